What follows belongs to an exercise in optimizing a design on an open flow for small area, a short achievable clock period and few clock cycles per item; a production flow would make more cautious choices.
At most, simulation tests tie the RTL to the original design; equivalence was not proved.
Runs are listed by start time; runs that overlapped did not see each other's results, and the first one shown may already differ from the original design.
The series may have gaps, and a smaller design here may also do less where the tests do not look.
Only the layout flow was run in runs 2 to 9 and 26; the RTL was not checked for function there.
No activity file was given, so power comes from the tool's default toggle rates.

==> flow/design.v <==
module limb_mul_sequencer #(
  parameter int W       = 32,
  parameter int LIMBS   = 4,
  parameter int MUL_LAT = 2
) (
  input  logic                   clk,
  input  logic                   rst,
  input  logic                   start,
  input  logic [W*LIMBS-1:0]     a,
  input  logic [W*LIMBS-1:0]     b,
  output logic                   busy,
  output logic [2*W*LIMBS-1:0]   product,
  output logic                   done,
  output logic                   mul_start,
  output logic [W-1:0]           mul_a,
  output logic [W-1:0]           mul_b,
  input  logic [2*W-1:0]         mul_product
);
  localparam int N  = W * LIMBS;
  localparam int IW = (LIMBS > 1) ? $clog2(LIMBS) : 1;
  localparam int SW = $clog2(2 * LIMBS);
  localparam logic [IW-1:0] LAST_IDX = IW'(LIMBS - 1);
  typedef enum logic [1:0] {
    S_IDLE,
    S_ISSUE,
    S_DRAIN,
    S_FIN
  } state_t;
  state_t          state_q, state_d;
  logic [N-1:0]    a_q, a_d;
  logic [N-1:0]    b_q, b_d;
  logic [IW-1:0]   i_q, i_d;
  logic [IW-1:0]   j_q, j_d;
  logic            mul_start_q, mul_start_d;
  logic [W-1:0]    mul_a_q, mul_a_d;
  logic [W-1:0]    mul_b_q, mul_b_d;
  logic [2*N-1:0]  acc_q, acc_d;
  logic [2*N-1:0]  product_q, product_d;
  logic            tag_v_q [MUL_LAT];
  logic [SW-1:0]   tag_s_q [MUL_LAT];
  logic [W-1:0]    a_limb [LIMBS];
  logic [W-1:0]    b_limb [LIMBS];
  logic [SW-1:0]   s_cur;
  logic            pipe_busy;
  logic [2*N-1:0]  addend;
  logic [2*N-1:0]  acc_add;
  for (genvar gi = 0; gi < LIMBS; gi++) begin : g_limb
    assign a_limb[gi] = a_q[gi*W +: W];
    assign b_limb[gi] = b_q[gi*W +: W];
  end
  assign s_cur = SW'(i_q) + SW'(j_q);
  for (genvar gi = 0; gi < MUL_LAT; gi++) begin : g_tag
    if (gi == 0) begin : g_head
      always_ff @(posedge clk) begin
        if (rst) begin
          tag_v_q[gi] <= 1'b0;
          tag_s_q[gi] <= '0;
        end else begin
          tag_v_q[gi] <= mul_start_q;
          tag_s_q[gi] <= s_cur;
        end
      end
    end else begin : g_body
      always_ff @(posedge clk) begin
        if (rst) begin
          tag_v_q[gi] <= 1'b0;
          tag_s_q[gi] <= '0;
        end else begin
          tag_v_q[gi] <= tag_v_q[gi-1];
          tag_s_q[gi] <= tag_s_q[gi-1];
        end
      end
    end
  end
  always_comb begin
    pipe_busy = 1'b0;
    for (int k = 0; k < MUL_LAT - 1; k++) begin
      pipe_busy = pipe_busy | tag_v_q[k];
    end
  end
  assign addend  = (2*N)'(mul_product) << (W * tag_s_q[MUL_LAT-1]);
  assign acc_add = tag_v_q[MUL_LAT-1] ? (acc_q + addend) : acc_q;
  always_comb begin
    state_d     = state_q;
    a_d         = a_q;
    b_d         = b_q;
    i_d         = i_q;
    j_d         = j_q;
    mul_start_d = 1'b0;
    mul_a_d     = '0;
    mul_b_d     = '0;
    acc_d       = acc_add;
    product_d   = product_q;
    case (state_q)
      S_IDLE: begin
        if (start) begin
          a_d         = a;
          b_d         = b;
          acc_d       = '0;
          i_d         = '0;
          j_d         = '0;
          mul_start_d = 1'b1;
          mul_a_d     = a[W-1:0];
          mul_b_d     = b[W-1:0];
          state_d     = S_ISSUE;
        end
      end
      S_ISSUE: begin
        if (i_q == LAST_IDX && j_q == LAST_IDX) begin
          state_d = S_DRAIN;
        end else begin
          if (j_q == LAST_IDX) begin
            i_d = i_q + 1'b1;
            j_d = '0;
          end else begin
            j_d = j_q + 1'b1;
          end
          mul_start_d = 1'b1;
          mul_a_d     = a_limb[i_d];
          mul_b_d     = b_limb[j_d];
        end
      end
      S_DRAIN: begin
        if (!pipe_busy) begin
          product_d = acc_add;
          state_d   = S_FIN;
        end
      end
      S_FIN: begin
        state_d = S_IDLE;
      end
      default: begin
        state_d = S_IDLE;
      end
    endcase
  end
  always_ff @(posedge clk) begin
    if (rst) begin
      state_q     <= S_IDLE;
      a_q         <= '0;
      b_q         <= '0;
      i_q         <= '0;
      j_q         <= '0;
      mul_start_q <= 1'b0;
      mul_a_q     <= '0;
      mul_b_q     <= '0;
      acc_q       <= '0;
      product_q   <= '0;
    end else begin
      state_q     <= state_d;
      a_q         <= a_d;
      b_q         <= b_d;
      i_q         <= i_d;
      j_q         <= j_d;
      mul_start_q <= mul_start_d;
      mul_a_q     <= mul_a_d;
      mul_b_q     <= mul_b_d;
      acc_q       <= acc_d;
      product_q   <= product_d;
    end
  end
  assign busy      = (state_q == S_ISSUE) || (state_q == S_DRAIN);
  assign done      = (state_q == S_FIN);
  assign product   = product_q;
  assign mul_start = mul_start_q;
  assign mul_a     = mul_a_q;
  assign mul_b     = mul_b_q;
endmodule
==> flow/run.sh <==
#!/bin/bash
# synth_recipe.tcl (not shown) runs the flow's synth.tcl, then flattens the netlist and writes it again
# the make line also repeats each setting of config.mk as NAME=value (left out here)
make -C /OpenROAD-flow-scripts/flow DESIGN_CONFIG=/design/flow/config.mk WORK_HOME=/design/flow/orfs CLKGATE_MAP_FILE= SYNTH_SCRIPT=/design/flow/synth_recipe.tcl finish
==> flow/config.mk <==
export PLATFORM = sky130hd
export DESIGN_NAME = limb_mul_sequencer
export DESIGN_NICKNAME = limb_mul_sequencer
export VERILOG_FILES = /design/flow/design.v
export SDC_FILE = /design/flow/constraint.sdc
export NUM_CORES = 4
export LEC_CHECK = 0
export CAP_MARGIN = 20
export CORE_MARGIN = 2
export CORE_UTILIZATION = 35
export SETUP_SLACK_MARGIN = 0.2
export SLEW_MARGIN = 20
==> flow/constraint.sdc <==
create_clock -name core_clock -period 8.0 [get_ports {clk}]
set_input_delay 1.6000 -clock core_clock [delete_from_list [all_inputs] [get_ports {clk}]]
set_output_delay 1.6000 -clock core_clock [all_outputs]
set_load 0.01 [all_outputs]
==> results of run 1 <==
## stage by stage
| step | instance area, um2 | utilization |
|---|---|---|
| 4_1_cts | 65200 | 0.442 |
| 2_1_floorplan | 52000 | - |
| 3_5_place_dp | 61800 | 0.419 |
| 3_3_place_gp | 61800 | 0.419 |
| 6_report | 65200 | 0.442 |
| 5_1_grt | 65200 | 0.442 |
## cell type report
class	instances	share of cell area
multi-input combinational	5542	0.508
sequential	847	0.260
timing repair buffer	971	0.139
clock buffer	132	0.0417
tap	1930	0.0370
clock inverter	44	0.0101
inverter	73	0.00422
antenna	14	0.000537
## layer usage
layer | vias up | part of all wire | GRT usage
met4 | 14 | 0.063 | 0.191
li1 | 25900 | - | -
met3 | 527 | 0.093 | 0.0972
met1 | 26800 | 0.41 | 0.446
met2 | 2543 | 0.43 | 0.542
met5 | - | 0.00036 | 0
## cells by family after synthesis
logic type	after synthesis	share of synthesized area
buf+inv	542	0.0398
compound gates	2063	0.249
simple gates	2708	0.222
xor+xnor	247	0.0416
flops	847	0.326
mux	255	0.0568
fa+ha+maj	269	0.0650
## placed cells by master, fill, tap and decap left out, types with 91 or more instances in the layout
cell / instances
a21oi_1: 803
nor2_1: 1092
a211oi_1: 218
dfxtp_1: 844
nand2_1: 1020
nand4_1: 158
o21ai_0: 367
clkbuf_16: 96
ha_1: 263
xor2_1: 91
mux2i_1: 217
a22oi_1: 97
a21o_1: 118
xnor2_1: 155
buf_4: 314
clkdlybuf4s50_1: 644
## state kept, by name (all words and copies together), names as in the netlist, 6 cells and up
register / count
product_q: 256
tag_s_q: 6
mul_b_q: 32
acc_q: 256
mul_a_q: 32
a_q: 128
b_q: 128
## synth_stat cells (33+ instances only)
master,instances,area (um2)
o21ai_0,367,1840
nor2_1,1098,4120
nand2_1,1022,3840
a31oi_1,34,213
o21bai_1,79,593
a22o_1,33,289
nand4_1,158,988
a211oi_1,219,1640
mux2i_1,222,2220
dfxtp_1,847,17000
a21o_1,118,886
and2_1,44,275
xor2_1,91,797
a21oi_1,803,4020
o21a_1,60,450
xnor2_1,156,1370
nor3_1,88,440
a22oi_1,97,728
inv_1,73,274
nand3_1,56,280
ha_1,267,3340
clkbuf_1,416,1560
nor2b_1,80,500
## worst paths after layout
| path | start | endpoint | slack [ns] | cells after the start |
|---|---|---|---|---|
| worst min-delay path | tag_s_q[0][2] | tag_s_q[1][2] | 0.45 | 1 |
| worst min register to register | tag_s_q[0][2] | tag_s_q[1][2] | 0.45 | 1 |
| worst max-delay path | mul_product[28] | product_q[229] | 0.69 | 20 |
| worst max register to register | tag_s_q[1][1] | product_q[133] | 0.86 | 22 |
## report_power, final
group,total (mW),switching (mW),leakage (nW),internal [mW]
sequential,5.79,0.597,6.90,5.20
clock,4.75,2.02,1.65,2.73
combinational,4.79,2.75,15.4,2.04
==> summary.txt, run 1 <==
status=complete, no violations; pre-CTS setup slack=0.195 ns; WP buf/inv=4; Detailed Routing Iterations Pass 1=7; Slew Viols, Final=0; Critical Path Source Type=input port; Mapped Area=52000 um2; WL final=279 mm; Cell Pwr Density=235 nW/um2; Sequential Area=17000 um2; Via density=5.84; initial antenna violation count=20; largest net degree at the start of global routing=188; multi-input logic area=33100 um2; slowest library cell on the worst path=a221oi_1; dpl cells=9362; CTS tree=done; fraction of layout cells with a size suffix above 1=0.0804; Worst path max stage delay=0.87 ns; VDD IR max=313 uV; setup bufs post-CTS=0; HP Class=register to register; Worst Path Arrival=7.92 ns; Yosys cell types=90; Final #Nets=8122; CTS Buf Count=95; Layout Cells excl Fill=9553; die height=390 um; worst endpoint required time=8.62 ns; Initial Utilization=0.352; first-pass GRT wire length=389 mm; critical path cell sequence=clkdlybuf4s50_1, a22oi_1, nor2_1, ha_1, a21oi_1, o21ai_0, a21oi_1, o21ai_0, a221oi_1, o221ai_1, a31oi_1, buf_4, o41ai_4, buf_4, a311oi_1, buf_4, xnor2_1, mux2i_1, o21ai_0, nor2b_1; leakage=24.0 nW; gr ovfl total=0; Routability Congestion=1.12; HPWL Detailed=225 mm; CTS H-tree depth=3; Clk pin slew, worst setup/hold paths=0.06 ns; Max Buffers Root-to-Sink=3; Post-synth EDFFs=0; ANT nets after route=0; I/O Buffers=645; setup violators final=0; Area Growth Syn to Fin=25.4%; sequential area share after synthesis=0.326; Residual DRC=0; Worst Setup End Kind=register; TritonCTS Sinks=847; final hold vios=0; Period Utilization, post-route=0.914; Max Cap Violations=0; Slew @ Worst Pin=1.28 ns; Worst Slack Setup Final=0.692 ns; Starting DRT DRC Count=5653; worst hold margin=0.447 ns; Worst-Skew Late Latency=0.76 ns; vias in the first global route=53100; Layout fillers=15200; CP delay by family, top=compound AO/OA/AOI/OAI gates; peak fanout along the critical path=6; Worst Skew=0.0468 ns; #FFs+latches synth=847; Total Die Area=152000 um2; RSZ-0062 raised after global routing=false; Crit Path Class=input port to register; post-DR wirelength/cell=29.2 um; syn_nets=7523; Root Driver=clkbuf_16; total core area=148000 um2; via count=55800; IO Pins=646; Total Power=15.3 mW; hold bufs inserted after CTS=0; Tmin final=7.31 ns; FP Rows=141; Async SR Flop Fraction=0; mean post-synth cell area=7.51 um2; TNS Setup=0 ns; fmax=137 MHz; Syn Inst Count=6931; Die Wd=390 um; GRT Overall Usage=0.352; Slew Limit Headroom=0.142; YS warnings=5; post_cts resized=0; Most used DFF post-synth=dfxtp_1
Testbench counts, summed over its fixed seeds: cycles 32,000, items 1,600.
==> run 2: changes to the inputs <==
==> flow/design.v (replaced) <==
module limb_mul_sequencer #(
  parameter int W       = 32,
  parameter int LIMBS   = 4,
  parameter int MUL_LAT = 2
) (
  input  logic                   clk,
  input  logic                   rst,
  input  logic                   start,
  input  logic [W*LIMBS-1:0]     a,
  input  logic [W*LIMBS-1:0]     b,
  output logic                   busy,
  output logic [2*W*LIMBS-1:0]   product,
  output logic                   done,
  output logic                   mul_start,
  output logic [W-1:0]           mul_a,
  output logic [W-1:0]           mul_b,
  input  logic [2*W-1:0]         mul_product
);
  localparam int N  = W * LIMBS;    
  localparam int AW = 2 * W + 3;    
  logic [N-1:0]    a_q, b_q;
  logic            act_q;           
  logic [3:0]      t_q;             
  logic            busy_q;
  logic            accept;
  logic            ms_q;
  logic [W-1:0]    ma_q, mb_q;
  logic            v_q  [MUL_LAT+1];
  logic            f_q  [MUL_LAT+1];
  logic            c_q  [MUL_LAT+1];
  logic            l_q  [MUL_LAT+1];
  logic [AW-1:0]   w_q;             
  logic [N+N-W-1:0] lo_q;           
  logic            done_q;
  logic [1:0]      isel, jsel;
  logic            col_end;
  logic [AW-1:0]   base, sum;
  assign accept = start & ~busy_q & ~done_q;
  always_comb begin
    isel = 2'd0; jsel = 2'd0; col_end = 1'b0;
    case (t_q)
      4'd0:  begin isel = 2'd0; jsel = 2'd0; col_end = 1'b1; end
      4'd1:  begin isel = 2'd0; jsel = 2'd1; end
      4'd2:  begin isel = 2'd1; jsel = 2'd0; col_end = 1'b1; end
      4'd3:  begin isel = 2'd0; jsel = 2'd2; end
      4'd4:  begin isel = 2'd1; jsel = 2'd1; end
      4'd5:  begin isel = 2'd2; jsel = 2'd0; col_end = 1'b1; end
      4'd6:  begin isel = 2'd0; jsel = 2'd3; end
      4'd7:  begin isel = 2'd1; jsel = 2'd2; end
      4'd8:  begin isel = 2'd2; jsel = 2'd1; end
      4'd9:  begin isel = 2'd3; jsel = 2'd0; col_end = 1'b1; end
      4'd10: begin isel = 2'd1; jsel = 2'd3; end
      4'd11: begin isel = 2'd2; jsel = 2'd2; end
      4'd12: begin isel = 2'd3; jsel = 2'd1; col_end = 1'b1; end
      4'd13: begin isel = 2'd2; jsel = 2'd3; end
      4'd14: begin isel = 2'd3; jsel = 2'd2; col_end = 1'b1; end
      default: begin isel = 2'd3; jsel = 2'd3; col_end = 1'b1; end
    endcase
  end
  always_ff @(posedge clk) begin
    if (rst) begin
      act_q  <= 1'b0;
      busy_q <= 1'b0;
      t_q    <= '0;
    end else if (accept) begin
      act_q  <= 1'b1;
      busy_q <= 1'b1;
      t_q    <= '0;
    end else begin
      if (t_q == 4'd15) act_q <= 1'b0;
      busy_q <= act_q & (t_q != 4'd14) & (t_q != 4'd15);
      t_q    <= t_q + 4'd1;
    end
  end
  always_ff @(posedge clk) begin
    if (!busy_q) begin
      a_q <= a;
      b_q <= b;
    end
  end
  always_ff @(posedge clk) begin
    ma_q <= a_q[isel*W +: W];
    mb_q <= b_q[jsel*W +: W];
  end
  always_ff @(posedge clk) begin
    if (rst) begin
      ms_q <= 1'b0;
      for (int k = 0; k <= MUL_LAT; k++) v_q[k] <= 1'b0;
    end else begin
      ms_q   <= act_q;
      v_q[0] <= act_q;
      for (int k = 1; k <= MUL_LAT; k++) v_q[k] <= v_q[k-1];
    end
  end
  always_ff @(posedge clk) begin
    f_q[0] <= (t_q == 4'd0);
    c_q[0] <= col_end;
    l_q[0] <= (t_q == 4'd15);
    for (int k = 1; k <= MUL_LAT; k++) begin
      f_q[k] <= f_q[k-1];
      c_q[k] <= c_q[k-1];
      l_q[k] <= l_q[k-1];
    end
  end
  assign base = f_q[MUL_LAT] ? '0 : w_q;
  assign sum  = base + AW'(mul_product);
  always_ff @(posedge clk) begin
    if (c_q[MUL_LAT]) w_q <= AW'(sum >> W);
    else              w_q <= sum;
    if (v_q[MUL_LAT] && c_q[MUL_LAT]) lo_q <= {sum[W-1:0], lo_q[N+N-W-1:W]};
  end
  always_ff @(posedge clk) begin
    if (rst) done_q <= 1'b0;
    else     done_q <= v_q[MUL_LAT] & l_q[MUL_LAT];
  end
  assign busy      = busy_q;
  assign done      = done_q;
  assign product   = {w_q[W-1:0], lo_q};
  assign mul_start = ms_q;
  assign mul_a     = ma_q;
  assign mul_b     = mb_q;
endmodule
==> summary.txt, run 2 <==
Syn Inst Count=1600; power share of the combinational group=0.142; Starting DRT DRC Count=1533; Worst Skew=0.0267 ns; Critical Path Source Type=input port; TNS Setup=0 ns; Period Utilization, post-route=0.667; fraction of layout cells with a size suffix above 1=0.0993; final hold vios=0; I/O Buffers=645; Sequential Area=17500 um2; Die Wd=271 um; peak fanout along the critical path=5; post-synthesis xor/xnor area fraction=0.0218; Crit Path Class=input port to register; Yosys cell types=74; Area Growth Syn to Fin=38.7%; Worst Slack Setup Final=2.67 ns; Final #Nets=2633; initial antenna violation count=14; Most used DFF post-synth=edfxtp_1; vias in the first global route=16700; mean post-synth cell area=15.6 um2; Residual DRC=0; WL final=81.8 mm; setup bufs post-CTS=0; HPWL Detailed=62.2 mm; Tmin final=5.33 ns; first-pass GRT wire length=117 mm; fraction of power consumed by sequential logic=0.466; Worst Path Arrival=5.82 ns; Async SR Flop Fraction=0; CTS Buf Count=72; Worst-Skew Late Latency=0.63 ns; switching part of the total=0.248; clock share of power=0.392; adder and majority gate portion of the synthesized area=0.0374; slowest library cell on the worst path=o31ai_1; via count=16400; Clk pin slew, worst setup/hold paths=0.05 ns; syn_nets=1997; CTS H-tree depth=3; status=complete, no violations; post-synthesis simple-gate area fraction=0.0688; Layout fillers=5964; hold bufs inserted after CTS=0; dpl cells=3102; setup violators final=0; gr ovfl total=0; Mapped Area=24900 um2; Root Driver=clkbuf_16; VDD IR max=156 uV; Routability Congestion=0.941; dominant cell type by area after synthesis=edfxtp_1; leading post-synthesis cells by cell area=edfxtp_1, dfxtp_1, mux4_2; most common cell after layout, fill and taps aside=clkdlybuf4s50_1; Detailed Routing Iterations Pass 1=5; #FFs+latches synth=635; R2R Path Start=f_q[2]; sequential area share after synthesis=0.703; total core area=70300 um2; ANT nets after route=0; leading cell types by count after synthesis=edfxtp_1, dfxtp_1, a21oi_1, nand2_1, ha_1; multi-input logic area=6800 um2; post-DR wirelength/cell=25.2 um; Max Buffers Root-to-Sink=3; Via density=5.04; Cell Pwr Density=241 nW/um2; RSZ-0062 raised after global routing=false; Initial Utilization=0.355; Slew Viols, Final=0; die height=271 um; pre-CTS setup slack=2.31 ns; HP Class=register to register; post_cts resized=0; Worst Setup End Kind=register; P_sw=2.07 mW; main combinational cell family by area after synthesis=compound AO/OA/AOI/OAI gates; Post-synth EDFFs=480; leakage=12.5 nW; critical path startpoint=mul_product[0]; Total Die Area=73400 um2; TritonCTS Sinks=635; largest net degree at the start of global routing=173; most frequent cell after synthesis=edfxtp_1; max reg flops=224; Top reg by flops=lo_q; Max Cap Violations=0; critical path cell sequence=clkdlybuf4s50_1, ha_1, inv_1, fa_1, nor2b_1, o31a_1, a31oi_2, o31ai_2, a31oi_1, o31ai_1, a41oi_1, xnor2_1, mux2_2; GRT Overall Usage=0.218; cell internal pwr=6.28 mW; largest registers=lo_q: 224 flops, a_q: 128 flops, b_q: 128 flops; Worst path max stage delay=0.78 ns; Total Power=8.35 mW; hold_sp=l_q[1]; Slew @ Worst Pin=1.02 ns; IO Pins=646; Compound-Gate Fraction of Synth Area=0.0752; most frequent cells in the layout=clkdlybuf4s50_1, edfxtp_1, dfxtp_1, a21oi_1, nand2_1; FP Rows=97; YS warnings=5; worst endpoint required time=8.49 ns; fmax=188 MHz; Slew Limit Headroom=0.322; Layout Cells excl Fill=3244; post-synth top area share=0.578; post-synthesis mux area share=0.0694; CTS tree=done
-- run 2: cell types whose count changed after synthesis, sizes merged, moves of 379 or more --
cell / before / now
nor2: 1098 / 61
nand2: 1023 / 77
a21oi: 804 / 93
dfxtp: 847 / 155
edfxtp: 0 / 480
clkbuf: 420 / 41
-- run 2: logic make-up (layout without fill, tap and decap cells) --
group / after synthesis / after routing
buffers and inverters: 127 / 822
AND/OR/NAND/NOR: 332 / 332
adder cells (fa/ha/maj): 74 / 74
XOR/XNOR: 62 / 62
AO/OA/AOI/OAI: 280 / 280
multiplexers: 90 / 90
other: 0 / 9
flip-flops: 635 / 635
-- run 2: power by group through the flow --
stage	clock [mW]	sequential (mW)	combinational [mW]
3_3_place_gp	0	3.95	1.17
5_1_grt	3.49	3.90	1.27
4_1_cts	3.36	3.89	1.19
2_1_floorplan	0	3.96	0.619
6_report	3.27	3.89	1.19
3_5_place_dp	0	3.96	1.18
-- run 2: worst max-delay path: cells and delay by family --
family                     cells  cell delay, ns
buffers and inverters          2            0.52
AOI/OAI and AO/OA              6            2.49
xor gates and xnor gates       1            0.19
muxes                          1            0.26
and+or+nand+nor                1            0.17
adders and majority gates      2            0.59
-- run 2: final timing paths --
kind                  to  cells past startpoint  slack, ns
setup / recovery  w_q[6]                     13       2.67
hold / removal    l_q[2]                      0       0.32
setup reg to reg  w_q[6]                     14       3.17
hold reg to reg   l_q[2]                      0       0.32
-- run 2: layout make-up --
class                           instances  share of cell area
Inverter                               34             0.00391
Tap cell                              940              0.0340
Sequential cell                       635               0.507
Clock inverter                         32              0.0108
Timing Repair Buffer                  655               0.189
Clock buffer                          101              0.0582
Multi-Input combinational cell        838               0.197
Antenna cell                            9            0.000651
-- run 2: layer usage --
layer	share of wire	global-route usage	wire length, um
met1	0.39	0.267	32300
met4	0.023	0.0558	1900
met2	0.50	0.374	40600
met3	0.084	0.0650	6900
met5	0.00086	0	70
-- run 2: metrics by stage --
stage / cell area [um2] / hold slack [ns] / utilization
2_1_floorplan: 24900 / 0.310 / -
3_3_place_gp: 32200 / 0.312 / 0.458
3_5_place_dp: 32200 / 0.312 / 0.458
4_1_cts: 34600 / 0.327 / 0.492
5_1_grt: 34600 / 0.326 / 0.492
6_report: 34600 / 0.324 / 0.492
==> run 3: changes to the inputs <==
--- a/flow/design.v
+++ b/flow/design.v
@@ -26,8 +26,10 @@
   logic            ms_q;
   logic [W-1:0]    ma_q, mb_q;
-  logic            v_q  [MUL_LAT+1];
-  logic            f_q  [MUL_LAT+1];
-  logic            c_q  [MUL_LAT+1];
-  logic            l_q  [MUL_LAT+1];
+  localparam int PS = MUL_LAT + 1;  
+  logic            v_q  [PS+1];
+  logic            f_q  [PS+1];
+  logic            c_q  [PS+1];
+  logic            l_q  [PS+1];
+  logic [2*W-1:0]  p_q;             
   logic [AW-1:0]   w_q;             
   logic [N+N-W-1:0] lo_q;           
@@ -86,9 +88,9 @@
     if (rst) begin
       ms_q <= 1'b0;
-      for (int k = 0; k <= MUL_LAT; k++) v_q[k] <= 1'b0;
+      for (int k = 0; k <= PS; k++) v_q[k] <= 1'b0;
     end else begin
       ms_q   <= act_q;
       v_q[0] <= act_q;
-      for (int k = 1; k <= MUL_LAT; k++) v_q[k] <= v_q[k-1];
+      for (int k = 1; k <= PS; k++) v_q[k] <= v_q[k-1];
     end
   end
@@ -97,5 +99,5 @@
     c_q[0] <= col_end;
     l_q[0] <= (t_q == 4'd15);
-    for (int k = 1; k <= MUL_LAT; k++) begin
+    for (int k = 1; k <= PS; k++) begin
       f_q[k] <= f_q[k-1];
       c_q[k] <= c_q[k-1];
@@ -103,14 +105,15 @@
     end
   end
-  assign base = f_q[MUL_LAT] ? '0 : w_q;
-  assign sum  = base + AW'(mul_product);
+  always_ff @(posedge clk) p_q <= mul_product;
+  assign base = f_q[PS] ? '0 : w_q;
+  assign sum  = base + AW'(p_q);
   always_ff @(posedge clk) begin
-    if (c_q[MUL_LAT]) w_q <= AW'(sum >> W);
-    else              w_q <= sum;
-    if (v_q[MUL_LAT] && c_q[MUL_LAT]) lo_q <= {sum[W-1:0], lo_q[N+N-W-1:W]};
+    if (c_q[PS]) w_q <= AW'(sum >> W);
+    else         w_q <= sum;
+    if (v_q[PS] && c_q[PS]) lo_q <= {sum[W-1:0], lo_q[N+N-W-1:W]};
   end
   always_ff @(posedge clk) begin
     if (rst) done_q <= 1'b0;
-    else     done_q <= v_q[MUL_LAT] & l_q[MUL_LAT];
+    else     done_q <= v_q[PS] & l_q[PS];
   end
   assign busy      = busy_q;
--- a/flow/config.mk
+++ b/flow/config.mk
@@ -8,5 +8,5 @@
 export CAP_MARGIN = 20
 export CORE_MARGIN = 2
-export CORE_UTILIZATION = 35
-export SETUP_SLACK_MARGIN = 0.2
+export CORE_UTILIZATION = 50
+export SETUP_SLACK_MARGIN = 4.5
 export SLEW_MARGIN = 20
==> summary.txt, run 3 <==
Total Die Area=54000 um2; Layout fillers=3547; Routability Congestion=0.921; leading post-synthesis cells by cell area=edfxtp_1, dfxtp_1, mux4_2; Cell Pwr Density=247 nW/um2; sequential area share after synthesis=0.724; most common cell after layout, fill and taps aside=clkdlybuf4s50_1; Most used DFF post-synth=edfxtp_1; TritonCTS Sinks=703; cell internal pwr=6.77 mW; Root Driver=clkbuf_16; Die Wd=232 um; max reg flops=224; initial antenna violation count=21; HPWL Detailed=53.9 mm; YS warnings=5; most frequent cell after synthesis=edfxtp_1; largest net degree at the start of global routing=173; Design Area, Final=35800 um2; clock share of power=0.391; fmax=298 MHz; P_sw=2.05 mW; Starting DRT DRC Count=1107; syn_nets=2023; HP Class=register to register; via count=15900; fraction of power consumed by sequential logic=0.480; Period Utilization, post-route=0.419; critical path cell sequence=buf_12, buf_12, nor2b_1, ha_1, nand2_1, or3_1, a2111oi_4, o21ai_2, a31oi_4, a41oi_2, xnor2_1, mux2_2; hold bufs inserted after CTS=0; GRT Overall Usage=0.263; Critical Path Source Type=register; total core area=51400 um2; Syn Inst Count=1626; ANT nets after route=0; Top reg by flops=lo_q; Worst Setup End Kind=register; Via density=5.26; VDD IR max=181 uV; CTS Buf Count=74; CTS H-tree depth=3; leading cell types by count after synthesis=edfxtp_1, dfxtp_1, a21oi_1, nand2_1, nor2b_1; Async SR Flop Fraction=0; Residual DRC=0; #FFs+latches synth=703; Mapped Area=26100 um2; CTS tree=done; first-pass GRT wire length=103 mm; Tmin final=3.35 ns; Slew @ Worst Pin=1.14 ns; post-synth top area share=0.553; Crit Path Class=register to register; WL final=72.2 mm; fraction of layout cells with a size suffix above 1=0.118; Detailed Routing Iterations Pass 1=5; Area Growth Syn to Fin=37.1%; Worst-Skew Late Latency=0.61 ns; Post-synth EDFFs=480; Slew Viols, Final=0; FP Rows=83; Slew Limit Headroom=0.243; leakage=13.0 nW; power share of the combinational group=0.129; setup violators final=0; IO Pins=646; TNS Setup=0 ns; Yosys cell types=74; I/O Buffers=645; status=complete, no violations; worst endpoint required time=8.48 ns; die height=232 um; peak fanout along the critical path=35; dominant cell type by area after synthesis=edfxtp_1; cell mode on critical path=buf_12; Worst path max stage delay=0.44 ns; Clk pin slew, worst setup/hold paths=0.06 ns; slowest library cell on the worst path=or3_1; RSZ-0062 raised after global routing=false; Worst Path Arrival=3.84 ns; final hold vios=0; largest registers=lo_q: 224 flops, a_q: 128 flops, b_q: 128 flops; Final #Nets=2671; Cell Area, Placed=33000 um2; post-DR wirelength/cell=23.8 um; Max Buffers Root-to-Sink=3; Worst Skew=0.0229 ns; Max Cap Violations=0; Initial Utilization=0.507; gr ovfl total=0; switching part of the total=0.232; most frequent cells in the layout=clkdlybuf4s50_1, edfxtp_1, dfxtp_1, a21oi_1, nand2_1; mean post-synth cell area=16.0 um2; vias in the first global route=16000
==> run 3: cell type report <==
type	count	area, um2	share of cell area
antenna	16	40.0	0.00112
inverter	27	105	0.00294
sequential	703	18900	0.528
clock buffer	104	2120	0.0592
multi-input combinational	806	6760	0.189
clock inverter	34	360	0.0101
tap	680	851	0.0238
timing repair buffer	662	6640	0.186
==> run 3: power by group through the flow <==
stage          clock network, mW  registers (mW)  logic, mW
2_1_floorplan                  0            4.31      0.609
3_3_place_gp                   0            4.31       1.08
3_5_place_dp                   0            4.31       1.09
4_1_cts                     3.52            4.23       1.11
5_1_grt                     3.67            4.25       1.22
6_report                    3.45            4.23       1.14
==> run 3: path summary, 6_finish.rpt <==
check | from | to | cells after the start | slack (ns)
setup / recovery | f_q[3] | w_q[31] | 12 | 4.65
hold / removal | l_q[0] | l_q[1] | 0 | 0.32
setup reg to reg | f_q[3] | w_q[31] | 12 | 4.65
hold reg to reg | l_q[0] | l_q[1] | 0 | 0.32
==> run 3: routing by layer <==
layer,up-vias,routed length [um],track usage,share of wire
met2,638,35600,0.436,0.49
met1,7780,27200,0.316,0.38
met5,-,58,0,0.00080
li1,7373,-,-,-
met4,10,2720,0.107,0.038
met3,138,6610,0.0887,0.092
==> run 3: cell families (layout without fill, tap and decap cells) <==
logic type | count (synthesis) | after routing | synth area share
flops | 703 | 703 | 0.724
xor+xnor | 68 | 68 | 0.0228
buf+inv | 117 | 827 | 0.0224
simple gates | 325 | 325 | 0.0646
compound gates | 252 | 252 | 0.0652
fa+ha+maj | 74 | 74 | 0.0358
other cells | 0 | 16 | 0
mux | 87 | 87 | 0.0653
==> run 3: repair_timing <==
action                                  in CTS  in global routing
endpoints found under the setup margin      73                 44
pin swaps                                    1                  9
setup buffers                                1                  6
gates resized for setup                      8                 25
==> run 3: critical path, delay by kind of cell (launching register included) <==
family / cells / cell delay [ns]
fa+ha+maj: 1 / 0.39
compound gates: 4 / 1.03
xor+xnor: 1 / 0.16
mux: 1 / 0.26
flops: 1 / 0.36
buf+inv: 2 / 0.33
simple gates: 3 / 0.68
==> run 3: stage by stage <==
stage	cells	utilization	setup WS (ns)	hold slack, ns	total power, mW
5_1_grt	3030	0.696	4.50	0.325	9.14
2_1_floorplan	1626	-	3.43	0.310	4.92
4_1_cts	3010	0.691	4.49	0.319	8.86
3_5_place_dp	2871	0.642	3.99	0.312	5.41
3_3_place_gp	2871	0.642	4.08	0.311	5.39
6_report	3032	0.696	4.65	0.317	8.82
==> run 4: changes to the inputs <==
--- a/flow/config.mk
+++ b/flow/config.mk
@@ -6,4 +6,5 @@
 export NUM_CORES = 4
 export LEC_CHECK = 0
+export ABC_CLOCK_PERIOD_IN_PS = 2500
 export CAP_MARGIN = 20
 export CORE_MARGIN = 2
==> summary.txt, run 4 <==
total core area=51400 um2; Period Utilization, post-route=0.419; dominant cell type by area after synthesis=edfxtp_1; Worst path max stage delay=0.44 ns; ANT nets after route=0; first-pass GRT wire length=103 mm; Root Driver=clkbuf_16; Critical Path Source Type=register; Max Buffers Root-to-Sink=3; fraction of layout cells with a size suffix above 1=0.118; HPWL Detailed=53.9 mm; Tmin final=3.35 ns; pre-CTS setup slack=3.99 ns; VDD IR max=181 uV; Cell Pwr Density=247 nW/um2; Slew @ Worst Pin=1.14 ns; gr ovfl total=0; routed wl met3=6.61 mm; fmax=298 MHz; critical path cell sequence=buf_12, buf_12, nor2b_1, ha_1, nand2_1, or3_1, a2111oi_4, o21ai_2, a31oi_4, a41oi_2, xnor2_1, mux2_2; Via density=5.26; most common cell after layout, fill and taps aside=clkdlybuf4s50_1; final hold vios=0; most frequent cell after synthesis=edfxtp_1; GRT Overall Usage=0.263; multi-input logic area=6760 um2; post-synth top area share=0.553; RSZ-0062 raised after global routing=false; CTS H-tree depth=3; setup violators final=0; leading cell types by count after synthesis=edfxtp_1, dfxtp_1, a21oi_1, nand2_1, nor2b_1; Worst Setup End Kind=register; Clk pin slew, worst setup/hold paths=0.06 ns; Final #Nets=2671; CTS tree=done; syn_nets=2023; mean post-synth cell area=16.0 um2; Worst Slack Setup Final=4.65 ns; sequential area share after synthesis=0.724; Layout fillers=3547; most frequent cells in the layout=clkdlybuf4s50_1, edfxtp_1, dfxtp_1, a21oi_1, nand2_1; wl on met1=27.2 mm; I/O Buffers=645; peak fanout along the critical path=35; Worst Skew=0.0229 ns; Routability Congestion=0.921; slowest library cell on the worst path=or3_1; TNS Setup=0 ns; Slew Limit Headroom=0.243; Mapped Area=26100 um2; TritonCTS Sinks=703; FP Rows=83; Residual DRC=0; Top reg by flops=lo_q; max reg flops=224; initial antenna violation count=21; cell mode on critical path=buf_12; Post-synth EDFFs=480; HP Class=register to register; via count=15900; vias in the first global route=16000; status=complete, no violations; Worst Path Arrival=3.84 ns; Max Cap Violations=0; Slew Viols, Final=0; post-DR wirelength/cell=23.8 um; Util after Layout=0.696; Syn Inst Count=1626; Starting DRT DRC Count=1107; Most used DFF post-synth=edfxtp_1; WL final=72.2 mm; worst endpoint required time=8.48 ns; YS warnings=5; Worst-Skew Late Latency=0.61 ns; die height=232 um; Detailed Routing Iterations Pass 1=5; Crit Path Class=register to register; leakage=13.0 nW; Sequential Area=18900 um2; Die Wd=232 um; Top Metal Used=met5; leading post-synthesis cells by cell area=edfxtp_1, dfxtp_1, mux4_2; Area Growth Syn to Fin=37.1%; Initial Utilization=0.507; met2 wire length=35.6 mm; largest net degree at the start of global routing=173; CTS Buf Count=74; Yosys cell types=74; #FFs+latches synth=703; largest registers=lo_q: 224 flops, a_q: 128 flops, b_q: 128 flops; Total Die Area=54000 um2; Async SR Flop Fraction=0; IO Pins=646
[run 4: final cells by class]
class	instances	area share
clock inverter	34	0.0101
timing repair buffer	662	0.186
antenna	16	0.00112
sequential	703	0.528
inverter	27	0.00294
clock buffer	104	0.0592
multi-input combinational	806	0.189
tap	680	0.0238
[run 4: final timing paths]
path,slack (ns),start,cells after the start,endpoint
worst max register to register,4.65,f_q[3],12,w_q[31]
worst max-delay path,4.65,f_q[3],12,w_q[31]
worst min register to register,0.32,l_q[0],0,l_q[1]
worst min-delay path,0.32,l_q[0],0,l_q[1]
[run 4: cell families after synthesis]
family,share of synthesized area
adder cells (fa/ha/maj),0.0358
flip-flops,0.724
multiplexers,0.0653
buffers and inverters,0.0224
AO/OA/AOI/OAI,0.0652
AND/OR/NAND/NOR,0.0646
XOR/XNOR,0.0228
[run 4: stage by stage]
step	hold slack (ns)	total power, mW	instance area, um2	cells
floorplan	0.310	4.92	26100	1626
global placement	0.311	5.39	33000	2871
detailed placement	0.312	5.41	33000	2871
CTS	0.319	8.86	35500	3010
global route	0.325	9.14	35800	3030
finish	0.317	8.82	35800	3032
[run 4: power breakdown]
part           switching [mW]  leakage, nW  internal (mW)
combinational           0.569         5.36          0.570
clock                    1.39         1.21           2.05
sequential             0.0867         6.49           4.14
[run 4: critical path: cells and delay by family (launching register included)]
family                     cells  cell delay [ns]
muxes                          1             0.26
DFF                            1             0.36
buffers and inverters          2             0.33
AOI/OAI and AO/OA              4             1.03
xor gates and xnor gates       1             0.16
adders and majority gates      1             0.39
and+or+nand+nor                3             0.68
[run 4: what timing repair did]
action                                  in CTS  in global routing
endpoints found under the setup margin      73                 44
resized for setup                            8                 25
hold buffers                                 0                  0
endpoints found under the hold margin        0                  0
pin swaps                                    1                  9
setup buffers                                1                  6
[run 4: metal layers]
metal / global-route usage / vias up
met4: 0.107 / 10
met3: 0.0887 / 138
met1: 0.316 / 7780
met2: 0.436 / 638
met5: 0 / -
li1: - / 7373
==> run 5: changes to the inputs <==
==> flow/flow/run.sh (new file) <==
#!/bin/bash
export BUFFER_PORTS_ARGS="-buffer_cell sky130_fd_sc_hd__buf_1"
bash standard.sh > standard.log 2>&1
==> flow/standard.sh (new file) <==
#!/bin/bash
# synth_recipe.tcl (not shown) runs the flow's synth.tcl, then flattens the netlist and writes it again
# the make line also repeats each setting of config.mk as NAME=value (left out here)
make -C /OpenROAD-flow-scripts/flow DESIGN_CONFIG=/design/flow/config.mk WORK_HOME=/design/flow/orfs CLKGATE_MAP_FILE= SYNTH_SCRIPT=/design/flow/synth_recipe.tcl "${@:-finish}"
--- a/flow/config.mk
+++ b/flow/config.mk
@@ -6,8 +6,8 @@
 export NUM_CORES = 4
 export LEC_CHECK = 0
-export ABC_CLOCK_PERIOD_IN_PS = 2500
 export CAP_MARGIN = 20
 export CORE_MARGIN = 2
 export CORE_UTILIZATION = 50
-export SETUP_SLACK_MARGIN = 4.5
+export CTS_BUF_LIST = sky130_fd_sc_hd__clkbuf_4 sky130_fd_sc_hd__clkbuf_8
+export SETUP_SLACK_MARGIN = 5
 export SLEW_MARGIN = 20
removed: flow/run.sh
==> summary.txt, run 5 <==
worst endpoint required time=8.59 ns; dominant cell type by area after synthesis=edfxtp_1; dpl cells=2873; Detailed Routing Iterations Pass 1=5; cell mode on critical path=a21o_1; Routability Congestion=0.921; Worst Path Arrival=3.77 ns; Area Growth Syn to Fin=28.8%; mean post-synth cell area=16.0 um2; Slew Limit Headroom=0.286; post-DR wirelength/cell=23.1 um; Tmin final=3.18 ns; end of the critical path=w_q[24]; leading cell types by count after synthesis=edfxtp_1, dfxtp_1, a21oi_1, nand2_1, nor2b_1; Syn Inst Count=1626; r2r setup slk=4.82 ns; reg2reg end=w_q[24]; adder and majority gate portion of the synthesized area=0.0358; Worst Setup End Kind=register; Worst path max stage delay=0.39 ns; most common cell after layout, fill and taps aside=buf_1; fmax=314 MHz; Die Wd=232 um; RSZ-0062 raised after global routing=true; most frequent cell after synthesis=edfxtp_1; peak fanout along the critical path=8; HPWL Detailed=51.7 mm; final hold vios=0; Critical Path Source Type=register; post-synthesis simple-gate area fraction=0.0646; Worst-Skew Late Latency=0.71 ns; most frequent cells in the layout=buf_1, edfxtp_1, dfxtp_1, clkbuf_8, buf_4; VDD IR max=188 uV; ANT nets after route=0; via count=16700; Via density=5.27; first-pass GRT wire length=105 mm; CTS Buf Count=110; main combinational cell family by area after synthesis=multiplexers; largest registers=lo_q: 224 flops, a_q: 128 flops, b_q: 128 flops; critical path cell sequence=buf_12, buf_16, nor2b_1, ha_4, a21oi_1, o21ai_0, a21o_1, a21oi_2, o221ai_2, a21o_1, nor2_4, o21bai_1, xnor2_1, mux2_4; Total Die Area=54000 um2; vias in the first global route=16800; Yosys cell types=74; power share of the combinational group=0.141; syn_nets=2023; HP Class=register to register; GRT Overall Usage=0.264; post-synth top area share=0.553; TNS Setup=0 ns; CTS tree=done; post-synthesis xor/xnor area fraction=0.0228; Initial Utilization=0.507; pre-CTS setup slack=4.13 ns; leakage=12.1 nW; hold bufs inserted after CTS=0; Max Buffers Root-to-Sink=3; total core area=51400 um2; TritonCTS Sinks=703; gr ovfl total=0; max reg flops=224; critical path startpoint=f_q[3]; die height=232 um; Most used DFF post-synth=edfxtp_1; FP Rows=83; Post-synth EDFFs=480; Residual DRC=0; slowest library cell on the worst path=dfxtp_4; Util after Layout=0.654; YS warnings=5; cell internal pwr=6.47 mW; Worst Skew=0.0329 ns; P_sw=2.18 mW; clock share of power=0.370; WL final=73.3 mm; largest net degree at the start of global routing=157; IO Pins=646; Worst Slack Setup Final=4.82 ns; sequential area share after synthesis=0.724; r2r worst-path depth=14; Cell Pwr Density=257 nW/um2; Design Area, Final=33600 um2; CTS H-tree depth=3; Crit Path Class=register to register; Layout fillers=3920; R2R Path Start=f_q[3]; fraction of layout cells with a size suffix above 1=0.245; Slew @ Worst Pin=1.07 ns; Root Driver=clkbuf_8; switching part of the total=0.252; Period Utilization, post-route=0.398; #FFs+latches synth=703; Mapped Area=26100 um2; initial antenna violation count=10; setup violators final=0; Slew Viols, Final=0; post-synthesis mux area share=0.0653; Clk pin slew, worst setup/hold paths=0.06 ns; Total Power=8.65 mW; status=complete, no violations; I/O Buffers=645; Starting DRT DRC Count=1160; Max Cap Violations=0; Compound-Gate Fraction of Synth Area=0.0652; Cell Area, Placed=29100 um2; Layout Cells excl Fill=3179; leading post-synthesis cells by cell area=edfxtp_1, dfxtp_1, mux4_2; fraction of power consumed by sequential logic=0.490; worst hold margin=0.326 ns; Final #Nets=2796; Top reg by flops=lo_q; Async SR Flop Fraction=0
## run 5: timing repair
action	CTS	global route
pin swaps	67	54
resized for setup	195	90
setup endpoints to repair	107	76
gates cloned	7	1
setup buffers	66	20
## run 5: power groups by stage
stage          Clock, mW  Combinational [mW]  Sequential [mW]
2_1_floorplan          0               0.616             4.31
3_3_place_gp           0               0.889             4.30
3_5_place_dp           0               0.901             4.31
4_1_cts             3.26                1.13             4.24
5_1_grt             3.43                1.30             4.25
6_report            3.20                1.22             4.24
## run 5: worst min path at each step
stage / start / end / cells after the start
after floorplan: col_end / c_q[0] / 0
after global placement: l_q[2] / l_q[3] / 0
after detailed placement: f_q[1] / f_q[2] / 0
after CTS: f_q[1] / f_q[2] / 0
after global routing: c_q[1] / c_q[2] / 0
final: f_q[1] / f_q[2] / 0
## run 5: cell families after synthesis
logic type / Yosys count
mux: 87
simple gates: 325
xor+xnor: 68
buf+inv: 117
compound gates: 252
fa+ha+maj: 74
flops: 703
## run 5: final cells by class
class / instances / area, um2 / share of cell area
Inverter: 27 / 105 / 0.00313
Clock buffer: 158 / 1970 / 0.0586
Timing Repair Buffer: 751 / 3540 / 0.105
Sequential cell: 703 / 18900 / 0.562
Multi-Input combinational cell: 806 / 7840 / 0.233
Clock inverter: 48 / 397 / 0.0118
Antenna cell: 6 / 15.0 / 0.000447
Tap cell: 680 / 851 / 0.0253
## run 5: critical path: cells and delay by family, from the launching register on
kind | cells | cell delay [ns]
AO/OA/AOI/OAI | 7 | 1.29
XOR/XNOR | 1 | 0.16
adder cells (fa/ha/maj) | 1 | 0.25
buffers and inverters | 2 | 0.32
flip-flops | 1 | 0.39
multiplexers | 1 | 0.27
AND/OR/NAND/NOR | 2 | 0.38
## run 5: routing by layer
metal,track usage,routed length [um],part of all wire,up-vias
met5,0,80,0.0011,-
met1,0.335,28800,0.39,8236
met2,0.437,36500,0.50,706
met3,0.0765,6020,0.082,152
li1,-,-,-,7635
met4,0.0827,1990,0.027,12
==> run 6: changes to the inputs <==
--- a/flow/config.mk
+++ b/flow/config.mk
@@ -9,5 +9,4 @@
 export CORE_MARGIN = 2
 export CORE_UTILIZATION = 50
-export CTS_BUF_LIST = sky130_fd_sc_hd__clkbuf_4 sky130_fd_sc_hd__clkbuf_8
 export SETUP_SLACK_MARGIN = 5
 export SLEW_MARGIN = 20
==> summary.txt, run 6 <==
max reg flops=224; VDD IR max=253 uV; Detailed Routing Iterations Pass 1=5; die height=232 um; Cell Area, Placed=29100 um2; setup violators final=0; largest registers=lo_q: 224 flops, a_q: 128 flops, b_q: 128 flops; Final #Nets=2744; CTS Buf Count=73; GRT Overall Usage=0.258; Tmin final=3.20 ns; I/O Buffers=645; post-DR wirelength/cell=23.4 um; Crit Path Class=register to register; status=complete, no violations; leakage=11.9 nW; Starting DRT DRC Count=1241; Worst path max stage delay=0.38 ns; RSZ-0062 raised after global routing=true; CTS H-tree depth=3; Routability Congestion=0.921; Worst Setup End Kind=register; Async SR Flop Fraction=0; final hold vios=0; syn_nets=2023; total core area=51400 um2; WP buf/inv=2; CP delay by family, top=compound AO/OA/AOI/OAI gates; most frequent cell after synthesis=edfxtp_1; Cell Pwr Density=263 nW/um2; fraction of layout cells with a size suffix above 1=0.209; Worst Slack Setup Final=4.80 ns; Via density=5.31; Total Die Area=54000 um2; Syn Inst Count=1626; Critical Path Source Type=register; mean post-synth cell area=16.0 um2; critical path cell sequence=buf_12, buf_16, nor2b_1, ha_4, a21oi_1, o21ai_1, nor3_2, a211o_1, a31oi_4, o21ai_4, o21ai_2, xor2_1, mux2_4; gr ovfl total=0; vias in the first global route=16200; slowest library cell on the worst path=nor3_2; Most used DFF post-synth=edfxtp_1; pre-CTS setup slack=4.13 ns; Yosys cell types=74; most common cell after layout, fill and taps aside=buf_1; Area Growth Syn to Fin=28.4%; sequential area share after synthesis=0.724; WL final=72.2 mm; first-pass GRT wire length=102 mm; Design Area, Final=33500 um2; ANT nets after route=0; Root Driver=clkbuf_16; via count=16400; fmax=312 MHz; Slew @ Worst Pin=1.06 ns; worst endpoint required time=8.50 ns; Top reg by flops=lo_q; IO Pins=646; #FFs+latches synth=703; Slew Limit Headroom=0.292; Mapped Area=26100 um2; initial antenna violation count=8; leading post-synthesis cells by cell area=edfxtp_1, dfxtp_1, mux4_2; worst hold margin=0.325 ns; Worst-Skew Late Latency=0.63 ns; Clk pin slew, worst setup/hold paths=0.06 ns; YS warnings=5; Post-synth EDFFs=480; post-synth top area share=0.553; Period Utilization, post-route=0.400; peak fanout along the critical path=9; TNS Setup=0 ns; leading cell types by count after synthesis=edfxtp_1, dfxtp_1, a21oi_1, nand2_1, nor2b_1; Worst Skew=0.0328 ns; most frequent cells in the layout=buf_1, edfxtp_1, dfxtp_1, clkbuf_16, buf_4; HPWL Detailed=51.7 mm; Residual DRC=0; TritonCTS Sinks=703; Max Buffers Root-to-Sink=3; FP Rows=83; Die Wd=232 um; Max Cap Violations=0; Total Power=8.82 mW; Worst Path Arrival=3.70 ns; HP Class=register to register; CTS tree=done; dominant cell type by area after synthesis=edfxtp_1; Slew Viols, Final=0; Initial Utilization=0.507; largest net degree at the start of global routing=157
-- run 6: cell counts after synthesis --
No cell type changed its count.
-- run 6: repair_timing --
| item | 4_1_cts | 5_1_grt |
|---|---|---|
| setup endpoints to repair | 86 | 73 |
| resized for setup | 106 | 152 |
| hold endpoints to repair | 0 | 0 |
| hold buffers | 0 | 0 |
| setup buffers | 42 | 31 |
| cloned | 5 | 1 |
| pin swaps | 30 | 74 |
-- run 6: layout make-up --
| type | count | area [um2] |
|---|---|---|
| inverter | 27 | 105 |
| sequential | 703 | 18900 |
| fill | 3904 | 17900 |
| multi-input combinational | 806 | 7880 |
| clock inverter | 35 | 375 |
| antenna | 4 | 10.0 |
| clock buffer | 100 | 2050 |
| tap | 680 | 851 |
| timing repair buffer | 736 | 3310 |
-- run 6: cell families after synthesis --
logic type / Yosys count / share of synthesized area
adders and majority gates: 74 / 0.0358
muxes: 87 / 0.0653
xor gates and xnor gates: 68 / 0.0228
DFF: 703 / 0.724
buffers and inverters: 117 / 0.0224
AOI/OAI and AO/OA: 252 / 0.0652
and+or+nand+nor: 325 / 0.0646
-- run 6: layer usage --
layer  global-route usage  vias up  share of wire
li1                     -     7505              -
met3               0.0680      145          0.082
met4               0.0895        8          0.033
met2                0.421      692           0.49
met1                0.336     8073           0.39
met5                    0        -        0.00064
-- run 6: final timing paths --
path,from,slack (ns),to,depth (start not counted)
worst max register to register,f_q[3],4.80,w_q[27],13
worst max-delay path,f_q[3],4.80,w_q[27],13
worst min-delay path,f_q[1],0.32,f_q[2],0
worst min register to register,f_q[1],0.32,f_q[2],0
-- run 6: power breakdown --
group	total, mW	switching, mW	leakage, nW	internal [mW]
Sequential	4.23	0.0918	6.49	4.14
Clock	3.40	1.40	1.17	2.00
Combinational	1.18	0.665	4.25	0.515
Total	8.82	2.16	11.9	6.66
-- run 6: stage by stage --
step | instances | util
after floorplan | 1626 | -
after detailed placement | 2873 | 0.565
after global routing | 3090 | 0.651
after global placement | 2872 | 0.565
after CTS | 3055 | 0.631
final | 3091 | 0.651
==> run 7: changes to the inputs <==
--- a/flow/design.v
+++ b/flow/design.v
@@ -19,4 +19,6 @@
   localparam int N  = W * LIMBS;    
   localparam int AW = 2 * W + 3;    
+  localparam int LW = 2 * N - 2 * W;  
+  localparam int PS = MUL_LAT + 1;  
   logic [N-1:0]    a_q, b_q;
   logic            act_q;           
@@ -26,36 +28,35 @@
   logic            ms_q;
   logic [W-1:0]    ma_q, mb_q;
-  localparam int PS = MUL_LAT + 1;  
   logic            v_q  [PS+1];
-  logic            f_q  [PS+1];
-  logic            c_q  [PS+1];
+  logic            k_q  [PS+1];
+  logic            s_q  [PS+1];
   logic            l_q  [PS+1];
   logic [2*W-1:0]  p_q;             
   logic [AW-1:0]   w_q;             
-  logic [N+N-W-1:0] lo_q;           
+  logic [LW-1:0]   lo_q;            
   logic            done_q;
   logic [1:0]      isel, jsel;
-  logic            col_end;
-  logic [AW-1:0]   base, sum;
+  logic            new_col;
+  logic [AW-1:0]   base;
   assign accept = start & ~busy_q & ~done_q;
   always_comb begin
-    isel = 2'd0; jsel = 2'd0; col_end = 1'b0;
+    isel = 2'd0; jsel = 2'd0; new_col = 1'b0;
     case (t_q)
-      4'd0:  begin isel = 2'd0; jsel = 2'd0; col_end = 1'b1; end
-      4'd1:  begin isel = 2'd0; jsel = 2'd1; end
-      4'd2:  begin isel = 2'd1; jsel = 2'd0; col_end = 1'b1; end
-      4'd3:  begin isel = 2'd0; jsel = 2'd2; end
+      4'd0:  begin isel = 2'd0; jsel = 2'd0; end
+      4'd1:  begin isel = 2'd0; jsel = 2'd1; new_col = 1'b1; end
+      4'd2:  begin isel = 2'd1; jsel = 2'd0; end
+      4'd3:  begin isel = 2'd0; jsel = 2'd2; new_col = 1'b1; end
       4'd4:  begin isel = 2'd1; jsel = 2'd1; end
-      4'd5:  begin isel = 2'd2; jsel = 2'd0; col_end = 1'b1; end
-      4'd6:  begin isel = 2'd0; jsel = 2'd3; end
+      4'd5:  begin isel = 2'd2; jsel = 2'd0; end
+      4'd6:  begin isel = 2'd0; jsel = 2'd3; new_col = 1'b1; end
       4'd7:  begin isel = 2'd1; jsel = 2'd2; end
       4'd8:  begin isel = 2'd2; jsel = 2'd1; end
-      4'd9:  begin isel = 2'd3; jsel = 2'd0; col_end = 1'b1; end
-      4'd10: begin isel = 2'd1; jsel = 2'd3; end
+      4'd9:  begin isel = 2'd3; jsel = 2'd0; end
+      4'd10: begin isel = 2'd1; jsel = 2'd3; new_col = 1'b1; end
       4'd11: begin isel = 2'd2; jsel = 2'd2; end
-      4'd12: begin isel = 2'd3; jsel = 2'd1; col_end = 1'b1; end
-      4'd13: begin isel = 2'd2; jsel = 2'd3; end
-      4'd14: begin isel = 2'd3; jsel = 2'd2; col_end = 1'b1; end
-      default: begin isel = 2'd3; jsel = 2'd3; col_end = 1'b1; end
+      4'd12: begin isel = 2'd3; jsel = 2'd1; end
+      4'd13: begin isel = 2'd2; jsel = 2'd3; new_col = 1'b1; end
+      4'd14: begin isel = 2'd3; jsel = 2'd2; end
+      default: begin isel = 2'd3; jsel = 2'd3; new_col = 1'b1; end
     endcase
   end
@@ -96,20 +97,22 @@
   end
   always_ff @(posedge clk) begin
-    f_q[0] <= (t_q == 4'd0);
-    c_q[0] <= col_end;
+    k_q[0] <= (t_q != 4'd0) & ~new_col;
+    s_q[0] <= new_col;
     l_q[0] <= (t_q == 4'd15);
     for (int k = 1; k <= PS; k++) begin
-      f_q[k] <= f_q[k-1];
-      c_q[k] <= c_q[k-1];
+      k_q[k] <= k_q[k-1];
+      s_q[k] <= s_q[k-1];
       l_q[k] <= l_q[k-1];
     end
   end
   always_ff @(posedge clk) p_q <= mul_product;
-  assign base = f_q[PS] ? '0 : w_q;
-  assign sum  = base + AW'(p_q);
+  always_comb begin
+    base = '0;
+    if (k_q[PS]) base = w_q;
+    if (s_q[PS]) base = AW'(w_q >> W);
+  end
   always_ff @(posedge clk) begin
-    if (c_q[PS]) w_q <= AW'(sum >> W);
-    else         w_q <= sum;
-    if (v_q[PS] && c_q[PS]) lo_q <= {sum[W-1:0], lo_q[N+N-W-1:W]};
+    w_q <= base + AW'(p_q);
+    if (v_q[PS] && s_q[PS]) lo_q <= {w_q[W-1:0], lo_q[LW-1:W]};
   end
   always_ff @(posedge clk) begin
@@ -119,5 +122,5 @@
   assign busy      = busy_q;
   assign done      = done_q;
-  assign product   = {w_q[W-1:0], lo_q};
+  assign product   = {w_q[2*W-1:0], lo_q};
   assign mul_start = ms_q;
   assign mul_a     = ma_q;
--- a/flow/config.mk
+++ b/flow/config.mk
@@ -8,5 +8,5 @@
 export CAP_MARGIN = 20
 export CORE_MARGIN = 2
-export CORE_UTILIZATION = 50
+export CORE_UTILIZATION = 65
 export SETUP_SLACK_MARGIN = 5
 export SLEW_MARGIN = 20
==> summary.txt, run 7 <==
post-DR wirelength/cell=27.2 um; CTS H-tree depth=3; post-synthesis xor/xnor area fraction=0.0205; Critical Path Source Type=register; status=complete, no violations; post-synthesis simple-gate area fraction=0.0599; die height=201 um; mean post-synth cell area=15.7 um2; Slew Viols, Final=0; Layout fillers=2015; most frequent cell after synthesis=edfxtp_1; leading post-synthesis cells by cell area=edfxtp_1, dfxtp_1, mux4_2; Tmin final=3.28 ns; vias in the first global route=16800; pre-CTS setup slack=3.72 ns; r2r worst-path depth=12; Yosys cell types=81; fmax=305 MHz; Crit Path Class=register to register; Via density=6.04; reg2reg end=w_q[62]; largest registers=lo_q: 192 flops, a_q: 128 flops, b_q: 128 flops; Slew @ Worst Pin=1.16 ns; #FFs+latches synth=671; gr ovfl total=0; Cell Pwr Density=289 nW/um2; Mapped Area=25200 um2; FP Rows=72; Period Utilization, post-route=0.409; Initial Utilization=0.655; leakage=11.3 nW; ANT nets after route=0; HPWL Detailed=53.1 mm; fraction of layout cells with a size suffix above 1=0.189; Residual DRC=0; IO Pins=646; post-synth top area share=0.534; leading cell types by count after synthesis=edfxtp_1, dfxtp_1, a21oi_1, nand2_1, ha_1; I/O Buffers=645; TNS Setup=0 ns; Worst-Skew Late Latency=0.60 ns; Starting DRT DRC Count=1907; YS warnings=5; CTS tree=done; WHS Path Cells=0; Syn Inst Count=1607; adder and majority gate portion of the synthesized area=0.0370; Most used DFF post-synth=edfxtp_1; Compound-Gate Fraction of Synth Area=0.0801; Clk pin slew, worst setup/hold paths=0.07 ns; GRT Overall Usage=0.369; max reg flops=192; Worst Setup End Kind=register; Util after Layout=0.823; VDD IR max=266 uV; Detailed Routing Iterations Pass 1=7; CTS Buf Count=67; final hold vios=0; Max Buffers Root-to-Sink=3; Slew Limit Headroom=0.227; WL final=77.7 mm; most common cell after layout, fill and taps aside=buf_1; Total Die Area=40400 um2; main combinational cell family by area after synthesis=compound AO/OA/AOI/OAI gates; via count=17300; TritonCTS Sinks=671; peak fanout along the critical path=5; Routability Congestion=0.962; Worst Path Arrival=3.74 ns; Top reg by flops=lo_q; Post-synth EDFFs=448; most frequent cells in the layout=buf_1, edfxtp_1, dfxtp_1, clkbuf_16, nand2_1; r2r setup slk=4.72 ns; HP Class=register to register; Worst Slack Setup Final=4.72 ns; dominant cell type by area after synthesis=edfxtp_1; syn_nets=2004; Root Driver=clkbuf_16; R2R Path Start=k_q[3]; post-synthesis mux area share=0.0584; Worst Skew=0.0303 ns; end of the critical path=w_q[62]; first-pass GRT wire length=109 mm; Area Growth Syn to Fin=25.7%; critical path startpoint=k_q[3]; sequential area share after synthesis=0.711; Async SR Flop Fraction=0; RSZ-0062 raised after global routing=true; Max Cap Violations=0; total core area=38500 um2; initial antenna violation count=8; Final #Nets=2677; Die Wd=201 um; setup violators final=0; worst endpoint required time=8.46 ns; largest net degree at the start of global routing=193
==> run 7: cell count changes in the layout (fill, tap and decap cells not counted), moves of 9 or more <==
cell	delta
xnor2_2	-9
edfxtp_1	-32
buf_4	-17
mux2_2	-20
ha_1	-11
nor2b_2	-19
nor2b_1	-46
a21oi_2	-10
ha_2	+10
xnor2_1	+9
a22o_1	+30
==> run 7: area by class of cell <==
| cell class | count | area [um2] | share of cell area |
|---|---|---|---|
| Clock buffer | 93 | 1860 | 0.0588 |
| Antenna cell | 10 | 25.0 | 0.000790 |
| Tap cell | 518 | 648 | 0.0205 |
| Multi-Input combinational cell | 790 | 7600 | 0.240 |
| Sequential cell | 671 | 17900 | 0.566 |
| Timing Repair Buffer | 722 | 3160 | 0.0997 |
| Inverter | 28 | 109 | 0.00344 |
| Clock inverter | 30 | 335 | 0.0106 |
==> run 7: power by group <==
group / internal [mW] / switching [mW]
sequential: 4.05 / 0.292
combinational: 0.696 / 0.949
clock: 1.81 / 1.34
total: 6.56 / 2.58
==> run 7: critical path, cell delays in order, from the launching register on <==
cell and delay [ns]:
dfxtp_4 0.38, nor2b_4 0.15, buf_12 0.14, a22o_4 0.24, fa_2 0.38, a211oi_4 0.27
o21ai_2 0.15, a211o_1 0.35, nand4_1 0.20, a21oi_2 0.11, or3_4 0.37, a2111oi_4 0.30
nor3b_1 0.09
==> run 7: kinds of logic (layout without fill, tap and decap cells) <==
group                      after synthesis  count (layout)
DFF                                    671             671
xor gates and xnor gates                59              59
AOI/OAI and AO/OA                      294             294
muxes                                   67              67
other                                    0              10
buffers and inverters                  148             873
adders and majority gates               74              74
and+or+nand+nor                        294             296
==> run 7: layer usage <==
layer | track usage | vias to the layer above | part of all wire
met4 | 0.173 | 0 | 0.052
met5 | 0 | - | 0
met3 | 0.0977 | 237 | 0.10
met2 | 0.606 | 1155 | 0.49
li1 | - | 7429 | -
met1 | 0.462 | 8478 | 0.35
==> run 7: timing repair <==
action | CTS | global route
setup buffers | 34 | 32
hold buffers | 0 | 0
gates cloned | 3 | 1
pin swaps | 26 | 58
gates resized for setup | 113 | 134
setup endpoints to repair | 123 | 103
==> run 7: worst min path at each step <==
stage,start,endpoint,slack [ns]
after floorplan,s_q[2],s_q[3],0.31
after global placement,s_q[1],s_q[2],0.31
after detailed placement,l_q[2],l_q[3],0.31
after CTS,k_q[0],k_q[1],0.33
after global routing,l_q[2],l_q[3],0.33
final,s_q[2],s_q[3],0.32
==> run 7: metrics by stage <==
stage	power, mW	cells	hold WS (ns)	cell area (um2)
after global routing	9.39	2860	0.329	31700
final	9.14	2862	0.320	31700
after global placement	5.62	2659	0.311	27700
after CTS	8.89	2819	0.326	30800
after floorplan	5.28	1607	0.310	25300
after detailed placement	5.65	2659	0.312	27700
==> run 8: changes to the inputs <==
--- a/flow/config.mk
+++ b/flow/config.mk
@@ -8,5 +8,5 @@
 export CAP_MARGIN = 20
 export CORE_MARGIN = 2
-export CORE_UTILIZATION = 65
-export SETUP_SLACK_MARGIN = 5
+export CORE_UTILIZATION = 50
+export SETUP_SLACK_MARGIN = 4.5
 export SLEW_MARGIN = 20
==> summary.txt, run 8 <==
status=complete, no violations; peak fanout along the critical path=6; Worst Path Arrival=3.90 ns; Layout fillers=3977; Crit Path Class=register to register; Slew Viols, Final=0; TNS Setup=0 ns; sequential area share after synthesis=0.711; Starting DRT DRC Count=1104; Routability Congestion=0.901; fraction of layout cells with a size suffix above 1=0.107; Async SR Flop Fraction=0; gr ovfl total=0; Max Buffers Root-to-Sink=3; RSZ-0062 raised after global routing=true; WL final=70.2 mm; Most used DFF post-synth=edfxtp_1; leakage=10.9 nW; Slew Limit Headroom=0.349; IO Pins=646; CTS H-tree depth=3; most frequent cell after synthesis=edfxtp_1; dpl cells=2814; HP Class=register to register; Worst Skew=0.0225 ns; total core area=50000 um2; FP Rows=82; Root Driver=clkbuf_16; ANT nets after route=0; Die Wd=228 um; worst endpoint required time=8.47 ns; hold bufs inserted after CTS=0; initial antenna violation count=14; leading post-synthesis cells by cell area=edfxtp_1, dfxtp_1, mux4_2; via count=15900; Critical Path Source Type=register; most frequent cells in the layout=buf_1, edfxtp_1, dfxtp_1, nand2_1, a21oi_1; #FFs+latches synth=671; mean post-synth cell area=15.7 um2; Tmin final=3.42 ns; GRT Overall Usage=0.265; Yosys cell types=81; Layout Cells excl Fill=2965; fmax=292 MHz; Total Die Area=52200 um2; I/O Buffers=645; most common cell after layout, fill and taps aside=buf_1; leading cell types by count after synthesis=edfxtp_1, dfxtp_1, a21oi_1, nand2_1, ha_1; first-pass GRT wire length=101 mm; Initial Utilization=0.504; Clk pin slew, worst setup/hold paths=0.06 ns; CTS Buf Count=71; Slew @ Worst Pin=0.976 ns; max reg flops=192; Detailed Routing Iterations Pass 1=5; dominant cell type by area after synthesis=edfxtp_1; CTS tree=done; Max Cap Violations=0; syn_nets=2004; vias in the first global route=15700; largest net degree at the start of global routing=193; YS warnings=5; Via density=5.36; Cell Pwr Density=290 nW/um2; worst hold margin=0.320 ns; Top reg by flops=lo_q; post-synth top area share=0.534; Period Utilization, post-route=0.428; Post-synth EDFFs=448; final hold vios=0; Worst Setup End Kind=register; setup violators final=0; Area Growth Syn to Fin=21.0%; Syn Inst Count=1607; Final #Nets=2624; Worst-Skew Late Latency=0.60 ns; TritonCTS Sinks=671; post-DR wirelength/cell=23.7 um; largest registers=lo_q: 192 flops, a_q: 128 flops, b_q: 128 flops; VDD IR max=194 uV; Total Power=8.84 mW; Mapped Area=25200 um2; Residual DRC=0; die height=228 um; HPWL Detailed=52.8 mm
-- run 8: cell counts after synthesis --
No cell type changed its count.
-- run 8: what timing repair did --
| action | CTS | global route |
|---|---|---|
| setup endpoints to repair | 36 | 24 |
| pin swaps | 1 | 7 |
| gates resized for setup | 16 | 28 |
| cloned | 2 | 0 |
| setup buffers | 4 | 5 |
-- run 8: metal layers --
| metal | wire [um] | track usage |
|---|---|---|
| met1 | 27200 | 0.325 |
| met2 | 35300 | 0.448 |
| met3 | 5700 | 0.0792 |
| met4 | 1980 | 0.0893 |
| met5 | 33 | 0 |
-- run 8: kinds of logic (layout without fill, tap and decap cells) --
kind of cell,Yosys count,in the layout,share of synthesized area
compound gates,294,294,0.0801
buf+inv,148,822,0.0329
flops,671,671,0.711
mux,67,67,0.0584
fa+ha+maj,74,74,0.0370
simple gates,294,295,0.0599
other cells,0,11,0
xor+xnor,59,59,0.0205
-- run 8: cell type report --
type | count | area (um2) | area share
clock buffers | 108 | 2080 | 0.0681
inverters | 28 | 109 | 0.00357
repair buffers | 666 | 2690 | 0.0881
diodes | 11 | 27.5 | 0.000903
multi-input cells | 789 | 6600 | 0.216
clock inverters | 20 | 210 | 0.00690
flip-flops and latches | 671 | 17900 | 0.588
well taps | 672 | 841 | 0.0276
-- run 8: worst paths after layout --
| kind | from | end | slack, ns | cells past startpoint |
|---|---|---|---|---|
| worst max-delay path | k_q[3] | w_q[62] | 4.58 | 13 |
| worst min register to register | l_q[2] | l_q[3] | 0.32 | 0 |
| worst max register to register | k_q[3] | w_q[62] | 4.58 | 13 |
| worst min-delay path | l_q[2] | l_q[3] | 0.32 | 0 |
-- run 8: critical path, cell delays in order, from the launching register on --
cell and delay, ns:
dfxtp_4 0.38, nor2b_4 0.16, buf_12 0.14, buf_4 0.14, a22o_1 0.20, ha_1 0.37
a211oi_2 0.29, o21ai_1 0.13, a211o_1 0.35, nand4_1 0.17, a21oi_1 0.12, or3_4 0.44
a2111oi_4 0.32, nor3b_1 0.09
-- run 8: metrics by stage --
step	utilization	setup WS [ns]	area, um2
finish	0.610	4.58	30500
global route	0.610	4.41	30500
CTS	0.606	4.51	30300
detailed placement	0.557	4.05	27900
global placement	0.557	4.13	27900
floorplan	-	3.43	25200
-- run 8: power by group --
part	total, mW	switching (mW)	internal [mW]
Sequential	4.31	0.261	4.05
Combinational	1.32	0.799	0.520
Clock	3.21	1.32	1.89
==> run 9: changes to the inputs <==
==> flow/design.v (replaced) <==
module limb_mul_sequencer #(
  parameter int W       = 32,
  parameter int LIMBS   = 4,
  parameter int MUL_LAT = 2
) (
  input  logic                   clk,
  input  logic                   rst,
  input  logic                   start,
  input  logic [W*LIMBS-1:0]     a,
  input  logic [W*LIMBS-1:0]     b,
  output logic                   busy,
  output logic [2*W*LIMBS-1:0]   product,
  output logic                   done,
  output logic                   mul_start,
  output logic [W-1:0]           mul_a,
  output logic [W-1:0]           mul_b,
  input  logic [2*W-1:0]         mul_product
);
  localparam int N  = W * LIMBS;      
  localparam int AW = 2 * W + 3;      
  localparam int LW = 2 * N - 2 * W;  
  localparam int PS = MUL_LAT + 1;    
  logic [N-1:0]    a_q, b_q;
  logic            act_q;
  logic [3:0]      t_q;
  logic [1:0]      isel_q, jsel_q;
  logic            busy_q;
  logic            accept;
  logic            ms_q;
  logic [W-1:0]    ma_q, mb_q;
  logic            v_q  [PS+1];
  logic            f_q  [PS+1];
  logic            s_q  [PS+1];
  logic            l_q  [PS+1];
  logic [2*W-1:0]  p_q;               
  logic [AW-1:0]   w_q;               
  logic [LW-1:0]   lo_q;              
  logic            done_q;
  logic [3:0]      t_nx;
  logic [1:0]      i_nx, j_nx;
  logic            newcol;
  logic [AW-1:0]   sum, cur;
  assign accept = start & ~busy_q & ~done_q;
  assign t_nx = t_q + 4'd1;
  always_comb begin
    i_nx = 2'd0; j_nx = 2'd0;
    case (t_nx)
      4'd0:  begin i_nx = 2'd0; j_nx = 2'd0; end
      4'd1:  begin i_nx = 2'd0; j_nx = 2'd1; end
      4'd2:  begin i_nx = 2'd1; j_nx = 2'd0; end
      4'd3:  begin i_nx = 2'd0; j_nx = 2'd2; end
      4'd4:  begin i_nx = 2'd1; j_nx = 2'd1; end
      4'd5:  begin i_nx = 2'd2; j_nx = 2'd0; end
      4'd6:  begin i_nx = 2'd0; j_nx = 2'd3; end
      4'd7:  begin i_nx = 2'd1; j_nx = 2'd2; end
      4'd8:  begin i_nx = 2'd2; j_nx = 2'd1; end
      4'd9:  begin i_nx = 2'd3; j_nx = 2'd0; end
      4'd10: begin i_nx = 2'd1; j_nx = 2'd3; end
      4'd11: begin i_nx = 2'd2; j_nx = 2'd2; end
      4'd12: begin i_nx = 2'd3; j_nx = 2'd1; end
      4'd13: begin i_nx = 2'd2; j_nx = 2'd3; end
      4'd14: begin i_nx = 2'd3; j_nx = 2'd2; end
      default: begin i_nx = 2'd3; j_nx = 2'd3; end
    endcase
  end
  always_comb begin
    case (t_q)
      4'd1, 4'd3, 4'd6, 4'd10, 4'd13, 4'd15: newcol = 1'b1;
      default:                               newcol = 1'b0;
    endcase
  end
  always_ff @(posedge clk) begin
    if (rst) begin
      act_q  <= 1'b0;
      busy_q <= 1'b0;
    end else if (accept) begin
      act_q  <= 1'b1;
      busy_q <= 1'b1;
    end else begin
      if (t_q == 4'd15) act_q <= 1'b0;
      busy_q <= act_q & (t_q != 4'd14) & (t_q != 4'd15);
    end
  end
  always_ff @(posedge clk) begin
    if (accept) begin
      t_q    <= '0;
      isel_q <= '0;
      jsel_q <= '0;
    end else begin
      t_q    <= t_nx;
      isel_q <= i_nx;
      jsel_q <= j_nx;
    end
  end
  always_ff @(posedge clk) begin
    if (!busy_q) begin
      a_q <= a;
      b_q <= b;
    end
  end
  always_ff @(posedge clk) begin
    ma_q <= a_q[isel_q*W +: W];
    mb_q <= b_q[jsel_q*W +: W];
  end
  always_ff @(posedge clk) begin
    if (rst) begin
      ms_q <= 1'b0;
      for (int k = 0; k <= PS; k++) v_q[k] <= 1'b0;
    end else begin
      ms_q   <= act_q;
      v_q[0] <= act_q;
      for (int k = 1; k <= PS; k++) v_q[k] <= v_q[k-1];
    end
  end
  always_ff @(posedge clk) begin
    f_q[0] <= (t_q == 4'd0);
    s_q[0] <= newcol;
    l_q[0] <= (t_q == 4'd15);
    for (int k = 1; k <= PS; k++) begin
      f_q[k] <= f_q[k-1];
      s_q[k] <= s_q[k-1];
      l_q[k] <= l_q[k-1];
    end
  end
  always_ff @(posedge clk) p_q <= mul_product;
  assign sum = w_q + AW'(p_q);
  assign cur = f_q[PS] ? AW'(p_q) : sum;
  always_ff @(posedge clk) begin
    if (s_q[PS-1]) w_q <= AW'(cur >> W);
    else           w_q <= cur;
    if (v_q[PS-1] && s_q[PS-1]) lo_q <= {cur[W-1:0], lo_q[LW-1:W]};
  end
  always_ff @(posedge clk) begin
    if (rst) done_q <= 1'b0;
    else     done_q <= v_q[PS] & l_q[PS];
  end
  assign busy      = busy_q;
  assign done      = done_q;
  assign product   = {w_q[2*W-1:0], lo_q};
  assign mul_start = ms_q;
  assign mul_a     = ma_q;
  assign mul_b     = mb_q;
endmodule
==> summary.txt, run 9 <==
Via density=5.41; largest registers=lo_q: 192 flops, a_q: 128 flops, b_q: 128 flops; Root Driver=clkbuf_16; total core area=50100 um2; syn_nets=2070; CTS Buf Count=69; Top reg by flops=lo_q; most frequent cell after synthesis=edfxtp_1; vias in the first global route=16100; Async SR Flop Fraction=0; Worst Skew=0.0192 ns; Yosys cell types=62; IO Pins=646; Detailed Routing Iterations Pass 1=7; peak fanout along the critical path=4; Final #Nets=2677; dominant cell type by area after synthesis=edfxtp_1; CTS tree=done; TNS Setup=0 ns; leakage=10.9 nW; CTS H-tree depth=3; most common cell after layout, fill and taps aside=buf_1; HPWL Detailed=55.7 mm; WL final=73.2 mm; #FFs+latches synth=669; fraction of layout cells with a size suffix above 1=0.0967; Area Growth Syn to Fin=20.5%; Starting DRT DRC Count=1231; Most used DFF post-synth=edfxtp_1; Slew @ Worst Pin=0.984 ns; VDD IR max=241 uV; Post-synth EDFFs=448; Syn Inst Count=1675; fmax=291 MHz; reg2reg end=w_q[29]; TritonCTS Sinks=669; status=complete, no violations; largest net degree at the start of global routing=193; R2R Path Start=w_q[1]; post-synth top area share=0.532; Worst-Skew Late Latency=0.61 ns; die height=229 um; Max Cap Violations=0; via count=16300; initial antenna violation count=8; leading cell types by count after synthesis=edfxtp_1, dfxtp_1, nand2_1, a21oi_1, nor2_1; Tmin final=3.44 ns; Max Buffers Root-to-Sink=3; Cell Area, Placed=27900 um2; mean post-synth cell area=15.1 um2; final hold vios=0; FP Rows=82; I/O Buffers=645; Critical Path Source Type=register; Worst Path Arrival=3.92 ns; Total Die Area=52400 um2; gr ovfl total=0; leading post-synthesis cells by cell area=edfxtp_1, dfxtp_1, mux4_2; HP Class=register to register; GRT Overall Usage=0.275; Layout Cells excl Fill=3016; r2r worst-path depth=12; Design Area, Final=30400 um2; sequential area share after synthesis=0.707; most frequent cells in the layout=buf_1, edfxtp_1, dfxtp_1, nand2_1, a21oi_1; post-DR wirelength/cell=24.3 um; r2r setup slk=4.56 ns; first-pass GRT wire length=106 mm; Slew Viols, Final=0; Worst Setup End Kind=register; ANT nets after route=0; critical path startpoint=w_q[1]; Initial Utilization=0.505; YS warnings=5; max reg flops=192; Period Utilization, post-route=0.430; worst endpoint required time=8.48 ns; dpl cells=2878; Crit Path Class=register to register; Die Wd=229 um; end of the critical path=w_q[29]; Mapped Area=25300 um2; Slew Limit Headroom=0.344; setup violators final=0; Routability Congestion=0.921; Clk pin slew, worst setup/hold paths=0.06 ns; RSZ-0062 raised after global routing=true; worst hold margin=0.324 ns; Residual DRC=0; Cell Pwr Density=380 nW/um2
==> run 9: changes by cell type after synthesis, moves of 11 or more <==
cell	before	now
clkbuf_1	30	48
o21ai_0	48	66
mux2i_1	2	14
xor2_1	19	32
a21oi_1	85	107
nand4_1	32	17
nand2_1	80	112
a22o_1	34	0
and2_1	32	7
buf_2	14	3
nor2_1	61	99
==> run 9: routing by layer <==
| metal | vias up | wire length, um | global-route usage |
|---|---|---|---|
| met4 | 2 | 1630 | 0.0769 |
| met3 | 96 | 6030 | 0.0736 |
| li1 | 7459 | - | - |
| met1 | 8110 | 29500 | 0.362 |
| met5 | - | 13 | 0 |
| met2 | 640 | 36000 | 0.453 |
==> run 9: cell type report <==
type / instances / area (um2)
repair buffers: 660 / 2590
diodes: 6 / 15.0
flip-flops and latches: 669 / 17900
inverters: 28 / 109
multi-input cells: 854 / 6780
clock buffers: 107 / 2030
fillers: 4071 / 19600
well taps: 672 / 841
clock inverters: 20 / 191
==> run 9: cells by family after synthesis <==
family / Yosys count / share of synthesized area
buffers and inverters: 152 / 0.0322
flip-flops: 669 / 0.707
adder cells (fa/ha/maj): 72 / 0.0359
AO/OA/AOI/OAI: 306 / 0.0751
XOR/XNOR: 66 / 0.0229
multiplexers: 89 / 0.0693
AND/OR/NAND/NOR: 321 / 0.0573
==> run 9: power breakdown <==
| part | leakage, nW | internal, mW | switching, mW | total [mW] |
|---|---|---|---|---|
| combinational | 3.60 | 1.45 | 2.36 | 3.81 |
| sequential | 6.19 | 4.27 | 0.347 | 4.61 |
| clock | 1.08 | 1.85 | 1.30 | 3.16 |
==> run 9: worst max-delay path, cell delays in order, from the launching register on <==
cell and delay, ns:
dfxtp_2 0.33, ha_1 0.29, a21o_1 0.20, and4_4 0.20, o21a_2 0.22, a211o_1 0.34, o2111ai_4 0.29, a211oi_4 0.12
o31a_1 0.34, o21ai_4 0.28, o21bai_4 0.10, xor2_1 0.14, mux4_2 0.46
==> run 9: how the worst min path moves through the flow <==
stage                       from     end  cells past startpoint
after floorplan           f_q[0]  f_q[1]                      0
after detailed placement  s_q[0]  s_q[1]                      0
after global routing      l_q[0]  l_q[1]                      0
after global placement    l_q[2]  l_q[3]                      0
final                     f_q[0]  f_q[1]                      0
after CTS                 f_q[0]  f_q[1]                      0
==> run 9: timing repair <==
action                                  4_1_cts  5_1_grt
pin swaps                                     3        8
gates resized for setup                      13       28
setup buffers                                 1        2
endpoints found under the setup margin       14       39
hold buffers                                  0        0
==> run 9: per-stage QoR <==
step           setup slack, ns   util  total power, mW
6_report                  4.56  0.608             11.6
5_1_grt                   4.40  0.608             12.2
4_1_cts                   4.50  0.604             11.5
3_5_place_dp              4.21  0.558             8.33
3_3_place_gp              4.24  0.558             8.32
2_1_floorplan             3.43      -             7.26
==> run 10: changes to the inputs <==
--- a/flow/design.v
+++ b/flow/design.v
@@ -124,5 +124,24 @@
   end
   always_ff @(posedge clk) p_q <= mul_product;
-  assign sum = w_q + AW'(p_q);
+  localparam int LV = $clog2(AW);
+  logic [AW-1:0] pp [LV+1];
+  logic [AW-1:0] gg [LV+1];
+  logic [AW-1:0] xa, xb;
+  assign xa = w_q;
+  assign xb = AW'(p_q);
+  assign pp[0] = xa ^ xb;
+  assign gg[0] = xa & xb;
+  for (genvar lv = 0; lv < LV; lv++) begin : g_lv
+    for (genvar bi = 0; bi < AW; bi++) begin : g_bit
+      if (bi >= (1 << lv)) begin : g_op
+        assign gg[lv+1][bi] = gg[lv][bi] | (pp[lv][bi] & gg[lv][bi-(1<<lv)]);
+        assign pp[lv+1][bi] = pp[lv][bi] & pp[lv][bi-(1<<lv)];
+      end else begin : g_pass
+        assign gg[lv+1][bi] = gg[lv][bi];
+        assign pp[lv+1][bi] = pp[lv][bi];
+      end
+    end
+  end
+  assign sum = pp[0] ^ {gg[LV][AW-2:0], 1'b0};
   assign cur = f_q[PS] ? AW'(p_q) : sum;
   always_ff @(posedge clk) begin
==> summary.txt, run 10 <==
Total Die Area=51700 um2; TritonCTS Sinks=669; Worst Slack Setup Final=4.62 ns; total core area=49200 um2; initial antenna violation count=17; Period Utilization, post-route=0.423; largest registers=lo_q: 192 flops, a_q: 128 flops, b_q: 128 flops; CTS Buf Count=70; via count=16300; setup violators final=0; Detailed Routing Iterations Pass 1=5; Via density=5.40; mean post-synth cell area=15.4 um2; WHS Path Cells=0; Top reg by flops=lo_q; fmax=296 MHz; reg2reg end=w_q[20]; Worst-Skew Late Latency=0.60 ns; post-synthesis xor/xnor area fraction=0.0235; Routability Congestion=0.919; Tmin final=3.38 ns; vias in the first global route=15800; Compound-Gate Fraction of Synth Area=0.0830; first-pass GRT wire length=102 mm; Cell Pwr Density=382 nW/um2; #FFs+latches synth=669; WL final=72.7 mm; dpl cells=2876; Total Power=11.6 mW; r2r setup slk=4.62 ns; final hold vios=0; Util after Layout=0.620; Initial Utilization=0.508; VDD IR max=282 uV; post-synthesis mux area share=0.0700; largest net degree at the start of global routing=174; hold_sp=f_q[2]; YS warnings=7; die height=227 um; Residual DRC=0; post-DR wirelength/cell=24.1 um; HPWL Detailed=55.4 mm; Clk pin slew, worst setup/hold paths=0.06 ns; Worst Setup End Kind=register; max reg flops=192; TNS Setup=0 ns; hold worst-path end=f_q[3]; Root Driver=clkbuf_16; hold bufs inserted after CTS=0; dominant cell type by area after synthesis=edfxtp_1; Most used DFF post-synth=edfxtp_1; Worst Path Arrival=3.86 ns; Final #Nets=2681; pre-CTS setup slack=4.44 ns; Post-synth EDFFs=448; Area Growth Syn to Fin=22.0%; GRT Overall Usage=0.274; IO Pins=646; Yosys cell types=79; Critical Path Source Type=register; worst endpoint required time=8.48 ns; main combinational cell family by area after synthesis=compound AO/OA/AOI/OAI gates; leading post-synthesis cells by cell area=edfxtp_1, dfxtp_1, mux4_2; Layout Cells excl Fill=3011; Syn Inst Count=1619; Max Cap Violations=0; R2R Path Start=p_q[38]; CTS tree=done; fraction of layout cells with a size suffix above 1=0.0932; Worst Skew=0.0180 ns; adder and majority gate portion of the synthesized area=0.0364; status=complete, no violations; Starting DRT DRC Count=1117; Slew Limit Headroom=0.297; CTS H-tree depth=3; leakage=10.9 nW; post-synth top area share=0.539; Async SR Flop Fraction=0; most frequent cells in the layout=buf_1, edfxtp_1, dfxtp_1, nand2_1, a21oi_1; ANT nets after route=0; r2r worst-path depth=10; peak fanout along the critical path=7; Slew @ Worst Pin=1.05 ns; most frequent cell after synthesis=edfxtp_1; FP Rows=81; most common cell after layout, fill and taps aside=buf_1; HP Class=register to register; Slew Viols, Final=0; Crit Path Class=register to register; I/O Buffers=645; gr ovfl total=0; RSZ-0062 raised after global routing=false; sequential area share after synthesis=0.716; post-synthesis simple-gate area fraction=0.0575; Mapped Area=25000 um2; leading cell types by count after synthesis=edfxtp_1, dfxtp_1, nand2_1, a21oi_1, nor2_1; Die Wd=227 um; syn_nets=2014; Max Buffers Root-to-Sink=3
[run 10: per-stage QoR]
step                      hold slack [ns]  cell area, um2
final                               0.321           30500
after global routing                0.332           30500
after floorplan                     0.310           25000
after detailed placement            0.312           28100
after global placement              0.311           28100
after CTS                           0.322           30400
[run 10: worst max path at each step]
stage                   end  slack, ns  depth (start not counted)    start
floorplan            a_q[0]       3.43                          1   busy_q
global placement    w_q[10]       4.39                         13   w_q[0]
detailed placement  w_q[10]       4.44                         13   w_q[0]
CTS                 w_q[12]       4.54                         13   w_q[0]
global route        w_q[20]       4.47                         13   w_q[0]
finish              w_q[20]       4.62                         10  p_q[38]
[run 10: repair_timing]
action,CTS,global route
setup buffers,0,2
pin swaps,0,2
setup endpoints to repair,6,13
gates resized for setup,3,10
[run 10: where the power goes]
part | internal, mW | switching [mW]
Sequential | 4.27 | 0.297
Combinational | 1.45 | 2.41
Clock | 1.92 | 1.30
Total | 7.63 | 4.01
[run 10: final cells by class]
class                           instances  area [um2]
Tap cell                              664         831
Antenna cell                            7        17.5
Fill cell                            3898       18700
Inverter                               23        90.1
Clock buffer                           99        1970
Clock inverter                         27         310
Sequential cell                       669       17900
Timing Repair Buffer                  657        2540
Multi-Input combinational cell        865        6830
[run 10: worst max-delay path, stage by stage (launching register included)]
cell	delay, ns
dfxtp_1	0.32
ha_1	0.41
nand2_1	0.23
nor4_1	0.54
a211o_1	0.23
nor3b_1	0.45
nor2_1	0.08
nand2b_1	0.15
a41oi_2	0.18
xnor2_1	0.20
mux4_2	0.47
[run 10: metal layers]
layer | vias to the layer above | track usage | routed length [um]
met5 | - | 0 | 91
met4 | 14 | 0.0997 | 2480
met3 | 144 | 0.0880 | 6820
met2 | 676 | 0.442 | 34800
met1 | 7923 | 0.347 | 28400
li1 | 7503 | - | -
[run 10: cells by family after synthesis]
| kind of cell | count (synthesis) |
|---|---|
| mux | 87 |
| flops | 669 |
| buf+inv | 85 |
| compound gates | 321 |
| xor+xnor | 67 |
| fa+ha+maj | 72 |
| simple gates | 318 |
Testbench counts for the RTL of run 10, summed over its fixed seeds: cycles 25,648, items 1,600.
==> run 11: changes to the inputs <==
--- a/flow/config.mk
+++ b/flow/config.mk
@@ -9,4 +9,4 @@
 export CORE_MARGIN = 2
 export CORE_UTILIZATION = 50
-export SETUP_SLACK_MARGIN = 4.5
+export SETUP_SLACK_MARGIN = 5
 export SLEW_MARGIN = 20
==> summary.txt, run 11 <==
status=complete, no violations; Initial Utilization=0.508; total core area=49200 um2; setup violators final=0; post-DR wirelength/cell=24.2 um; Util after Layout=0.635; mean post-synth cell area=15.4 um2; Total Power=12.0 mW; peak fanout along the critical path=6; Residual DRC=0; FP Rows=81; fraction of layout cells with a size suffix above 1=0.143; Max Buffers Root-to-Sink=3; dominant cell type by area after synthesis=edfxtp_1; CTS tree=done; largest registers=lo_q: 192 flops, a_q: 128 flops, b_q: 128 flops; Post-synth EDFFs=448; most frequent cells in the layout=buf_1, edfxtp_1, dfxtp_1, nand2_1, nor2_1; CTS Buf Count=70; leading cell types by count after synthesis=edfxtp_1, dfxtp_1, nand2_1, a21oi_1, nor2_1; Period Utilization, post-route=0.398; Root Driver=clkbuf_16; TNS Setup=0 ns; multi-input logic area=7400 um2; worst endpoint required time=8.48 ns; HP Class=register to register; CTS H-tree depth=3; die height=227 um; Max Cap Violations=0; I/O Buffers=645; Cell Pwr Density=385 nW/um2; Slew Limit Headroom=0.291; initial antenna violation count=18; pre-CTS setup slack=4.44 ns; most frequent cell after synthesis=edfxtp_1; YS warnings=7; #FFs+latches synth=669; Sequential Area=17900 um2; Tmin final=3.19 ns; post-synth top area share=0.539; Area Growth Syn to Fin=25.0%; worst hold margin=0.320 ns; Async SR Flop Fraction=0; gr ovfl total=0; TritonCTS Sinks=669; Syn Inst Count=1619; WL final=73.5 mm; GRT Overall Usage=0.275; Crit Path Class=register to register; Yosys cell types=79; most common cell after layout, fill and taps aside=buf_1; VDD IR max=281 uV; Critical Path Source Type=register; Starting DRT DRC Count=1146; Slew Viols, Final=0; largest net degree at the start of global routing=174; Layout fillers=3850; Worst Skew=0.0196 ns; Slew @ Worst Pin=1.06 ns; first-pass GRT wire length=102 mm; vias in the first global route=15900; leakage=11.0 nW; Die Wd=227 um; Worst Setup End Kind=register; RSZ-0062 raised after global routing=true; Top reg by flops=lo_q; max reg flops=192; HPWL Detailed=55.4 mm; final hold vios=0; WHS Path Cells=0; r2r worst-path depth=11; fmax=314 MHz; Most used DFF post-synth=edfxtp_1; ANT nets after route=0; leading post-synthesis cells by cell area=edfxtp_1, dfxtp_1, mux4_2; Routability Congestion=0.919; IO Pins=646; syn_nets=2014; Worst Slack Setup Final=4.81 ns; sequential area share after synthesis=0.716; Worst-Skew Late Latency=0.61 ns; Total Die Area=51700 um2; Final #Nets=2702; via count=16500; Detailed Routing Iterations Pass 1=5; Clk pin slew, worst setup/hold paths=0.06 ns; Worst Path Arrival=3.67 ns; Via density=5.43; Mapped Area=25000 um2
==> run 11: final timing paths <==
check | startpoint | end | slack [ns]
worst min register to register | f_q[2] | f_q[3] | 0.32
worst max-delay path | p_q[34] | w_q[20] | 4.81
worst max register to register | p_q[34] | w_q[20] | 4.81
worst min-delay path | f_q[2] | f_q[3] | 0.32
==> run 11: where the power goes <==
group          total, mW  internal [mW]  switching, mW
Clock               3.23           1.92           1.31
Combinational       4.19           1.65           2.54
Sequential          4.59           4.27          0.321
Total               12.0           7.84           4.17
==> run 11: stage by stage <==
| stage | cells | cell area [um2] |
|---|---|---|
| after floorplan | 1619 | 25000 |
| after global placement | 2876 | 28100 |
| after detailed placement | 2876 | 28100 |
| after CTS | 3015 | 30600 |
| after global routing | 3030 | 31200 |
| final | 3033 | 31200 |
==> run 11: what timing repair did <==
item                                    4_1_cts  5_1_grt
hold endpoints to repair                      0        0
pin swaps                                    12       35
gates resized for setup                      38      108
hold buffers                                  0        0
endpoints found under the setup margin       52       63
setup buffers                                13       10
==> run 11: final cells by class <==
type                    count  share of cell area
repair buffers            678              0.0864
inverters                  23             0.00289
flip-flops and latches    669               0.573
clock inverters            27             0.00994
well taps                 664              0.0266
clock buffers              99              0.0633
multi-input cells         865               0.237
diodes                      8            0.000641
==> run 11: kinds of logic after synthesis <==
logic type	share of synthesized area
and+or+nand+nor	0.0575
xor gates and xnor gates	0.0235
muxes	0.0700
adders and majority gates	0.0364
DFF	0.716
AOI/OAI and AO/OA	0.0830
buffers and inverters	0.0136
==> run 11: layer usage <==
layer | wire [um] | global-route usage | up-vias
met4 | 2600 | 0.102 | 16
met5 | 104 | 0 | -
met3 | 6910 | 0.0892 | 145
met2 | 35300 | 0.446 | 709
li1 | - | - | 7543
met1 | 28600 | 0.346 | 8055
==> run 11: worst max-delay path, stage by stage, from the launching register on <==
cell and delay, ns:
dfxtp_1 0.36, ha_1 0.40, nand2_1 0.17, o21ai_0 0.25, nor3b_1 0.29, a211o_1 0.18
nor3b_2 0.34, nor2_1 0.09, nand2b_1 0.14, a41oi_2 0.20, xnor2_2 0.20, mux4_2 0.46
==> run 12: changes to the inputs <==
--- a/flow/design.v
+++ b/flow/design.v
@@ -145,7 +145,20 @@
   assign sum = pp[0] ^ {gg[LV][AW-2:0], 1'b0};
   assign cur = f_q[PS] ? AW'(p_q) : sum;
+  logic sh_q, kp_q;
   always_ff @(posedge clk) begin
-    if (s_q[PS-1]) w_q <= AW'(cur >> W);
-    else           w_q <= cur;
+    sh_q <= s_q[PS-2] & ~f_q[PS-1];
+    kp_q <= ~s_q[PS-2];
+  end
+  logic [AW-1:0] w_nx;
+  always_comb begin
+    for (int k = 0; k < AW; k++) begin
+      if (k + W < AW)
+        w_nx[k] = (sh_q & sum[k+W]) | (kp_q & sum[k]) | (f_q[PS] & ((k + W < 2*W) ? p_q[(k+W) % (2*W)] : 1'b0));
+      else
+        w_nx[k] = kp_q & sum[k];
+    end
+  end
+  always_ff @(posedge clk) begin
+    w_q <= w_nx;
     if (v_q[PS-1] && s_q[PS-1]) lo_q <= {cur[W-1:0], lo_q[LW-1:W]};
   end
==> summary.txt, run 12 <==
leading cell types by count after synthesis=edfxtp_1, dfxtp_1, nand2_1, a21oi_1, nor2_1; reg2reg end=w_q[24]; sequential area share after synthesis=0.718; ANT nets after route=0; Total Die Area=51700 um2; gr ovfl total=0; CTS tree=done; Worst path max stage delay=0.37 ns; Worst Setup End Kind=register; #FFs+latches synth=671; hold_sp=s_q[0]; RSZ-0062 raised after global routing=true; largest registers=lo_q: 192 flops, a_q: 128 flops, b_q: 128 flops; Clk pin slew, worst setup/hold paths=0.06 ns; Initial Utilization=0.508; Async SR Flop Fraction=0; Post-synth EDFFs=448; post-DR wirelength/cell=23.4 um; syn_nets=2001; Root Driver=clkbuf_16; TritonCTS Sinks=671; Util after Layout=0.631; YS warnings=7; pre-CTS setup slack=4.50 ns; status=complete, no violations; total core area=49200 um2; Max Buffers Root-to-Sink=3; Starting DRT DRC Count=1162; most common cell after layout, fill and taps aside=buf_1; Worst Slack Setup Final=4.94 ns; cell mode on critical path=a211oi_4; IO Pins=646; r2r setup slk=4.94 ns; Total Power=11.9 mW; VDD IR max=240 uV; initial antenna violation count=14; Design Area, Final=31000 um2; Worst Path Arrival=3.54 ns; leading post-synthesis cells by cell area=edfxtp_1, dfxtp_1, mux4_2; Residual DRC=0; Worst Skew=0.0147 ns; Max Cap Violations=0; Syn Inst Count=1606; TNS Setup=0 ns; Tmin final=3.06 ns; Top reg by flops=lo_q; dominant cell type by area after synthesis=edfxtp_1; r2r worst-path depth=13; Crit Path Class=register to register; via count=16400; worst endpoint required time=8.48 ns; WL final=70.8 mm; CTS Buf Count=70; first-pass GRT wire length=99.9 mm; peak fanout along the critical path=4; dpl cells=2875; mean post-synth cell area=15.5 um2; leakage=11.1 nW; GRT Overall Usage=0.266; Via density=5.42; fraction of layout cells with a size suffix above 1=0.126; Yosys cell types=85; final hold vios=0; die height=227 um; WHS Path Cells=0; Slew @ Worst Pin=1.06 ns; I/O Buffers=645; hold worst-path end=s_q[1]; Slew Limit Headroom=0.297; Routability Congestion=0.889; HPWL Detailed=53.2 mm; Period Utilization, post-route=0.383; max reg flops=192; slowest library cell on the worst path=a211oi_4; post-synth top area share=0.539; FP Rows=81; Detailed Routing Iterations Pass 1=6; Area Growth Syn to Fin=24.2%; most frequent cell after synthesis=edfxtp_1; Final #Nets=2692; most frequent cells in the layout=buf_1, edfxtp_1, dfxtp_1, nand2_1, nor2_1; Worst-Skew Late Latency=0.60 ns; fmax=326 MHz; critical path cell sequence=ha_4, inv_2, fa_2, nand2b_4, a21oi_4, o211ai_4, a211oi_4, o21bai_2, a211oi_4, buf_4, nor2_2, xnor2_1, a221o_1; setup violators final=0; Slew Viols, Final=0; Layout Cells excl Fill=3029; Most used DFF post-synth=edfxtp_1; HP Class=register to register; Die Wd=227 um; R2R Path Start=w_q[0]; Mapped Area=25000 um2; Cell Pwr Density=384 nW/um2; Critical Path Source Type=register; worst hold margin=0.325 ns; Cell Area, Placed=28100 um2; vias in the first global route=16200; CTS H-tree depth=3; largest net degree at the start of global routing=139; Layout fillers=3829
## run 12: cell count changes after synthesis, moves of 6 or more
cell and change:
o21ai_1 -12, nand3_1 +10, a21oi_1 -13, o221ai_1 +10, o31ai_1 +7, a31oi_1 -6
nor2_1 -15, clkbuf_1 -10, xnor2_1 -13, inv_1 +17
## run 12: final cells by class
class / instances / area, um2 / area share
clock buffers: 103 / 2070 / 0.0668
inverters: 40 / 154 / 0.00496
clock inverters: 27 / 297 / 0.00956
repair buffers: 672 / 2650 / 0.0854
well taps: 664 / 831 / 0.0268
diodes: 10 / 25.0 / 0.000807
flip-flops and latches: 671 / 17900 / 0.578
multi-input cells: 842 / 7050 / 0.227
## run 12: power by group
part | switching, mW | internal, mW | total (mW) | leakage, nW
Combinational | 2.52 | 1.55 | 4.07 | 3.78
Clock | 1.33 | 1.97 | 3.30 | 1.14
Sequential | 0.238 | 4.29 | 4.53 | 6.21
Total | 4.08 | 7.81 | 11.9 | 11.1
## run 12: worst max path at each step
| stage | from | endpoint | slack (ns) | cells past startpoint |
|---|---|---|---|---|
| 3_5_place_dp | w_q[0] | w_q[34] | 4.50 | 12 |
| 6_report | w_q[0] | w_q[24] | 4.94 | 13 |
| 3_3_place_gp | w_q[0] | w_q[34] | 4.60 | 12 |
| 5_1_grt | w_q[0] | w_q[28] | 4.83 | 13 |
| 4_1_cts | w_q[0] | w_q[24] | 4.97 | 13 |
| 2_1_floorplan | busy_q | a_q[0] | 3.43 | 1 |
## run 12: timing repair
action | 4_1_cts | 5_1_grt
gates resized for setup | 17 | 72
hold buffers | 0 | 0
pin swaps | 12 | 28
hold endpoints to repair | 0 | 0
endpoints found under the setup margin | 47 | 57
setup buffers | 4 | 9
## run 12: kinds of logic (layout without fill, tap and decap cells)
| kind of cell | Yosys count | in the layout | synth area share |
|---|---|---|---|
| AOI/OAI and AO/OA | 320 | 320 | 0.0892 |
| xor gates and xnor gates | 59 | 59 | 0.0207 |
| adders and majority gates | 72 | 72 | 0.0364 |
| buffers and inverters | 93 | 842 | 0.0156 |
| DFF | 671 | 671 | 0.718 |
| muxes | 76 | 76 | 0.0628 |
| other | 0 | 10 | 0 |
| and+or+nand+nor | 315 | 315 | 0.0575 |
## run 12: per-layer routing
layer | vias up | global-route usage | share of wire
met2 | 680 | 0.428 | 0.48
met1 | 8036 | 0.320 | 0.37
met3 | 147 | 0.0936 | 0.096
met5 | - | 0 | 0.0011
met4 | 12 | 0.127 | 0.043
li1 | 7536 | - | -
## run 12: worst max-delay path: cells and delay by family (launching register included)
family	cells	cell delay [ns]
compound gates	6	1.51
xor+xnor	1	0.17
fa+ha+maj	2	0.48
buf+inv	2	0.22
flops	1	0.36
simple gates	2	0.20
Testbench counts for the RTL of run 12, summed over its fixed seeds: cycles 25,648, items 1,600.
==> run 13: changes to the inputs <==
--- a/flow/config.mk
+++ b/flow/config.mk
@@ -9,4 +9,6 @@
 export CORE_MARGIN = 2
 export CORE_UTILIZATION = 50
+export CTS_CLUSTER_DIAMETER = 100
+export CTS_CLUSTER_SIZE = 30
 export SETUP_SLACK_MARGIN = 5
 export SLEW_MARGIN = 20
==> summary.txt, run 13 <==
status=complete, no violations; vias in the first global route=15600; Area Growth Syn to Fin=17.8%; mean post-synth cell area=15.5 um2; Top Metal Used=met5; worst endpoint required time=8.52 ns; Clk pin slew, worst setup/hold paths=0.11 ns; Total Power=10.3 mW; dominant cell type by area after synthesis=edfxtp_1; peak fanout along the critical path=4; Post-synth EDFFs=448; switching part of the total=0.367; RSZ-0062 raised after global routing=true; most frequent cell after synthesis=edfxtp_1; Async SR Flop Fraction=0; Detailed Routing Iterations Pass 1=6; final hold vios=0; Sequential Area=17900 um2; P_sw=3.78 mW; routed wl met3=6.20 mm; Routability Congestion=0.889; met2 wire length=33.6 mm; R2R Path Start=w_q[0]; TritonCTS Sinks=671; Max Cap Violations=0; die height=227 um; Crit Path Class=register to register; largest registers=lo_q: 192 flops, a_q: 128 flops, b_q: 128 flops; YS warnings=7; Worst Setup End Kind=register; fraction of layout cells with a size suffix above 1=0.0960; HP Class=register to register; FP Rows=81; fmax=328 MHz; #FFs+latches synth=671; Root Driver=clkbuf_16; CTS H-tree depth=1; gr ovfl total=0; Max Buffers Root-to-Sink=3; TNS Setup=0 ns; Worst Skew=0.0239 ns; Layout fillers=4019; ANT nets after route=0; Slew Viols, Final=0; Slew @ Worst Pin=1.04 ns; clock share of power=0.168; Tmin final=3.05 ns; Initial Utilization=0.508; initial antenna violation count=13; total core area=49200 um2; Starting DRT DRC Count=1217; hold_sp=f_q[0]; Top reg by flops=lo_q; critical path startpoint=w_q[0]; Final #Nets=2655; WL final=69.4 mm; Worst-Skew Late Latency=0.63 ns; Yosys cell types=85; post-synth top area share=0.539; most frequent cells in the layout=buf_1, edfxtp_1, dfxtp_1, nand2_1, a21oi_1; Slew Limit Headroom=0.305; most common cell after layout, fill and taps aside=buf_1; Die Wd=227 um; r2r setup slk=4.95 ns; Residual DRC=0; fraction of power consumed by sequential logic=0.439; first-pass GRT wire length=97.9 mm; IO Pins=646; Worst Path Arrival=3.57 ns; wl on met1=26.6 mm; Period Utilization, post-route=0.382; Total Die Area=51700 um2; Critical Path Source Type=register; Most used DFF post-synth=edfxtp_1; CTS tree=done; leading post-synthesis cells by cell area=edfxtp_1, dfxtp_1, mux4_2; CTS Buf Count=27; setup violators final=0; leakage=10.4 nW; Syn Inst Count=1606; VDD IR max=225 uV; leading cell types by count after synthesis=edfxtp_1, dfxtp_1, nand2_1, a21oi_1, nor2_1; via count=16100; GRT Overall Usage=0.258; syn_nets=2001; largest net degree at the start of global routing=139; multi-input logic area=6960 um2; Cell Pwr Density=350 nW/um2; cell internal pwr=6.51 mW; max reg flops=192; Mapped Area=25000 um2; HPWL Detailed=53.2 mm; sequential area share after synthesis=0.718; Via density=5.44; I/O Buffers=645; power share of the combinational group=0.393; post-DR wirelength/cell=23.5 um
==> run 13: cell counts after synthesis <==
No cell type changed its count.
==> run 13: worst paths after layout <==
check / end / depth (start not counted)
max: w_q[24] / 13
max reg2reg: w_q[24] / 13
min reg2reg: f_q[1] / 0
min: f_q[1] / 0
==> run 13: cells by family (layout without fill, tap and decap cells) <==
group / count (synthesis) / count (layout) / share of synthesized area
AOI/OAI and AO/OA: 320 / 320 / 0.0892
xor gates and xnor gates: 59 / 59 / 0.0207
other: 0 / 9 / 0
DFF: 671 / 671 / 0.718
and+or+nand+nor: 315 / 315 / 0.0575
buffers and inverters: 93 / 768 / 0.0156
muxes: 76 / 76 / 0.0628
adders and majority gates: 72 / 72 / 0.0364
==> run 13: timing repair <==
action | in CTS | in global routing
gates cloned | 0 | 0
endpoints found under the setup margin | 48 | 55
setup buffers | 7 | 12
hold buffers | 0 | 0
gates resized for setup | 20 | 56
pin swaps | 11 | 24
==> run 13: critical path, stage by stage, from the launching register on <==
cell and delay, ns:
dfxtp_2 0.38, ha_4 0.14, inv_2 0.04, fa_2 0.33, nand2b_4 0.16, a21oi_4 0.24
o211ai_4 0.14, a211oi_4 0.38, o21bai_4 0.12, a211oi_4 0.32, buf_4 0.18, nor2_1 0.05
xnor2_1 0.18, a221o_1 0.29
==> run 13: area by class of cell <==
type,instances,share of cell area
antenna,9,0.000766
clock buffer,44,0.0251
clock inverter,6,0.00285
inverter,40,0.00523
multi-input combinational,842,0.237
sequential,671,0.610
tap,664,0.0282
timing repair buffer,678,0.0916
==> run 13: power by group through the flow <==
stage	combinational (mW)	sequential (mW)	clock (mW)
after floorplan	2.46	4.71	0
after global placement	3.76	4.58	0
after detailed placement	3.79	4.59	0
after CTS	3.87	4.51	1.78
after global routing	4.42	4.57	1.88
final	4.04	4.52	1.73
==> run 13: metrics by stage <==
step | utilization | hold WS [ns] | worst slack (ns) | std cells | instance area (um2)
global placement | 0.572 | 0.314 | 4.60 | 2875 | 28100
finish | 0.598 | 0.339 | 4.95 | 2954 | 29400
CTS | 0.591 | 0.341 | 4.99 | 2932 | 29100
global route | 0.598 | 0.344 | 4.87 | 2951 | 29400
floorplan | - | 0.310 | 3.43 | 1606 | 25000
detailed placement | 0.572 | 0.313 | 4.50 | 2875 | 28100
==> run 13: routing by layer <==
layer	global-route usage	vias to the layer above
li1	-	7419
met2	0.426	616
met1	0.321	7901
met3	0.0742	110
met4	0.107	12
met5	0	-
==> run 14: changes to the inputs <==
==> flow/flow/run.sh (replaced) <==
#!/bin/bash
export BUFFER_PORTS_ARGS="-buffer_cell sky130_fd_sc_hd__buf_1"
sed 's/SETUP_SLACK_MARGIN=[0-9.]*/SETUP_SLACK_MARGIN=5.4/' standard.sh > standard_m.sh
bash standard_m.sh > standard.log 2>&1
--- a/flow/config.mk
+++ b/flow/config.mk
@@ -9,6 +9,4 @@
 export CORE_MARGIN = 2
 export CORE_UTILIZATION = 50
-export CTS_CLUSTER_DIAMETER = 100
-export CTS_CLUSTER_SIZE = 30
 export SETUP_SLACK_MARGIN = 5
 export SLEW_MARGIN = 20
==> summary.txt, run 14 <==
status=complete, no violations; WHS Path Cells=0; CTS tree=done; syn_nets=2001; Total Die Area=51700 um2; Residual DRC=0; HPWL Detailed=53.2 mm; Crit Path Class=register to register; Worst Path Arrival=3.52 ns; first-pass GRT wire length=102 mm; pre-CTS setup slack=4.89 ns; HP Class=register to register; YS warnings=7; IO Pins=646; Post-synth EDFFs=448; hold bufs inserted after CTS=0; Slew Limit Headroom=0.276; Most used DFF post-synth=edfxtp_1; Slew @ Worst Pin=1.09 ns; post-synth top area share=0.539; WL final=74.0 mm; most common cell after layout, fill and taps aside=edfxtp_1; Final #Nets=2831; Die Wd=227 um; Worst-Skew Late Latency=0.60 ns; CTS H-tree depth=3; dominant cell type by area after synthesis=edfxtp_1; Yosys cell types=85; leading post-synthesis cells by cell area=edfxtp_1, dfxtp_1, mux4_2; sequential area share after synthesis=0.718; Worst Skew=0.0211 ns; CTS Buf Count=69; reg2reg end=w_q[34]; TritonCTS Sinks=671; Slew Viols, Final=0; Period Utilization, post-route=0.373; hold_sp=l_q[2]; final hold vios=0; fraction of layout cells with a size suffix above 1=0.401; leading cell types by count after synthesis=edfxtp_1, dfxtp_1, nand2_1, a21oi_1, nor2_1; Area Growth Syn to Fin=39.7%; I/O Buffers=645; Async SR Flop Fraction=0; setup violators final=0; die height=227 um; Worst Setup End Kind=register; GRT Overall Usage=0.272; most frequent cells in the layout=edfxtp_1, buf_1, buf_6, buf_4, nand2_1; Root Driver=clkbuf_16; total core area=49200 um2; initial antenna violation count=19; r2r worst-path depth=12; Tmin final=2.98 ns; Max Cap Violations=0; gr ovfl total=0; vias in the first global route=16600; Starting DRT DRC Count=1048; Top reg by flops=lo_q; fmax=335 MHz; Cell Pwr Density=384 nW/um2; Clk pin slew, worst setup/hold paths=0.06 ns; Routability Congestion=0.913; via count=16900; ANT nets after route=0; peak fanout along the critical path=5; Max Buffers Root-to-Sink=3; Initial Utilization=0.508; Mapped Area=25000 um2; r2r setup slk=5.02 ns; Critical Path Source Type=register; RSZ-0062 raised after global routing=true; post-DR wirelength/cell=23.3 um; largest registers=lo_q: 192 flops, a_q: 128 flops, b_q: 128 flops; most frequent cell after synthesis=edfxtp_1; Total Power=13.4 mW; #FFs+latches synth=671; leakage=13.3 nW; Via density=5.32; Detailed Routing Iterations Pass 1=5; TNS Setup=0 ns; hold worst-path end=l_q[3]; mean post-synth cell area=15.5 um2; VDD IR max=259 uV; worst endpoint required time=8.54 ns; FP Rows=81; max reg flops=192; largest net degree at the start of global routing=84; Syn Inst Count=1606; R2R Path Start=p_q[0]; Worst Slack Setup Final=5.02 ns
[run 14: kinds of logic after synthesis]
kind of cell	count (synthesis)	synth area share
AOI/OAI and AO/OA	320	0.0892
buffers and inverters	93	0.0156
muxes	76	0.0628
xor gates and xnor gates	59	0.0207
DFF	671	0.718
adders and majority gates	72	0.0364
and+or+nand+nor	315	0.0575
[run 14: worst max path at each step]
stage	slack [ns]	cells past startpoint	start	to
floorplan	3.43	1	busy_q	a_q[0]
global placement	4.85	10	w_q[12]	lo_q[191]
detailed placement	4.89	10	w_q[12]	lo_q[191]
CTS	5.07	12	p_q[0]	w_q[34]
global route	4.94	12	p_q[0]	w_q[34]
finish	5.02	12	p_q[0]	w_q[34]
[run 14: stage by stage]
step | hold slack, ns | std cells | util | area (um2)
finish | 0.326 | 3172 | 0.710 | 34900
global route | 0.335 | 3168 | 0.709 | 34900
CTS | 0.329 | 3077 | 0.674 | 33100
detailed placement | 0.312 | 2876 | 0.574 | 28200
global placement | 0.310 | 2876 | 0.574 | 28200
floorplan | 0.310 | 1606 | - | 25100
[run 14: layer usage]
layer	vias up	track usage	routed length [um]
met1	8257	0.322	28000
met5	-	0	27
met4	4	0.129	3020
met2	619	0.449	36700
li1	7833	-	-
met3	157	0.0894	6220
[run 14: critical path: stages, from the launching register on]
cell	delay, ns
dfxtp_2	0.35
ha_4	0.13
inv_2	0.03
fa_2	0.34
nand2b_4	0.16
a21oi_4	0.18
o211ai_4	0.15
a211oi_4	0.32
o21bai_4	0.13
a211oi_4	0.34
o2111ai_4	0.24
a2111o_1	0.47
nand3_1	0.07
[run 14: cell type report]
class | instances | area [um2]
Clock buffer | 96 | 1990
Antenna cell | 17 | 42.5
Sequential cell | 671 | 18100
Clock inverter | 30 | 289
Timing Repair inverter | 1 | 7.51
Inverter | 40 | 154
Tap cell | 664 | 831
Multi-Input combinational cell | 842 | 8140
Timing Repair Buffer | 811 | 5290
Fill cell | 3395 | 14300
[run 14: what timing repair did]
item	in CTS	in global routing
setup buffers	74	78
pin swaps	61	77
cloned	1	0
endpoints found under the setup margin	454	460
resized for setup	711	326
[run 14: power breakdown]
group,switching (mW),total (mW),internal [mW]
sequential,0.368,4.75,4.38
combinational,2.89,5.46,2.57
clock,1.32,3.20,1.88
total,4.57,13.4,8.83
==> run 15: changes to the inputs <==
==> flow/flow/run.sh (replaced) <==
#!/bin/bash
export BUFFER_PORTS_ARGS="-buffer_cell sky130_fd_sc_hd__buf_1"
bash standard.sh > standard.log 2>&1
--- a/flow/config.mk
+++ b/flow/config.mk
@@ -8,5 +8,7 @@
 export CAP_MARGIN = 20
 export CORE_MARGIN = 2
-export CORE_UTILIZATION = 50
+export CORE_UTILIZATION = 60
+export CTS_CLUSTER_DIAMETER = 80
+export CTS_CLUSTER_SIZE = 25
 export SETUP_SLACK_MARGIN = 5
 export SLEW_MARGIN = 20
==> summary.txt, run 15 <==
RSZ-0062 raised after global routing=true; Mapped Area=25000 um2; Worst Setup End Kind=register; fraction of layout cells with a size suffix above 1=0.0953; die height=208 um; Worst-Skew Late Latency=0.58 ns; mean post-synth cell area=15.5 um2; total core area=40900 um2; hold_sp=l_q[0]; Slew @ Worst Pin=0.944 ns; sequential area share after synthesis=0.718; Slew Viols, Final=0; most frequent cell after synthesis=edfxtp_1; Final #Nets=2657; YS warnings=7; WL final=68.8 mm; via count=16200; Util after Layout=0.721; Critical Path Source Type=register; Slew Limit Headroom=0.371; first-pass GRT wire length=98.7 mm; Worst Skew=0.0173 ns; dpl cells=2742; final hold vios=0; Area Growth Syn to Fin=18.1%; Starting DRT DRC Count=1514; Top reg by flops=lo_q; Layout Cells excl Fill=2829; leading post-synthesis cells by cell area=edfxtp_1, dfxtp_1, mux4_2; P_sw=3.79 mW; most frequent cells in the layout=buf_1, edfxtp_1, dfxtp_1, nand2_1, nor2_1; hold bufs inserted after CTS=0; clock share of power=0.192; post-DR wirelength/cell=24.3 um; setup violators final=0; largest net degree at the start of global routing=205; gr ovfl total=0; Post-synth EDFFs=448; r2r worst-path depth=10; Die Wd=208 um; switching part of the total=0.360; hold worst-path end=l_q[1]; HP Class=register to register; IO Pins=646; max reg flops=192; FP Rows=74; Total Power=10.5 mW; power share of the combinational group=0.377; Via density=5.73; CTS Buf Count=36; GRT Overall Usage=0.310; status=complete, no violations; Most used DFF post-synth=edfxtp_1; Yosys cell types=85; post-synth top area share=0.539; Cell Pwr Density=357 nW/um2; TritonCTS Sinks=671; I/O Buffers=645; worst endpoint required time=8.42 ns; #FFs+latches synth=671; r2r setup slk=5.01 ns; Initial Utilization=0.610; Worst Path Arrival=3.41 ns; Root Driver=clkbuf_16; CTS tree=done; VDD IR max=231 uV; Syn Inst Count=1606; dominant cell type by area after synthesis=edfxtp_1; CTS H-tree depth=2; Routability Congestion=0.923; TNS Setup=0 ns; cell internal pwr=6.74 mW; Async SR Flop Fraction=0; fmax=335 MHz; worst hold margin=0.332 ns; HPWL Detailed=52.3 mm; Period Utilization, post-route=0.373; initial antenna violation count=9; peak fanout along the critical path=6; leakage=10.5 nW; leading cell types by count after synthesis=edfxtp_1, dfxtp_1, nand2_1, a21oi_1, nor2_1; most common cell after layout, fill and taps aside=buf_1; Residual DRC=0; WHS Path Cells=0; Tmin final=2.99 ns; Detailed Routing Iterations Pass 1=6; fraction of power consumed by sequential logic=0.431; Clk pin slew, worst setup/hold paths=0.09 ns; R2R Path Start=w_q[21]; Crit Path Class=register to register; reg2reg end=w_q[30]; ANT nets after route=0; vias in the first global route=15600; syn_nets=2001; Total Die Area=43300 um2; Max Cap Violations=0; Max Buffers Root-to-Sink=3; largest registers=lo_q: 192 flops, a_q: 128 flops, b_q: 128 flops
run 15: cell counts after synthesis:
No cell type changed its count.
run 15: cell type report:
class / instances / area, um2
repair buffers: 671 / 2670
inverters: 40 / 154
multi-input cells: 842 / 6930
clock buffers: 54 / 990
fillers: 2809 / 11400
well taps: 532 / 666
diodes: 9 / 22.5
clock inverters: 10 / 129
flip-flops and latches: 671 / 17900
run 15: worst max-delay path by stage:
stage | startpoint | slack [ns] | cells after the start | endpoint
floorplan | busy_q | 3.43 | 1 | a_q[0]
global placement | w_q[0] | 4.76 | 12 | w_q[26]
detailed placement | w_q[0] | 4.71 | 12 | w_q[26]
CTS | w_q[9] | 5.01 | 10 | w_q[30]
global route | w_q[21] | 4.87 | 10 | w_q[30]
finish | w_q[21] | 5.01 | 10 | w_q[30]
run 15: power by group through the flow:
stage	sequential, mW	clock [mW]	combinational, mW
floorplan	4.71	0	2.46
global placement	4.58	0	3.69
detailed placement	4.60	0	3.72
CTS	4.53	2.07	3.80
global route	4.57	2.16	4.29
finish	4.53	2.03	3.97
run 15: per-stage QoR:
stage	cell area, um2	worst slack [ns]
6_report	29500	5.01
3_5_place_dp	27900	4.71
4_1_cts	29200	5.01
3_3_place_gp	27900	4.76
2_1_floorplan	25000	3.43
5_1_grt	29500	4.87
run 15: worst max-delay path, stage by stage (launching register included):
cell and delay (ns):
dfxtp_1 0.33, ha_1 0.43, a21oi_1 0.26, o21ai_0 0.12, a21o_1 0.21, a211o_1 0.33
nor2_1 0.32, o21bai_1 0.18, xor2_1 0.19, a222oi_1 0.27, o311ai_0 0.20
run 15: kinds of logic after synthesis:
logic type                 Yosys count  synth area share
DFF                                671             0.718
xor gates and xnor gates            59            0.0207
adders and majority gates           72            0.0364
buffers and inverters               93            0.0156
AOI/OAI and AO/OA                  320            0.0892
and+or+nand+nor                    315            0.0575
muxes                               76            0.0628
run 15: layer usage:
layer  vias to the layer above  share of wire  GRT usage
met3                       132          0.092     0.0869
met4                         2          0.045      0.133
li1                       7429              -          -
met5                         -        0.00025          0
met2                       774           0.48      0.503
met1                      7881           0.38      0.394
run 15: timing repair:
item                                    in CTS  in global routing
setup buffers                                5                  7
endpoints found under the setup margin      42                 42
resized for setup                           17                 47
pin swaps                                   11                 19
==> run 16: changes to the inputs <==
--- a/flow/config.mk
+++ b/flow/config.mk
@@ -8,6 +8,6 @@
 export CAP_MARGIN = 20
 export CORE_MARGIN = 2
-export CORE_UTILIZATION = 60
-export CTS_CLUSTER_DIAMETER = 80
+export CORE_UTILIZATION = 50
+export CTS_CLUSTER_DIAMETER = 100
 export CTS_CLUSTER_SIZE = 25
 export SETUP_SLACK_MARGIN = 5
==> summary.txt, run 16 <==
status=complete, no violations; Slew Viols, Final=0; CTS H-tree depth=1; post-synth top area share=0.539; HP Class=register to register; critical path cell sequence=ha_4, inv_2, fa_2, nand2b_4, a21oi_4, o211ai_4, a211oi_4, o21bai_4, a211oi_4, buf_6, o211ai_1, and3_1, o31ai_2; Residual DRC=0; gr ovfl total=0; YS warnings=7; Worst Path Arrival=3.53 ns; WL final=69.5 mm; largest net degree at the start of global routing=139; Routability Congestion=0.889; max reg flops=192; cell mode on critical path=a211oi_4; mean post-synth cell area=15.5 um2; Worst Skew=0.0260 ns; Async SR Flop Fraction=0; Most used DFF post-synth=edfxtp_1; slowest library cell on the worst path=a211oi_4; first-pass GRT wire length=98.4 mm; #FFs+latches synth=671; Slew @ Worst Pin=1.04 ns; sequential area share after synthesis=0.718; pre-CTS setup slack=4.50 ns; worst hold margin=0.326 ns; FP Rows=81; leading cell types by count after synthesis=edfxtp_1, dfxtp_1, nand2_1, a21oi_1, nor2_1; Post-synth EDFFs=448; fmax=334 MHz; Final #Nets=2654; Max Cap Violations=0; Layout fillers=4001; Max Buffers Root-to-Sink=3; TNS Setup=0 ns; Layout Cells excl Fill=2958; IO Pins=646; Cell Pwr Density=351 nW/um2; RSZ-0062 raised after global routing=true; largest registers=lo_q: 192 flops, a_q: 128 flops, b_q: 128 flops; CTS Buf Count=31; Worst-Skew Late Latency=0.63 ns; Total Die Area=51700 um2; Worst path max stage delay=0.38 ns; VDD IR max=192 uV; post-DR wirelength/cell=23.5 um; Util after Layout=0.601; syn_nets=2001; Worst Setup End Kind=register; most common cell after layout, fill and taps aside=buf_1; vias in the first global route=15700; dpl cells=2875; most frequent cell after synthesis=edfxtp_1; dominant cell type by area after synthesis=edfxtp_1; setup violators final=0; Initial Utilization=0.508; Top reg by flops=lo_q; Crit Path Class=register to register; leading post-synthesis cells by cell area=edfxtp_1, dfxtp_1, mux4_2; Clk pin slew, worst setup/hold paths=0.10 ns; Via density=5.43; Starting DRT DRC Count=1234; Tmin final=3.00 ns; r2r setup slk=5.00 ns; TritonCTS Sinks=671; initial antenna violation count=13; Area Growth Syn to Fin=18.3%; Detailed Routing Iterations Pass 1=5; Critical Path Source Type=register; via count=16100; fraction of layout cells with a size suffix above 1=0.0968; Mapped Area=25000 um2; Worst Slack Setup Final=5.00 ns; Die Wd=227 um; Syn Inst Count=1606; Slew Limit Headroom=0.306; peak fanout along the critical path=4; CTS tree=done; worst endpoint required time=8.53 ns; Root Driver=clkbuf_16; GRT Overall Usage=0.259; Sequential Area=17900 um2; HPWL Detailed=53.2 mm; ANT nets after route=0; final hold vios=0; Yosys cell types=85; hold bufs inserted after CTS=0; total core area=49200 um2; leakage=10.4 nW; multi-input logic area=7020 um2; most frequent cells in the layout=buf_1, edfxtp_1, dfxtp_1, nand2_1, a21oi_1; Period Utilization, post-route=0.375; I/O Buffers=645; die height=227 um
## run 16: layer usage
metal	vias to the layer above	global-route usage	part of all wire
met5	-	0	0.0012
met4	12	0.113	0.042
met3	123	0.0745	0.091
met2	632	0.427	0.48
met1	7866	0.320	0.38
li1	7419	-	-
## run 16: cell families after synthesis
| family | count (synthesis) | share of synthesized area |
|---|---|---|
| mux | 76 | 0.0628 |
| buf+inv | 93 | 0.0156 |
| flops | 671 | 0.718 |
| fa+ha+maj | 72 | 0.0364 |
| xor+xnor | 59 | 0.0207 |
| compound gates | 320 | 0.0892 |
| simple gates | 315 | 0.0575 |
## run 16: final cells by class
type / count / share of cell area
multi-input combinational: 842 / 0.238
tap: 664 / 0.0281
timing repair buffer: 673 / 0.0901
clock buffer: 54 / 0.0292
clock inverter: 3 / 0.00136
inverter: 40 / 0.00521
sequential: 671 / 0.607
antenna: 11 / 0.000932
## run 16: worst paths after layout
path / startpoint / cells past startpoint / end
hold reg to reg: s_q[0] / 0 / s_q[1]
hold / removal: s_q[0] / 0 / s_q[1]
setup reg to reg: w_q[0] / 13 / w_q[28]
setup / recovery: w_q[0] / 13 / w_q[28]
## run 16: critical path: cells and delay by family (launching register included)
kind            cells  cell delay [ns]
fa+ha+maj           2             0.48
buf+inv             2             0.20
flops               1             0.37
compound gates      7             1.48
simple gates        2             0.37
## run 16: what timing repair did
item                                    in CTS  in global routing
endpoints found under the setup margin      48                 54
pin swaps                                   12                 20
resized for setup                           23                 60
setup buffers                                8                  6
gates cloned                                 0                  0
## run 16: where the power goes
part           switching (mW)  leakage, nW  total [mW]  internal [mW]
clock network            1.06        0.433        1.81          0.749
logic                    2.49         3.75        4.05           1.56
registers               0.238         6.21        4.52           4.28
## run 16: stage by stage
step | area, um2 | total power, mW
2_1_floorplan | 25000 | 7.18
3_3_place_gp | 28100 | 8.34
3_5_place_dp | 28100 | 8.38
4_1_cts | 29200 | 10.2
5_1_grt | 29500 | 11.0
6_report | 29500 | 10.4
==> run 17: changes to the inputs <==
==> flow/flow/run.sh (replaced) <==
#!/bin/bash
export BUFFER_PORTS_ARGS="-buffer_cell sky130_fd_sc_hd__buf_1"
export CTS_ARGS="-sink_clustering_enable -repair_clock_nets -sink_clustering_size 25 -sink_clustering_max_diameter 100 -dont_use_dummy_load"
bash standard.sh > standard.log 2>&1
==> summary.txt, run 17 <==
TritonCTS Sinks=671; HPWL Detailed=53.2 mm; hold bufs inserted after CTS=0; Mapped Area=25000 um2; Worst Path Arrival=3.52 ns; Slew @ Worst Pin=1.04 ns; Starting DRT DRC Count=1191; Max Buffers Root-to-Sink=3; die height=227 um; largest registers=lo_q: 192 flops, a_q: 128 flops, b_q: 128 flops; Design Area, Final=29400 um2; mean post-synth cell area=15.5 um2; initial antenna violation count=12; Period Utilization, post-route=0.377; critical path startpoint=w_q[0]; most frequent cell after synthesis=edfxtp_1; WL final=69.4 mm; final hold vios=0; Worst Skew=0.0637 ns; status=complete, no violations; HP Class=register to register; most common cell after layout, fill and taps aside=buf_1; Root Driver=clkbuf_16; leading post-synthesis cells by cell area=edfxtp_1, dfxtp_1, mux4_2; Cell Area, Placed=28100 um2; end of the critical path=w_q[24]; Yosys cell types=85; Slew Limit Headroom=0.304; Clk pin slew, worst setup/hold paths=0.10 ns; worst endpoint required time=8.50 ns; Util after Layout=0.597; Final #Nets=2655; Routability Congestion=0.889; Critical Path Source Type=register; clock share of power=0.166; r2r setup slk=4.98 ns; largest net degree at the start of global routing=139; fmax=331 MHz; Total Power=10.2 mW; R2R Path Start=w_q[0]; Initial Utilization=0.508; Area Growth Syn to Fin=17.6%; gr ovfl total=0; TNS Setup=0 ns; Tmin final=3.02 ns; post-DR wirelength/cell=23.7 um; Die Wd=227 um; Top reg by flops=lo_q; YS warnings=7; #FFs+latches synth=671; max reg flops=192; fraction of power consumed by sequential logic=0.441; reg2reg end=w_q[24]; CTS H-tree depth=1; first-pass GRT wire length=98.3 mm; most frequent cells in the layout=buf_1, edfxtp_1, dfxtp_1, nand2_1, nor2_1; P_sw=3.73 mW; I/O Buffers=645; Worst path max stage delay=0.38 ns; Residual DRC=0; syn_nets=2001; Worst-Skew Late Latency=0.63 ns; dominant cell type by area after synthesis=edfxtp_1; VDD IR max=216 uV; CTS Buf Count=31; Detailed Routing Iterations Pass 1=5; CTS tree=done; IO Pins=646; fraction of layout cells with a size suffix above 1=0.0948; Total Die Area=51700 um2; Post-synth EDFFs=448; post-synth top area share=0.539; vias in the first global route=15800; setup violators final=0; ANT nets after route=0; Worst Setup End Kind=register; total core area=49200 um2; critical path cell sequence=ha_4, inv_2, fa_2, nand2b_4, a21oi_4, o211ai_4, a211oi_4, o21bai_4, a211oi_4, buf_4, nor2_2, xnor2_1, a221o_1; Crit Path Class=register to register; Slew Viols, Final=0; switching part of the total=0.364; slowest library cell on the worst path=a211oi_4; Syn Inst Count=1606; sequential area share after synthesis=0.718; GRT Overall Usage=0.259; leading cell types by count after synthesis=edfxtp_1, dfxtp_1, nand2_1, a21oi_1, nor2_1; Most used DFF post-synth=edfxtp_1; peak fanout along the critical path=4; Cell Pwr Density=349 nW/um2; Max Cap Violations=0; Via density=5.44; via count=15900; Async SR Flop Fraction=0; FP Rows=81; r2r worst-path depth=13; cell internal pwr=6.50 mW; cell mode on critical path=a211oi_4; power share of the combinational group=0.393; RSZ-0062 raised after global routing=true; leakage=10.4 nW
[run 17: cell counts after synthesis]
Identical to the previous run, type by type.
[run 17: routing by layer]
metal / vias to the layer above / global-route usage / wire (um)
met5: - / 0 / 80
met4: 12 / 0.109 / 2980
met3: 124 / 0.0750 / 6370
met2: 607 / 0.430 / 33600
met1: 7807 / 0.319 / 26300
li1: 7397 / - / -
[run 17: final cells by class]
type | instances | area [um2]
tap | 664 | 831
multi-input combinational | 842 | 6980
sequential | 671 | 17900
inverter | 40 | 154
clock buffer | 31 | 776
fill | 4002 | 19800
timing repair buffer | 674 | 2660
antenna | 8 | 20.0
[run 17: worst min path at each step]
stage               startpoint     end  slack (ns)  cells past startpoint
global route            s_q[0]  s_q[1]        0.34                      0
global placement        l_q[0]  l_q[1]        0.31                      0
CTS                     s_q[0]  s_q[1]        0.33                      0
detailed placement      l_q[1]  l_q[2]        0.31                      0
finish                  s_q[0]  s_q[1]        0.33                      0
floorplan               f_q[0]  f_q[1]        0.31                      0
[run 17: power by group through the flow]
stage / Combinational [mW] / Clock (mW) / Sequential, mW
final: 4.02 / 1.70 / 4.52
after global routing: 4.40 / 1.85 / 4.57
after CTS: 3.89 / 1.75 / 4.52
after detailed placement: 3.79 / 0 / 4.59
after global placement: 3.76 / 0 / 4.58
after floorplan: 2.46 / 0 / 4.71
[run 17: per-stage QoR]
| step | cells | setup slack, ns | hold slack, ns |
|---|---|---|---|
| global placement | 2875 | 4.60 | 0.314 |
| detailed placement | 2875 | 4.50 | 0.313 |
| floorplan | 1606 | 3.43 | 0.310 |
| CTS | 2915 | 4.94 | 0.330 |
| finish | 2930 | 4.98 | 0.333 |
| global route | 2927 | 4.91 | 0.336 |
[run 17: kinds of logic after synthesis]
group / after synthesis / synth area share
AOI/OAI and AO/OA: 320 / 0.0892
xor gates and xnor gates: 59 / 0.0207
adders and majority gates: 72 / 0.0364
buffers and inverters: 93 / 0.0156
DFF: 671 / 0.718
muxes: 76 / 0.0628
and+or+nand+nor: 315 / 0.0575
[run 17: timing repair]
action                     4_1_cts  5_1_grt
pin swaps                       17       14
gates resized for setup         27       51
setup endpoints to repair       48       55
setup buffers                    9        6
[run 17: critical path, delay by kind of cell (launching register included)]
family | cells | cell delay (ns)
simple gates | 2 | 0.20
buf+inv | 2 | 0.20
xor+xnor | 1 | 0.17
compound gates | 6 | 1.50
flops | 1 | 0.37
fa+ha+maj | 2 | 0.47
==> run 18: changes to the inputs <==
--- a/flow/config.mk
+++ b/flow/config.mk
@@ -8,5 +8,5 @@
 export CAP_MARGIN = 20
 export CORE_MARGIN = 2
-export CORE_UTILIZATION = 50
+export CORE_UTILIZATION = 70
 export CTS_CLUSTER_DIAMETER = 100
 export CTS_CLUSTER_SIZE = 25
==> summary.txt, run 18 <==
initial antenna violation count=12; hold worst-path end=f_q[2]; Worst-Skew Late Latency=0.65 ns; Async SR Flop Fraction=0; dominant cell type by area after synthesis=edfxtp_1; Total Power=10.4 mW; Yosys cell types=85; Mapped Area=25000 um2; leakage=10.4 nW; largest registers=lo_q: 192 flops, a_q: 128 flops, b_q: 128 flops; mean post-synth cell area=15.5 um2; most frequent cell after synthesis=edfxtp_1; Slew @ Worst Pin=1.02 ns; Critical Path Source Type=register; peak fanout along the critical path=4; I/O Buffers=645; Tmin final=3.09 ns; leading cell types by count after synthesis=edfxtp_1, dfxtp_1, nand2_1, a21oi_1, nor2_1; RSZ-0062 raised after global routing=true; Cell Pwr Density=354 nW/um2; Slew Limit Headroom=0.320; post-synth top area share=0.539; final hold vios=0; YS warnings=7; Residual DRC=0; Most used DFF post-synth=edfxtp_1; HPWL Detailed=55.3 mm; IO Pins=646; Clk pin slew, worst setup/hold paths=0.10 ns; Syn Inst Count=1606; #FFs+latches synth=671; via count=17000; Root Driver=clkbuf_16; ANT nets after route=0; Top reg by flops=lo_q; Total Die Area=37200 um2; Via density=6.19; R2R Path Start=p_q[0]; largest net degree at the start of global routing=96; WHS Path Cells=0; Crit Path Class=register to register; Post-synth EDFFs=448; worst endpoint required time=8.50 ns; TritonCTS Sinks=671; r2r worst-path depth=13; Period Utilization, post-route=0.386; VDD IR max=306 uV; max reg flops=192; total core area=35300 um2; most common cell after layout, fill and taps aside=buf_1; vias in the first global route=16400; Max Cap Violations=0; Max Buffers Root-to-Sink=3; CTS tree=done; Worst Skew=0.0896 ns; die height=193 um; most frequent cells in the layout=buf_1, edfxtp_1, dfxtp_1, nand2_1, nor2_1; status=complete, no violations; fraction of layout cells with a size suffix above 1=0.104; CTS Buf Count=30; WL final=73.5 mm; Starting DRT DRC Count=1607; hold_sp=f_q[1]; TNS Setup=0 ns; Final #Nets=2666; reg2reg end=w_q[66]; Slew Viols, Final=0; post-DR wirelength/cell=26.8 um; Worst Path Arrival=3.59 ns; Area Growth Syn to Fin=17.3%; first-pass GRT wire length=102 mm; setup violators final=0; Worst Setup End Kind=register; HP Class=register to register; fmax=324 MHz; Routability Congestion=0.988; Die Wd=193 um; syn_nets=2001; leading post-synthesis cells by cell area=edfxtp_1, dfxtp_1, mux4_2; Initial Utilization=0.707; Detailed Routing Iterations Pass 1=6; gr ovfl total=0; GRT Overall Usage=0.382; FP Rows=69; r2r setup slk=4.91 ns; sequential area share after synthesis=0.718; CTS H-tree depth=1
[run 18: cell counts after synthesis]
No cell type changed its count.
[run 18: area by class of cell]
| type | count | area (um2) |
|---|---|---|
| multi-input combinational | 842 | 7090 |
| sequential | 671 | 17900 |
| timing repair buffer | 686 | 2750 |
| clock buffer | 30 | 751 |
| fill | 1830 | 6030 |
| inverter | 40 | 154 |
| antenna | 14 | 35.0 |
| tap | 461 | 577 |
[run 18: what timing repair did]
action,4_1_cts,5_1_grt
hold buffers,0,0
endpoints found under the setup margin,60,49
pin swaps,11,40
setup buffers,9,18
cloned,0,0
gates resized for setup,29,65
[run 18: worst max path at each step]
stage / from / end / slack (ns) / depth (start not counted)
after detailed placement: w_q[0] / w_q[22] / 4.46 / 12
after global routing: p_q[0] / w_q[66] / 4.81 / 13
after global placement: w_q[0] / w_q[26] / 4.58 / 12
after floorplan: busy_q / a_q[0] / 3.43 / 1
after CTS: p_q[0] / w_q[34] / 4.96 / 12
final: p_q[0] / w_q[66] / 4.91 / 13
[run 18: logic make-up (layout without fill, tap and decap cells)]
group / Yosys count / after routing / share of synthesized area
adder cells (fa/ha/maj): 72 / 72 / 0.0364
flip-flops: 671 / 671 / 0.718
AND/OR/NAND/NOR: 315 / 315 / 0.0575
other: 0 / 14 / 0
multiplexers: 76 / 76 / 0.0628
XOR/XNOR: 59 / 59 / 0.0207
buffers and inverters: 93 / 756 / 0.0156
AO/OA/AOI/OAI: 320 / 320 / 0.0892
[run 18: per-layer routing]
layer	GRT usage	wire length, um	vias up
met4	0.220	4430	2
met5	0	13	-
met1	0.461	24900	8196
met3	0.107	8340	233
met2	0.623	35800	1132
li1	-	-	7411
[run 18: metrics by stage]
step                      worst slack (ns)  utilization  hold WS, ns  std cells  cell area [um2]
after floorplan                       3.43            -        0.310       1606            25000
after global placement                4.58        0.788        0.310       2673            27800
after detailed placement              4.46        0.789        0.315       2673            27800
after CTS                             4.96        0.816        0.340       2712            28800
after global routing                  4.81        0.829        0.351       2741            29300
final                                 4.91        0.829        0.340       2744            29300
[run 18: power by group]
group / internal, mW / switching [mW] / leakage [nW]
logic: 1.59 / 2.53 / 3.85
registers: 4.29 / 0.310 / 6.21
clock network: 0.669 / 0.988 / 0.370
total: 6.54 / 3.83 / 10.4
[run 18: worst max-delay path, cell delays in order (launching register included)]
cell,delay (ns)
dfxtp_2,0.37
ha_4,0.14
inv_2,0.04
fa_2,0.40
nand2b_4,0.17
a21oi_4,0.21
o211ai_4,0.13
a211oi_4,0.34
o21bai_2,0.13
a211oi_2,0.29
o2111ai_2,0.23
buf_4,0.22
a21oi_2,0.15
mux2i_1,0.18
==> run 19: changes to the inputs <==
--- a/flow/design.v
+++ b/flow/design.v
@@ -134,7 +134,7 @@
   for (genvar lv = 0; lv < LV; lv++) begin : g_lv
     for (genvar bi = 0; bi < AW; bi++) begin : g_bit
-      if (bi >= (1 << lv)) begin : g_op
-        assign gg[lv+1][bi] = gg[lv][bi] | (pp[lv][bi] & gg[lv][bi-(1<<lv)]);
-        assign pp[lv+1][bi] = pp[lv][bi] & pp[lv][bi-(1<<lv)];
+      if (((bi >> lv) & 1) == 1) begin : g_op
+        assign gg[lv+1][bi] = gg[lv][bi] | (pp[lv][bi] & gg[lv][((bi >> lv) << lv) - 1]);
+        assign pp[lv+1][bi] = pp[lv][bi] & pp[lv][((bi >> lv) << lv) - 1];
       end else begin : g_pass
         assign gg[lv+1][bi] = gg[lv][bi];
--- a/flow/config.mk
+++ b/flow/config.mk
@@ -8,5 +8,5 @@
 export CAP_MARGIN = 20
 export CORE_MARGIN = 2
-export CORE_UTILIZATION = 70
+export CORE_UTILIZATION = 45
 export CTS_CLUSTER_DIAMETER = 100
 export CTS_CLUSTER_SIZE = 25
==> summary.txt, run 19 <==
largest registers=lo_q: 192 flops, a_q: 128 flops, b_q: 128 flops; P_sw=3.22 mW; gr ovfl total=0; via count=14200; Yosys cell types=62; Worst path max stage delay=0.37 ns; IO Pins=646; Final #Nets=2450; GRT Overall Usage=0.223; Top reg by flops=lo_q; fmax=322 MHz; M1 GR Usage=0.286; I/O Buffers=645; Max Buffers Root-to-Sink=3; Slew Viols, Final=0; total core area=52200 um2; Clk pin slew, worst setup/hold paths=0.10 ns; initial antenna violation count=16; hold worst-path end=f_q[2]; Worst-Skew Late Latency=0.57 ns; setup violators final=0; peak fanout along the critical path=7; largest net degree at the start of global routing=89; Crit Path Class=register to register; main combinational cell family by area after synthesis=multiplexers; reg2reg end=w_q[25]; Period Utilization, post-route=0.388; status=complete, no violations; CP delay by family, top=compound AO/OA/AOI/OAI gates; R2R Path Start=w_q[0]; most frequent cell after synthesis=edfxtp_1; fraction of layout cells with a size suffix above 1=0.119; post-DR wirelength/cell=23.2 um; HPWL Detailed=47.6 mm; mean post-synth cell area=17.4 um2; #FFs+latches synth=671; hold_sp=f_q[1]; Via density=5.17; Slew Limit Headroom=0.353; cell mode on critical path=buf_4; CTS H-tree depth=2; WP buf/inv=5; WHS Path Cells=0; GR Layer Usage met2=0.369; CTS Buf Count=34; RSZ-0062 raised after global routing=true; Syn Inst Count=1362; Worst Skew=0.0619 ns; Async SR Flop Fraction=0; most common cell after layout, fill and taps aside=buf_1; Worst Path Arrival=3.53 ns; adder and majority gate portion of the synthesized area=0.0426; r2r setup slk=4.89 ns; critical path cell sequence=ha_4, inv_2, fa_2, nand2b_4, a211oi_4, nor2_1, o211ai_1, buf_4, a21o_4, a21oi_4, buf_12, o41ai_4, buf_4, xor2_2, a222oi_1, inv_1; Post-synth EDFFs=448; syn_nets=1762; post-synthesis xor/xnor area fraction=0.0222; Slew @ Worst Pin=0.970 ns; Design Area, Final=28600 um2; TNS Setup=0 ns; leading cell types by count after synthesis=edfxtp_1, dfxtp_1, ha_1, mux4_2, nand2_1; Total Die Area=54400 um2; Cell Pwr Density=343 nW/um2; worst endpoint required time=8.42 ns; WL final=63.8 mm; fraction of power consumed by sequential logic=0.465; slowest library cell on the worst path=dfxtp_2; Worst Setup End Kind=register; HP Class=register to register; CTS tree=done; power share of the combinational group=0.352; TritonCTS Sinks=671; met3 Use GR=0.0648; Mapped Area=23700 um2; Tmin final=3.11 ns; Residual DRC=0; ANT nets after route=0; Max Cap Violations=0; max reg flops=192; Most Crowded Layer GR=met2; Root Driver=clkbuf_16; Compound-Gate Fraction of Synth Area=0.0567; post-synth top area share=0.568; Area Growth Syn to Fin=20.7%; YS warnings=7; first-pass GRT wire length=89.1 mm; most frequent cells in the layout=buf_1, edfxtp_1, dfxtp_1, mux4_2, nand2_1; Die Wd=233 um; Cell Area, Placed=27000 um2; Starting DRT DRC Count=1050; leading post-synthesis cells by cell area=edfxtp_1, dfxtp_1, mux4_2; Critical Path Source Type=register; dominant cell type by area after synthesis=edfxtp_1; Most used DFF post-synth=edfxtp_1; Routability Congestion=0.874; VDD IR max=231 uV; switching part of the total=0.329; post-synthesis mux area share=0.0662; cell internal pwr=6.56 mW; FP Rows=84; post-synthesis simple-gate area fraction=0.0430; vias in the first global route=13800; r2r worst-path depth=16; Initial Utilization=0.453; Detailed Routing Iterations Pass 1=8; leakage=9.98 nW; final hold vios=0; clock share of power=0.183; hold bufs inserted after CTS=0; sequential area share after synthesis=0.757; die height=233 um
run 19: cell count changes in the layout (fill, tap and decap cells not counted), moves of 10 or more:
cell / before / now
dfxtp_1: 216 / 204
o21ai_0: 57 / 31
a21o_1: 35 / 16
and2_1: 13 / 23
nand2_1: 118 / 61
nand3_1: 19 / 8
a21oi_1: 73 / 30
dfxtp_2: 6 / 17
nor2_1: 79 / 57
run 19: layer usage:
metal,wire length (um),part of all wire
met5,103,0.0016
met4,1470,0.023
met3,5530,0.087
met2,31100,0.49
met1,25600,0.40
run 19: worst max path at each step:
stage	end	startpoint	cells after the start
4_1_cts	w_q[33]	w_q[0]	15
3_5_place_dp	w_q[29]	p_q[0]	13
5_1_grt	w_q[25]	w_q[0]	16
2_1_floorplan	a_q[0]	busy_q	1
6_report	w_q[25]	w_q[0]	16
3_3_place_gp	w_q[33]	p_q[0]	14
run 19: kinds of logic after synthesis:
kind of cell             after synthesis
AND/OR/NAND/NOR                      212
multiplexers                          76
XOR/XNOR                              60
buffers and inverters                 75
AO/OA/AOI/OAI                        191
adder cells (fa/ha/maj)               77
flip-flops                           671
run 19: cell type report:
class	count	area, um2
multi-input combinational	616	5950
inverter	36	139
sequential	671	17900
clock buffer	34	851
antenna	11	27.5
fill	4325	23700
timing repair buffer	691	2800
tap	688	861
run 19: timing repair:
action	in CTS	in global routing
cloned	0	0
setup buffers	17	15
pin swaps	19	29
endpoints found under the setup margin	76	57
resized for setup	45	51
run 19: worst register-to-register path: cells and delay by family, from the launching register on:
family                   cells  cell delay [ns]
flip-flops                   1             0.37
AO/OA/AOI/OAI                6             1.21
XOR/XNOR                     1             0.06
adder cells (fa/ha/maj)      2             0.48
AND/OR/NAND/NOR              2             0.24
buffers and inverters        5             0.63
run 19: power groups by stage:
stage / Sequential, mW / Combinational [mW] / Clock, mW
floorplan: 4.71 / 1.99 / 0
global route: 4.60 / 3.77 / 1.96
CTS: 4.54 / 3.24 / 1.85
finish: 4.55 / 3.44 / 1.79
detailed placement: 4.60 / 3.06 / 0
global placement: 4.59 / 3.03 / 0
run 19: per-stage QoR:
step	power (mW)	instances	utilization	setup WS, ns	hold slack (ns)
6_report	9.79	2747	0.547	4.89	0.333
5_1_grt	10.3	2743	0.547	4.78	0.342
4_1_cts	9.63	2721	0.539	4.90	0.337
3_5_place_dp	7.66	2670	0.517	4.36	0.314
3_3_place_gp	7.63	2670	0.517	4.48	0.311
2_1_floorplan	6.71	1362	-	3.43	0.310
Testbench counts for the RTL of run 19, summed over its fixed seeds: cycles 25,648, items 1,600.
==> run 20: changes to the inputs <==
--- a/flow/design.v
+++ b/flow/design.v
@@ -134,7 +134,7 @@
   for (genvar lv = 0; lv < LV; lv++) begin : g_lv
     for (genvar bi = 0; bi < AW; bi++) begin : g_bit
-      if (((bi >> lv) & 1) == 1) begin : g_op
-        assign gg[lv+1][bi] = gg[lv][bi] | (pp[lv][bi] & gg[lv][((bi >> lv) << lv) - 1]);
-        assign pp[lv+1][bi] = pp[lv][bi] & pp[lv][((bi >> lv) << lv) - 1];
+      if (bi >= (1 << lv)) begin : g_op
+        assign gg[lv+1][bi] = gg[lv][bi] | (pp[lv][bi] & gg[lv][bi-(1<<lv)]);
+        assign pp[lv+1][bi] = pp[lv][bi] & pp[lv][bi-(1<<lv)];
       end else begin : g_pass
         assign gg[lv+1][bi] = gg[lv][bi];
--- a/flow/config.mk
+++ b/flow/config.mk
@@ -6,7 +6,8 @@
 export NUM_CORES = 4
 export LEC_CHECK = 0
+export ABC_AREA = 1
 export CAP_MARGIN = 20
 export CORE_MARGIN = 2
-export CORE_UTILIZATION = 45
+export CORE_UTILIZATION = 50
 export CTS_CLUSTER_DIAMETER = 100
 export CTS_CLUSTER_SIZE = 25
==> summary.txt, run 20 <==
HPWL Detailed=66.2 mm; Critical Path Source Type=register; RSZ-0062 raised after global routing=false; Syn Inst Count=2609; Initial Utilization=0.503; Cell Pwr Density=360 nW/um2; Worst Setup End Kind=output port; Async SR Flop Fraction=0; Detailed Routing Iterations Pass 1=5; Worst Skew=0.0361 ns; Yosys cell types=40; initial antenna violation count=9; fmax=340 MHz; leakage=12.6 nW; Worst Path Arrival=1.34 ns; YS warnings=7; worst endpoint required time=6.40 ns; HP Class=register to register; syn_nets=3004; leading post-synthesis cells by cell area=edfxtp_1, dfxtp_1, nand2_1; Worst-Skew Late Latency=0.56 ns; Max Buffers Root-to-Sink=3; WP buf/inv=1; Slew Viols, Final=0; most frequent cells in the layout=nand2_1, buf_1, edfxtp_1, nor2_1, inv_1; TritonCTS Sinks=671; Tmin final=2.94 ns; post-DR wirelength/cell=21.4 um; TNS Setup=0 ns; most common cell after layout, fill and taps aside=nand2_1; vias in the first global route=19600; IO Pins=646; largest net degree at the start of global routing=193; final hold vios=0; setup bufs post-CTS=0; Cell Area, Placed=30100 um2; setup violators final=0; CTS tree=done; VDD IR max=204 uV; post-synth top area share=0.500; dpl cells=3907; Root Driver=clkbuf_16; Layout Cells excl Fill=3949; Via density=5.21; total core area=53500 um2; Total Die Area=55700 um2; post_cts resized=1; peak fanout along the critical path=2; fraction of layout cells with a size suffix above 1=0.0330; Area Growth Syn to Fin=15.2%; Post-synth EDFFs=448; #FFs+latches synth=671; r2r setup slk=5.28 ns; pre-CTS setup slack=5.04 ns; CP delay by family, top=flip-flops; Worst Slack Setup Final=5.06 ns; Max Cap Violations=0; gr ovfl total=0; largest registers=lo_q: 192 flops, a_q: 128 flops, b_q: 128 flops; Slew @ Worst Pin=1.14 ns; first-pass GRT wire length=123 mm; Design Area, Final=31000 um2; mean post-synth cell area=10.3 um2; most frequent cell after synthesis=nand2_1; Starting DRT DRC Count=1482; slowest library cell on the worst path=dfxtp_1; Final #Nets=3642; Clk pin slew, worst setup/hold paths=0.10 ns; WL final=84.7 mm; FP Rows=85; Residual DRC=0; max reg flops=192; hold bufs inserted after CTS=0; sequential area share after synthesis=0.666; Crit Path Class=register to output port; via count=20600; leading cell types by count after synthesis=nand2_1, edfxtp_1, nor2_1, inv_1, dfxtp_1; GRT Overall Usage=0.297; CTS H-tree depth=2; ANT nets after route=0; status=complete, no violations; dominant cell type by area after synthesis=edfxtp_1; Most used DFF post-synth=edfxtp_1; Worst path max stage delay=0.40 ns; Top reg by flops=lo_q; critical path cell sequence=buf_1; Period Utilization, post-route=0.367; Routability Congestion=1.00; Mapped Area=26900 um2; CTS Buf Count=34; die height=236 um; Die Wd=236 um; I/O Buffers=645; Slew Limit Headroom=0.240
-- run 20: path summary, 6_finish.rpt --
kind               start            to  cells past startpoint
setup / recovery  w_q[8]  product[200]                      1
hold / removal    f_q[1]        f_q[2]                      0
setup reg to reg  w_q[0]       w_q[12]                     17
hold reg to reg   f_q[1]        f_q[2]                      0
-- run 20: area by class of cell --
| class | instances | area, um2 |
|---|---|---|
| clock buffers | 34 | 851 |
| multi-input cells | 1580 | 7640 |
| inverters | 299 | 1130 |
| repair buffers | 661 | 2550 |
| diodes | 8 | 20.0 |
| fillers | 4784 | 22500 |
| well taps | 696 | 871 |
| flip-flops and latches | 671 | 17900 |
-- run 20: per-layer routing --
metal	global-route usage	up-vias	share of wire
met4	0.114	4	0.039
li1	-	9914	-
met1	0.382	9719	0.40
met5	0	-	0.00024
met3	0.0582	140	0.078
met2	0.498	817	0.48
-- run 20: cells by family (layout without fill, tap and decap cells) --
group	Yosys count	in the layout	synth area share
xor+xnor	21	21	0.00740
compound gates	349	349	0.0707
simple gates	1138	1138	0.172
fa+ha+maj	72	72	0.0338
other cells	0	8	0
flops	671	671	0.666
buf+inv	358	994	0.0501
-- run 20: metrics by stage --
stage / utilization / power [mW] / hold slack (ns)
floorplan: - / 7.62 / 0.310
finish: 0.579 / 11.2 / 0.329
global route: 0.579 / 11.8 / 0.335
detailed placement: 0.563 / 9.37 / 0.313
CTS: 0.579 / 11.2 / 0.331
global placement: 0.563 / 9.32 / 0.310
-- run 20: report_power, final --
part / total (mW) / switching (mW) / internal, mW
registers: 4.62 / 0.279 / 4.34
logic: 4.75 / 3.40 / 1.36
clock network: 1.79 / 1.03 / 0.765
Testbench counts for the RTL of run 20, summed over its fixed seeds: cycles 25,648, items 1,600.
==> run 21: changes to the inputs <==
--- a/flow/design.v
+++ b/flow/design.v
@@ -134,7 +134,7 @@
   for (genvar lv = 0; lv < LV; lv++) begin : g_lv
     for (genvar bi = 0; bi < AW; bi++) begin : g_bit
-      if (bi >= (1 << lv)) begin : g_op
-        assign gg[lv+1][bi] = gg[lv][bi] | (pp[lv][bi] & gg[lv][bi-(1<<lv)]);
-        assign pp[lv+1][bi] = pp[lv][bi] & pp[lv][bi-(1<<lv)];
+      if (((bi >> lv) & 1) == 1) begin : g_op
+        assign gg[lv+1][bi] = gg[lv][bi] | (pp[lv][bi] & gg[lv][((bi >> lv) << lv) - 1]);
+        assign pp[lv+1][bi] = pp[lv][bi] & pp[lv][((bi >> lv) << lv) - 1];
       end else begin : g_pass
         assign gg[lv+1][bi] = gg[lv][bi];
==> flow/flow/run.sh (replaced) <==
#!/bin/bash
export BUFFER_PORTS_ARGS="-buffer_cell sky130_fd_sc_hd__buf_1"
export CTS_ARGS="-sink_clustering_enable -repair_clock_nets -sink_clustering_size 25 -sink_clustering_max_diameter 100 -dont_use_dummy_load"
sed 's/SETUP_SLACK_MARGIN=[0-9.]*/SETUP_SLACK_MARGIN=5.25/' standard.sh > standard_m.sh
bash standard_m.sh > standard.log 2>&1
==> summary.txt, run 21 <==
Via density=5.19; fraction of layout cells with a size suffix above 1=0.185; Detailed Routing Iterations Pass 1=5; leakage=12.4 nW; FP Rows=82; Area Growth Syn to Fin=21.3%; WP buf/inv=1; Routability Congestion=0.902; initial antenna violation count=14; Worst Setup End Kind=output port; Layout fillers=4178; Crit Path Class=register to output port; gr ovfl total=0; Tmin final=2.90 ns; Worst path max stage delay=0.50 ns; slowest library cell on the worst path=edfxtp_1; pre-CTS setup slack=4.93 ns; largest registers=lo_q: 192 flops, a_q: 128 flops, b_q: 128 flops; Slew Viols, Final=0; CTS H-tree depth=1; leading post-synthesis cells by cell area=edfxtp_1, dfxtp_1, nand2_1; Initial Utilization=0.505; Slew @ Worst Pin=1.10 ns; fmax=345 MHz; critical path cell sequence=buf_1; most frequent cells in the layout=edfxtp_1, nand2_1, buf_1, nor2_1, dfxtp_1; ANT nets after route=0; Worst Path Arrival=1.30 ns; YS warnings=7; die height=229 um; first-pass GRT wire length=106 mm; Period Utilization, post-route=0.363; most common cell after layout, fill and taps aside=edfxtp_1; Max Buffers Root-to-Sink=3; Die Wd=229 um; Total Die Area=52400 um2; sequential area share after synthesis=0.709; final hold vios=0; setup violators final=0; Sequential Area=18000 um2; Starting DRT DRC Count=1376; max reg flops=192; total core area=50100 um2; Cell Pwr Density=339 nW/um2; Syn Inst Count=2098; Final #Nets=3187; #FFs+latches synth=671; VDD IR max=218 uV; Max Cap Violations=0; mean post-synth cell area=12.0 um2; Worst Slack Setup Final=5.10 ns; worst hold margin=0.334 ns; Mapped Area=25300 um2; I/O Buffers=645; Async SR Flop Fraction=0; WL final=72.6 mm; Top reg by flops=lo_q; Post-synth EDFFs=448; peak fanout along the critical path=2; HP Class=register to register; leading cell types by count after synthesis=edfxtp_1, nand2_1, dfxtp_1, nor2_1, o21ai_0; TNS Setup=0 ns; worst endpoint required time=6.40 ns; IO Pins=646; Residual DRC=0; post-DR wirelength/cell=20.9 um; syn_nets=2498; Critical Path Source Type=register; largest net degree at the start of global routing=193; multi-input logic area=6560 um2; Slew Limit Headroom=0.265; dominant cell type by area after synthesis=edfxtp_1; Layout Cells excl Fill=3468; HPWL Detailed=53.6 mm; Clk pin slew, worst setup/hold paths=0.09 ns; Most used DFF post-synth=edfxtp_1; Root Driver=clkbuf_16; CTS tree=done; Yosys cell types=52; CTS Buf Count=30; status=complete, no violations; TritonCTS Sinks=671; most frequent cell after synthesis=edfxtp_1; Util after Layout=0.612; CP delay by family, top=flip-flops; post-synth top area share=0.532; RSZ-0062 raised after global routing=true; dpl cells=3364; GRT Overall Usage=0.268; Worst Skew=0.0457 ns; via count=18000; vias in the first global route=16800; Worst-Skew Late Latency=0.63 ns
==> run 21: logic make-up (layout without fill, tap and decap cells) <==
group,count (synthesis),count (layout),synth area share
AND/OR/NAND/NOR,807,808,0.141
flip-flops,671,671,0.709
AO/OA/AOI/OAI,322,322,0.0728
buffers and inverters,212,898,0.0345
adder cells (fa/ha/maj),77,77,0.0399
XOR/XNOR,9,9,0.00312
other,0,11,0
==> run 21: what timing repair did <==
item,CTS,global route
gates resized for setup,338,160
setup endpoints to repair,326,290
setup buffers,34,28
cloned,1,0
hold buffers,0,0
pin swaps,1,0
==> run 21: final timing paths <==
path,start,to,slack [ns],depth (start not counted)
setup / recovery,lo_q[110],product[110],5.10,1
hold / removal,f_q[1],f_q[2],0.33,0
setup reg to reg,w_q[14],w_q[1],5.35,13
hold reg to reg,f_q[1],f_q[2],0.33,0
==> run 21: per-layer routing <==
metal  track usage  wire length, um  share of wire  up-vias
met1         0.354            29800           0.41     8597
met2         0.452            35100           0.48      665
li1              -                -              -     8618
met4        0.0690             2100          0.029        8
met3        0.0599             5540          0.076       94
met5             0               49        0.00067        -
==> run 21: stage by stage <==
| stage | cell area (um2) | power, mW |
|---|---|---|
| global placement | 28400 | 8.39 |
| global route | 30700 | 11.0 |
| finish | 30700 | 10.4 |
| floorplan | 25300 | 7.22 |
| detailed placement | 28400 | 8.47 |
| CTS | 30100 | 10.3 |
==> run 21: final cells by class <==
cell class / count / share of cell area
Antenna cell: 11 / 0.000898
Multi-Input combinational cell: 1216 / 0.214
Inverter: 148 / 0.0185
Sequential cell: 671 / 0.588
Tap cell: 672 / 0.0274
Timing Repair Buffer: 720 / 0.127
Clock buffer: 30 / 0.0245
==> run 21: power by group <==
part	leakage (nW)	internal [mW]	total (mW)	switching (mW)
Combinational	5.87	1.40	4.05	2.65
Clock	0.370	0.669	1.68	1.01
Sequential	6.20	4.38	4.68	0.295
Total	12.4	6.45	10.4	3.95
Testbench counts for the RTL of run 21, summed over its fixed seeds: cycles 25,648, items 1,600.
==> run 22: changes to the inputs <==
==> flow/flow/run.sh (replaced) <==
#!/bin/bash
export BUFFER_PORTS_ARGS="-buffer_cell sky130_fd_sc_hd__buf_1"
export CTS_ARGS="-sink_clustering_enable -repair_clock_nets -sink_clustering_size 25 -sink_clustering_max_diameter 100 -dont_use_dummy_load"
bash standard.sh > standard.log 2>&1
==> summary.txt, run 22 <==
worst endpoint required time=6.40 ns; Residual DRC=0; syn_nets=2498; Tmin final=2.95 ns; Via density=5.20; WL final=72.0 mm; CP delay by family, top=flip-flops; max reg flops=192; RSZ-0062 raised after global routing=false; TNS Setup=0 ns; HP Class=register to register; IO Pins=646; fraction of power consumed by sequential logic=0.458; Cell Area, Placed=28400 um2; Worst Path Arrival=1.35 ns; status=complete, no violations; multi-input logic area=6520 um2; most common cell after layout, fill and taps aside=buf_1; leakage=11.2 nW; setup bufs post-CTS=0; VDD IR max=215 uV; Max Buffers Root-to-Sink=3; YS warnings=7; Slew Viols, Final=0; Worst-Skew Late Latency=0.63 ns; Syn Inst Count=2098; R2R Path Start=w_q[0]; TritonCTS Sinks=671; clock share of power=0.166; WP buf/inv=1; Starting DRT DRC Count=1357; CTS Buf Count=30; Top reg by flops=lo_q; Layout Cells excl Fill=3404; Mapped Area=25300 um2; Final #Nets=3125; pre-CTS setup slack=4.93 ns; HPWL Detailed=53.6 mm; Detailed Routing Iterations Pass 1=6; Worst Setup End Kind=output port; power share of the combinational group=0.376; hold bufs inserted after CTS=0; Area Growth Syn to Fin=15.4%; Cell Pwr Density=347 nW/um2; vias in the first global route=16700; fmax=339 MHz; cell internal pwr=6.20 mW; Worst Slack Setup Final=5.05 ns; sequential area share after synthesis=0.709; post-synth top area share=0.532; Async SR Flop Fraction=0; die height=229 um; CTS H-tree depth=1; Layout fillers=4337; initial antenna violation count=13; gr ovfl total=0; leading post-synthesis cells by cell area=edfxtp_1, dfxtp_1, nand2_1; most frequent cell after synthesis=edfxtp_1; Slew @ Worst Pin=1.13 ns; final hold vios=0; mean post-synth cell area=12.0 um2; first-pass GRT wire length=105 mm; Clk pin slew, worst setup/hold paths=0.10 ns; setup violators final=0; total core area=50100 um2; Crit Path Class=register to output port; post-DR wirelength/cell=21.2 um; Initial Utilization=0.505; Root Driver=clkbuf_16; critical path cell sequence=buf_1; leading cell types by count after synthesis=edfxtp_1, nand2_1, dfxtp_1, nor2_1, o21ai_0; Critical Path Source Type=register; worst hold margin=0.334 ns; GRT Overall Usage=0.266; largest registers=lo_q: 192 flops, a_q: 128 flops, b_q: 128 flops; largest net degree at the start of global routing=193; Routability Congestion=0.902; peak fanout along the critical path=2; P_sw=3.91 mW; via count=17700; slowest library cell on the worst path=edfxtp_1; critical path startpoint=lo_q[161]; Worst Skew=0.0452 ns; Period Utilization, post-route=0.369; #FFs+latches synth=671; Most used DFF post-synth=edfxtp_1; Slew Limit Headroom=0.244; dominant cell type by area after synthesis=edfxtp_1; Worst path max stage delay=0.44 ns; I/O Buffers=645; Post-synth EDFFs=448; Design Area, Final=29200 um2; most frequent cells in the layout=buf_1, edfxtp_1, nand2_1, dfxtp_1, nor2_1; hold_sp=l_q[2]; ANT nets after route=0; Sequential Area=17900 um2; switching part of the total=0.386; dpl cells=3364; CTS tree=done; Total Die Area=52400 um2; Die Wd=229 um; Util after Layout=0.583; Total Power=10.1 mW; Max Cap Violations=0; fraction of layout cells with a size suffix above 1=0.0485; Yosys cell types=52; FP Rows=82
==> run 22: logic make-up (layout without fill, tap and decap cells) <==
kind of cell / after synthesis / in the layout / synth area share
other: 0 / 9 / 0
buffers and inverters: 212 / 836 / 0.0345
flip-flops: 671 / 671 / 0.709
XOR/XNOR: 9 / 9 / 0.00312
AO/OA/AOI/OAI: 322 / 322 / 0.0728
adder cells (fa/ha/maj): 77 / 77 / 0.0399
AND/OR/NAND/NOR: 807 / 808 / 0.141
==> run 22: layer usage <==
metal	global-route usage	part of all wire	vias to the layer above
met4	0.0726	0.028	8
li1	-	-	8496
met1	0.351	0.41	8453
met3	0.0610	0.076	97
met5	0	0.00076	-
met2	0.444	0.48	631
==> run 22: area by class of cell <==
| type | count | area share |
|---|---|---|
| Antenna cell | 9 | 0.000772 |
| Multi-Input combinational cell | 1216 | 0.223 |
| Sequential cell | 671 | 0.614 |
| Inverter | 148 | 0.0194 |
| Clock buffer | 30 | 0.0257 |
| Timing Repair Buffer | 658 | 0.0873 |
| Tap cell | 672 | 0.0288 |
==> run 22: path summary, 6_finish.rpt <==
| path | depth (start not counted) | to | slack, ns |
|---|---|---|---|
| setup reg to reg | 15 | w_q[0] | 5.19 |
| hold / removal | 0 | l_q[3] | 0.33 |
| setup / recovery | 1 | product[161] | 5.05 |
| hold reg to reg | 0 | l_q[3] | 0.33 |
==> run 22: power by group through the flow <==
stage,Clock [mW],Combinational [mW],Sequential (mW)
detailed placement,0,3.76,4.71
global route,1.82,4.25,4.68
floorplan,0,2.42,4.80
finish,1.67,3.80,4.63
CTS,1.71,3.78,4.63
global placement,0,3.70,4.70
==> run 22: what timing repair did <==
action / 4_1_cts / 5_1_grt
gates cloned: 0 / 1
pin swaps: 0 / 1
resized for setup: 1 / 4
endpoints found under the setup margin: 3 / 8
==> run 23: changes to the inputs <==
==> flow/flow/run.sh (replaced) <==
#!/bin/bash
export BUFFER_PORTS_ARGS="-buffer_cell sky130_fd_sc_hd__buf_2"
export CTS_ARGS="-sink_clustering_enable -repair_clock_nets -sink_clustering_size 25 -sink_clustering_max_diameter 100 -dont_use_dummy_load"
bash standard.sh > standard.log 2>&1
==> summary.txt, run 23 <==
RSZ-0062 raised after global routing=false; largest net degree at the start of global routing=192; leading post-synthesis cells by cell area=edfxtp_1, dfxtp_1, nand2_1; TNS Setup=0 ns; HPWL Detailed=55.2 mm; critical path cell sequence=buf_2; Starting DRT DRC Count=1447; Tmin final=2.90 ns; Residual DRC=0; fraction of power consumed by sequential logic=0.448; Via density=5.17; slowest library cell on the worst path=edfxtp_1; sequential area share after synthesis=0.709; wl on met1=30.9 mm; first-pass GRT wire length=106 mm; die height=229 um; Crit Path Class=register to output port; mean post-synth cell area=12.0 um2; Area Growth Syn to Fin=18.9%; gr ovfl total=0; #FFs+latches synth=671; VDD IR max=302 uV; CTS tree=done; setup violators final=0; FP Rows=82; leading cell types by count after synthesis=edfxtp_1, nand2_1, dfxtp_1, nor2_1, o21ai_0; Util after Layout=0.600; power share of the combinational group=0.387; leakage=13.0 nW; Routability Congestion=0.882; Async SR Flop Fraction=0; worst endpoint required time=6.40 ns; post-DR wirelength/cell=21.5 um; met2 wire length=34.7 mm; final hold vios=0; Worst-Skew Late Latency=0.64 ns; Worst Path Arrival=1.30 ns; I/O Buffers=645; post-synth top area share=0.532; Slew @ Worst Pin=1.24 ns; syn_nets=2498; Post-synth EDFFs=448; Cell Pwr Density=342 nW/um2; dominant cell type by area after synthesis=edfxtp_1; Syn Inst Count=2098; Most used DFF post-synth=edfxtp_1; Total Die Area=52400 um2; Detailed Routing Iterations Pass 1=5; routed wl met3=5.34 mm; Mapped Area=25300 um2; switching part of the total=0.382; Root Driver=clkbuf_16; Initial Utilization=0.505; Die Wd=229 um; TritonCTS Sinks=671; max reg flops=192; via count=17700; clock share of power=0.165; vias in the first global route=16800; YS warnings=7; WL final=73.6 mm; GRT Overall Usage=0.273; initial antenna violation count=21; IO Pins=646; ANT nets after route=0; pre-CTS setup slack=4.93 ns; Critical Path Source Type=register; WP buf/inv=1; peak fanout along the critical path=2; CTS H-tree depth=1; Top Metal Used=met5; HP Class=register to register; cell internal pwr=6.36 mW; Slew Viols, Final=0; most frequent cell after synthesis=edfxtp_1; Final #Nets=3133; Worst Setup End Kind=output port; Layout fillers=4261; status=complete, no violations; total core area=50100 um2; CP delay by family, top=flip-flops; fmax=345 MHz; Max Cap Violations=0; fraction of layout cells with a size suffix above 1=0.287; Worst path max stage delay=0.48 ns; Worst Slack Setup Final=5.10 ns; Worst Skew=0.0606 ns; Yosys cell types=52; Period Utilization, post-route=0.362; Top reg by flops=lo_q; largest registers=lo_q: 192 flops, a_q: 128 flops, b_q: 128 flops; P_sw=3.93 mW; Clk pin slew, worst setup/hold paths=0.09 ns; CTS Buf Count=31; Slew Limit Headroom=0.174; most frequent cells in the layout=buf_2, edfxtp_1, nand2_1, dfxtp_1, nor2_1; Max Buffers Root-to-Sink=3; most common cell after layout, fill and taps aside=buf_2; hold bufs inserted after CTS=0
-- run 23: stage by stage --
| stage | hold WS (ns) | std cells | cell area, um2 | power, mW |
|---|---|---|---|---|
| global placement | 0.311 | 3364 | 29200 | 8.52 |
| detailed placement | 0.314 | 3364 | 29200 | 8.58 |
| finish | 0.333 | 3420 | 30100 | 10.3 |
| floorplan | 0.310 | 2098 | 25300 | 7.22 |
| global route | 0.342 | 3417 | 30100 | 11.0 |
| CTS | 0.336 | 3395 | 29900 | 10.3 |
-- run 23: layer usage --
layer	vias up	track usage
met2	605	0.444
met3	109	0.0652
li1	8525	-
met5	-	0
met1	8423	0.359
met4	6	0.0970
-- run 23: cell families (layout without fill, tap and decap cells) --
family                     Yosys count  after routing  synth area share
xor gates and xnor gates             9              9           0.00312
other                                0             17                 0
and+or+nand+nor                    807            808             0.141
DFF                                671            671             0.709
buffers and inverters              212            844            0.0345
AOI/OAI and AO/OA                  322            322            0.0728
adders and majority gates           77             77            0.0399
-- run 23: power by group through the flow --
stage	registers [mW]	logic (mW)	clock network [mW]
after CTS	4.61	3.91	1.73
after global routing	4.66	4.46	1.86
after global placement	4.67	3.84	0
after detailed placement	4.69	3.89	0
final	4.61	3.98	1.70
after floorplan	4.80	2.42	0
-- run 23: worst paths after layout --
check / start / end / slack, ns / cells past startpoint
max: lo_q[110] / product[110] / 5.10 / 1
max reg2reg: v_q[2] / lo_q[191] / 5.18 / 4
min reg2reg: l_q[1] / l_q[2] / 0.33 / 0
min: l_q[1] / l_q[2] / 0.33 / 0
-- run 23: area by class of cell --
type | instances | area, um2 | share of cell area
clock buffer | 31 | 776 | 0.0258
multi-input combinational | 1216 | 6520 | 0.217
timing repair buffer | 665 | 3390 | 0.113
inverter | 148 | 567 | 0.0189
sequential | 671 | 17900 | 0.596
tap | 672 | 841 | 0.0280
antenna | 17 | 42.5 | 0.00142
-- run 23: what timing repair did --
item,CTS,global route
resized for setup,2,2
setup buffers,0,7
endpoints found under the setup margin,91,14
pin swaps,0,1
gates cloned,0,1
==> run 24: changes to the inputs <==
==> flow/flow/run.sh (replaced) <==
#!/bin/bash
export BUFFER_PORTS_ARGS="-buffer_cell sky130_fd_sc_hd__buf_1"
export CTS_ARGS="-sink_clustering_enable -repair_clock_nets -sink_clustering_size 25 -sink_clustering_max_diameter 100 -dont_use_dummy_load"
bash standard.sh > standard.log 2>&1
--- a/flow/config.mk
+++ b/flow/config.mk
@@ -9,5 +9,5 @@
 export CAP_MARGIN = 20
 export CORE_MARGIN = 2
-export CORE_UTILIZATION = 50
+export CORE_UTILIZATION = 40
 export CTS_CLUSTER_DIAMETER = 100
 export CTS_CLUSTER_SIZE = 25
==> summary.txt, run 24 <==
Max Buffers Root-to-Sink=3; Total Power=10.3 mW; Design Area, Final=29600 um2; post-synth top area share=0.532; Post-synth EDFFs=448; fmax=339 MHz; Layout fillers=5853; VDD IR max=181 uV; IO Pins=646; Critical Path Source Type=register; Crit Path Class=register to output port; HP Class=register to register; dominant cell type by area after synthesis=edfxtp_1; Slew Limit Headroom=0.293; cell internal pwr=6.34 mW; Final #Nets=3138; slowest library cell on the worst path=edfxtp_1; worst endpoint required time=6.40 ns; Routability Congestion=0.919; leading post-synthesis cells by cell area=edfxtp_1, dfxtp_1, nand2_1; fraction of layout cells with a size suffix above 1=0.0523; Total Die Area=65200 um2; ANT nets after route=0; WL final=75.9 mm; setup violators final=0; post-DR wirelength/cell=21.1 um; final hold vios=0; Async SR Flop Fraction=0; die height=255 um; initial antenna violation count=13; gr ovfl total=0; GRT Overall Usage=0.226; vias in the first global route=17300; P_sw=3.99 mW; CTS H-tree depth=2; CTS Buf Count=35; critical path cell sequence=clkbuf_2; Clk pin slew, worst setup/hold paths=0.07 ns; leading cell types by count after synthesis=edfxtp_1, nand2_1, dfxtp_1, nor2_1, o21ai_0; TritonCTS Sinks=671; Tmin final=2.95 ns; multi-input logic area=6520 um2; CP delay by family, top=flip-flops; Util after Layout=0.472; RSZ-0062 raised after global routing=false; power share of the combinational group=0.375; Die Wd=255 um; Period Utilization, post-route=0.369; max reg flops=192; Starting DRT DRC Count=1434; Max Cap Violations=0; largest registers=lo_q: 192 flops, a_q: 128 flops, b_q: 128 flops; fraction of power consumed by sequential logic=0.447; total core area=62700 um2; Most used DFF post-synth=edfxtp_1; Residual DRC=0; Area Growth Syn to Fin=17.0%; first-pass GRT wire length=112 mm; YS warnings=7; most frequent cell after synthesis=edfxtp_1; Worst Skew=0.0413 ns; Cell Area, Placed=28600 um2; TNS Setup=0 ns; hold bufs inserted after CTS=0; clock share of power=0.178; Worst path max stage delay=0.56 ns; Detailed Routing Iterations Pass 1=5; Slew @ Worst Pin=1.06 ns; via count=18200; Via density=5.06; Root Driver=clkbuf_16; mean post-synth cell area=12.0 um2; leakage=11.3 nW; status=complete, no violations; largest net degree at the start of global routing=79; #FFs+latches synth=671; Sequential Area=17900 um2; Initial Utilization=0.403; peak fanout along the critical path=2; Worst-Skew Late Latency=0.57 ns; switching part of the total=0.386; FP Rows=92; Mapped Area=25300 um2; Slew Viols, Final=0; CTS tree=done; sequential area share after synthesis=0.709; most common cell after layout, fill and taps aside=buf_1; Syn Inst Count=2098; Worst Path Arrival=1.35 ns; Top reg by flops=lo_q; worst hold margin=0.315 ns; Worst Setup End Kind=output port; HPWL Detailed=56.6 mm; Cell Pwr Density=349 nW/um2; most frequent cells in the layout=buf_1, edfxtp_1, nand2_1, dfxtp_1, nor2_1; syn_nets=2498; I/O Buffers=645; Yosys cell types=52; WP buf/inv=1
-- run 24: cell counts after synthesis --
No cell type changed its count.
-- run 24: timing repair --
| action | in CTS | in global routing |
|---|---|---|
| gates resized for setup | 6 | 4 |
| pin swaps | 0 | 1 |
| setup buffers | 0 | 3 |
| endpoints found under the hold margin | 0 | 0 |
| cloned | 1 | 1 |
| endpoints found under the setup margin | 148 | 42 |
-- run 24: metrics by stage --
| stage | instances | setup slack [ns] |
|---|---|---|
| global route | 3591 | 5.01 |
| CTS | 3578 | 5.00 |
| detailed placement | 3542 | 4.01 |
| global placement | 3542 | 4.15 |
| floorplan | 2098 | 3.43 |
| finish | 3593 | 5.05 |
-- run 24: kinds of logic after synthesis --
kind of cell             synth area share
XOR/XNOR                          0.00312
adder cells (fa/ha/maj)            0.0399
buffers and inverters              0.0345
AO/OA/AOI/OAI                      0.0728
flip-flops                          0.709
AND/OR/NAND/NOR                     0.141
-- run 24: area by class of cell --
cell class                 count  area share
timing repair buffer         665      0.0881
multi-input combinational   1216       0.220
tap                          846      0.0358
sequential                   671       0.606
antenna                       11    0.000931
inverter                     148      0.0192
clock buffer                  35      0.0296
timing repair inverter         1    0.000169
-- run 24: per-layer routing --
| layer | wire [um] | up-vias | GRT usage |
|---|---|---|---|
| li1 | - | 8536 | - |
| met1 | 31000 | 8816 | 0.295 |
| met2 | 37200 | 695 | 0.376 |
| met3 | 4990 | 125 | 0.0404 |
| met4 | 2700 | 0 | 0.0846 |
| met5 | 0 | - | 0 |
-- run 24: final timing paths --
| kind | to | from | depth (start not counted) | slack (ns) |
|---|---|---|---|---|
| max | product[169] | lo_q[169] | 1 | 5.05 |
| min | l_q[2] | l_q[1] | 0 | 0.31 |
| max reg2reg | w_q[33] | w_q[0] | 17 | 5.21 |
| min reg2reg | l_q[2] | l_q[1] | 0 | 0.31 |
-- run 24: power groups by stage --
stage	Clock (mW)	Sequential [mW]	Combinational, mW
after global routing	2.00	4.67	4.32
after detailed placement	0	4.69	3.80
after floorplan	0	4.80	2.42
after CTS	1.89	4.62	3.83
after global placement	0	4.68	3.71
final	1.84	4.61	3.88
==> run 25: changes to the inputs <==
--- a/flow/config.mk
+++ b/flow/config.mk
@@ -9,5 +9,5 @@
 export CAP_MARGIN = 20
 export CORE_MARGIN = 2
-export CORE_UTILIZATION = 40
+export CORE_UTILIZATION = 58
 export CTS_CLUSTER_DIAMETER = 100
 export CTS_CLUSTER_SIZE = 25
==> summary.txt, run 25 <==
status=complete, no violations; setup violators final=0; syn_nets=2498; final hold vios=0; Async SR Flop Fraction=0; Cell Pwr Density=347 nW/um2; Critical Path Source Type=register; leading cell types by count after synthesis=edfxtp_1, nand2_1, dfxtp_1, nor2_1, o21ai_0; Final #Nets=3129; Slew @ Worst Pin=1.15 ns; largest registers=lo_q: 192 flops, a_q: 128 flops, b_q: 128 flops; Root Driver=clkbuf_16; Crit Path Class=register to output port; Worst path max stage delay=0.42 ns; WHS Path Cells=0; sequential area share after synthesis=0.709; WL final=68.1 mm; reg2reg end=w_q[33]; via count=17800; most frequent cell after synthesis=edfxtp_1; max reg flops=192; total core area=43100 um2; CP delay by family, top=flip-flops; Worst Slack Setup Final=5.07 ns; r2r worst-path depth=14; IO Pins=646; first-pass GRT wire length=98.4 mm; r2r setup slk=5.29 ns; gr ovfl total=0; Starting DRT DRC Count=1576; TNS Setup=0 ns; largest net degree at the start of global routing=193; Layout fillers=3348; Slew Viols, Final=0; Via density=5.36; YS warnings=7; hold worst-path end=l_q[2]; leading post-synthesis cells by cell area=edfxtp_1, dfxtp_1, nand2_1; fraction of layout cells with a size suffix above 1=0.0488; Top reg by flops=lo_q; fmax=341 MHz; ANT nets after route=0; Syn Inst Count=2098; post-synth top area share=0.532; slowest library cell on the worst path=dfxtp_1; die height=213 um; CTS Buf Count=30; GRT Overall Usage=0.291; Total Die Area=45300 um2; Period Utilization, post-route=0.367; Cell Area, Placed=28300 um2; Worst Setup End Kind=output port; Max Cap Violations=0; WP buf/inv=1; Initial Utilization=0.587; HP Class=register to register; dominant cell type by area after synthesis=edfxtp_1; TritonCTS Sinks=671; Most used DFF post-synth=edfxtp_1; hold_sp=l_q[1]; Util after Layout=0.676; hold bufs inserted after CTS=0; most common cell after layout, fill and taps aside=buf_1; Die Wd=213 um; mean post-synth cell area=12.0 um2; Clk pin slew, worst setup/hold paths=0.10 ns; Residual DRC=0; worst endpoint required time=6.40 ns; Design Area, Final=29100 um2; Post-synth EDFFs=448; VDD IR max=228 uV; leakage=11.2 nW; most frequent cells in the layout=buf_1, edfxtp_1, nand2_1, dfxtp_1, nor2_1; peak fanout along the critical path=3; Yosys cell types=52; pre-CTS setup slack=4.89 ns; Mapped Area=25300 um2; post-DR wirelength/cell=20.5 um; critical path cell sequence=buf_1; I/O Buffers=645; CTS H-tree depth=1; Worst Path Arrival=1.33 ns; initial antenna violation count=8; Slew Limit Headroom=0.234; R2R Path Start=w_q[49]; CTS tree=done; Area Growth Syn to Fin=15.1%; #FFs+latches synth=671; RSZ-0062 raised after global routing=false; Worst Skew=0.0219 ns; Critical Path Stages=1; worst hold margin=0.341 ns; FP Rows=76; HPWL Detailed=50.4 mm; Max Buffers Root-to-Sink=3; vias in the first global route=16700; Worst-Skew Late Latency=0.62 ns; Routability Congestion=0.956; Detailed Routing Iterations Pass 1=6; Tmin final=2.93 ns
-- run 25: worst max-delay path by stage --
stage	start	to	slack, ns
floorplan	busy_q	a_q[0]	3.43
global placement	start	busy_q	4.89
detailed placement	start	busy_q	4.89
CTS	w_q[0]	w_q[32]	5.00
global route	w_q[7]	product[199]	5.03
finish	w_q[16]	product[208]	5.07
-- run 25: power by group --
| part | switching, mW | internal [mW] | leakage [nW] |
|---|---|---|---|
| logic | 2.58 | 1.22 | 4.62 |
| clock network | 0.989 | 0.669 | 0.370 |
| registers | 0.304 | 4.34 | 6.20 |
-- run 25: metrics by stage --
| step | std cells | total power, mW |
|---|---|---|
| floorplan | 2098 | 7.22 |
| global placement | 3276 | 8.31 |
| detailed placement | 3276 | 8.42 |
| CTS | 3306 | 10.0 |
| global route | 3317 | 10.7 |
| finish | 3320 | 10.1 |
-- run 25: cell type report --
class / instances / area [um2] / area share
tap: 585 / 732 / 0.0251
antenna: 8 / 20.0 / 0.000688
timing repair buffer: 662 / 2590 / 0.0891
multi-input combinational: 1216 / 6520 / 0.224
sequential: 671 / 17900 / 0.616
inverter: 148 / 567 / 0.0195
clock buffer: 30 / 751 / 0.0258
-- run 25: cells by family (layout without fill, tap and decap cells) --
kind of cell               count (synthesis)  after routing  synth area share
buffers and inverters                    212            840            0.0345
adders and majority gates                 77             77            0.0399
AOI/OAI and AO/OA                        322            322            0.0728
DFF                                      671            671             0.709
other                                      0              8                 0
xor gates and xnor gates                   9              9           0.00312
and+or+nand+nor                          807            808             0.141
-- run 25: timing repair --
| action | 4_1_cts | 5_1_grt |
|---|---|---|
| endpoints found under the hold margin | 0 | 0 |
| resized for setup | 0 | 2 |
| setup buffers | 0 | 4 |
| endpoints found under the setup margin | 0 | 63 |
-- run 25: layer usage --
layer	share of wire	global-route usage	vias to the layer above	wire, um
met3	0.089	0.0831	140	6030
met5	0.00066	0	-	45
met4	0.047	0.126	6	3210
met1	0.39	0.357	8431	26200
li1	-	-	8508	-
met2	0.48	0.484	719	32600
==> run 26: changes to the inputs <==
--- a/flow/design.v
+++ b/flow/design.v
@@ -124,24 +124,32 @@
   end
   always_ff @(posedge clk) p_q <= mul_product;
-  localparam int LV = $clog2(AW);
-  logic [AW-1:0] pp [LV+1];
-  logic [AW-1:0] gg [LV+1];
-  logic [AW-1:0] xa, xb;
+  logic [AW-1:0] xa, xb, pg, gk;
   assign xa = w_q;
   assign xb = AW'(p_q);
-  assign pp[0] = xa ^ xb;
-  assign gg[0] = xa & xb;
-  for (genvar lv = 0; lv < LV; lv++) begin : g_lv
-    for (genvar bi = 0; bi < AW; bi++) begin : g_bit
-      if (((bi >> lv) & 1) == 1) begin : g_op
-        assign gg[lv+1][bi] = gg[lv][bi] | (pp[lv][bi] & gg[lv][((bi >> lv) << lv) - 1]);
-        assign pp[lv+1][bi] = pp[lv][bi] & pp[lv][((bi >> lv) << lv) - 1];
-      end else begin : g_pass
-        assign gg[lv+1][bi] = gg[lv][bi];
-        assign pp[lv+1][bi] = pp[lv][bi];
+  assign pg = xa ^ xb;
+  always_comb begin
+    logic [AW-1:0] g, p, gn, pn;
+    g = xa & xb;
+    p = pg;
+    for (int k = 1; k < AW; k += 2) begin
+      g[k] = g[k] | (p[k] & g[k-1]);
+      p[k] = p[k] & p[k-1];
+    end
+    for (int d = 2; d < AW; d = d * 2) begin
+      gn = g; pn = p;
+      for (int k = 1; k < AW; k += 2) begin
+        if (k >= d + 1) begin
+          gn[k] = g[k] | (p[k] & g[k-d]);
+          pn[k] = p[k] & p[k-d];
+        end
       end
+      g = gn; p = pn;
     end
+    for (int k = 2; k < AW; k += 2) begin
+      g[k] = g[k] | (p[k] & g[k-1]);
+    end
+    gk = g;
   end
-  assign sum = pp[0] ^ {gg[LV][AW-2:0], 1'b0};
+  assign sum = pg ^ {gk[AW-2:0], 1'b0};
   assign cur = f_q[PS] ? AW'(p_q) : sum;
   logic sh_q, kp_q;
--- a/flow/config.mk
+++ b/flow/config.mk
@@ -9,5 +9,5 @@
 export CAP_MARGIN = 20
 export CORE_MARGIN = 2
-export CORE_UTILIZATION = 58
+export CORE_UTILIZATION = 50
 export CTS_CLUSTER_DIAMETER = 100
 export CTS_CLUSTER_SIZE = 25
==> summary.txt, run 26 <==
WL final=68.8 mm; GRT Overall Usage=0.260; leakage=10.5 nW; Residual DRC=0; Slew Limit Headroom=0.201; syn_nets=2321; max reg flops=192; Worst Slack Setup Final=5.02 ns; YS warnings=5; mean post-synth cell area=13.1 um2; CTS tree=done; Most used DFF post-synth=edfxtp_1; Yosys cell types=48; WHS Path Cells=0; WP buf/inv=1; peak fanout along the critical path=2; Design Area, Final=28900 um2; RSZ-0062 raised after global routing=true; adder and majority gate portion of the synthesized area=0.0617; ANT nets after route=0; VDD IR max=240 uV; HPWL Detailed=51.9 mm; reg2reg end=w_q[28]; Cell Area, Placed=27900 um2; Max Buffers Root-to-Sink=3; most common cell after layout, fill and taps aside=buf_1; initial antenna violation count=26; vias in the first global route=16100; TritonCTS Sinks=671; worst endpoint required time=6.40 ns; Layout fillers=4175; I/O Buffers=645; Worst Path Arrival=1.38 ns; sequential area share after synthesis=0.723; Mapped Area=24800 um2; total core area=49000 um2; final hold vios=0; Root Driver=clkbuf_16; Worst-Skew Late Latency=0.62 ns; IO Pins=646; Async SR Flop Fraction=0; status=complete, no violations; hold worst-path end=l_q[3]; die height=227 um; pre-CTS setup slack=4.79 ns; Total Die Area=51400 um2; CTS Buf Count=31; Detailed Routing Iterations Pass 1=5; post-synth top area share=0.543; Compound-Gate Fraction of Synth Area=0.0853; r2r worst-path depth=12; Worst Skew=0.0384 ns; fraction of layout cells with a size suffix above 1=0.0502; post-DR wirelength/cell=21.4 um; Crit Path Class=register to output port; Worst Setup End Kind=output port; leading post-synthesis cells by cell area=edfxtp_1, dfxtp_1, nor2_1; #FFs+latches synth=671; r2r setup slk=5.07 ns; Tmin final=2.98 ns; Starting DRT DRC Count=1218; leading cell types by count after synthesis=edfxtp_1, nor2_1, dfxtp_1, o21ai_0, inv_1; Max Cap Violations=0; Syn Inst Count=1895; Sequential Area=17900 um2; hold_sp=l_q[2]; Period Utilization, post-route=0.372; Via density=5.15; dominant cell type by area after synthesis=edfxtp_1; critical path cell sequence=buf_1; post-synthesis xor/xnor area fraction=0.0117; gr ovfl total=0; first-pass GRT wire length=99.1 mm; via count=16500; Top reg by flops=lo_q; largest registers=lo_q: 192 flops, a_q: 128 flops, b_q: 128 flops; Final #Nets=2957; fmax=336 MHz; slowest library cell on the worst path=edfxtp_1; post-synthesis simple-gate area fraction=0.0789; Cell Pwr Density=339 nW/um2; Slew Viols, Final=0; Slew @ Worst Pin=1.20 ns; main combinational cell family by area after synthesis=compound AO/OA/AOI/OAI gates; HP Class=register to register; Die Wd=227 um; Clk pin slew, worst setup/hold paths=0.09 ns; largest net degree at the start of global routing=169; CTS H-tree depth=1; Post-synth EDFFs=448; Worst path max stage delay=0.57 ns; most frequent cell after synthesis=edfxtp_1; R2R Path Start=w_q[47]; hold bufs inserted after CTS=0; Critical Path Source Type=register; CP delay by family, top=flip-flops; Routability Congestion=0.891; most frequent cells in the layout=buf_1, edfxtp_1, nor2_1, dfxtp_1, o21ai_0; setup violators final=0; Area Growth Syn to Fin=16.6%; multi-input logic area=6050 um2; post-synthesis mux area share=0.00273; FP Rows=81; TNS Setup=0 ns; Initial Utilization=0.506; Util after Layout=0.590
==> run 26: cell types whose count changed in the layout (fill, tap and decap cells not counted), moves of 8 or more <==
| cell | previous run | this run |
|---|---|---|
| a21o_1 | 3 | 11 |
| a21oi_1 | 55 | 38 |
| diode_2 | 8 | 18 |
| fa_1 | 6 | 31 |
| inv_1 | 134 | 170 |
| nand2_1 | 382 | 173 |
| nand3_1 | 120 | 11 |
| nand3_2 | 21 | 4 |
| nand3b_1 | 25 | 0 |
| nor2_1 | 215 | 246 |
| nor2_2 | 2 | 12 |
| o21ai_0 | 157 | 178 |
| o221ai_1 | 1 | 25 |
| xor2_1 | 5 | 21 |
==> run 26: layer usage <==
layer	GRT usage	vias up	routed length (um)
met3	0.0713	111	5560
met5	0	-	90
met4	0.0953	14	2140
li1	-	7831	-
met1	0.332	8015	28100
met2	0.425	571	32900
==> run 26: what timing repair did <==
| item | in CTS | in global routing |
|---|---|---|
| setup buffers | 0 | 3 |
| pin swaps | 0 | 6 |
| resized for setup | 6 | 22 |
| setup endpoints to repair | 16 | 97 |
==> run 26: power by group <==
group          leakage [nW]  internal [mW]  switching, mW
Sequential             6.19           4.34          0.291
Clock                 0.382          0.689           1.00
Combinational          3.97           1.16           2.31
Total                  10.5           6.19           3.61
==> run 26: cells by family (layout without fill, tap and decap cells) <==
logic type	after synthesis	count (layout)
xor+xnor	33	33
simple gates	479	479
buf+inv	242	876
other cells	0	18
flops	671	671
compound gates	361	361
mux	6	6
fa+ha+maj	103	103
==> run 26: how the worst max path moves through the flow <==
stage                    to  slack, ns  cells past startpoint  startpoint
6_report       product[188]       5.02                      1   lo_q[188]
5_1_grt              w_q[4]       4.99                     12      w_q[0]
4_1_cts            b_q[118]       5.01                      3      busy_q
3_5_place_dp      lo_q[183]       4.79                     14      p_q[0]
3_3_place_gp      lo_q[185]       4.82                     12      w_q[0]
2_1_floorplan        a_q[0]       3.43                      1      busy_q
==> run 26: area by class of cell <==
cell class | instances | area share
clock buffer | 31 | 0.0269
antenna | 18 | 0.00156
inverter | 184 | 0.0242
sequential | 671 | 0.620
tap | 664 | 0.0288
multi-input combinational | 982 | 0.209
timing repair buffer | 661 | 0.0888
==> run 26: stage by stage <==
step	hold slack, ns	power (mW)	cells
CTS	0.335	9.81	3190
global route	0.345	10.4	3208
finish	0.333	9.80	3211
floorplan	0.310	6.89	1895
global placement	0.314	8.06	3159
detailed placement	0.314	8.13	3159
==> run 27: changes to the inputs <==
--- a/flow/design.v
+++ b/flow/design.v
@@ -124,32 +124,24 @@
   end
   always_ff @(posedge clk) p_q <= mul_product;
-  logic [AW-1:0] xa, xb, pg, gk;
+  localparam int LV = $clog2(AW);
+  logic [AW-1:0] pp [LV+1];
+  logic [AW-1:0] gg [LV+1];
+  logic [AW-1:0] xa, xb;
   assign xa = w_q;
   assign xb = AW'(p_q);
-  assign pg = xa ^ xb;
-  always_comb begin
-    logic [AW-1:0] g, p, gn, pn;
-    g = xa & xb;
-    p = pg;
-    for (int k = 1; k < AW; k += 2) begin
-      g[k] = g[k] | (p[k] & g[k-1]);
-      p[k] = p[k] & p[k-1];
+  assign pp[0] = xa ^ xb;
+  assign gg[0] = xa & xb;
+  for (genvar lv = 0; lv < LV; lv++) begin : g_lv
+    for (genvar bi = 0; bi < AW; bi++) begin : g_bit
+      if (((bi >> lv) & 1) == 1) begin : g_op
+        assign gg[lv+1][bi] = gg[lv][bi] | (pp[lv][bi] & gg[lv][((bi >> lv) << lv) - 1]);
+        assign pp[lv+1][bi] = pp[lv][bi] & pp[lv][((bi >> lv) << lv) - 1];
+      end else begin : g_pass
+        assign gg[lv+1][bi] = gg[lv][bi];
+        assign pp[lv+1][bi] = pp[lv][bi];
+      end
     end
-    for (int d = 2; d < AW; d = d * 2) begin
-      gn = g; pn = p;
-      for (int k = 1; k < AW; k += 2) begin
-        if (k >= d + 1) begin
-          gn[k] = g[k] | (p[k] & g[k-d]);
-          pn[k] = p[k] & p[k-d];
-        end
-      end
-      g = gn; p = pn;
-    end
-    for (int k = 2; k < AW; k += 2) begin
-      g[k] = g[k] | (p[k] & g[k-1]);
-    end
-    gk = g;
   end
-  assign sum = pg ^ {gk[AW-2:0], 1'b0};
+  assign sum = pp[0] ^ {gg[LV][AW-2:0], 1'b0};
   assign cur = f_q[PS] ? AW'(p_q) : sum;
   logic sh_q, kp_q;
==> flow/flow/run.sh (replaced) <==
#!/bin/bash
export BUFFER_PORTS_ARGS="-buffer_cell sky130_fd_sc_hd__buf_1"
export CTS_ARGS="-sink_clustering_enable -repair_clock_nets -sink_clustering_size 25 -sink_clustering_max_diameter 100 -dont_use_dummy_load -sink_clustering_levels 1"
bash standard.sh > standard.log 2>&1
==> summary.txt, run 27 <==
Layout fillers=4337; Slew @ Worst Pin=1.13 ns; post-DR wirelength/cell=21.2 um; VDD IR max=215 uV; peak fanout along the critical path=2; setup violators final=0; leading cell types by count after synthesis=edfxtp_1, nand2_1, dfxtp_1, nor2_1, o21ai_0; HPWL Detailed=53.6 mm; Slew Viols, Final=0; Starting DRT DRC Count=1357; initial antenna violation count=13; Worst-Skew Late Latency=0.63 ns; slowest library cell on the worst path=edfxtp_1; dominant cell type by area after synthesis=edfxtp_1; most common cell after layout, fill and taps aside=buf_1; Root Driver=clkbuf_16; ANT nets after route=0; Die Wd=229 um; Top reg by flops=lo_q; Critical Path Source Type=register; I/O Buffers=645; first-pass GRT wire length=105 mm; max reg flops=192; Worst Skew=0.0452 ns; Tmin final=2.95 ns; CP delay by family, top=flip-flops; Cell Pwr Density=347 nW/um2; #FFs+latches synth=671; Slew Limit Headroom=0.244; WP buf/inv=1; Via density=5.20; Async SR Flop Fraction=0; CTS Buf Count=30; WL final=72.0 mm; post-synth top area share=0.532; Post-synth EDFFs=448; status=complete, no violations; most frequent cell after synthesis=edfxtp_1; Routability Congestion=0.902; Max Cap Violations=0; largest net degree at the start of global routing=193; GRT Overall Usage=0.266; vias in the first global route=16700; Total Die Area=52400 um2; Final #Nets=3125; Initial Utilization=0.505; Worst path max stage delay=0.44 ns; mean post-synth cell area=12.0 um2; worst endpoint required time=6.40 ns; fraction of layout cells with a size suffix above 1=0.0485; gr ovfl total=0; HP Class=register to register; Syn Inst Count=2098; Max Buffers Root-to-Sink=3; leading post-synthesis cells by cell area=edfxtp_1, dfxtp_1, nand2_1; total core area=50100 um2; largest registers=lo_q: 192 flops, a_q: 128 flops, b_q: 128 flops; Crit Path Class=register to output port; CTS H-tree depth=1; fmax=339 MHz; RSZ-0062 raised after global routing=false; IO Pins=646; Residual DRC=0; CTS tree=done; most frequent cells in the layout=buf_1, edfxtp_1, nand2_1, dfxtp_1, nor2_1; Detailed Routing Iterations Pass 1=6; Most used DFF post-synth=edfxtp_1; sequential area share after synthesis=0.709; Worst Path Arrival=1.35 ns; YS warnings=7; leakage=11.2 nW; Mapped Area=25300 um2; Clk pin slew, worst setup/hold paths=0.10 ns; setup bufs post-CTS=0; TritonCTS Sinks=671; Period Utilization, post-route=0.369; syn_nets=2498; critical path cell sequence=buf_1; FP Rows=82; die height=229 um; via count=17700; final hold vios=0; TNS Setup=0 ns; worst hold margin=0.334 ns; Yosys cell types=52; Area Growth Syn to Fin=15.4%; Worst Setup End Kind=output port
==> run 27: area by class of cell <==
type                    count  area, um2  area share
clock buffers              30        751      0.0257
multi-input cells        1216       6520       0.223
diodes                      9       22.5    0.000772
flip-flops and latches    671      17900       0.614
well taps                 672        841      0.0288
inverters                 148        567      0.0194
repair buffers            658       2550      0.0873
==> run 27: metrics by stage <==
step                total power, mW  std cells   util  instance area (um2)  setup WS [ns]
floorplan                      7.22       2098      -                25300           3.43
global placement               8.39       3364  0.567                28400           5.01
detailed placement             8.47       3364  0.567                28400           4.93
CTS                            10.1       3394  0.582                29100           5.01
global route                   10.7       3404  0.583                29200           5.01
finish                         10.1       3404  0.583                29200           5.05
==> run 27: repair_timing <==
item,CTS,global route
cloned,0,1
resized for setup,1,4
hold buffers,0,0
endpoints found under the setup margin,3,8
pin swaps,0,1
==> run 27: worst register-to-register path, stage by stage, from the launching register on <==
cell and delay, ns:
dfxtp_1 0.37, ha_1 0.16, inv_1 0.05, fa_1 0.40, inv_1 0.07, nand3_1 0.06
nand2_1 0.09, nand2_1 0.07, nand2_2 0.13, nand2_2 0.09, nand2_4 0.18, nand2_2 0.18
nand2_8 0.22, fa_1 0.45, inv_1 0.09, o211ai_1 0.10
==> run 27: metal layers <==
layer	vias to the layer above	wire length, um	share of wire	global-route usage
met3	97	5510	0.076	0.0610
li1	8496	-	-	-
met2	631	34600	0.48	0.444
met5	-	55	0.00076	0
met4	8	2020	0.028	0.0726
met1	8453	29800	0.41	0.351
==> run 27: worst paths after layout <==
path              from            to  cells after the start  slack (ns)
max          lo_q[161]  product[161]                      1        5.05
min             l_q[2]        l_q[3]                      0        0.33
max reg2reg     w_q[0]        w_q[0]                     15        5.19
min reg2reg     l_q[2]        l_q[3]                      0        0.33
==> run 27: power by group <==
part | switching, mW | internal (mW)
Clock | 1.01 | 0.669
Combinational | 2.61 | 1.19
Sequential | 0.290 | 4.34
==> run 27: logic make-up (layout without fill, tap and decap cells) <==
group | Yosys count | in the layout | synth area share
and+or+nand+nor | 807 | 808 | 0.141
DFF | 671 | 671 | 0.709
AOI/OAI and AO/OA | 322 | 322 | 0.0728
buffers and inverters | 212 | 836 | 0.0345
adders and majority gates | 77 | 77 | 0.0399
xor gates and xnor gates | 9 | 9 | 0.00312
other | 0 | 9 | 0
Testbench counts for the RTL of run 27, summed over its fixed seeds: cycles 25,648, items 1,600.
==> run 28: changes to the inputs <==
--- a/flow/design.v
+++ b/flow/design.v
@@ -24,5 +24,5 @@
   logic            act_q;
   logic [3:0]      t_q;
-  logic [1:0]      isel_q, jsel_q;
+  logic [3:0]      isel_q, jsel_q;    
   logic            busy_q;
   logic            accept;
@@ -85,10 +85,10 @@
     if (accept) begin
       t_q    <= '0;
-      isel_q <= '0;
-      jsel_q <= '0;
+      isel_q <= 4'b0001;
+      jsel_q <= 4'b0001;
     end else begin
       t_q    <= t_nx;
-      isel_q <= i_nx;
-      jsel_q <= j_nx;
+      isel_q <= 4'b0001 << i_nx;
+      jsel_q <= 4'b0001 << j_nx;
     end
   end
@@ -100,6 +100,8 @@
   end
   always_ff @(posedge clk) begin
-    ma_q <= a_q[isel_q*W +: W];
-    mb_q <= b_q[jsel_q*W +: W];
+    ma_q <= ({W{isel_q[0]}} & a_q[0*W +: W]) | ({W{isel_q[1]}} & a_q[1*W +: W])
+          | ({W{isel_q[2]}} & a_q[2*W +: W]) | ({W{isel_q[3]}} & a_q[3*W +: W]);
+    mb_q <= ({W{jsel_q[0]}} & b_q[0*W +: W]) | ({W{jsel_q[1]}} & b_q[1*W +: W])
+          | ({W{jsel_q[2]}} & b_q[2*W +: W]) | ({W{jsel_q[3]}} & b_q[3*W +: W]);
   end
   always_ff @(posedge clk) begin
==> flow/flow/run.sh (replaced) <==
#!/bin/bash
export BUFFER_PORTS_ARGS="-buffer_cell sky130_fd_sc_hd__buf_1"
export CTS_ARGS="-sink_clustering_enable -repair_clock_nets -sink_clustering_size 25 -sink_clustering_max_diameter 100 -dont_use_dummy_load"
bash standard.sh > standard.log 2>&1
==> summary.txt, run 28 <==
fraction of layout cells with a size suffix above 1=0.0420; critical path cell sequence=buf_1; TritonCTS Sinks=675; r2r setup slk=5.25 ns; Period Utilization, post-route=0.370; Routability Congestion=0.937; Most used DFF post-synth=edfxtp_1; WL final=73.9 mm; FP Rows=81; CTS tree=done; hold bufs inserted after CTS=0; Die Wd=228 um; slowest library cell on the worst path=edfxtp_1; Top reg by flops=lo_q; die height=228 um; Async SR Flop Fraction=0; Yosys cell types=45; TNS Setup=0 ns; RSZ-0062 raised after global routing=false; dpl cells=3369; WHS Path Cells=0; Layout Cells excl Fill=3409; ANT nets after route=0; Max Buffers Root-to-Sink=3; fraction of power consumed by sequential logic=0.485; Clk pin slew, worst setup/hold paths=0.09 ns; P_sw=3.69 mW; Critical Path Stages=1; setup violators final=0; Worst Setup End Kind=output port; switching part of the total=0.375; Worst path max stage delay=0.53 ns; power share of the combinational group=0.340; sequential area share after synthesis=0.719; VDD IR max=244 uV; CTS Buf Count=31; total core area=49200 um2; Final #Nets=3137; #FFs+latches synth=675; most frequent cells in the layout=buf_1, nand2_1, edfxtp_1, dfxtp_1, inv_1; Mapped Area=25000 um2; post-synth top area share=0.538; max reg flops=192; IO Pins=646; Starting DRT DRC Count=1393; Cell Pwr Density=339 nW/um2; CTS H-tree depth=1; largest net degree at the start of global routing=193; Critical Path Source Type=register; vias in the first global route=16700; leakage=11.3 nW; Post-synth EDFFs=448; worst endpoint required time=6.40 ns; Total Power=9.84 mW; first-pass GRT wire length=108 mm; fmax=338 MHz; via count=17700; clock share of power=0.175; mean post-synth cell area=11.9 um2; final hold vios=0; Initial Utilization=0.509; r2r worst-path depth=15; GRT Overall Usage=0.276; status=complete, no violations; Worst Skew=0.0675 ns; HP Class=register to register; initial antenna violation count=9; Residual DRC=0; Max Cap Violations=0; worst hold margin=0.329 ns; peak fanout along the critical path=2; WP buf/inv=1; dominant cell type by area after synthesis=edfxtp_1; cell internal pwr=6.15 mW; leading cell types by count after synthesis=nand2_1, edfxtp_1, dfxtp_1, inv_1, nand3_1; Slew Limit Headroom=0.264; Area Growth Syn to Fin=16.0%; Worst Path Arrival=1.36 ns; Via density=5.20; largest registers=lo_q: 192 flops, a_q: 128 flops, b_q: 128 flops; syn_nets=2497; Detailed Routing Iterations Pass 1=7; post-DR wirelength/cell=21.7 um; CP delay by family, top=flip-flops; Total Die Area=51900 um2; gr ovfl total=0; most common cell after layout, fill and taps aside=buf_1; HPWL Detailed=55.8 mm; I/O Buffers=645; pre-CTS setup slack=4.91 ns; Root Driver=clkbuf_16; Slew Viols, Final=0; Crit Path Class=register to output port; most frequent cell after synthesis=nand2_1; Worst Slack Setup Final=5.04 ns; leading post-synthesis cells by cell area=edfxtp_1, dfxtp_1, nand2_1; Syn Inst Count=2100; Worst-Skew Late Latency=0.64 ns; Tmin final=2.96 ns; Slew @ Worst Pin=1.10 ns; YS warnings=7
-- run 28: changes by cell type after synthesis, sizes merged, moves of 3 or more --
| cell | delta |
|---|---|
| buf | -5 |
| clkbuf | -8 |
| clkinv | -3 |
| dfxtp | +4 |
| ha | -3 |
| inv | +4 |
| nand2 | +255 |
| nand4 | +64 |
| nor2 | -117 |
| nor3 | +3 |
| o21ai | -124 |
| o22ai | -64 |
-- run 28: cells by family after synthesis --
family | count (synthesis) | share of synthesized area
simple gates | 1010 | 0.177
flops | 675 | 0.719
buf+inv | 199 | 0.0315
compound gates | 132 | 0.0302
fa+ha+maj | 74 | 0.0388
xor+xnor | 10 | 0.00350
-- run 28: what timing repair did --
action / CTS / global route
cloned: 0 / 1
gates resized for setup: 4 / 6
hold endpoints to repair: 0 / 0
pin swaps: 0 / 1
endpoints found under the setup margin: 9 / 24
setup buffers: 0 / 0
-- run 28: final cells by class --
cell class                 instances  area (um2)
fill                            4246       20100
sequential                       675       18000
multi-input combinational       1227        6280
timing repair buffer             656        2540
tap                              664         831
clock buffer                      31         776
inverter                         149         571
antenna                            7        17.5
-- run 28: layer usage --
metal,track usage,share of wire
met4,0.0641,0.024
met1,0.367,0.41
met5,0,0.00032
met3,0.0618,0.079
met2,0.465,0.48
-- run 28: path summary, 6_finish.rpt --
check / startpoint / end
max: lo_q[73] / product[73]
min: l_q[2] / l_q[3]
max reg2reg: p_q[0] / w_q[0]
min reg2reg: l_q[2] / l_q[3]
-- run 28: power by group through the flow --
stage               logic, mW  registers [mW]  clock network [mW]
finish                   3.35            4.77                1.72
global route             3.76            4.83                1.87
CTS                      3.31            4.77                1.75
detailed placement       3.29            4.85                   0
global placement         3.24            4.84                   0
floorplan                2.18            4.82                   0
-- run 28: metrics by stage --
step	instance area [um2]	utilization
global placement	28200	0.573
detailed placement	28200	0.573
CTS	28900	0.589
floorplan	25000	-
finish	29000	0.591
global route	29000	0.590
Testbench counts for the RTL of run 28, summed over its fixed seeds: cycles 25,648, items 1,600.
==> run 29: changes to the inputs <==
--- a/flow/config.mk
+++ b/flow/config.mk
@@ -12,4 +12,4 @@
 export CTS_CLUSTER_DIAMETER = 100
 export CTS_CLUSTER_SIZE = 25
-export SETUP_SLACK_MARGIN = 5
+export SETUP_SLACK_MARGIN = 0.2
 export SLEW_MARGIN = 20
==> summary.txt, run 29 <==
status=complete, no violations; Worst Skew=0.0381 ns; largest net degree at the start of global routing=130; mean post-synth cell area=11.9 um2; HP Class=register to register; Worst Path Arrival=3.60 ns; Async SR Flop Fraction=0; post-synthesis mux area share=0; ANT nets after route=0; fmax=322 MHz; final hold vios=0; setup violators final=0; worst hold margin=0.336 ns; via count=17700; gr ovfl total=0; most frequent cell after synthesis=nand2_1; Yosys cell types=45; CTS Buf Count=31; first-pass GRT wire length=107 mm; r2r setup slk=4.89 ns; total core area=49200 um2; Root Driver=clkbuf_16; TritonCTS Sinks=675; worst endpoint required time=8.49 ns; dominant cell type by area after synthesis=edfxtp_1; leading post-synthesis cells by cell area=edfxtp_1, dfxtp_1, nand2_1; Util after Layout=0.588; Initial Utilization=0.509; Cell Pwr Density=338 nW/um2; Routability Congestion=0.938; adder and majority gate portion of the synthesized area=0.0388; post-DR wirelength/cell=21.5 um; critical path cell sequence=ha_1, inv_1, fa_1, inv_1, nand3_1, nand2_1, nand2_1, nand2_2, nand2_2, nand2_2, nand2_1, nand2_4, fa_1, inv_1, o211ai_1; Slew Limit Headroom=0.263; sequential area share after synthesis=0.719; Design Area, Final=28900 um2; Mapped Area=25000 um2; largest registers=lo_q: 192 flops, a_q: 128 flops, b_q: 128 flops; Critical Path Source Type=register; main combinational cell family by area after synthesis=simple AND/OR/NAND/NOR gates; Crit Path Class=register to register; r2r worst-path depth=15; YS warnings=7; setup bufs post-CTS=0; Starting DRT DRC Count=1365; Most used DFF post-synth=edfxtp_1; Via density=5.20; R2R Path Start=w_q[0]; CTS H-tree depth=1; FP Rows=81; CTS tree=done; Max Buffers Root-to-Sink=3; HPWL Detailed=55.2 mm; post-synthesis xor/xnor area fraction=0.00350; Syn Inst Count=2100; fraction of layout cells with a size suffix above 1=0.0380; die height=228 um; max reg flops=192; Die Wd=228 um; IO Pins=646; #FFs+latches synth=675; RSZ-0062 raised after global routing=false; Cell Area, Placed=28100 um2; most frequent cells in the layout=buf_1, nand2_1, edfxtp_1, dfxtp_1, inv_1; WL final=73.1 mm; Clk pin slew, worst setup/hold paths=0.09 ns; GRT Overall Usage=0.273; most common cell after layout, fill and taps aside=buf_1; Post-synth EDFFs=448; Total Die Area=51900 um2; leading cell types by count after synthesis=nand2_1, edfxtp_1, dfxtp_1, inv_1, nand3_1; Worst-Skew Late Latency=0.61 ns; Period Utilization, post-route=0.389; VDD IR max=213 uV; Worst Setup End Kind=register; reg2reg end=w_q[0]; Total Power=9.76 mW; Final #Nets=3133; leakage=11.2 nW; hold_sp=l_q[0]; I/O Buffers=645; initial antenna violation count=7; syn_nets=2497; peak fanout along the critical path=33; vias in the first global route=16500; Slew Viols, Final=0; Slew @ Worst Pin=1.11 ns; hold bufs inserted after CTS=0; post-synth top area share=0.538; Detailed Routing Iterations Pass 1=5; TNS Setup=0 ns; WHS Path Cells=0; hold worst-path end=l_q[1]; Compound-Gate Fraction of Synth Area=0.0302; Tmin final=3.11 ns; Max Cap Violations=0; slowest library cell on the worst path=fa_1; Residual DRC=0; Worst path max stage delay=0.50 ns; Top reg by flops=lo_q; post_cts resized=0; post-synthesis simple-gate area fraction=0.177; Area Growth Syn to Fin=15.6%
## run 29: cell counts after synthesis
No cell type changed its count.
## run 29: how the worst max path moves through the flow
stage                     startpoint       to  slack (ns)  depth (start not counted)
after floorplan               busy_q   a_q[0]        2.10                          1
after global placement        w_q[0]   w_q[0]        4.95                         15
after detailed placement      w_q[0]  w_q[33]        4.91                         17
after CTS                     w_q[0]  w_q[33]        4.89                         17
after global routing          p_q[0]  w_q[33]        4.66                         17
final                         w_q[0]   w_q[0]        4.89                         15
## run 29: metal layers
metal,part of all wire,global-route usage,vias up
met3,0.074,0.0568,88
met4,0.025,0.0699,2
met1,0.42,0.367,8549
met2,0.48,0.456,644
li1,-,-,8401
met5,0.00018,0,-
## run 29: final cells by class
type	count	area (um2)
diodes	5	12.5
clock buffers	31	776
fillers	4258	20200
inverters	149	578
multi-input cells	1226	6240
flip-flops and latches	675	18000
well taps	664	831
repair buffers	653	2480
## run 29: stage by stage
| step | setup WS, ns | instances |
|---|---|---|
| after floorplan | 2.10 | 2100 |
| after global placement | 4.95 | 3367 |
| after detailed placement | 4.91 | 3367 |
| after CTS | 4.89 | 3398 |
| after global routing | 4.66 | 3402 |
| final | 4.89 | 3403 |
## run 29: worst max-delay path: cells and delay by family, from the launching register on
family	cells	cell delay, ns
DFF	1	0.35
buffers and inverters	3	0.18
and+or+nand+nor	8	1.27
adders and majority gates	3	1.05
AOI/OAI and AO/OA	1	0.09
## run 29: report_power, final
group	internal [mW]	switching (mW)	total [mW]
clock network	0.690	1.02	1.71
logic	1.09	2.16	3.25
registers	4.35	0.447	4.80
## run 29: logic make-up after synthesis
family,Yosys count
XOR/XNOR,10
AO/OA/AOI/OAI,132
AND/OR/NAND/NOR,1010
buffers and inverters,199
adder cells (fa/ha/maj),74
flip-flops,675
==> run 30: changes to the inputs <==
--- a/flow/config.mk
+++ b/flow/config.mk
@@ -12,4 +12,4 @@
 export CTS_CLUSTER_DIAMETER = 100
 export CTS_CLUSTER_SIZE = 25
-export SETUP_SLACK_MARGIN = 0.2
+export SETUP_SLACK_MARGIN = 4.8
 export SLEW_MARGIN = 20
==> summary.txt, run 30 <==
WL final=73.4 mm; vias in the first global route=16700; Most Crowded Layer GR=met2; Initial Utilization=0.509; Root Driver=clkbuf_16; Post-synth EDFFs=448; M1 GR Usage=0.368; post-synth top area share=0.538; Slew Viols, Final=0; most common cell after layout, fill and taps aside=buf_1; ANT nets after route=0; Period Utilization, post-route=0.375; fraction of layout cells with a size suffix above 1=0.0395; RSZ-0062 raised after global routing=false; HPWL Detailed=55.8 mm; met3 Use GR=0.0607; total core area=49200 um2; Routability Congestion=0.937; Yosys cell types=45; CP delay by family, top=flip-flops; power share of the combinational group=0.338; HP Class=register to register; die height=228 um; YS warnings=7; Syn Inst Count=2100; Residual DRC=0; mean post-synth cell area=11.9 um2; gr ovfl total=0; hold worst-path end=l_q[3]; VDD IR max=244 uV; status=complete, no violations; WHS Path Cells=0; CTS tree=done; GR Layer Usage met2=0.465; largest registers=lo_q: 192 flops, a_q: 128 flops, b_q: 128 flops; Die Wd=228 um; Via density=5.19; reg2reg end=w_q[0]; Most used DFF post-synth=edfxtp_1; Tmin final=3.00 ns; P_sw=3.65 mW; Worst path max stage delay=0.43 ns; peak fanout along the critical path=2; largest net degree at the start of global routing=193; cell internal pwr=6.14 mW; TritonCTS Sinks=675; Final #Nets=3136; Slew @ Worst Pin=1.10 ns; via count=17700; switching part of the total=0.373; leading cell types by count after synthesis=nand2_1, edfxtp_1, dfxtp_1, inv_1, nand3_1; Max Buffers Root-to-Sink=3; hold_sp=l_q[2]; Mapped Area=25000 um2; Detailed Routing Iterations Pass 1=5; TNS Setup=0 ns; r2r worst-path depth=15; I/O Buffers=645; Worst-Skew Late Latency=0.64 ns; IO Pins=646; CTS H-tree depth=1; Async SR Flop Fraction=0; most frequent cells in the layout=buf_1, nand2_1, edfxtp_1, dfxtp_1, inv_1; setup violators final=0; GRT Overall Usage=0.277; Total Die Area=51900 um2; #FFs+latches synth=675; Starting DRT DRC Count=1367; initial antenna violation count=9; clock share of power=0.175; most frequent cell after synthesis=nand2_1; Max Cap Violations=0; Worst Path Arrival=1.40 ns; Crit Path Class=register to output port; Critical Path Source Type=register; fraction of power consumed by sequential logic=0.487; Area Growth Syn to Fin=15.9%; R2R Path Start=p_q[0]; Worst Skew=0.0703 ns; fmax=333 MHz; worst endpoint required time=6.40 ns; leading post-synthesis cells by cell area=edfxtp_1, dfxtp_1, nand2_1; Worst Setup End Kind=output port; first-pass GRT wire length=108 mm; max reg flops=192; FP Rows=81; Cell Area, Placed=28200 um2; Clk pin slew, worst setup/hold paths=0.10 ns; Slew Limit Headroom=0.264; Design Area, Final=29000 um2; WP buf/inv=1; slowest library cell on the worst path=edfxtp_1; Critical Path Stages=1; Cell Pwr Density=338 nW/um2; final hold vios=0; r2r setup slk=5.11 ns; Top reg by flops=lo_q; critical path cell sequence=buf_1; leakage=11.2 nW; sequential area share after synthesis=0.719; Layout fillers=4250; syn_nets=2497; post-DR wirelength/cell=21.5 um; CTS Buf Count=31; dominant cell type by area after synthesis=edfxtp_1
==> run 30: cell counts after synthesis <==
No cell type changed its count.
==> run 30: how the worst max path moves through the flow <==
stage,from,endpoint,slack [ns]
final,lo_q[139],product[139],5.00
after global routing,p_q[0],w_q[0],4.92
after detailed placement,p_q[0],w_q[32],4.91
after CTS,p_q[0],w_q[0],4.89
after global placement,w_q[0],w_q[0],4.93
after floorplan,busy_q,a_q[0],3.43
==> run 30: metal layers <==
layer / part of all wire / vias up
li1: - / 8406
met1: 0.41 / 8531
met2: 0.49 / 654
met3: 0.076 / 82
met4: 0.023 / 4
met5: 0.00033 / -
==> run 30: cell families after synthesis <==
group / share of synthesized area
AOI/OAI and AO/OA: 0.0302
xor gates and xnor gates: 0.00350
adders and majority gates: 0.0388
buffers and inverters: 0.0315
DFF: 0.719
and+or+nand+nor: 0.177
==> run 30: per-stage QoR <==
stage,worst slack [ns],util,hold WS (ns),power (mW),instances
floorplan,3.43,-,0.310,7.00,2100
global placement,4.93,0.573,0.312,8.08,3369
detailed placement,4.91,0.573,0.312,8.13,3369
CTS,4.89,0.589,0.328,9.83,3400
global route,4.92,0.590,0.340,10.4,3405
finish,5.00,0.590,0.328,9.80,3409
==> run 30: final cells by class <==
type | instances | area [um2] | area share
Antenna cell | 8 | 20.0 | 0.000690
Clock buffer | 31 | 776 | 0.0268
Inverter | 149 | 571 | 0.0197
Multi-Input combinational cell | 1226 | 6250 | 0.216
Sequential cell | 675 | 18000 | 0.621
Tap cell | 664 | 831 | 0.0287
Timing Repair Buffer | 656 | 2540 | 0.0875
==> run 30: repair_timing <==
| action | 4_1_cts | 5_1_grt |
|---|---|---|
| setup buffers | 0 | 0 |
| resized for setup | 0 | 2 |
| hold buffers | 0 | 0 |
| endpoints found under the setup margin | 0 | 7 |
==> run 30: power groups by stage <==
stage | clock [mW] | combinational, mW | sequential [mW]
2_1_floorplan | 0 | 2.18 | 4.82
3_3_place_gp | 0 | 3.24 | 4.84
3_5_place_dp | 0 | 3.29 | 4.85
4_1_cts | 1.75 | 3.30 | 4.77
5_1_grt | 1.87 | 3.73 | 4.83
6_report | 1.71 | 3.32 | 4.77

-- re-timing with driven ports --
The results above use ideal ports. As a check the final layouts listed here were re-extracted and re-timed, cells and wires unchanged. Step 1 (the two cells are an assumption about what drives the block):
set clk [get_ports {clk}]
set_driving_cell -lib_cell sky130_fd_sc_hd__clkbuf_16 $clk
set_driving_cell -lib_cell sky130_fd_sc_hd__buf_2 [delete_from_list [all_inputs] $clk]
Step 2 adds t to the input delays and takes it off the output delays; t is the mean of the earliest and latest rising clock arrival at the registers after step 1. Input paths then give back, and output paths get back, about the clock's delay inside the block. Slacks: no drivers / after step 1 / after step 2; pairs: no drivers / after step 1.
run | t (ns) | setup WS [ns] | worst setup path after step 2 | worst data-port slew with drivers (ns)
run 1 | 0.826 | 0.692 / 0.760 / -0.066 | input to register | 0.11
run 2 | 0.677 | 2.667 / 2.707 / 2.030 | input to register | 0.16
run 3 | 0.659 | 4.649 / 4.649 / 4.091 | input to register | 0.15
run 4 | 0.659 | 4.649 / 4.649 / 4.091 | input to register | 0.15
run 5 | 0.760 | 4.816 / 4.816 / 4.614 | input to register | 0.11
run 6 | 0.679 | 4.797 / 4.797 / 4.592 | input to register | 0.11
run 7 | 0.644 | 4.724 / 4.724 / 4.590 | input to register | 0.12
run 8 | 0.652 | 4.575 / 4.575 / 4.355 | input to register | 0.14
run 9 | 0.663 | 4.563 / 4.563 / 4.563 | register to register | 0.15
run 10 | 0.651 | 4.619 / 4.619 / 4.619 | register to register | 0.13
run 11 | 0.656 | 4.814 / 4.814 / 4.814 | register to register | 0.13
run 12 | 0.651 | 4.935 / 4.935 / 4.935 | register to register | 0.14
run 13 | 0.674 | 4.947 / 4.947 / 4.947 | register to register | 0.15
run 14 | 0.650 | 5.019 / 5.019 / 5.019 | register to register | 0.13
run 15 | 0.629 | 5.014 / 5.014 / 5.014 | register to register | 0.14
run 16 | 0.683 | 5.002 / 4.977 / 5.002 | register to register | 0.15
run 17 | 0.662 | 4.983 / 4.977 / 4.983 | register to register | 0.15
run 18 | 0.661 | 4.911 / 4.911 / 4.911 | register to register | 0.12
run 19 | 0.598 | 4.893 / 4.893 / 4.893 | register to register | 0.12
run 20 | 0.603 | 5.063 / 5.003 / 5.039 | input to register | 0.13
run 21 | 0.665 | 5.099 / 5.040 / 4.964 | input to register | 0.11
run 22 | 0.661 | 5.051 / 4.992 / 4.984 | input to register | 0.12
run 23 | 0.647 | 5.103 / 5.042 / 4.960 | input to register | 0.11
run 24 | 0.613 | 5.048 / 4.988 / 4.982 | input to register | 0.14
run 25 | 0.665 | 5.066 / 5.005 / 4.884 | input to register | 0.17
run 26 | 0.660 | 5.023 / 4.963 / 5.073 | register to register | 0.12
run 27 | 0.661 | 5.051 / 4.992 / 4.984 | input to register | 0.12
run 28 | 0.668 | 5.039 / 4.980 / 5.018 | input to register | 0.14
run 29 | 0.655 | 4.891 / 4.891 / 4.891 | register to register | 0.15
run 30 | 0.664 | 5.000 / 4.941 / 5.028 | input to register | 0.13
Met with ideal ports but missed after step 2: setup timing in run 1. For run 1, which loses most, drivers alone change the setup slack by +0.068 ns; drivers and shift together by -0.758 ns.
